Background: an optimization exercise with open tools, aiming at a short achievable clock period. Do not read the settings as production practice. At most, simulation tests tie the RTL to the original design; equivalence was not proved. Order is by start time. A run may have started before the one above it ended, and the first run may already hold edits. Not every run is shown, and edits may drop behaviour that the tests do not exercise. For runs 3 to 10, 12, 13, 16 and 26, only the layout was checked, not whether the RTL still works. No activity file was given, so power comes from the tool's default toggle rates.

File: design/flow/run.sh
#!/bin/bash
# synth_recipe.tcl (not shown) runs the flow's synth.tcl, then flattens the netlist and writes it again
# the make line also repeats each setting of config.mk as NAME=value (left out here)
make -C /OpenROAD-flow-scripts/flow DESIGN_CONFIG=/design/flow/config.mk WORK_HOME=/design/flow/orfs CLKGATE_MAP_FILE= SYNTH_SCRIPT=/design/flow/synth_recipe.tcl finish
File: design/flow/constraint.sdc
create_clock -name core_clock -period 6.5 [get_ports {clk}]
set_input_delay 1.3000 -clock core_clock [delete_from_list [all_inputs] [get_ports {clk}]]
set_output_delay 1.3000 -clock core_clock [all_outputs]
set_load 0.01 [all_outputs]
File: design/flow/design.v
package mmio_pkg;
    localparam logic [7:0] OFF_COUNT   = 8'h00;
    localparam logic [7:0] OFF_COMPARE = 8'h04;
    localparam logic [7:0] OFF_STATUS  = 8'h08;
    localparam logic [7:0] OFF_TXDATA  = 8'h0C;
    localparam logic [7:0] OFF_CTRL    = 8'h10;
    localparam int ST_MATCH = 0;
    localparam int ST_FULL  = 1;
    localparam int ST_EMPTY = 2;
    localparam int ST_OVF   = 3;
    localparam logic [31:0] COMPARE_RST = 32'hFFFF_FFFF;
endpackage
module sync_fifo #(
    parameter int W     = 8,
    parameter int DEPTH = 4
) (
    input  logic         clk,
    input  logic         reset,
    input  logic         push,
    input  logic         pop,
    input  logic [W-1:0] din,
    output logic [W-1:0] dout,
    output logic         full,
    output logic         empty
);
    localparam int AW = $clog2(DEPTH);
    logic [W-1:0] r_mem [DEPTH];
    logic [AW:0]  r_wr;
    logic [AW:0]  r_rd;
    logic         w_push;
    logic         w_pop;
    assign empty  = r_wr == r_rd;
    assign full   = (r_wr[AW] != r_rd[AW]) && (r_wr[AW-1:0] == r_rd[AW-1:0]);
    assign w_push = push & ~full;
    assign w_pop  = pop & ~empty;
    assign dout   = empty ? '0 : r_mem[r_rd[AW-1:0]];
    always_ff @(posedge clk) begin
        if (w_push) r_mem[r_wr[AW-1:0]] <= din;
    end
    always_ff @(posedge clk or negedge reset) begin
        if (!reset) begin
            r_wr <= '0;
            r_rd <= '0;
        end else begin
            if (w_push) r_wr <= r_wr + 1'b1;
            if (w_pop)  r_rd <= r_rd + 1'b1;
        end
    end
endmodule
module dmem_mmio #(
    parameter int          RAM_WORDS  = 64,
    parameter int          FIFO_DEPTH = 4,
    parameter logic [31:0] MMIO_BASE  = 32'hFFFF_0000
) (
    input  logic        clk,
    input  logic        reset,
    input  logic        memwrite,
    input  logic [31:0] addr,
    input  logic [31:0] writedata,
    output logic [31:0] readdata,
    output logic [7:0]  tx_data,
    output logic        tx_valid,
    input  logic        tx_ready,
    output logic        irq
);
    localparam int RAW = $clog2(RAM_WORDS);
    logic [31:0] r_ram [RAM_WORDS];
    logic [31:0] r_count;
    logic [31:0] r_compare;
    logic        r_match;
    logic        r_ovf;
    logic        r_irq_en;
    logic        w_ram_hit;
    logic        w_mmio_hit;
    logic [7:0]  w_off;
    logic        w_wr_compare;
    logic        w_wr_status;
    logic        w_wr_tx;
    logic        w_wr_ctrl;
    logic        w_full;
    logic        w_empty;
    logic [31:0] w_status;
    logic [31:0] w_mmio_rd;
    assign w_ram_hit    = addr < 32'(RAM_WORDS * 4);
    assign w_mmio_hit   = addr[31:8] == MMIO_BASE[31:8];
    assign w_off        = {addr[7:2], 2'b00};
    assign w_wr_compare = memwrite & w_mmio_hit & (w_off == mmio_pkg::OFF_COMPARE);
    assign w_wr_status  = memwrite & w_mmio_hit & (w_off == mmio_pkg::OFF_STATUS);
    assign w_wr_tx      = memwrite & w_mmio_hit & (w_off == mmio_pkg::OFF_TXDATA);
    assign w_wr_ctrl    = memwrite & w_mmio_hit & (w_off == mmio_pkg::OFF_CTRL);
    always_comb begin
        w_status           = '0;
        w_status[mmio_pkg::ST_MATCH] = r_match;
        w_status[mmio_pkg::ST_FULL]  = w_full;
        w_status[mmio_pkg::ST_EMPTY] = w_empty;
        w_status[mmio_pkg::ST_OVF]   = r_ovf;
        w_mmio_rd = (w_off == mmio_pkg::OFF_COUNT)   ? r_count   :
                    (w_off == mmio_pkg::OFF_COMPARE) ? r_compare :
                    (w_off == mmio_pkg::OFF_STATUS)  ? w_status  :
                    (w_off == mmio_pkg::OFF_CTRL)    ? {31'd0, r_irq_en} : '0;
        readdata  = w_ram_hit  ? r_ram[addr[RAW+1:2]] :
                    w_mmio_hit ? w_mmio_rd : '0;
    end
    always_ff @(posedge clk) begin
        if (memwrite & w_ram_hit) r_ram[addr[RAW+1:2]] <= writedata;
    end
    always_ff @(posedge clk or negedge reset) begin
        if (!reset) begin
            r_count   <= '0;
            r_compare <= mmio_pkg::COMPARE_RST;
            r_match   <= 1'b0;
            r_ovf     <= 1'b0;
            r_irq_en  <= 1'b0;
        end else begin
            r_count <= r_count + 32'd1;
            if (w_wr_compare) r_compare <= writedata;
            r_match <= (r_count == r_compare) | (r_match & ~(w_wr_status & writedata[mmio_pkg::ST_MATCH]));
            r_ovf   <= (w_wr_tx & w_full) | (r_ovf & ~(w_wr_status & writedata[mmio_pkg::ST_OVF]));
            if (w_wr_ctrl) r_irq_en <= writedata[0];
        end
    end
    sync_fifo #(.W(8), .DEPTH(FIFO_DEPTH)) u_fifo (
        .clk   (clk),
        .reset (reset),
        .push  (w_wr_tx & ~w_full),
        .pop   (tx_ready),
        .din   (writedata[7:0]),
        .dout  (tx_data),
        .full  (w_full),
        .empty (w_empty)
    );
    assign tx_valid = ~w_empty;
    assign irq      = r_match & r_irq_en;
endmodule
File: design/flow/config.mk
export PLATFORM = sky130hd
export DESIGN_NAME = dmem_mmio
export DESIGN_NICKNAME = dmem_mmio
export VERILOG_FILES = /design/flow/design.v
export SDC_FILE = /design/flow/constraint.sdc
export NUM_CORES = 4
export LEC_CHECK = 0
export CAP_MARGIN = 20
export CORE_MARGIN = 2
export CORE_UTILIZATION = 40
export SETUP_SLACK_MARGIN = 0.2
export SLEW_MARGIN = 20
==> run_results.csv, run 1 <==
group,metric,value,unit
floorplanning,start_util,40.2,%
hold_path,hold_depth,1,
timing,tns,0,ns
logic_synthesis,synth-main-ff-cell,"edfxtp_1",
route,wirelength,253,mm
hold_path,worstHoldPathType,"flip-flop to flip-flop",
logic_synthesis,yosys-top-cells-area,"edfxtp_1 (75%), mux4_2 (8.5%), mux2i_1 (1.6%)",
hold_path,min_to,"u_fifo.r_wr[2]$_DFFE_PN0P_",
grt,grt_pass1_vias,44100,
clock_tree,cts.htree.levels,4,
logic_synthesis,synth_top_area_cell,"edfxtp_1",
logic_synthesis,yosys-top-cells-count,"edfxtp_1 (2080), mux4_2 (315), a22oi_1 (178)",
grt,grt_pass1_wl,350,mm
layout,drive_above_1_share,25.3,%
timing,slew_violations,0,
timing,hold_viol,0,
critical_path,startpoint_type,"primary input",
logic_synthesis,yosysMostFrequentCell,"edfxtp_1",
grt,grt_usage,23.6,%
critical_path,critical_path.max_fanout,12,
grt,overflow,0,
run,max_cap_violations,0,
layout,multiInputGateArea,18200,µm²
critical_path,cp.arrival,5.03,ns
critical_path,reg2regPathDepth,5,
critical_path,crit_path_cell_trace,"clkdlybuf4s50_1 > nand3b_1 > buf_4 > nor2_4 > buf_4 > a22oi_1 > nand4_1 > a21oi_1 > o2111ai_2 > o2bb2ai_1 > clkdlybuf4s50_1",
logic_synthesis,synth.top_cell.area_share,75.1,%
critical_path,critPathRequiredTime,5.20,ns
route,post-route-drc-count,0,
logic_synthesis,synth_async_sr_flop_share,3.39,%
grt,grt_max_degree,74,
power_and_ir_drop,leakage,30.9,nW
layout,syn2layout_area_growth,16.4,%
timing,relSlewSlack,26.3,%
clock_tree,cts_sinks,2153,
clock_tree,clock_latency,0.85,ns
layout,final_core_util,46.8,%
layout,area.sequential,64300,µm²
logic_synthesis,synth-seq-cells,2153,
timing,rsz0062_at_grt,"no",
logic_synthesis,syn_area,83200,µm²
logic_synthesis,synth-edff-count,2080,
critical_path,r2r-end,"u_fifo.r_mem[3][4]$_DFFE_PP_",
route,drtPass1Iterations,6,
timing,finClkSkew,0.0174,ns
clock_tree,cts_buffers,205,
power_and_ir_drop,power_density,296,nW/µm²
layout,nets,4675,
critical_path,path_class,"primary input to output pin",
layout,fill_cells,17200,
place,gp_congestion,0.849,
floorplanning,rows,167,
logic_synthesis,ys_seq_area_share,77.3,%
route,detail-route-antenna-nets,0,
grt,antenna_found_initial,14,
route,routedWlPerCell,33.8,µm
clock_tree,clk_path_buf_depth,3,
power_and_ir_drop,max-vdd-ir-drop,288,µV
logic_synthesis,syn_nets,4270,
route,drt-initial-drc-count,6961,
logic_synthesis,yosys_warnings,2,
floorplanning,io_pins,110,
logic_synthesis,ys_types,64,
floorplanning,die-area,212000,µm²
timing,worst_pin_slew,1.10,ns
floorplanning,die_w,460,µm
floorplanning,die_h,460,µm
clock_tree,clk_pin_slew,0.06,ns
timing,fin_crit_sh,97.4,%
critical_path,critPathTopFamily,"buffers and inverters",
route,vias_per_cell,6.12,
timing,post-route-min-period,6.33,ns
critical_path,endpoint_kind,"output pin",
run_status,outcome,"no timing/DRC/antenna violations",
clock_tree,cts_tree,"done",
timing,setup_viol,0,
place,dpl.hpwl,149,mm
floorplanning,core,207000,µm²
route,vias,45800,
logic_synthesis,syn_inst,4196,
critical_path,r2r-start,"u_fifo.r_rd[0]$_DFFE_PN0P_",
critical_path,cp.depth,11,
critical_path,crit_buf_inv,4,
critical_path,max_stage_delay,0.56,ns
hold_path,hp-start,"u_fifo.r_wr[2]$_DFFE_PN0P_",
clock_tree,root_buffer,"clkbuf_16",
critical_path,slowest_stage,"clkdlybuf4s50_1",
timing,max_freq,0.158,GHz
clock_tree,holdBufCountCts,0,
critical_path,r2r_setup_slack,3.99,ns
logic_synthesis,avgSynthCellArea,19.8,µm²
place,io_buffer_count,107,
==> flip-flops by register name, indices dropped and copies added (netlist names) <==
signal        flops
r_ram          2048
r_ovf             1
u_fifo.r_wr       3
u_fifo.r_rd       3
r_irq_en          1
r_compare        32
u_fifo.r_mem     32
r_match           1
r_count          32
==> per-layer routing <==
| metal | track usage [%] | part of all wire [%] | vias up |
|---|---|---|---|
| met3 | 5.61 | 10 | 341 |
| li1 | - | - | 18400 |
| met1 | 33.4 | 40 | 24500 |
| met4 | 5.87 | 2.3 | 2 |
| met5 | 0 | 0.0032 | - |
| met2 | 36.9 | 47 | 2581 |
==> stage by stage <==
step | hold WS [ns] | area [µm²] | setup slack (ns) | total power [mW] | cells
floorplan | 0.462 | 83200 | 1.99 | 16.3 | 4196
global placement | 0.475 | 90200 | -0.0236 | 17.2 | 7095
detailed placement | 0.484 | 90200 | -0.0481 | 17.2 | 7095
CTS | 0.496 | 96700 | 0.174 | 28.8 | 7475
global route | 0.527 | 96800 | 0.180 | 29.4 | 7478
finish | 0.493 | 96800 | 0.169 | 28.6 | 7482
==> area by class of cell <==
cell class | instances | share of cell area, %
antenna | 4 | 0.0103
clock inverter | 105 | 0.993
inverter | 10 | 0.0401
timing repair buffer | 458 | 4.51
tap | 2704 | 3.50
sequential | 2153 | 66.5
clock buffer | 275 | 5.68
multi-input combinational | 1773 | 18.8
==> logic make-up after synthesis <==
kind of cell	share of synthesized area (%)
compound gates	5.77
xor+xnor	0.727
fa+ha+maj	0.0903
buf+inv	1.56
flops	77.3
mux	11.9
simple gates	2.61
==> where the power goes <==
part / leakage, nW / switching (mW) / total, mW / internal [mW]
logic: 8.18 / 1.06 / 1.69 / 0.631
registers: 19.6 / 0.0373 / 15.3 / 15.2
clock network: 3.13 / 5.20 / 11.7 / 6.50
==> timing repair <==
action	CTS	global route
pin swaps	1	2
resized for setup	2	5
setup buffers	0	3
hold endpoints to repair	0	0
endpoints found under the setup margin	2	10
==> cell usage in the layout (no fill, tap or decap), types with 7 or more instances in the layout <==
cell type        synthesis  layout
and3_1                  16      15
edfxtp_1              2080    2080
clkinv_2                 0      30
inv_6                    0       7
nor2_1                 138      64
xor2_1                  41      41
a32oi_1                 16      16
a31oi_1                 10      10
nor4_1                  22      20
mux4_2                 315     315
dfrtp_1                 41      41
bufinv_16                0      14
clkdlybuf4s50_1          0      71
a221o_1                 17      17
o21ai_0                 77      77
o22ai_1                 86      86
mux2_1                  30      30
clkinv_1                 0      42
buf_4                   30     293
nor3_1                  15      12
clkbuf_1                94      65
a22oi_1                178     178
nand4_1                 37      37
clkbuf_16                0     210
nand2_1                142     141
buf_2                  117      27
xnor2_1                 28      28
nor2b_1                 16      10
a21oi_1                 61      61
a22o_1                  28      28
and2_1                   9       9
a221oi_1               137     137
inv_1                    8       7
dfstp_2                 32      32
buf_12                   0      64
mux2i_1                134     134
a211oi_1                 8       8
nor2_4                   0      72
mux2_2                 100     100
nand3_1                 37      35
==> worst max-delay path by stage <==
stage | startpoint | to
floorplan | addr[2] | readdata[15]
global placement | addr[2] | readdata[24]
detailed placement | addr[2] | readdata[24]
CTS | addr[2] | readdata[24]
global route | addr[5] | readdata[24]
finish | addr[5] | readdata[29]
==> inputs of run 2 (changes only) <==
--- a/design/flow/config.mk
+++ b/design/flow/config.mk
@@ -5,8 +5,9 @@
 export SDC_FILE = /design/flow/constraint.sdc
 export NUM_CORES = 4
 export LEC_CHECK = 0
+export ABC_CLOCK_PERIOD_IN_PS = 3000
 export CAP_MARGIN = 20
 export CORE_MARGIN = 2
 export CORE_UTILIZATION = 40
-export SETUP_SLACK_MARGIN = 0.2
+export SETUP_SLACK_MARGIN = 3.0
 export SLEW_MARGIN = 20
==> run 2 against run 1 <==
Compared with the run above: non-clock buffer count up 319; maximum frequency up 19%; via count up 5.1%; clock power about the same; routed wire length up 8.4%; sequential power about the same; design area up 6.0%; setup slack better by 1.0 ns; power up 1.2%; largest power group unchanged; still clean on timing, DRC and antenna; flip-flop and latch count unchanged; sequential share of layout area down 3.8 points.
==> run_results.csv, run 2 <==
group,metric,value,unit
run_status,outcome,"no timing/DRC/antenna violations",
critical_path,critPathRequiredTime,5.20,ns
logic_synthesis,syn_nets,4270,
place,pre_cts_slack,-0.171,ns
clock_tree,holdBufCountCts,0,
grt,grt_max_degree,74,
route,drt-initial-drc-count,7345,
floorplanning,die_w,460,µm
layout,largest_reg_flops,2048,
clock_tree,clk_path_buf_depth,3,
critical_path,path_class,"primary input to output pin",
critical_path,cpMostUsedCell,"buf_16",
floorplanning,start_util,40.2,%
logic_synthesis,synth_async_sr_flop_share,3.39,%
critical_path,crit_start,"addr[2]",
logic_synthesis,syn_area,83200,µm²
timing,setup_ws,1.18,ns
layout,final_core_util,49.6,%
logic_synthesis,yosys-mux-area-fraction,11.9,%
place,dpl.hpwl,157,mm
clock_tree,cts.htree.levels,4,
floorplanning,die_h,460,µm
grt,grt_usage,25.2,%
critical_path,cp.arrival,4.02,ns
route,routedWlPerCell,35.1,µm
logic_synthesis,synth_xor_area_share,0.727,%
run,max_cap_violations,0,
critical_path,crit_path_cell_trace,"buf_16 > buf_16 > buf_12 > buf_12 > buf_16 > buf_4 > mux4_2 > a22oi_1 > nand2_2 > nor4_4 > buf_6 > o22ai_1 > buf_2",
logic_synthesis,synth_top_area_cell,"edfxtp_1",
route,drtPass1Iterations,8,
timing,rsz0062_at_grt,"yes",
timing,max_freq,0.188,GHz
logic_synthesis,synth-seq-cells,2153,
timing,tns,0,ns
floorplanning,core,207000,µm²
logic_synthesis,yosys-top-cells-count,"edfxtp_1 (2080), mux4_2 (315), a22oi_1 (178)",
logic_synthesis,syn_inst,4196,
critical_path,critical_path.max_fanout,6,
grt,grt_pass1_wl,370,mm
critical_path,r2r_setup_slack,4.23,ns
logic_synthesis,ys_types,64,
floorplanning,io_pins,110,
power_and_ir_drop,max-vdd-ir-drop,304,µV
place,io_buffer_count,107,
timing,worst_pin_slew,1.25,ns
hold_path,worstHoldPathType,"flip-flop to flip-flop",
logic_synthesis,yosys_warnings,2,
critical_path,crit_end,"readdata[6]",
logic_synthesis,synth-edff-count,2080,
timing,slew_violations,0,
route,wirelength,274,mm
critical_path,r2r-start,"r_count[2]$_DFF_PN0_",
timing,fin_crit_sh,81.8,%
critical_path,startpoint_type,"primary input",
clock_tree,clk_pin_slew,0.06,ns
clock_tree,cts_tree,"done",
route,post-route-drc-count,0,
route,vias,48100,
logic_synthesis,synth-main-ff-cell,"edfxtp_1",
clock_tree,cts_buffers,209,
floorplanning,die-area,212000,µm²
grt,grt.met3_usage,5.56,%
logic_synthesis,synth-compound-area-share,5.77,%
grt,grt_pass1_vias,45700,
critical_path,r2r-end,"r_count[31]$_DFF_PN0_",
critical_path,max_stage_delay,0.50,ns
power_and_ir_drop,power.switching,6.54,mW
timing,relSlewSlack,16.4,%
grt,met2_usage,39.6,%
power_and_ir_drop,power,29.0,mW
place,gp_congestion,0.869,
timing,hold_viol,0,
power_and_ir_drop,clkPwrFrac,39.6,%
critical_path,endpoint_kind,"output pin",
power_and_ir_drop,p_sw_share,22.6,%
timing,post-route-min-period,5.32,ns
power_and_ir_drop,combPwrFrac,7.8,%
layout,final_cell_mix,"edfxtp_1 (2080), buf_4 (406), mux4_2 (315)",
power_and_ir_drop,power_density,282,nW/µm²
grt,met1_usage,34.4,%
power_and_ir_drop,intPower,22.4,mW
grt,grt.busiest_layer,"met2",
layout,final_common_cell,"edfxtp_1",
logic_synthesis,synth_adder_area_share,0.0903,%
logic_synthesis,yosysMostFrequentCell,"edfxtp_1",
logic_synthesis,ys_seq_area_share,77.3,%
clock_tree,root_buffer,"clkbuf_16",
clock_tree,cts_sinks,2153,
timing,finClkSkew,0.0128,ns
layout,nets,5003,
timing,setup_viol,0,
timing,hold_ws,0.510,ns
logic_synthesis,synth_comb_area_leader,"multiplexers",
layout,syn2layout_area_growth,23.4,%
logic_synthesis,synth-simple-area-share,2.61,%
logic_synthesis,yosys-top-cells-area,"edfxtp_1 (75%), mux4_2 (8.5%), mux2i_1 (1.6%)",
grt,overflow,0,
logic_synthesis,synth.top_cell.area_share,75.1,%
route,vias_per_cell,6.16,
power_and_ir_drop,power_frac_seq,52.6,%
layout,drive_above_1_share,35.2,%
clock_tree,clock_latency,0.86,ns
critical_path,slowest_stage,"mux4_2",
critical_path,reg2regPathDepth,7,
power_and_ir_drop,leakage,33.9,nW
route,detail-route-antenna-nets,0,
grt,antenna_found_initial,14,
floorplanning,rows,167,
logic_synthesis,avgSynthCellArea,19.8,µm²
-- run 2: how the worst min path moves through the flow --
stage | to | cells past startpoint | from
4_1_cts | u_fifo.r_wr[2]$_DFFE_PN0P_ | 1 | u_fifo.r_wr[2]$_DFFE_PN0P_
2_1_floorplan | u_fifo.r_wr[2]$_DFFE_PN0P_ | 1 | u_fifo.r_wr[2]$_DFFE_PN0P_
6_report | r_ovf$_DFF_PN0_ | 2 | r_ovf$_DFF_PN0_
3_3_place_gp | u_fifo.r_wr[2]$_DFFE_PN0P_ | 1 | u_fifo.r_wr[2]$_DFFE_PN0P_
5_1_grt | r_count[31]$_DFF_PN0_ | 1 | r_count[31]$_DFF_PN0_
3_5_place_dp | u_fifo.r_wr[2]$_DFFE_PN0P_ | 1 | u_fifo.r_wr[2]$_DFFE_PN0P_
-- run 2: critical path, delay by kind of cell --
family	cells	cell delay (ns)
AND/OR/NAND/NOR	2	0.65
AO/OA/AOI/OAI	2	0.35
multiplexers	1	0.50
buffers and inverters	8	1.21
-- run 2: layer usage --
layer / wire (µm) / vias to the layer above
met2: 128000 / 2972
met5: 83 / -
li1: - / 19100
met3: 28400 / 524
met1: 106000 / 25500
met4: 11200 / 10
-- run 2: repair_timing --
action,4_1_cts,5_1_grt
resized for setup,519,209
endpoints found under the setup margin,1805,1898
pin swaps,106,110
cloned,28,10
setup buffers,108,165
-- run 2: metrics by stage --
stage                     cells  area (µm²)
after floorplan            4196       84000
after global placement     7111       90400
after detailed placement   7111       90400
after CTS                  7631      100000
after global routing       7807      103000
final                      7809      103000
-- run 2: kinds of logic (layout without fill, tap and decap cells) --
kind of cell    count (synthesis)  count (layout)
xor+xnor                       69              69
buf+inv                       270            1171
compound gates                659             659
mux                           579             579
fa+ha+maj                       6               6
other cells                     0               3
flops                        2153            2153
simple gates                  460             465
-- run 2: cell type report --
type | count | area [µm²]
Antenna cell | 3 | 7.51
Clock buffer | 281 | 5560
Clock inverter | 103 | 758
Fill cell | 16700 | 104000
Inverter | 10 | 38.8
Multi-Input combinational cell | 1778 | 19800
Sequential cell | 2153 | 64300
Tap cell | 2704 | 3380
Timing Repair Buffer | 777 | 8740
-- run 2: power by group through the flow --
stage / Clock (mW) / Combinational [mW] / Sequential (mW)
2_1_floorplan: 0 / 0.813 / 15.5
3_3_place_gp: 0 / 1.74 / 15.6
3_5_place_dp: 0 / 1.75 / 15.6
4_1_cts: 11.6 / 2.03 / 15.3
5_1_grt: 12.1 / 2.34 / 15.2
6_report: 11.5 / 2.27 / 15.2
==> inputs of run 3 (changes only) <==
--- a/design/flow/design.v
+++ b/design/flow/design.v
@@ -10,6 +10,28 @@
     localparam int ST_OVF   = 3;
     localparam logic [31:0] COMPARE_RST = 32'hFFFF_FFFF;
 endpackage
+module dec3 (
+    input  logic [2:0] a,
+    output logic [7:0] y
+);
+    always_comb
+        for (int i = 0; i < 8; i++) y[i] = a == 3'(i);
+endmodule
+module dec3e (
+    input  logic       en,
+    input  logic [2:0] a,
+    output logic [7:0] y
+);
+    always_comb
+        for (int i = 0; i < 8; i++) y[i] = en & (a == 3'(i));
+endmodule
+module sel8 (
+    input  logic [7:0] s,
+    input  logic [7:0] d,
+    output logic       y
+);
+    assign y = |(s & d);
+endmodule
 module sync_fifo #(
     parameter int W     = 8,
     parameter int DEPTH = 4
@@ -63,8 +85,7 @@
     input  logic        tx_ready,
     output logic        irq
 );
-    localparam int RAW = $clog2(RAM_WORDS);
-    logic [31:0] r_ram [RAM_WORDS];
+    logic [31:0] r_ram [64];
     logic [31:0] r_count;
     logic [31:0] r_compare;
     logic        r_match;
@@ -72,7 +93,7 @@
     logic        r_irq_en;
     logic        w_ram_hit;
     logic        w_mmio_hit;
-    logic [7:0]  w_off;
+    logic [5:0]  w_word;
     logic        w_wr_compare;
     logic        w_wr_status;
     logic        w_wr_tx;
@@ -81,28 +102,47 @@
     logic        w_empty;
     logic [31:0] w_status;
     logic [31:0] w_mmio_rd;
-    assign w_ram_hit    = addr < 32'(RAM_WORDS * 4);
+    logic [31:0] w_ram_rd;
+    assign w_ram_hit    = addr[31:8] == 24'd0;
     assign w_mmio_hit   = addr[31:8] == MMIO_BASE[31:8];
-    assign w_off        = {addr[7:2], 2'b00};
-    assign w_wr_compare = memwrite & w_mmio_hit & (w_off == mmio_pkg::OFF_COMPARE);
-    assign w_wr_status  = memwrite & w_mmio_hit & (w_off == mmio_pkg::OFF_STATUS);
-    assign w_wr_tx      = memwrite & w_mmio_hit & (w_off == mmio_pkg::OFF_TXDATA);
-    assign w_wr_ctrl    = memwrite & w_mmio_hit & (w_off == mmio_pkg::OFF_CTRL);
+    assign w_word       = addr[7:2];
+    assign w_wr_compare = memwrite & w_mmio_hit & (w_word == 6'd1);
+    assign w_wr_status  = memwrite & w_mmio_hit & (w_word == 6'd2);
+    assign w_wr_tx      = memwrite & w_mmio_hit & (w_word == 6'd3);
+    assign w_wr_ctrl    = memwrite & w_mmio_hit & (w_word == 6'd4);
+    localparam int NCOPY = 4;
+    logic [7:0] w_lo [NCOPY];
+    logic [7:0] w_hi [NCOPY];
+    for (genvar c = 0; c < NCOPY; c++) begin : g_dec
+        dec3  u_lo (.a(addr[4:2]), .y(w_lo[c]));
+        dec3e u_hi (.en(w_ram_hit), .a(addr[7:5]), .y(w_hi[c]));
+    end
+    for (genvar b = 0; b < 32; b++) begin : g_bit
+        logic [7:0] w_g;
+        for (genvar h = 0; h < 8; h++) begin : g_grp
+            sel8 u_sel (
+                .s (w_lo[b / (32 / NCOPY)]),
+                .d ({r_ram[8*h+7][b], r_ram[8*h+6][b], r_ram[8*h+5][b], r_ram[8*h+4][b],
+                     r_ram[8*h+3][b], r_ram[8*h+2][b], r_ram[8*h+1][b], r_ram[8*h+0][b]}),
+                .y (w_g[h])
+            );
+        end
+        sel8 u_top (.s(w_hi[b / (32 / NCOPY)]), .d(w_g), .y(w_ram_rd[b]));
+    end
     always_comb begin
         w_status           = '0;
         w_status[mmio_pkg::ST_MATCH] = r_match;
         w_status[mmio_pkg::ST_FULL]  = w_full;
         w_status[mmio_pkg::ST_EMPTY] = w_empty;
         w_status[mmio_pkg::ST_OVF]   = r_ovf;
-        w_mmio_rd = (w_off == mmio_pkg::OFF_COUNT)   ? r_count   :
-                    (w_off == mmio_pkg::OFF_COMPARE) ? r_compare :
-                    (w_off == mmio_pkg::OFF_STATUS)  ? w_status  :
-                    (w_off == mmio_pkg::OFF_CTRL)    ? {31'd0, r_irq_en} : '0;
-        readdata  = w_ram_hit  ? r_ram[addr[RAW+1:2]] :
-                    w_mmio_hit ? w_mmio_rd : '0;
+        w_mmio_rd = ({32{w_word == 6'd0}} & r_count)   |
+                    ({32{w_word == 6'd1}} & r_compare) |
+                    ({32{w_word == 6'd2}} & w_status)  |
+                    ({32{w_word == 6'd4}} & {31'd0, r_irq_en});
+        readdata  = w_ram_rd | ({32{w_mmio_hit}} & w_mmio_rd);
     end
     always_ff @(posedge clk) begin
-        if (memwrite & w_ram_hit) r_ram[addr[RAW+1:2]] <= writedata;
+        if (memwrite & w_ram_hit) r_ram[w_word] <= writedata;
     end
     always_ff @(posedge clk or negedge reset) begin
         if (!reset) begin
==> design/flow/config.mk (replaced) <==
export PLATFORM = sky130hd
export DESIGN_NAME = dmem_mmio
export DESIGN_NICKNAME = dmem_mmio
export VERILOG_FILES = /design/flow/design.v
export SDC_FILE = /design/flow/constraint.sdc
export NUM_CORES = 4
export LEC_CHECK = 0
export ABC_CLOCK_PERIOD_IN_PS = 1000
export CAP_MARGIN = 20
export CORE_MARGIN = 2
export CORE_UTILIZATION = 60
export GPL_TIMING_DRIVEN = 1
export SETUP_SLACK_MARGIN = 4.5
export SLEW_MARGIN = 20
export SYNTH_HIERARCHICAL = 1
export SYNTH_MINIMUM_KEEP_SIZE = 0
export TNS_END_PERCENT = 5
==> run 3 against run 2 <==
Compared with the run above: still clean; power fell by 3.9%; clock-buffer cell count fell by 27; register-to-register slack lost 0.21 ns; synthesized area decreased by 5.1%; sequential power about the same; hold slack worse by 0.20 ns; via count is 3.4% lower; critical path type unchanged; critical endpoint is now readdata[5].
==> run_results.csv, run 3 <==
group,metric,value,unit
clock_tree,clk_path_buf_depth,3,
logic_synthesis,synth_async_sr_flop_share,3.39,%
critical_path,cpMostUsedCell,"buf_12",
clock_tree,clk_pin_slew,0.06,ns
layout,drive_above_1_share,21.4,%
layout,syn2layout_area_growth,19.1,%
run_status,outcome,"no timing/DRC/antenna violations",
route,post-route-drc-count,0,
hold_path,worstHoldPathType,"primary input to async pin",
logic_synthesis,syn_area,79000,µm²
logic_synthesis,synth-edff-count,2080,
route,vias,46500,
clock_tree,clock_latency,0.84,ns
logic_synthesis,synth_top_area_cell,"edfxtp_1",
timing,tns,0,ns
critical_path,critPathTopFamily,"compound AO/OA/AOI/OAI gates",
timing,hold_viol,0,
grt,grt_pass1_vias,44700,
critical_path,max_stage_delay,0.33,ns
critical_path,critPathRequiredTime,5.20,ns
place,io_buffer_count,107,
grt,grt_max_degree,71,
power_and_ir_drop,p_sw_share,20.9,%
critical_path,startpoint_type,"primary input",
critical_path,crit_path_cell_trace,"buf_12 > buf_12 > and3b_2 > buf_12 > a22oi_1 > nand4_1 > a22oi_2 > nand4_1 > o21bai_4 > buf_6",
logic_synthesis,yosys-top-cells-area,"edfxtp_1 (79%), a22oi_1 (11%), nand4_1 (2.5%)",
timing,max_freq,0.200,GHz
power_and_ir_drop,combPwrFrac,3.6,%
logic_synthesis,syn_nets,4187,
clock_tree,holdBufCountCts,0,
logic_synthesis,yosysMostFrequentCell,"edfxtp_1",
route,drt-initial-drc-count,7119,
critical_path,endpoint_kind,"output pin",
clock_tree,root_buffer,"clkbuf_16",
grt,overflow,0,
power_and_ir_drop,intPower,22.0,mW
logic_synthesis,synth.top_cell.area_share,79.1,%
layout,layout.cells.non_filler,6643,
timing,fin_crit_sh,76.8,%
power_and_ir_drop,power.switching,5.82,mW
route,vias_per_cell,7.00,
place,placed_area,84800,µm²
timing,relSlewSlack,22.9,%
layout,largest_reg_flops,2048,
layout,final_area,94000,µm²
logic_synthesis,ys_types,64,
logic_synthesis,syn_inst,4113,
logic_synthesis,synth-seq-cells,2153,
power_and_ir_drop,clkPwrFrac,41.8,%
clock_tree,cts_sinks,2153,
power_and_ir_drop,power_density,296,nW/µm²
logic_synthesis,yosys-top-cells-count,"edfxtp_1 (2080), a22oi_1 (1180), nand4_1 (314)",
clock_tree,cts_tree,"done",
logic_synthesis,yosys_warnings,12,
timing,worst_pin_slew,1.16,ns
timing,slew_violations,0,
floorplanning,rows,133,
power_and_ir_drop,power_frac_seq,54.6,%
timing,post-route-min-period,4.99,ns
power_and_ir_drop,max-vdd-ir-drop,261,µV
layout,final_core_util,71.8,%
layout,final_cell_mix,"edfxtp_1 (2080), a22oi_1 (1104), nand4_1 (314)",
timing,setup_viol,0,
place,dp_cells,6112,
floorplanning,die_w,367,µm
run,max_cap_violations,0,
critical_path,crit_buf_inv,4,
critical_path,critical_path.max_fanout,53,
route,routedWlPerCell,35.0,µm
power_and_ir_drop,leakage,29.4,nW
logic_synthesis,ys_seq_area_share,81.5,%
grt,antenna_found_initial,5,
route,drtPass1Iterations,14,
layout,nets,4785,
critical_path,path_class,"primary input to output pin",
critical_path,slowest_stage,"o21bai_4",
logic_synthesis,synth-main-ff-cell,"edfxtp_1",
place,gp_congestion,0.855,
floorplanning,core,131000,µm²
clock_tree,cts_buffers,208,
floorplanning,die-area,135000,µm²
critical_path,cp.arrival,3.69,ns
clock_tree,cts.htree.levels,4,
route,wirelength,233,mm
floorplanning,die_h,367,µm
floorplanning,start_util,60.3,%
place,dpl.hpwl,129,mm
timing,rsz0062_at_grt,"yes",
floorplanning,io_pins,110,
layout,final_common_cell,"edfxtp_1",
timing,finClkSkew,0.0177,ns
route,detail-route-antenna-nets,0,
logic_synthesis,avgSynthCellArea,19.2,µm²
grt,grt_pass1_wl,327,mm
grt,grt_usage,34.2,%
## run 3: cell count changes after synthesis, moves of 30 or more
cell      before   now
mux4_2       315     0
nand4_1       37   314
clkbuf_1      94    15
o22ai_1       86     0
a22oi_1      178  1180
buf_4         30     0
mux2_2       100     3
a21oi_1       61     4
buf_2        117     8
a221oi_1     137     0
nor2_1       138    70
o21ai_0       77     3
nand2_1      142    17
mux2i_1      134     4
## run 3: cells by family (layout without fill, tap and decap cells)
family / after synthesis / after routing / share of synthesized area [%]
compound gates: 1231 / 1231 / 11.7
xor+xnor: 72 / 72 / 0.827
fa+ha+maj: 6 / 6 / 0.0951
buf+inv: 48 / 820 / 0.312
flops: 2153 / 2153 / 81.5
mux: 45 / 45 / 0.916
other cells: 0 / 1 / 0
simple gates: 558 / 560 / 4.67
## run 3: through the flow
step           total power [mW]  worst slack (ns)  hold slack [ns]
2_1_floorplan              15.9              1.98            0.474
3_3_place_gp               16.4             0.359            0.502
3_5_place_dp               16.4             0.321            0.501
4_1_cts                    27.9              1.53            0.270
5_1_grt                    28.5              1.51            0.292
6_report                   27.9              1.51            0.309
## run 3: layout make-up
cell class | instances | area, µm²
flip-flops and latches | 2153 | 64300
fillers | 8224 | 37000
inverters | 11 | 41.3
repair buffers | 423 | 4930
multi-input cells | 1914 | 16000
clock inverters | 132 | 1060
clock buffers | 254 | 5470
well taps | 1755 | 2200
diodes | 1 | 2.50
## run 3: worst register-to-register path: stages, from the launching register on
cell and delay, ns:
dfrtp_4 0.53, xnor2_1 0.19, nand3_2 0.13, inv_1 0.15, nor3b_1 0.26, buf_4 0.20, nand2_1 0.08, a31oi_2 0.57
## run 3: power by group through the flow
stage	combinational (mW)	clock, mW	sequential, mW
after floorplan	0.366	0	15.5
after global placement	0.927	0	15.5
after detailed placement	0.943	0	15.5
after CTS	0.988	11.7	15.2
after global routing	1.06	12.2	15.2
final	1.01	11.6	15.2
## run 3: Yosys stat by module (local to each module, per instance), a selection
module / cells inside / times used
dmem_mmio: 2514 / 1
dec3e: 8 / 4
dec3: 8 / 4
sel8: 5 / 288
## run 3: worst paths after layout
check / slack, ns / cells past startpoint / end / startpoint
setup / recovery: 1.51 / 10 / readdata[5] / addr[2]
hold / removal: 0.31 / 1 / u_fifo.r_wr[1]$_DFFE_PN0P_ / reset
setup reg to reg: 4.02 / 7 / u_fifo.r_mem[3][3]$_DFFE_PP_ / u_fifo.r_rd[1]$_DFFE_PN0P_
hold reg to reg: 0.51 / 1 / r_count[31]$_DFF_PN0_ / r_count[31]$_DFF_PN0_
max in group asynchronous: 5.00 / 2 / r_count[10]$_DFF_PN0_ / reset
min in group core_clock: 0.51 / 1 / r_count[31]$_DFF_PN0_ / r_count[31]$_DFF_PN0_
## run 3: routing by layer
metal  wire, µm  global-route usage, %  up-vias
met4       6780                   10.9        0
met3      23400                   6.11      387
li1           -                      -    19200
met1      92000                   50.0    24100
met2     110000                   53.2     2767
met5          0                      0        -
## run 3: timing repair
| item | 4_1_cts | 5_1_grt |
|---|---|---|
| endpoints found under the setup margin | 2160 | 2168 |
| gates resized for setup | 446 | 64 |
| gates cloned | 12 | 4 |
| pin swaps | 89 | 38 |
| setup buffers | 95 | 33 |
==> inputs of run 4 (changes only) <==
--- a/design/flow/design.v
+++ b/design/flow/design.v
@@ -16,14 +16,6 @@
 );
     always_comb
         for (int i = 0; i < 8; i++) y[i] = a == 3'(i);
-endmodule
-module dec3e (
-    input  logic       en,
-    input  logic [2:0] a,
-    output logic [7:0] y
-);
-    always_comb
-        for (int i = 0; i < 8; i++) y[i] = en & (a == 3'(i));
 endmodule
 module sel8 (
     input  logic [7:0] s,
@@ -115,7 +107,7 @@
     logic [7:0] w_hi [NCOPY];
     for (genvar c = 0; c < NCOPY; c++) begin : g_dec
         dec3  u_lo (.a(addr[4:2]), .y(w_lo[c]));
-        dec3e u_hi (.en(w_ram_hit), .a(addr[7:5]), .y(w_hi[c]));
+        dec3  u_hi (.a(addr[7:5]), .y(w_hi[c]));
     end
     for (genvar b = 0; b < 32; b++) begin : g_bit
         logic [7:0] w_g;
@@ -139,7 +131,7 @@
                     ({32{w_word == 6'd1}} & r_compare) |
                     ({32{w_word == 6'd2}} & w_status)  |
                     ({32{w_word == 6'd4}} & {31'd0, r_irq_en});
-        readdata  = w_ram_rd | ({32{w_mmio_hit}} & w_mmio_rd);
+        readdata  = ({32{w_ram_hit}} & w_ram_rd) | ({32{w_mmio_hit}} & w_mmio_rd);
     end
     always_ff @(posedge clk) begin
         if (memwrite & w_ram_hit) r_ram[w_word] <= writedata;
==> run 4 against run 3 <==
Compared with the run above: utilization is 3.0 points higher; clock power is 4% lower; global-route usage grew 2.9 points; synthesized cell count hardly changed; design area up 3.3%; combinational power is 44% higher; power fell by 0.52%; die area decreased by 0.29%; non-clock buffer count is 170 higher; critical path depth stayed put; maximum frequency is 0.72% lower; clock skew decreased by 0.0021 ns; critical path type unchanged; highest routed layer is now met5.
==> run_results.csv, run 4 <==
group,metric,value,unit
timing,slew_violations,0,
floorplanning,die-area,134000,µm²
clock_tree,cts.htree.levels,4,
timing,hold_viol,0,
layout,layout.cells.non_filler,6790,
layout,final_cell_mix,"edfxtp_1 (2080), a22oi_1 (931), nand4_1 (313)",
timing,fin_crit_sh,77.4,%
critical_path,path_class,"primary input to output pin",
layout,drive_above_1_share,26.1,%
place,gp_congestion,0.848,
logic_synthesis,yosys-top-cells-area,"edfxtp_1 (79%), a22oi_1 (11%), nand4_1 (2.5%)",
floorplanning,rows,132,
timing,relSlewSlack,22.4,%
route,detail-route-antenna-nets,0,
critical_path,endpoint_kind,"output pin",
hold_path,worstHoldPathType,"primary input to async pin",
timing,worst_pin_slew,1.16,ns
clock_tree,clk_pin_slew,0.06,ns
route,routedWlPerCell,37.6,µm
layout,final_common_cell,"edfxtp_1",
power_and_ir_drop,power_density,285,nW/µm²
clock_tree,clk_path_buf_depth,3,
run,max_cap_violations,0,
route,post-route-drc-count,0,
layout,largest_reg_flops,2048,
floorplanning,start_util,60.6,%
logic_synthesis,syn_area,78700,µm²
critical_path,startpoint_type,"primary input",
timing,setup_viol,0,
logic_synthesis,syn_nets,4189,
timing,finClkSkew,0.0155,ns
floorplanning,die_h,366,µm
clock_tree,cts_buffers,205,
place,pre_cts_slack,0.501,ns
logic_synthesis,synth_top_area_cell,"edfxtp_1",
timing,max_freq,0.199,GHz
critical_path,cp.arrival,3.73,ns
logic_synthesis,synth_async_sr_flop_share,3.39,%
critical_path,critPathRequiredTime,5.20,ns
clock_tree,cts_sinks,2153,
clock_tree,holdBufCountCts,0,
grt,grt_pass1_wl,348,mm
route,wirelength,255,mm
floorplanning,die_w,366,µm
clock_tree,root_buffer,"clkbuf_16",
floorplanning,io_pins,110,
logic_synthesis,synth-edff-count,2080,
power_and_ir_drop,leakage,30.6,nW
logic_synthesis,ys_types,59,
logic_synthesis,synth-main-ff-cell,"edfxtp_1",
logic_synthesis,ys_seq_area_share,81.7,%
timing,rsz0062_at_grt,"yes",
grt,grt_pass1_vias,45900,
logic_synthesis,avgSynthCellArea,19.1,µm²
route,vias_per_cell,7.19,
route,drt-initial-drc-count,7430,
power_and_ir_drop,max-vdd-ir-drop,291,µV
floorplanning,core,130000,µm²
logic_synthesis,synth-seq-cells,2153,
timing,tns,0,ns
clock_tree,clock_latency,0.84,ns
timing,setup_ws,1.47,ns
grt,grt_max_degree,71,
logic_synthesis,yosys_warnings,11,
route,vias,48800,
timing,post-route-min-period,5.03,ns
logic_synthesis,synth.top_cell.area_share,79.3,%
place,dpl.hpwl,131,mm
layout,syn2layout_area_growth,23.4,%
logic_synthesis,yosys-top-cells-count,"edfxtp_1 (2080), a22oi_1 (1180), nand4_1 (313)",
clock_tree,cts_tree,"done",
layout,nets,4954,
run_status,outcome,"no timing/DRC/antenna violations",
logic_synthesis,yosysMostFrequentCell,"edfxtp_1",
critical_path,critical_path.max_fanout,9,
place,dp_cells,6145,
timing,hold_ws,0.317,ns
grt,antenna_found_initial,2,
grt,grt_usage,37.1,%
place,io_buffer_count,107,
logic_synthesis,syn_inst,4115,
grt,overflow,0,
route,drtPass1Iterations,6,
[run 4: cell types whose count changed in the layout (fill, tap and decap cells not counted), sizes merged, moves of 13 or more]
cell / previous run / this run
and3b: 12 / 27
buf: 391 / 533
clkbuf: 258 / 301
clkinv: 103 / 81
dlymetal6s2s: 0 / 13
o21bai: 28 / 0
o2bb2ai: 0 / 28
[run 4: power breakdown]
group / internal [mW] / total (mW) / switching (mW) / leakage, nW
sequential: 15.2 / 15.2 / 0.0000000163 / 19.6
combinational: 0.499 / 1.45 / 0.951 / 8.05
clock: 6.04 / 11.1 / 5.02 / 2.97
total: 21.7 / 27.7 / 5.97 / 30.6
[run 4: kinds of logic after synthesis]
kind of cell	synth area share (%)
XOR/XNOR	0.830
flip-flops	81.7
buffers and inverters	0.292
adder cells (fa/ha/maj)	0.0954
AO/OA/AOI/OAI	11.8
multiplexers	0.790
AND/OR/NAND/NOR	4.49
[run 4: modules after synthesis (local to each module, per instance), excerpt]
module     flops+latches  cell area (µm²)
dmem_mmio           2115            66000
dec3                   0             65.1
sel8                   0             36.3
[run 4: repair_timing]
action                     in CTS  in global routing
resized for setup             596                158
setup buffers                 150                 41
setup endpoints to repair    2160               2166
pin swaps                     231                218
cloned                         57                 21
[run 4: final timing paths]
kind / from / to / slack, ns / depth (start not counted)
max reg2reg: u_fifo.r_wr[0]$_DFFE_PN0P_ / u_fifo.r_mem[3][2]$_DFFE_PP_ / 3.97 / 7
max: addr[4] / readdata[23] / 1.47 / 10
max in group asynchronous: reset / r_count[0]$_DFF_PN0_ / 5.05 / 2
min reg2reg: r_ovf$_DFF_PN0_ / r_ovf$_DFF_PN0_ / 0.51 / 2
min in group core_clock: r_ovf$_DFF_PN0_ / r_ovf$_DFF_PN0_ / 0.51 / 2
min: reset / u_fifo.r_rd[0]$_DFFE_PN0P_ / 0.32 / 1
[run 4: final cells by class]
type | count | area, µm²
inverters | 11 | 41.3
repair buffers | 593 | 7810
flip-flops and latches | 2153 | 64300
fillers | 7561 | 32700
well taps | 1742 | 2180
diodes | 2 | 5.00
clock inverters | 99 | 637
clock buffers | 274 | 5460
multi-input cells | 1916 | 16700
[run 4: through the flow]
stage          power, mW  cell area, µm²  util, %
6_report            27.7           97100     74.8
5_1_grt             28.4           97100     74.8
2_1_floorplan       15.9           79100        -
3_5_place_dp        16.6           84700     65.2
4_1_cts             27.7           95600     73.6
3_3_place_gp        16.6           84700     65.2
[run 4: layer usage]
layer / share of wire [%] / global-route usage (%)
met5: 0.0051 / 0
met1: 37 / 52.5
met3: 12 / 8.09
met2: 46 / 56.9
met4: 5.0 / 15.6
[run 4: worst max-delay path: stages]
cell       delay [ns]
buf_16           0.13
buf_12           0.14
and3b_4          0.25
buf_12           0.17
a22oi_1          0.26
nand4_1          0.20
a22oi_2          0.29
nand4_1          0.47
o2bb2ai_4        0.34
buf_6            0.16
==> inputs of run 5 (changes only) <==
--- a/design/flow/design.v
+++ b/design/flow/design.v
@@ -102,7 +102,7 @@
     assign w_wr_status  = memwrite & w_mmio_hit & (w_word == 6'd2);
     assign w_wr_tx      = memwrite & w_mmio_hit & (w_word == 6'd3);
     assign w_wr_ctrl    = memwrite & w_mmio_hit & (w_word == 6'd4);
-    localparam int NCOPY = 4;
+    localparam int NCOPY = 8;
     logic [7:0] w_lo [NCOPY];
     logic [7:0] w_hi [NCOPY];
     for (genvar c = 0; c < NCOPY; c++) begin : g_dec
==> run 5 against run 4 <==
Compared with the run above: still clean; clock power rose by 4%; largest power group unchanged; highest routed layer unchanged; final cell count increased by 1.6%; synthesized area rose by 0.66%; flip-flop and latch count did not move.
==> run_results.csv, run 5 <==
group,metric,value,unit
critical_path,r2r-end,"u_fifo.r_mem[3][4]$_DFFE_PP_",
route,detail-route-antenna-nets,0,
timing,finClkSkew,0.0220,ns
logic_synthesis,synth-edff-count,2080,
logic_synthesis,yosys-top-cells-count,"edfxtp_1 (2080), a22oi_1 (1180), nand4_1 (313)",
grt,overflow,0,
route,drtPass1Iterations,8,
critical_path,critPathRequiredTime,5.20,ns
logic_synthesis,syn_nets,4253,
grt,antenna_found_initial,6,
floorplanning,rows,133,
critical_path,reg2regPathDepth,9,
clock_tree,cts_buffers,206,
critical_path,startpoint_type,"primary input",
clock_tree,clk_pin_slew,0.06,ns
critical_path,endpoint_kind,"output pin",
layout,fill_cells,7538,
timing,worst_pin_slew,1.18,ns
floorplanning,die-area,135000,µm²
power_and_ir_drop,max-vdd-ir-drop,292,µV
logic_synthesis,synth_top_area_cell,"edfxtp_1",
clock_tree,clock_latency,0.83,ns
critical_path,r2r-start,"u_fifo.r_wr[1]$_DFFE_PN0P_",
timing,fin_crit_sh,74.1,%
route,routedWlPerCell,37.1,µm
timing,post-route-min-period,4.81,ns
timing,slew_violations,0,
grt,grt_max_degree,72,
grt,grt_pass1_vias,46400,
timing,setup_viol,0,
critical_path,path_class,"primary input to output pin",
power_and_ir_drop,leakage,31.1,nW
power_and_ir_drop,power_density,285,nW/µm²
layout,nets,5054,
logic_synthesis,ys_seq_area_share,81.2,%
clock_tree,clk_path_buf_depth,3,
floorplanning,core,131000,µm²
logic_synthesis,synth_async_sr_flop_share,3.39,%
critical_path,cp.arrival,3.51,ns
place,gp_congestion,0.887,
route,vias,49500,
clock_tree,holdBufCountCts,0,
floorplanning,die_w,367,µm
floorplanning,io_pins,110,
layout,n_antenna_cell,0,
logic_synthesis,yosys-top-cells-area,"edfxtp_1 (79%), a22oi_1 (11%), nand4_1 (2.5%)",
timing,relSlewSlack,21.4,%
clock_tree,cts_sinks,2153,
clock_tree,cts_tree,"done",
logic_synthesis,yosys_warnings,11,
layout,largest_reg_flops,2048,
logic_synthesis,ys_types,59,
logic_synthesis,syn_area,79200,µm²
clock_tree,root_buffer,"clkbuf_16",
critical_path,r2r_setup_slack,4.22,ns
place,dpl.hpwl,137,mm
run,max_cap_violations,0,
timing,hold_viol,0,
layout,drive_above_1_share,28.9,%
clock_tree,cts.htree.levels,4,
timing,rsz0062_at_grt,"yes",
floorplanning,start_util,60.4,%
layout,syn2layout_area_growth,24.4,%
timing,max_freq,0.208,GHz
logic_synthesis,synth-seq-cells,2153,
run_status,outcome,"no timing/DRC/antenna violations",
route,post-route-drc-count,0,
layout,final_common_cell,"edfxtp_1",
logic_synthesis,syn_inst,4179,
power_and_ir_drop,power,28.1,mW
logic_synthesis,avgSynthCellArea,19.0,µm²
grt,grt_pass1_wl,350,mm
logic_synthesis,synth-main-ff-cell,"edfxtp_1",
layout,final_cell_mix,"edfxtp_1 (2080), a22oi_1 (873), nand4_1 (313)",
timing,tns,0,ns
grt,grt_usage,37.1,%
route,wirelength,256,mm
route,vias_per_cell,7.17,
place,io_buffer_count,107,
hold_path,worstHoldPathType,"primary input to async pin",
critical_path,critical_path.max_fanout,8,
logic_synthesis,synth.top_cell.area_share,78.8,%
logic_synthesis,yosysMostFrequentCell,"edfxtp_1",
route,drt-initial-drc-count,8242,
floorplanning,die_h,367,µm
-- run 5: cell count changes after synthesis, sizes merged --
cell   before  now
and3       15   23
nor3       18   26
and3b      24   48
nor3b      25   49
-- run 5: what timing repair did --
action                                  in CTS  in global routing
gates cloned                                56                 19
pin swaps                                  247                254
endpoints found under the setup margin    2161               2168
resized for setup                          672                262
hold endpoints to repair                     0                  0
setup buffers                              151                 88
-- run 5: worst max-delay path, stage by stage --
cell	delay, ns
buf_16	0.14
buf_12	0.14
buf_16	0.14
and3b_4	0.27
buf_12	0.18
a22oi_2	0.16
nand4_1	0.18
a22oi_2	0.30
nand4_1	0.29
o2bb2ai_2	0.23
buf_2	0.17
-- run 5: power breakdown --
group | internal (mW) | leakage [nW] | total [mW] | switching (mW)
Clock | 6.49 | 3.13 | 11.5 | 5.01
Combinational | 0.502 | 8.38 | 1.42 | 0.921
Sequential | 15.2 | 19.6 | 15.2 | 0.0000000170
Total | 22.2 | 31.1 | 28.1 | 5.93
-- run 5: logic make-up after synthesis --
kind of cell	count (synthesis)	share of synthesized area [%]
xor+xnor	72	0.824
mux	45	0.785
flops	2153	81.2
simple gates	622	5.12
buf+inv	50	0.290
compound gates	1231	11.7
fa+ha+maj	6	0.0947
-- run 5: how the worst max path moves through the flow --
stage,startpoint,to,depth (start not counted)
after floorplan,addr[9],readdata[11],5
after global placement,addr[2],readdata[3],9
after detailed placement,addr[4],readdata[7],9
after CTS,addr[4],readdata[22],9
after global routing,addr[2],readdata[8],8
final,addr[4],readdata[7],11
-- run 5: layout make-up --
| class | count | area, µm² | area share, % |
|---|---|---|---|
| repair buffers | 608 | 7660 | 7.77 |
| multi-input cells | 2000 | 18000 | 18.2 |
| flip-flops and latches | 2153 | 64300 | 65.2 |
| well taps | 1755 | 2200 | 2.23 |
| clock inverters | 111 | 892 | 0.905 |
| clock buffers | 262 | 5500 | 5.58 |
| inverters | 11 | 41.3 | 0.0419 |
-- run 5: per-layer routing --
layer / global-route usage [%] / share of wire [%] / vias to the layer above
li1: - / - / 20000
met1: 54.3 / 38 / 25500
met2: 54.3 / 45 / 3545
met3: 9.46 / 13 / 542
met4: 14.0 / 4.1 / 4
met5: 0 / 0.013 / -
-- run 5: Yosys stat by module (local to each module, per instance), a selection --
| module | flip-flops and latches | copies in the design | cells inside |
|---|---|---|---|
| dec3 | 0 | 16 | 8 |
| sel8 | 0 | 288 | 5 |
| dmem_mmio | 2115 | 1 | 2516 |
-- run 5: stage by stage --
stage          cell area, µm²  hold WS [ns]  cells  setup slack, ns  utilization [%]
2_1_floorplan           80000         0.474   4179             2.54                -
3_3_place_gp            85300         0.507   6210            0.623             65.0
3_5_place_dp            85300         0.505   6212            0.620             65.0
4_1_cts                 96200         0.263   6792             1.76             73.3
5_1_grt                 98600         0.270   6900             1.66             75.1
6_report                98600         0.294   6900             1.69             75.1
==> inputs of run 6 (changes only) <==
--- a/design/flow/design.v
+++ b/design/flow/design.v
@@ -17,12 +17,57 @@
     always_comb
         for (int i = 0; i < 8; i++) y[i] = a == 3'(i);
 endmodule
+module dec3z (
+    input  logic [26:0] a,
+    output logic [7:0]  y
+);
+    logic zero;
+    assign zero = a[26:3] == 24'd0;
+    always_comb
+        for (int i = 0; i < 8; i++) y[i] = zero & (a[2:0] == 3'(i));
+endmodule
+module aoi22 (
+    input  logic a1, a2, b1, b2,
+    output logic y
+);
+    assign y = ~((a1 & a2) | (b1 & b2));
+endmodule
+module aoi221 (
+    input  logic a1, a2, b1, b2, c,
+    output logic y
+);
+    assign y = ~((a1 & a2) | (b1 & b2) | c);
+endmodule
+module nand4 (
+    input  logic a, b, c, d,
+    output logic y
+);
+    assign y = ~(a & b & c & d);
+endmodule
 module sel8 (
     input  logic [7:0] s,
     input  logic [7:0] d,
     output logic       y
 );
-    assign y = |(s & d);
+    logic [3:0] n;
+    aoi22 u0 (.a1(s[0]), .a2(d[0]), .b1(s[1]), .b2(d[1]), .y(n[0]));
+    aoi22 u1 (.a1(s[2]), .a2(d[2]), .b1(s[3]), .b2(d[3]), .y(n[1]));
+    aoi22 u2 (.a1(s[4]), .a2(d[4]), .b1(s[5]), .b2(d[5]), .y(n[2]));
+    aoi22 u3 (.a1(s[6]), .a2(d[6]), .b1(s[7]), .b2(d[7]), .y(n[3]));
+    nand4 u4 (.a(n[0]), .b(n[1]), .c(n[2]), .d(n[3]), .y(y));
+endmodule
+module sel8m (
+    input  logic [7:0] s,
+    input  logic [7:0] d,
+    input  logic       m,
+    output logic       y
+);
+    logic [3:0] n;
+    aoi22  u0 (.a1(s[0]), .a2(d[0]), .b1(s[1]), .b2(d[1]), .y(n[0]));
+    aoi22  u1 (.a1(s[2]), .a2(d[2]), .b1(s[3]), .b2(d[3]), .y(n[1]));
+    aoi22  u2 (.a1(s[4]), .a2(d[4]), .b1(s[5]), .b2(d[5]), .y(n[2]));
+    aoi221 u3 (.a1(s[6]), .a2(d[6]), .b1(s[7]), .b2(d[7]), .c(m), .y(n[3]));
+    nand4  u4 (.a(n[0]), .b(n[1]), .c(n[2]), .d(n[3]), .y(y));
 endmodule
 module sync_fifo #(
     parameter int W     = 8,
@@ -94,7 +139,7 @@
     logic        w_empty;
     logic [31:0] w_status;
     logic [31:0] w_mmio_rd;
-    logic [31:0] w_ram_rd;
+    logic [31:0] w_mm;
     assign w_ram_hit    = addr[31:8] == 24'd0;
     assign w_mmio_hit   = addr[31:8] == MMIO_BASE[31:8];
     assign w_word       = addr[7:2];
@@ -107,7 +152,7 @@
     logic [7:0] w_hi [NCOPY];
     for (genvar c = 0; c < NCOPY; c++) begin : g_dec
         dec3  u_lo (.a(addr[4:2]), .y(w_lo[c]));
-        dec3  u_hi (.a(addr[7:5]), .y(w_hi[c]));
+        dec3z u_hi (.a(addr[31:5]), .y(w_hi[c]));
     end
     for (genvar b = 0; b < 32; b++) begin : g_bit
         logic [7:0] w_g;
@@ -119,7 +164,7 @@
                 .y (w_g[h])
             );
         end
-        sel8 u_top (.s(w_hi[b / (32 / NCOPY)]), .d(w_g), .y(w_ram_rd[b]));
+        sel8m u_top (.s(w_hi[b / (32 / NCOPY)]), .d(w_g), .m(w_mm[b]), .y(readdata[b]));
     end
     always_comb begin
         w_status           = '0;
@@ -131,7 +176,7 @@
                     ({32{w_word == 6'd1}} & r_compare) |
                     ({32{w_word == 6'd2}} & w_status)  |
                     ({32{w_word == 6'd4}} & {31'd0, r_irq_en});
-        readdata  = ({32{w_ram_hit}} & w_ram_rd) | ({32{w_mmio_hit}} & w_mmio_rd);
+        w_mm      = {32{w_mmio_hit}} & w_mmio_rd;
     end
     always_ff @(posedge clk) begin
         if (memwrite & w_ram_hit) r_ram[w_word] <= writedata;
==> run 6 against run 5 <==
Compared with the run above: first-iteration DRC count fell by 21%; highest routed layer unchanged; critical path depth is 3 higher; setup slack worse by 0.053 ns; global-route usage down 0.37 points; register-to-register slack lost 0.09 ns; combinational power is 11% higher; clock power barely moved; power rose by 1.3%; critical path type unchanged; still clean on timing, DRC and antenna; clock skew increased by 0.0021 ns; flip-flop and latch count is the same; design area grew 7.4%.
==> run_results.csv, run 6 <==
group,metric,value,unit
run_status,outcome,"no timing/DRC/antenna violations",
timing,rsz0062_at_grt,"yes",
clock_tree,cts_buffers,209,
floorplanning,die-area,146000,µm²
floorplanning,die_h,382,µm
logic_synthesis,synth-main-ff-cell,"edfxtp_1",
clock_tree,clock_latency,0.86,ns
logic_synthesis,syn_inst,4286,
timing,post-route-min-period,4.87,ns
route,routedWlPerCell,37.3,µm
run,max_cap_violations,0,
logic_synthesis,synth_async_sr_flop_share,3.39,%
layout,final_area,106000,µm²
critical_path,critical_path.max_fanout,8,
critical_path,critPathRequiredTime,5.20,ns
route,drt-initial-drc-count,6550,
route,post-route-drc-count,0,
logic_synthesis,synth-seq-cells,2153,
logic_synthesis,synth_top_area_cell,"edfxtp_1",
critical_path,reg2regPathDepth,5,
grt,grt_pass1_vias,49000,
logic_synthesis,yosys_warnings,12,
layout,final_core_util,74.7,%
floorplanning,core,142000,µm²
critical_path,r2r-end,"r_count[30]$_DFF_PN0_",
layout,syn2layout_area_growth,23.6,%
layout,fill_cells,8166,
logic_synthesis,ys_seq_area_share,75.0,%
floorplanning,io_pins,110,
route,vias,51300,
clock_tree,cts.htree.levels,4,
layout,final_cell_mix,"edfxtp_1 (2080), a22oi_2 (1141), buf_4 (411)",
timing,hold_viol,0,
critical_path,startpoint_type,"primary input",
timing,hold_ws,0.261,ns
layout,nets,5322,
power_and_ir_drop,leakage,33.7,nW
logic_synthesis,syn_nets,4360,
power_and_ir_drop,max-vdd-ir-drop,366,µV
timing,finClkSkew,0.0242,ns
place,gp_congestion,0.915,
logic_synthesis,synth-edff-count,2080,
critical_path,endpoint_kind,"output pin",
place,placed_area,92900,µm²
power_and_ir_drop,intPower,22.4,mW
logic_synthesis,yosysMostFrequentCell,"edfxtp_1",
power_and_ir_drop,power_density,269,nW/µm²
power_and_ir_drop,power_frac_seq,53.4,%
timing,setup_viol,0,
timing,slew_violations,0,
clock_tree,clk_path_buf_depth,3,
grt,grt_pass1_wl,373,mm
route,wirelength,273,mm
route,drtPass1Iterations,6,
logic_synthesis,avgSynthCellArea,20.0,µm²
clock_tree,root_buffer,"clkbuf_16",
power_and_ir_drop,clkPwrFrac,41.1,%
grt,overflow,0,
layout,final_common_cell,"edfxtp_1",
logic_synthesis,yosys-top-cells-area,"edfxtp_1 (73%), a22oi_2 (16%), nand4_1 (2.3%)",
power_and_ir_drop,combPwrFrac,5.6,%
timing,fin_crit_sh,74.9,%
floorplanning,start_util,60.5,%
logic_synthesis,ys_types,55,
layout,largest_reg_flops,2048,
critical_path,cp.arrival,3.57,ns
clock_tree,clk_pin_slew,0.06,ns
grt,antenna_found_initial,9,
logic_synthesis,synth.top_cell.area_share,72.9,%
timing,relSlewSlack,23.9,%
hold_path,worstHoldPathType,"primary input to async pin",
floorplanning,rows,138,
critical_path,r2r_setup_slack,4.13,ns
layout,drive_above_1_share,47.4,%
grt,grt_max_degree,70,
timing,max_freq,0.205,GHz
place,dpl.hpwl,145,mm
power_and_ir_drop,p_sw_share,21.4,%
route,vias_per_cell,7.01,
place,io_buffer_count,107,
clock_tree,cts_tree,"done",
timing,worst_pin_slew,1.14,ns
floorplanning,die_w,382,µm
critical_path,path_class,"primary input to output pin",
power_and_ir_drop,power,28.5,mW
logic_synthesis,yosys-top-cells-count,"edfxtp_1 (2080), a22oi_2 (1120), nand4_1 (310)",
critical_path,r2r-start,"r_count[0]$_DFF_PN0_",
clock_tree,cts_sinks,2153,
timing,tns,0,ns
logic_synthesis,syn_area,85700,µm²
grt,grt_usage,36.7,%
power_and_ir_drop,power.switching,6.09,mW
route,detail-route-antenna-nets,0,
==> run 6: changes by cell type after synthesis, sizes merged, moves of 28 or more <==
cell     delta
a221oi     +32
o2bb2ai    -28
nor3       +66
nor4      +100
a22oi      -31
==> run 6: layout make-up <==
class | count | area [µm²] | area share (%)
flip-flops and latches | 2153 | 64300 | 60.7
clock buffers | 287 | 5770 | 5.45
multi-input cells | 2087 | 23400 | 22.1
repair buffers | 779 | 9190 | 8.67
well taps | 1890 | 2360 | 2.23
inverters | 18 | 70.1 | 0.0661
diodes | 8 | 20.0 | 0.0189
clock inverters | 97 | 807 | 0.762
==> run 6: repair_timing <==
action / in CTS / in global routing
gates cloned: 51 / 19
pin swaps: 171 / 142
hold endpoints to repair: 0 / 0
hold buffers: 0 / 0
gates resized for setup: 668 / 140
setup buffers: 201 / 85
endpoints found under the setup margin: 2178 / 2179
==> run 6: per-stage QoR <==
| step | cells | setup WS (ns) |
|---|---|---|
| 3_5_place_dp | 6570 | 0.476 |
| 4_1_cts | 7206 | 1.64 |
| 6_report | 7319 | 1.63 |
| 3_3_place_gp | 6569 | 0.450 |
| 5_1_grt | 7312 | 1.61 |
| 2_1_floorplan | 4286 | 2.19 |
==> run 6: power groups by stage <==
stage | combinational [mW] | clock (mW) | sequential [mW]
after floorplan | 0.601 | 0 | 15.5
after global placement | 1.22 | 0 | 15.5
after detailed placement | 1.24 | 0 | 15.5
after CTS | 1.50 | 11.8 | 15.2
after global routing | 1.64 | 12.3 | 15.2
final | 1.58 | 11.7 | 15.2
==> run 6: worst max-delay path by stage <==
stage          cells past startpoint     from     endpoint  slack (ns)
2_1_floorplan                      5  addr[4]  readdata[0]        2.19
3_3_place_gp                       8  addr[4]  readdata[8]        0.45
3_5_place_dp                       8  addr[4]  readdata[8]        0.48
4_1_cts                           13  addr[3]  readdata[7]        1.64
5_1_grt                           13  addr[3]  readdata[7]        1.61
6_report                          14  addr[3]  readdata[1]        1.63
==> run 6: logic make-up (layout without fill, tap and decap cells) <==
| kind of cell | count (synthesis) | in the layout | synth area share (%) |
|---|---|---|---|
| AND/OR/NAND/NOR | 749 | 763 | 5.59 |
| AO/OA/AOI/OAI | 1201 | 1201 | 17.3 |
| XOR/XNOR | 72 | 72 | 0.762 |
| buffers and inverters | 60 | 1181 | 0.342 |
| other | 0 | 8 | 0 |
| flip-flops | 2153 | 2153 | 75.0 |
| multiplexers | 45 | 45 | 0.857 |
| adder cells (fa/ha/maj) | 6 | 6 | 0.0876 |
==> run 6: worst max-delay path, cell delays in order <==
cell and delay (ns):
buf_16 0.09, buf_16 0.14, buf_12 0.15, buf_8 0.12
buf_12 0.10, nor3b_4 0.04, buf_6 0.15, buf_16 0.17
buf_12 0.16, a22oi_2 0.18, nand4_1 0.11, a22oi_2 0.28
nand4_1 0.29, buf_2 0.24
==> run 6: metal layers <==
| layer | GRT usage (%) | wire length [µm] |
|---|---|---|
| met2 | 53.2 | 121000 |
| met3 | 9.62 | 31200 |
| met4 | 17.0 | 13900 |
| met5 | 0 | 22 |
| met1 | 52.5 | 106000 |
==> run 6: per-module statistics from Yosys (local to each module, per instance), excerpt <==
module,flip-flops and latches,times used
dmem_mmio,2115,1
dec3z,0,8
dec3,0,8
aoi221,0,32
aoi22,0,1120
nand4,0,288
==> inputs of run 7 (changes only) <==
==> design/flow/flow/run.sh (new file) <==
#!/bin/bash
# Own flow: the standard layout, unchanged (kept as a starting point).
cp standard.sh standard_sh.txt
bash standard.sh > standard.log 2>&1
==> design/flow/standard.sh (new file) <==
#!/bin/bash
# synth_recipe.tcl (not shown) runs the flow's synth.tcl, then flattens the netlist and writes it again
# the make line also repeats each setting of config.mk as NAME=value (left out here)
make -C /OpenROAD-flow-scripts/flow DESIGN_CONFIG=/design/flow/config.mk WORK_HOME=/design/flow/orfs CLKGATE_MAP_FILE= SYNTH_SCRIPT=/design/flow/synth_recipe.tcl "${@:-finish}"
removed: design/flow/run.sh
==> run 7 against run 6 <==
Compared with the run above: clock-buffer cell count unchanged; critical path depth unchanged; synthesized cell count unchanged; hold slack unchanged; power unchanged; sequential power about the same; flip-flop and latch count unchanged; routed wire length unchanged; utilization unchanged; critical endpoint unchanged; largest cell class unchanged.
==> run_results.csv, run 7 <==
group,metric,value,unit
timing,worst_pin_slew,1.14,ns
floorplanning,start_util,60.5,%
grt,grt_usage,36.7,%
layout,multiInputGateArea,23400,µm²
route,post-route-drc-count,0,
floorplanning,die_w,382,µm
grt,grt_pass1_wl,373,mm
timing,tns,0,ns
critical_path,reg2regPathDepth,5,
critical_path,critPathTopFamily,"buffers and inverters",
clock_tree,cts.htree.levels,4,
place,dpl.hpwl,145,mm
floorplanning,die-area,146000,µm²
critical_path,r2r_setup_slack,4.13,ns
clock_tree,clk_pin_slew,0.06,ns
clock_tree,cts_sinks,2153,
logic_synthesis,avgSynthCellArea,20.0,µm²
timing,rsz0062_at_grt,"yes",
clock_tree,cts_buffers,209,
timing,setup_viol,0,
power_and_ir_drop,power,28.5,mW
logic_synthesis,yosysMostFrequentCell,"edfxtp_1",
layout,drive_above_1_share,47.4,%
route,routedWlPerCell,37.3,µm
logic_synthesis,yosys-top-cells-area,"edfxtp_1 (73%), a22oi_2 (16%), nand4_1 (2.3%)",
power_and_ir_drop,power_density,269,nW/µm²
critical_path,max_stage_delay,0.29,ns
logic_synthesis,synth_top_area_cell,"edfxtp_1",
floorplanning,io_pins,110,
grt,grt_max_degree,70,
timing,slew_violations,0,
critical_path,endpoint_kind,"output pin",
floorplanning,rows,138,
timing,fin_crit_sh,74.9,%
layout,final_cell_mix,"edfxtp_1 (2080), a22oi_2 (1141), buf_4 (411)",
logic_synthesis,synth-seq-cells,2153,
clock_tree,root_buffer,"clkbuf_16",
power_and_ir_drop,max-vdd-ir-drop,366,µV
critical_path,r2r-end,"r_count[30]$_DFF_PN0_",
timing,relSlewSlack,23.9,%
critical_path,crit_path_cell_trace,"buf_16 > buf_16 > buf_12 > buf_8 > buf_12 > nor3b_4 > buf_6 > buf_16 > buf_12 > a22oi_2 > nand4_1 > a22oi_2 > nand4_1 > buf_2",
logic_synthesis,synth-edff-count,2080,
critical_path,r2r-start,"r_count[0]$_DFF_PN0_",
logic_synthesis,synth.top_cell.area_share,72.9,%
floorplanning,die_h,382,µm
route,vias_per_cell,7.01,
logic_synthesis,yosys_warnings,12,
place,io_buffer_count,107,
logic_synthesis,syn_inst,4286,
route,drtPass1Iterations,6,
logic_synthesis,ys_seq_area_share,75.0,%
route,vias,51300,
timing,finClkSkew,0.0242,ns
layout,area.sequential,64300,µm²
clock_tree,clk_path_buf_depth,3,
clock_tree,cts_tree,"done",
hold_path,worstHoldPathType,"primary input to async pin",
critical_path,slowest_stage,"nand4_1",
clock_tree,holdBufCountCts,0,
logic_synthesis,ys_types,55,
grt,antenna_found_initial,9,
critical_path,critPathRequiredTime,5.20,ns
layout,syn2layout_area_growth,23.6,%
timing,max_freq,0.205,GHz
route,wirelength,273,mm
layout,final_core_util,74.7,%
logic_synthesis,synth-main-ff-cell,"edfxtp_1",
timing,post-route-min-period,4.87,ns
grt,grt_pass1_vias,49000,
clock_tree,clock_latency,0.86,ns
timing,hold_viol,0,
run,max_cap_violations,0,
power_and_ir_drop,leakage,33.7,nW
layout,final_common_cell,"edfxtp_1",
critical_path,critical_path.max_fanout,8,
critical_path,crit_buf_inv,9,
layout,fill_cells,8166,
logic_synthesis,yosys-top-cells-count,"edfxtp_1 (2080), a22oi_2 (1120), nand4_1 (310)",
logic_synthesis,syn_area,85700,µm²
place,gp_congestion,0.915,
critical_path,startpoint_type,"primary input",
logic_synthesis,syn_nets,4360,
layout,largest_reg_flops,2048,
route,detail-route-antenna-nets,0,
critical_path,path_class,"primary input to output pin",
floorplanning,core,142000,µm²
grt,overflow,0,
route,drt-initial-drc-count,6550,
critical_path,cp.arrival,3.57,ns
layout,nets,5322,
logic_synthesis,synth_async_sr_flop_share,3.39,%
run_status,outcome,"no timing/DRC/antenna violations",
run 7: cell counts in the layout (fill, tap and decap cells not counted):
No cell type changed its count.
run 7: cells by family after synthesis:
group | Yosys count | synth area share [%]
AOI/OAI and AO/OA | 1201 | 17.3
and+or+nand+nor | 749 | 5.59
adders and majority gates | 6 | 0.0876
buffers and inverters | 60 | 0.342
xor gates and xnor gates | 72 | 0.762
muxes | 45 | 0.857
DFF | 2153 | 75.0
run 7: metrics by stage:
stage	std cells	setup WS [ns]	cell area, µm²	hold WS [ns]
after global placement	6569	0.450	92800	0.488
final	7319	1.63	106000	0.261
after detailed placement	6570	0.476	92900	0.506
after global routing	7312	1.61	106000	0.247
after CTS	7206	1.64	104000	0.233
after floorplan	4286	2.19	86500	0.465
run 7: worst max path at each step:
stage / start / to / slack, ns / cells after the start
6_report: addr[3] / readdata[1] / 1.63 / 14
3_5_place_dp: addr[4] / readdata[8] / 0.48 / 8
4_1_cts: addr[3] / readdata[7] / 1.64 / 13
5_1_grt: addr[3] / readdata[7] / 1.61 / 13
3_3_place_gp: addr[4] / readdata[8] / 0.45 / 8
2_1_floorplan: addr[4] / readdata[0] / 2.19 / 5
run 7: layer usage:
layer  part of all wire [%]  GRT usage [%]  wire length (µm)  vias up
met5                 0.0081              0                22        -
met4                    5.1           17.0             13900        4
met3                     11           9.62             31200      587
met2                     44           53.2            121000     3150
met1                     39           52.5            106000    26700
li1                       -              -                 -    20800
run 7: layout make-up:
type | count | share of cell area, %
diodes | 8 | 0.0189
clock buffers | 287 | 5.45
clock inverters | 97 | 0.762
inverters | 18 | 0.0661
multi-input cells | 2087 | 22.1
flip-flops and latches | 2153 | 60.7
well taps | 1890 | 2.23
repair buffers | 779 | 8.67
run 7: Yosys stat by module (local to each module, per instance), excerpt:
module / area (µm²) / flops+latches
dmem_mmio: 65900 / 2115
dec3z: 159 / 0
dec3: 65.1 / 0
aoi221: 15.0 / 0
aoi22: 12.5 / 0
nand4: 6.26 / 0
run 7: where the power goes:
part / leakage [nW] / switching [mW] / internal [mW]
Sequential: 19.6 / 0.0000000165 / 15.2
Clock: 3.20 / 5.09 / 6.62
Combinational: 10.9 / 0.995 / 0.589
run 7: repair_timing:
item                                     CTS  global route
setup buffers                            201            85
pin swaps                                171           142
cloned                                    51            19
resized for setup                        668           140
endpoints found under the setup margin  2178          2179
==> inputs of run 8 (changes only) <==
--- a/design/flow/design.v
+++ b/design/flow/design.v
@@ -17,14 +17,19 @@
     always_comb
         for (int i = 0; i < 8; i++) y[i] = a == 3'(i);
 endmodule
-module dec3z (
-    input  logic [26:0] a,
-    output logic [7:0]  y
-);
-    logic zero;
-    assign zero = a[26:3] == 24'd0;
+module dec3e (
+    input  logic       en,
+    input  logic [2:0] a,
+    output logic [7:0] y
+);
     always_comb
-        for (int i = 0; i < 8; i++) y[i] = zero & (a[2:0] == 3'(i));
+        for (int i = 0; i < 8; i++) y[i] = en & (a == 3'(i));
+endmodule
+module zero24 (
+    input  logic [23:0] a,
+    output logic        z
+);
+    assign z = a == 24'd0;
 endmodule
 module aoi22 (
     input  logic a1, a2, b1, b2,
@@ -147,24 +152,29 @@
     assign w_wr_status  = memwrite & w_mmio_hit & (w_word == 6'd2);
     assign w_wr_tx      = memwrite & w_mmio_hit & (w_word == 6'd3);
     assign w_wr_ctrl    = memwrite & w_mmio_hit & (w_word == 6'd4);
-    localparam int NCOPY = 8;
-    logic [7:0] w_lo [NCOPY];
-    logic [7:0] w_hi [NCOPY];
-    for (genvar c = 0; c < NCOPY; c++) begin : g_dec
-        dec3  u_lo (.a(addr[4:2]), .y(w_lo[c]));
-        dec3z u_hi (.a(addr[31:5]), .y(w_hi[c]));
+    logic [7:0] w_lo [32];
+    logic [7:0] w_hi [8];
+    logic [3:0] w_z;
+    for (genvar c = 0; c < 4; c++) begin : g_z
+        zero24 u_z (.a(addr[31:8]), .z(w_z[c]));
+    end
+    for (genvar c = 0; c < 8; c++) begin : g_hi
+        dec3e u_hi (.en(w_z[c / 2]), .a(addr[7:5]), .y(w_hi[c]));
+    end
+    for (genvar c = 0; c < 32; c++) begin : g_lo
+        dec3 u_lo (.a(addr[4:2]), .y(w_lo[c]));
     end
     for (genvar b = 0; b < 32; b++) begin : g_bit
         logic [7:0] w_g;
         for (genvar h = 0; h < 8; h++) begin : g_grp
             sel8 u_sel (
-                .s (w_lo[b / (32 / NCOPY)]),
+                .s (w_lo[b]),
                 .d ({r_ram[8*h+7][b], r_ram[8*h+6][b], r_ram[8*h+5][b], r_ram[8*h+4][b],
                      r_ram[8*h+3][b], r_ram[8*h+2][b], r_ram[8*h+1][b], r_ram[8*h+0][b]}),
                 .y (w_g[h])
             );
         end
-        sel8m u_top (.s(w_hi[b / (32 / NCOPY)]), .d(w_g), .m(w_mm[b]), .y(readdata[b]));
+        sel8m u_top (.s(w_hi[b / 4]), .d(w_g), .m(w_mm[b]), .y(readdata[b]));
     end
     always_comb begin
         w_status           = '0;
==> design/flow/run.sh (new file) <==
#!/bin/bash
# synth_recipe.tcl (not shown) runs the flow's synth.tcl, then flattens the netlist and writes it again
# the make line also repeats each setting of config.mk as NAME=value (left out here)
make -C /OpenROAD-flow-scripts/flow DESIGN_CONFIG=/design/flow/config.mk WORK_HOME=/design/flow/orfs CLKGATE_MAP_FILE= SYNTH_SCRIPT=/design/flow/synth_recipe.tcl finish
removed: design/flow/flow/run.sh
removed: design/flow/standard.sh
==> run 8 against run 7 <==
Compared with the run above: still clean on timing, DRC and antenna; first-iteration DRC count grew 36%; utilization fell by 1.7 points; clock skew up 0.013 ns; sequential share of layout area increased by 0.52 points; clock power rose by 5%; critical path type unchanged; critical endpoint is now readdata[21]; largest cell class unchanged; largest power group unchanged.
==> run_results.csv, run 8 <==
group,metric,value,unit
timing,worst_pin_slew,1.15,ns
logic_synthesis,ys_types,58,
floorplanning,start_util,60.5,%
logic_synthesis,synth-main-ff-cell,"edfxtp_1",
critical_path,endpoint_kind,"output pin",
clock_tree,clk_path_buf_depth,3,
clock_tree,clock_latency,0.85,ns
layout,fill_cells,8626,
power_and_ir_drop,power_density,276,nW/µm²
run,max_cap_violations,0,
grt,grt_usage,41.4,%
critical_path,r2r_setup_slack,4.13,ns
place,io_buffer_count,107,
clock_tree,root_buffer,"clkbuf_16",
timing,finClkSkew,0.0373,ns
critical_path,cp.depth,11,
timing,hold_viol,0,
layout,final_common_cell,"edfxtp_1",
timing,max_freq,0.211,GHz
power_and_ir_drop,max-vdd-ir-drop,240,µV
critical_path,crit_path_cell_trace,"buf_12 > nand4_1 > or4_4 > or2_4 > buf_12 > buf_8 > buf_6 > nor2_4 > a221oi_2 > nand4_1 > buf_2",
grt,antenna_found_initial,19,
power_and_ir_drop,leakage,33.4,nW
logic_synthesis,synth_adder_area_share,0.0863,%
floorplanning,core,144000,µm²
logic_synthesis,yosys-top-cells-area,"edfxtp_1 (72%), a22oi_2 (16%), nand4_1 (2.3%)",
grt,grt_max_degree,71,
logic_synthesis,synth-simple-area-share,7.03,%
clock_tree,clk_pin_slew,0.06,ns
floorplanning,die_h,385,µm
layout,largest_reg_flops,2048,
critical_path,startpoint_type,"primary input",
logic_synthesis,synth-edff-count,2080,
critical_path,slowest_stage,"or4_4",
run_status,outcome,"no timing/DRC/antenna violations",
timing,hold_ws,0.297,ns
logic_synthesis,synth-compound-area-share,17.1,%
timing,relSlewSlack,23.6,%
timing,setup_viol,0,
logic_synthesis,yosys-mux-area-fraction,0.844,%
floorplanning,io_pins,110,
place,pre_cts_slack,0.465,ns
logic_synthesis,syn_area,87000,µm²
floorplanning,die-area,148000,µm²
layout,nets,5306,
critical_path,path_class,"primary input to output pin",
place,gp_congestion,0.876,
critical_path,crit_start,"addr[23]",
critical_path,critPathTopFamily,"simple AND/OR/NAND/NOR gates",
critical_path,r2r-start,"r_count[1]$_DFF_PN0_",
logic_synthesis,syn_inst,4402,
logic_synthesis,synth_comb_area_leader,"compound AO/OA/AOI/OAI gates",
layout,drive_above_1_share,47.9,%
logic_synthesis,synth_xor_area_share,0.751,%
layout,final_cell_mix,"edfxtp_1 (2080), a22oi_2 (1143), buf_4 (409)",
grt,overflow,0,
route,post-route-drc-count,0,
route,wirelength,309,mm
route,drt-initial-drc-count,8881,
route,detail-route-antenna-nets,0,
logic_synthesis,avgSynthCellArea,19.8,µm²
logic_synthesis,synth-seq-cells,2153,
route,routedWlPerCell,42.2,µm
critical_path,critPathRequiredTime,5.20,ns
route,drtPass1Iterations,5,
timing,tns,0,ns
critical_path,reg2regPathDepth,5,
logic_synthesis,yosys_warnings,12,
critical_path,max_stage_delay,0.61,ns
clock_tree,holdBufCountCts,0,
floorplanning,die_w,385,µm
route,vias_per_cell,7.35,
logic_synthesis,synth.top_cell.area_share,71.8,%
critical_path,cp.arrival,3.43,ns
route,vias,53900,
logic_synthesis,synth_async_sr_flop_share,3.39,%
grt,grt_pass1_vias,50300,
timing,setup_ws,1.77,ns
logic_synthesis,syn_nets,4476,
timing,rsz0062_at_grt,"yes",
critical_path,crit_end,"readdata[21]",
floorplanning,rows,139,
clock_tree,cts_sinks,2153,
critical_path,critical_path.max_fanout,6,
timing,post-route-min-period,4.73,ns
place,dpl.hpwl,166,mm
logic_synthesis,yosys-top-cells-count,"edfxtp_1 (2080), a22oi_2 (1120), nand4_1 (314)",
clock_tree,cts_buffers,210,
timing,fin_crit_sh,72.8,%
grt,grt_pass1_wl,413,mm
logic_synthesis,yosysMostFrequentCell,"edfxtp_1",
layout,syn2layout_area_growth,20.7,%
clock_tree,cts_tree,"done",
clock_tree,cts.htree.levels,4,
hold_path,worstHoldPathType,"primary input to async pin",
logic_synthesis,synth_top_area_cell,"edfxtp_1",
critical_path,crit_buf_inv,5,
timing,slew_violations,0,
critical_path,r2r-end,"r_count[30]$_DFF_PN0_",
logic_synthesis,ys_seq_area_share,73.9,%
==> run 8: cell count changes in the layout (fill, tap and decap cells not counted), sizes merged, moves of 15 or more <==
cell    before  now
and3        15   39
and3b       35   96
and4b        0   24
and4bb       0   24
buf        745  628
clkbuf     305  290
nand2b      18    2
nor3b       25   97
nor4       118   46
or3         17    1
==> run 8: layout make-up <==
cell class / instances / area (µm²) / share of cell area [%]
Tap cell: 1903 / 2380 / 2.27
Inverter: 10 / 41.3 / 0.0393
Antenna cell: 10 / 25.0 / 0.0238
Sequential cell: 2153 / 64300 / 61.3
Timing Repair Buffer: 659 / 7060 / 6.72
Multi-Input combinational cell: 2198 / 24300 / 23.1
Clock buffer: 277 / 5730 / 5.45
Clock inverter: 114 / 1170 / 1.12
==> run 8: routing by layer <==
| metal | vias up | share of wire, % | wire length [µm] | global-route usage (%) |
|---|---|---|---|---|
| met5 | - | 0.016 | 51 | 0 |
| met4 | 6 | 5.7 | 17600 | 20.4 |
| met3 | 877 | 13 | 40300 | 9.68 |
| met2 | 4014 | 45 | 139000 | 61.7 |
| met1 | 27900 | 36 | 112000 | 58.1 |
| li1 | 21000 | - | - | - |
==> run 8: per-module statistics from Yosys, one instance, submodules excluded, a selection <==
module	area (µm²)	cells inside	flops+latches	copies in the design
aoi221	15.0	1	0	32
dec3	65.1	8	0	32
aoi22	12.5	1	0	1120
dmem_mmio	65900	2511	2115	1
dec3e	96.3	8	0	8
nand4	6.26	1	0	288
zero24	57.6	9	0	4
==> run 8: worst min-delay path by stage <==
stage,to,slack [ns],startpoint
2_1_floorplan,r_ovf$_DFF_PN0_,0.47,r_ovf$_DFF_PN0_
3_3_place_gp,r_ovf$_DFF_PN0_,0.50,r_ovf$_DFF_PN0_
3_5_place_dp,r_ovf$_DFF_PN0_,0.50,r_ovf$_DFF_PN0_
4_1_cts,u_fifo.r_wr[1]$_DFFE_PN0P_,0.25,reset
5_1_grt,u_fifo.r_wr[1]$_DFFE_PN0P_,0.27,reset
6_report,u_fifo.r_rd[0]$_DFFE_PN0P_,0.30,reset
==> run 8: cells by family (layout without fill, tap and decap cells) <==
| logic type | after synthesis | count (layout) |
|---|---|---|
| flip-flops | 2153 | 2153 |
| other | 0 | 10 |
| AND/OR/NAND/NOR | 873 | 874 |
| buffers and inverters | 52 | 1060 |
| XOR/XNOR | 72 | 72 |
| multiplexers | 45 | 45 |
| adder cells (fa/ha/maj) | 6 | 6 |
| AO/OA/AOI/OAI | 1201 | 1201 |
==> run 8: what timing repair did <==
item | 4_1_cts | 5_1_grt
gates resized for setup | 595 | 161
setup endpoints to repair | 2179 | 2178
cloned | 36 | 13
setup buffers | 126 | 46
pin swaps | 100 | 85
==> run 8: power breakdown <==
| group | switching (mW) | total, mW | internal [mW] | leakage [nW] |
|---|---|---|---|---|
| logic | 0.956 | 1.48 | 0.527 | 10.5 |
| clock network | 5.17 | 12.3 | 7.12 | 3.35 |
| registers | 0.0000000166 | 15.2 | 15.2 | 19.6 |
==> run 8: stage by stage <==
stage	cell area [µm²]	cells	util [%]	power, mW
2_1_floorplan	87500	4402	-	16.1
3_3_place_gp	93500	6700	65.0	16.7
3_5_place_dp	93500	6700	65.0	16.7
4_1_cts	104000	7253	72.1	28.9
5_1_grt	105000	7316	73.0	29.6
6_report	105000	7324	73.0	29.0
==> inputs of run 9 (changes only) <==
--- a/design/flow/design.v
+++ b/design/flow/design.v
@@ -30,6 +30,38 @@
     output logic        z
 );
     assign z = a == 24'd0;
+endmodule
+module pagedec (
+    input  logic [29:0] a,
+    output logic [3:0]  p
+);
+    logic hit;
+    assign hit  = a[29:6] == 24'hFFFF00;
+    assign p[0] = hit & (a[5:0] == 6'd0);
+    assign p[1] = hit & (a[5:0] == 6'd1);
+    assign p[2] = hit & (a[5:0] == 6'd2);
+    assign p[3] = hit & (a[5:0] == 6'd4);
+endmodule
+module mmsel2 (
+    input  logic [1:0] p,
+    input  logic [1:0] d,
+    output logic       y
+);
+    assign y = |(p & d);
+endmodule
+module mmsel3 (
+    input  logic [2:0] p,
+    input  logic [2:0] d,
+    output logic       y
+);
+    assign y = |(p & d);
+endmodule
+module mmsel4 (
+    input  logic [3:0] p,
+    input  logic [3:0] d,
+    output logic       y
+);
+    assign y = |(p & d);
 endmodule
 module aoi22 (
     input  logic a1, a2, b1, b2,
@@ -143,7 +175,6 @@
     logic        w_full;
     logic        w_empty;
     logic [31:0] w_status;
-    logic [31:0] w_mmio_rd;
     logic [31:0] w_mm;
     assign w_ram_hit    = addr[31:8] == 24'd0;
     assign w_mmio_hit   = addr[31:8] == MMIO_BASE[31:8];
@@ -164,6 +195,17 @@
     for (genvar c = 0; c < 32; c++) begin : g_lo
         dec3 u_lo (.a(addr[4:2]), .y(w_lo[c]));
     end
+    logic [3:0] w_p [4];
+    for (genvar c = 0; c < 4; c++) begin : g_page
+        pagedec u_pd (.a(addr[31:2]), .p(w_p[c]));
+    end
+    mmsel4 u_mm0 (.p(w_p[0]), .d({r_irq_en, w_status[0], r_compare[0], r_count[0]}), .y(w_mm[0]));
+    for (genvar b = 1; b < 4; b++) begin : g_mm3
+        mmsel3 u_mm (.p(w_p[0][2:0]), .d({w_status[b], r_compare[b], r_count[b]}), .y(w_mm[b]));
+    end
+    for (genvar b = 4; b < 32; b++) begin : g_mm2
+        mmsel2 u_mm (.p(w_p[b / 8][1:0]), .d({r_compare[b], r_count[b]}), .y(w_mm[b]));
+    end
     for (genvar b = 0; b < 32; b++) begin : g_bit
         logic [7:0] w_g;
         for (genvar h = 0; h < 8; h++) begin : g_grp
@@ -182,11 +224,6 @@
         w_status[mmio_pkg::ST_FULL]  = w_full;
         w_status[mmio_pkg::ST_EMPTY] = w_empty;
         w_status[mmio_pkg::ST_OVF]   = r_ovf;
-        w_mmio_rd = ({32{w_word == 6'd0}} & r_count)   |
-                    ({32{w_word == 6'd1}} & r_compare) |
-                    ({32{w_word == 6'd2}} & w_status)  |
-                    ({32{w_word == 6'd4}} & {31'd0, r_irq_en});
-        w_mm      = {32{w_mmio_hit}} & w_mmio_rd;
     end
     always_ff @(posedge clk) begin
         if (memwrite & w_ram_hit) r_ram[w_word] <= writedata;
==> run 9 against run 8 <==
Compared with the run above: still clean; combinational power grew 4%; register-to-register slack worse by 0.05 ns; via count barely moved; sequential share of layout area shrank 0.48 points; clock-buffer cell count rose by 5; maximum frequency shrank 0.25%; flip-flop and latch count unchanged; critical path type unchanged; largest power group unchanged; highest routed layer unchanged.
==> run_results.csv, run 9 <==
group,metric,value,unit
floorplanning,die-area,148000,µm²
clock_tree,clk_path_buf_depth,3,
power_and_ir_drop,power,28.6,mW
clock_tree,clk_pin_slew,0.06,ns
critical_path,r2r_setup_slack,4.08,ns
critical_path,crit_start,"addr[27]",
route,routedWlPerCell,42.2,µm
grt,grt_pass1_vias,50200,
floorplanning,rows,139,
timing,tns,0,ns
place,placed_area,93500,µm²
critical_path,cp.arrival,3.44,ns
clock_tree,clock_latency,0.84,ns
critical_path,r2r-end,"u_fifo.r_mem[3][1]$_DFFE_PP_",
layout,final_common_cell,"edfxtp_1",
layout,drive_above_1_share,48.0,%
floorplanning,io_pins,110,
clock_tree,root_buffer,"clkbuf_16",
power_and_ir_drop,p_sw_share,21.4,%
clock_tree,holdBufCountCts,0,
route,wirelength,308,mm
timing,hold_ws,0.310,ns
power_and_ir_drop,power_density,270,nW/µm²
critical_path,max_stage_delay,0.34,ns
logic_synthesis,syn_inst,4393,
power_and_ir_drop,max-vdd-ir-drop,305,µV
run,max_cap_violations,0,
timing,fin_crit_sh,73.0,%
clock_tree,cts_tree,"done",
power_and_ir_drop,power.switching,6.12,mW
power_and_ir_drop,power_frac_seq,53.3,%
route,drtPass1Iterations,6,
layout,final_area,106000,µm²
timing,finClkSkew,0.0158,ns
clock_tree,cts_buffers,209,
timing,setup_viol,0,
grt,grt_usage,41.0,%
layout,fill_cells,8356,
grt,grt_pass1_wl,409,mm
timing,worst_pin_slew,1.11,ns
hold_path,worstHoldPathType,"primary input to async pin",
place,dpl.hpwl,161,mm
clock_tree,cts.htree.levels,4,
route,drt-initial-drc-count,8354,
power_and_ir_drop,combPwrFrac,5.4,%
logic_synthesis,avgSynthCellArea,19.8,µm²
timing,max_freq,0.211,GHz
power_and_ir_drop,clkPwrFrac,41.3,%
logic_synthesis,syn_area,87000,µm²
power_and_ir_drop,intPower,22.4,mW
layout,nets,5291,
place,gp_congestion,0.875,
timing,hold_viol,0,
logic_synthesis,syn_nets,4467,
power_and_ir_drop,leakage,32.8,nW
route,vias_per_cell,7.37,
grt,grt_max_degree,71,
floorplanning,die_h,385,µm
timing,post-route-min-period,4.74,ns
floorplanning,die_w,385,µm
timing,slew_violations,0,
timing,rsz0062_at_grt,"yes",
critical_path,path_class,"primary input to output pin",
grt,antenna_found_initial,12,
place,io_buffer_count,107,
critical_path,critPathRequiredTime,5.20,ns
route,detail-route-antenna-nets,0,
critical_path,crit_path_cell_trace,"buf_12 > nor4_2 > nand4_1 > nor2_4 > buf_12 > buf_8 > and4b_4 > a221oi_2 > nand4_1 > buf_2",
logic_synthesis,yosys_warnings,13,
critical_path,endpoint_kind,"output pin",
run_status,outcome,"no timing/DRC/antenna violations",
critical_path,startpoint_type,"primary input",
timing,relSlewSlack,25.8,%
clock_tree,cts_sinks,2153,
critical_path,slowest_stage,"and4b_4",
route,post-route-drc-count,0,
critical_path,critical_path.max_fanout,10,
grt,overflow,0,
layout,syn2layout_area_growth,21.7,%
layout,largest_reg_flops,2048,
route,vias,53800,
critical_path,reg2regPathDepth,9,
floorplanning,start_util,60.5,%
floorplanning,core,144000,µm²
layout,final_cell_mix,"edfxtp_1 (2080), a22oi_2 (1121), buf_4 (327)",
critical_path,r2r-start,"u_fifo.r_rd[0]$_DFFE_PN0P_",
==> run 9: changes by cell type in the layout (fill, tap and decap cells not counted), sizes merged, moves of 11 or more <==
cell / delta
nor3: -58
nor2: +32
buf: -29
a22o: +28
a22oi: -27
bufinv: -12
nand4b: +11
==> run 9: how the worst max path moves through the flow <==
stage / end / cells past startpoint
final: readdata[27] / 10
after global routing: readdata[27] / 11
after CTS: readdata[17] / 9
after detailed placement: readdata[23] / 9
after global placement: readdata[23] / 9
after floorplan: readdata[22] / 6
==> run 9: timing repair <==
| item | in CTS | in global routing |
|---|---|---|
| gates resized for setup | 747 | 90 |
| gates cloned | 39 | 18 |
| setup buffers | 162 | 57 |
| setup endpoints to repair | 2160 | 2163 |
| pin swaps | 133 | 90 |
==> run 9: critical path: cells and delay by family <==
kind,cells,cell delay [ns]
AND/OR/NAND/NOR,5,1.40
AO/OA/AOI/OAI,1,0.12
buffers and inverters,4,0.60
==> run 9: power by group through the flow <==
stage               Combinational [mW]  Clock, mW  Sequential [mW]
finish                            1.54       11.8             15.2
floorplan                        0.620          0             15.5
CTS                               1.46       11.8             15.2
detailed placement                1.23          0             15.5
global route                      1.60       12.4             15.2
global placement                  1.21          0             15.5
==> run 9: final cells by class <==
| class | count | area [µm²] | area share, % |
|---|---|---|---|
| timing repair buffer | 628 | 7440 | 7.03 |
| tap | 1903 | 2380 | 2.25 |
| clock inverter | 105 | 827 | 0.781 |
| multi-input combinational | 2212 | 25000 | 23.7 |
| sequential | 2153 | 64300 | 60.8 |
| clock buffer | 282 | 5760 | 5.44 |
| inverter | 13 | 48.8 | 0.0461 |
| antenna | 5 | 12.5 | 0.0118 |
==> run 9: stage by stage <==
step	utilization [%]	std cells	worst slack [ns]
6_report	73.6	7301	1.76
2_1_floorplan	-	4393	2.58
3_3_place_gp	65.0	6629	0.468
4_1_cts	72.6	7217	1.89
5_1_grt	73.6	7297	1.71
3_5_place_dp	65.0	6629	0.501
==> run 9: per-layer routing <==
layer  track usage, %  vias up  wire (µm)  share of wire, %
li1                 -    21000          -                 -
met5                0        -         92             0.030
met2             60.5     3996     136000                44
met4             18.9       12      18000               5.8
met3             10.5      855      41000                13
met1             57.9    27900     113000                37
==> inputs of run 10 (changes only) <==
--- a/design/flow/design.v
+++ b/design/flow/design.v
@@ -17,30 +17,62 @@
     always_comb
         for (int i = 0; i < 8; i++) y[i] = a == 3'(i);
 endmodule
-module dec3e (
-    input  logic       en,
+module dec3n (
     input  logic [2:0] a,
     output logic [7:0] y
 );
     always_comb
-        for (int i = 0; i < 8; i++) y[i] = en & (a == 3'(i));
-endmodule
-module zero24 (
-    input  logic [23:0] a,
-    output logic        z
-);
-    assign z = a == 24'd0;
+        for (int i = 0; i < 8; i++) y[i] = a != 3'(i);
+endmodule
+module hidec (
+    input  logic [26:0] a,
+    output logic [7:0]  y
+);
+    logic [5:0] n;
+    logic [1:0] nz;
+    logic [7:0] dn;
+    for (genvar k = 0; k < 6; k++) begin : g_n
+        nor4 u (.a(a[3+4*k]), .b(a[4+4*k]), .c(a[5+4*k]), .d(a[6+4*k]), .y(n[k]));
+    end
+    nand3 u_nz0 (.a(n[0]), .b(n[1]), .c(n[2]), .y(nz[0]));
+    nand3 u_nz1 (.a(n[3]), .b(n[4]), .c(n[5]), .y(nz[1]));
+    dec3n u_dn (.a(a[2:0]), .y(dn));
+    for (genvar i = 0; i < 8; i++) begin : g_y
+        nor3 u (.a(nz[0]), .b(nz[1]), .c(dn[i]), .y(y[i]));
+    end
 endmodule
 module pagedec (
     input  logic [29:0] a,
     output logic [3:0]  p
 );
-    logic hit;
-    assign hit  = a[29:6] == 24'hFFFF00;
-    assign p[0] = hit & (a[5:0] == 6'd0);
-    assign p[1] = hit & (a[5:0] == 6'd1);
-    assign p[2] = hit & (a[5:0] == 6'd2);
-    assign p[3] = hit & (a[5:0] == 6'd4);
+    logic [3:0] one_n;
+    logic [1:0] zero;
+    logic       z765;
+    logic       ones;
+    logic       rest_n;
+    logic [3:0] sel_n;
+    for (genvar k = 0; k < 4; k++) begin : g_one
+        nand4 u (.a(a[14+4*k]), .b(a[15+4*k]), .c(a[16+4*k]), .d(a[17+4*k]), .y(one_n[k]));
+    end
+    nor4 u_z0 (.a(a[6]),  .b(a[7]),  .c(a[8]),  .d(a[9]),  .y(zero[0]));
+    nor4 u_z1 (.a(a[10]), .b(a[11]), .c(a[12]), .d(a[13]), .y(zero[1]));
+    nor3 u_z2 (.a(a[3]),  .b(a[4]),  .c(a[5]),  .y(z765));
+    nor4 u_on (.a(one_n[0]), .b(one_n[1]), .c(one_n[2]), .d(one_n[3]), .y(ones));
+    nand3 u_rs (.a(zero[0]), .b(zero[1]), .c(z765), .y(rest_n));
+    sel3n u_sel (.on(ones), .a(a[2:0]), .y(sel_n));
+    for (genvar i = 0; i < 4; i++) begin : g_p
+        nor2 u (.a(rest_n), .b(sel_n[i]), .y(p[i]));
+    end
+endmodule
+module sel3n (
+    input  logic       on,
+    input  logic [2:0] a,
+    output logic [3:0] y
+);
+    assign y[0] = ~(on & (a == 3'd0));
+    assign y[1] = ~(on & (a == 3'd1));
+    assign y[2] = ~(on & (a == 3'd2));
+    assign y[3] = ~(on & (a == 3'd4));
 endmodule
 module mmsel2 (
     input  logic [1:0] p,
@@ -74,6 +106,30 @@
     output logic y
 );
     assign y = ~((a1 & a2) | (b1 & b2) | c);
+endmodule
+module nor4 (
+    input  logic a, b, c, d,
+    output logic y
+);
+    assign y = ~(a | b | c | d);
+endmodule
+module nor3 (
+    input  logic a, b, c,
+    output logic y
+);
+    assign y = ~(a | b | c);
+endmodule
+module nor2 (
+    input  logic a, b,
+    output logic y
+);
+    assign y = ~(a | b);
+endmodule
+module nand3 (
+    input  logic a, b, c,
+    output logic y
+);
+    assign y = ~(a & b & c);
 endmodule
 module nand4 (
     input  logic a, b, c, d,
@@ -123,23 +179,33 @@
     logic [W-1:0] r_mem [DEPTH];
     logic [AW:0]  r_wr;
     logic [AW:0]  r_rd;
+    logic         r_empty;
+    logic         r_full;
     logic         w_push;
     logic         w_pop;
-    assign empty  = r_wr == r_rd;
-    assign full   = (r_wr[AW] != r_rd[AW]) && (r_wr[AW-1:0] == r_rd[AW-1:0]);
-    assign w_push = push & ~full;
-    assign w_pop  = pop & ~empty;
-    assign dout   = empty ? '0 : r_mem[r_rd[AW-1:0]];
+    logic [AW:0]  w_wr_nx;
+    logic [AW:0]  w_rd_nx;
+    assign empty   = r_empty;
+    assign full    = r_full;
+    assign w_push  = push & ~r_full;
+    assign w_pop   = pop & ~r_empty;
+    assign w_wr_nx = w_push ? r_wr + 1'b1 : r_wr;
+    assign w_rd_nx = w_pop  ? r_rd + 1'b1 : r_rd;
+    assign dout    = r_empty ? '0 : r_mem[r_rd[AW-1:0]];
     always_ff @(posedge clk) begin
         if (w_push) r_mem[r_wr[AW-1:0]] <= din;
     end
     always_ff @(posedge clk or negedge reset) begin
         if (!reset) begin
-            r_wr <= '0;
-            r_rd <= '0;
+            r_wr    <= '0;
+            r_rd    <= '0;
+            r_empty <= 1'b1;
+            r_full  <= 1'b0;
         end else begin
-            if (w_push) r_wr <= r_wr + 1'b1;
-            if (w_pop)  r_rd <= r_rd + 1'b1;
+            r_wr    <= w_wr_nx;
+            r_rd    <= w_rd_nx;
+            r_empty <= w_wr_nx == w_rd_nx;
+            r_full  <= (w_wr_nx[AW] != w_rd_nx[AW]) && (w_wr_nx[AW-1:0] == w_rd_nx[AW-1:0]);
         end
     end
 endmodule
@@ -185,12 +251,8 @@
     assign w_wr_ctrl    = memwrite & w_mmio_hit & (w_word == 6'd4);
     logic [7:0] w_lo [32];
     logic [7:0] w_hi [8];
-    logic [3:0] w_z;
-    for (genvar c = 0; c < 4; c++) begin : g_z
-        zero24 u_z (.a(addr[31:8]), .z(w_z[c]));
-    end
     for (genvar c = 0; c < 8; c++) begin : g_hi
-        dec3e u_hi (.en(w_z[c / 2]), .a(addr[7:5]), .y(w_hi[c]));
+        hidec u_hi (.a(addr[31:5]), .y(w_hi[c]));
     end
     for (genvar c = 0; c < 32; c++) begin : g_lo
         dec3 u_lo (.a(addr[4:2]), .y(w_lo[c]));
==> run 10 against run 9 <==
Compared with the run above: combinational power rose by 8%; flip-flop and latch count rose by 2; highest routed layer unchanged; setup slack lost 0.40 ns; largest power group unchanged.
==> run_results.csv, run 10 <==
group,metric,value,unit
run_status,outcome,"no timing/DRC/antenna violations",
critical_path,critPathRequiredTime,5.20,ns
run,max_cap_violations,0,
critical_path,crit_buf_inv,6,
power_and_ir_drop,leakage,32.2,nW
clock_tree,clk_pin_slew,0.06,ns
critical_path,slowest_stage,"nor4_4",
layout,final_common_cell,"edfxtp_1",
floorplanning,io_pins,110,
critical_path,max_stage_delay,0.57,ns
clock_tree,clock_latency,0.86,ns
timing,post-route-min-period,5.15,ns
place,gp_congestion,0.864,
power_and_ir_drop,combPwrFrac,5.8,%
timing,rsz0062_at_grt,"yes",
clock_tree,clk_path_buf_depth,3,
layout,syn2layout_area_growth,18.1,%
timing,fin_crit_sh,79.2,%
layout,fill_cells,9108,
logic_synthesis,syn_nets,4548,
floorplanning,die_h,386,µm
route,detail-route-antenna-nets,0,
clock_tree,cts_tree,"done",
layout,drive_above_1_share,45.3,%
grt,antenna_found_initial,15,
layout,nets,5343,
route,routedWlPerCell,40.6,µm
power_and_ir_drop,power_frac_seq,52.7,%
route,post-route-drc-count,0,
floorplanning,die-area,149000,µm²
clock_tree,cts_sinks,2155,
timing,finClkSkew,0.0249,ns
timing,setup_viol,0,
layout,largest_reg_flops,2048,
timing,relSlewSlack,19.6,%
critical_path,startpoint_type,"primary input",
route,drtPass1Iterations,6,
floorplanning,start_util,60.4,%
grt,grt_pass1_wl,404,mm
place,dpl.hpwl,168,mm
critical_path,path_class,"primary input to output pin",
place,io_buffer_count,107,
logic_synthesis,avgSynthCellArea,19.6,µm²
timing,worst_pin_slew,1.21,ns
critical_path,cp.arrival,3.85,ns
clock_tree,cts_buffers,210,
route,wirelength,299,mm
timing,tns,0,ns
route,vias,53800,
critical_path,endpoint_kind,"output pin",
route,drt-initial-drc-count,9096,
grt,grt_max_degree,72,
layout,final_cell_mix,"edfxtp_1 (2080), a22oi_2 (1121), buf_4 (409)",
grt,grt_pass1_vias,50300,
power_and_ir_drop,intPower,22.7,mW
clock_tree,cts.htree.levels,4,
route,vias_per_cell,7.31,
timing,hold_viol,0,
power_and_ir_drop,p_sw_share,21.5,%
critical_path,critical_path.max_fanout,4,
logic_synthesis,syn_inst,4474,
timing,max_freq,0.194,GHz
critical_path,cp.depth,13,
clock_tree,root_buffer,"clkbuf_16",
power_and_ir_drop,max-vdd-ir-drop,292,µV
power_and_ir_drop,power.switching,6.23,mW
critical_path,reg2regPathDepth,4,
timing,slew_violations,0,
hold_path,worstHoldPathType,"primary input to async pin",
grt,grt_usage,39.4,%
power_and_ir_drop,clkPwrFrac,41.5,%
clock_tree,holdBufCountCts,0,
grt,overflow,0,
critical_path,cpMostUsedCell,"buf_6",
logic_synthesis,yosys_warnings,13,
floorplanning,rows,140,
floorplanning,die_w,386,µm
logic_synthesis,syn_area,87800,µm²
layout,area.sequential,64400,µm²
critical_path,critPathTopFamily,"simple AND/OR/NAND/NOR gates",
power_and_ir_drop,power_density,279,nW/µm²
layout,final_core_util,71.3,%
floorplanning,core,145000,µm²
critical_path,crit_path_cell_trace,"buf_6 > buf_6 > nand4_1 > nor4_4 > buf_4 > or4b_4 > nor2_4 > buf_6 > buf_6 > a22o_1 > a221oi_2 > nand4_1 > buf_2",
layout,multiInputGateArea,24300,µm²
## run 10: changes by cell type in the layout (fill, tap and decap cells not counted), sizes merged, moves of 10 or more
cell	change
and3	-10
and4	-12
and4b	-24
and4bb	-24
buf	-25
clkbuf	-14
nand3	+27
nand3b	+26
nor3	+63
nor4	+32
or3b	+24
## run 10: metrics by stage
| stage | hold slack [ns] | setup slack (ns) | cell area (µm²) | total power, mW | std cells |
|---|---|---|---|---|---|
| after floorplan | 0.478 | 2.43 | 88000 | 16.3 | 4474 |
| after global placement | 0.492 | 0.0902 | 94700 | 17.0 | 6871 |
| after detailed placement | 0.500 | 0.0631 | 94700 | 17.0 | 6871 |
| after CTS | 0.454 | 1.47 | 103000 | 29.0 | 7318 |
| after global routing | 0.485 | 1.35 | 104000 | 29.6 | 7357 |
| final | 0.455 | 1.35 | 104000 | 29.0 | 7358 |
## run 10: repair_timing
action                                 in CTS  in global routing
setup endpoints to repair                2165               2178
pin swaps                                 101                 48
gates cloned                               21                  7
setup buffers                              45                 30
endpoints found under the hold margin       0                  0
gates resized for setup                   455                 76
## run 10: worst register-to-register path, delay by kind of cell (launching register included)
kind                      cells  cell delay, ns
DFF                           1            0.62
xor gates and xnor gates      1            0.26
AOI/OAI and AO/OA             1            0.16
and+or+nand+nor               2            1.01
## run 10: power groups by stage
stage | clock [mW] | combinational, mW | sequential, mW
2_1_floorplan | 0 | 0.789 | 15.5
3_3_place_gp | 0 | 1.45 | 15.6
3_5_place_dp | 0 | 1.47 | 15.6
4_1_cts | 12.1 | 1.61 | 15.3
5_1_grt | 12.6 | 1.75 | 15.3
6_report | 12.0 | 1.67 | 15.3
## run 10: per-layer routing
| metal | global-route usage [%] | wire length [µm] | vias to the layer above |
|---|---|---|---|
| li1 | - | - | 21200 |
| met1 | 56.1 | 111000 | 27900 |
| met2 | 57.6 | 132000 | 3904 |
| met3 | 9.60 | 38900 | 812 |
| met4 | 19.1 | 16800 | 14 |
| met5 | 0 | 92 | - |
## run 10: worst paths after layout
path / from / endpoint / slack, ns
max: addr[25] / readdata[21] / 1.35
max in group asynchronous: reset / r_count[20]$_DFF_PN0_ / 4.89
min: reset / u_fifo.r_wr[2]$_DFF_PN0_ / 0.46
max reg2reg: r_count[10]$_DFF_PN0_ / r_match$_DFF_PN0_ / 4.38
min reg2reg: r_count[25]$_DFF_PN0_ / r_count[25]$_DFF_PN0_ / 0.55
min in group core_clock: r_count[25]$_DFF_PN0_ / r_count[25]$_DFF_PN0_ / 0.55
## run 10: cell type report
type,count,share of cell area [%]
inverters,14,0.0531
diodes,3,0.00724
clock inverters,104,0.964
well taps,1917,2.31
flip-flops and latches,2155,62.1
clock buffers,277,5.53
repair buffers,598,5.56
multi-input cells,2290,23.5
==> inputs of run 11 (changes only) <==
--- a/design/flow/design.v
+++ b/design/flow/design.v
@@ -17,62 +17,30 @@
     always_comb
         for (int i = 0; i < 8; i++) y[i] = a == 3'(i);
 endmodule
-module dec3n (
+module dec3e (
+    input  logic       en,
     input  logic [2:0] a,
     output logic [7:0] y
 );
     always_comb
-        for (int i = 0; i < 8; i++) y[i] = a != 3'(i);
-endmodule
-module hidec (
-    input  logic [26:0] a,
-    output logic [7:0]  y
-);
-    logic [5:0] n;
-    logic [1:0] nz;
-    logic [7:0] dn;
-    for (genvar k = 0; k < 6; k++) begin : g_n
-        nor4 u (.a(a[3+4*k]), .b(a[4+4*k]), .c(a[5+4*k]), .d(a[6+4*k]), .y(n[k]));
-    end
-    nand3 u_nz0 (.a(n[0]), .b(n[1]), .c(n[2]), .y(nz[0]));
-    nand3 u_nz1 (.a(n[3]), .b(n[4]), .c(n[5]), .y(nz[1]));
-    dec3n u_dn (.a(a[2:0]), .y(dn));
-    for (genvar i = 0; i < 8; i++) begin : g_y
-        nor3 u (.a(nz[0]), .b(nz[1]), .c(dn[i]), .y(y[i]));
-    end
+        for (int i = 0; i < 8; i++) y[i] = en & (a == 3'(i));
+endmodule
+module zero24 (
+    input  logic [23:0] a,
+    output logic        z
+);
+    assign z = a == 24'd0;
 endmodule
 module pagedec (
     input  logic [29:0] a,
     output logic [3:0]  p
 );
-    logic [3:0] one_n;
-    logic [1:0] zero;
-    logic       z765;
-    logic       ones;
-    logic       rest_n;
-    logic [3:0] sel_n;
-    for (genvar k = 0; k < 4; k++) begin : g_one
-        nand4 u (.a(a[14+4*k]), .b(a[15+4*k]), .c(a[16+4*k]), .d(a[17+4*k]), .y(one_n[k]));
-    end
-    nor4 u_z0 (.a(a[6]),  .b(a[7]),  .c(a[8]),  .d(a[9]),  .y(zero[0]));
-    nor4 u_z1 (.a(a[10]), .b(a[11]), .c(a[12]), .d(a[13]), .y(zero[1]));
-    nor3 u_z2 (.a(a[3]),  .b(a[4]),  .c(a[5]),  .y(z765));
-    nor4 u_on (.a(one_n[0]), .b(one_n[1]), .c(one_n[2]), .d(one_n[3]), .y(ones));
-    nand3 u_rs (.a(zero[0]), .b(zero[1]), .c(z765), .y(rest_n));
-    sel3n u_sel (.on(ones), .a(a[2:0]), .y(sel_n));
-    for (genvar i = 0; i < 4; i++) begin : g_p
-        nor2 u (.a(rest_n), .b(sel_n[i]), .y(p[i]));
-    end
-endmodule
-module sel3n (
-    input  logic       on,
-    input  logic [2:0] a,
-    output logic [3:0] y
-);
-    assign y[0] = ~(on & (a == 3'd0));
-    assign y[1] = ~(on & (a == 3'd1));
-    assign y[2] = ~(on & (a == 3'd2));
-    assign y[3] = ~(on & (a == 3'd4));
+    logic hit;
+    assign hit  = a[29:6] == 24'hFFFF00;
+    assign p[0] = hit & (a[5:0] == 6'd0);
+    assign p[1] = hit & (a[5:0] == 6'd1);
+    assign p[2] = hit & (a[5:0] == 6'd2);
+    assign p[3] = hit & (a[5:0] == 6'd4);
 endmodule
 module mmsel2 (
     input  logic [1:0] p,
@@ -106,30 +74,6 @@
     output logic y
 );
     assign y = ~((a1 & a2) | (b1 & b2) | c);
-endmodule
-module nor4 (
-    input  logic a, b, c, d,
-    output logic y
-);
-    assign y = ~(a | b | c | d);
-endmodule
-module nor3 (
-    input  logic a, b, c,
-    output logic y
-);
-    assign y = ~(a | b | c);
-endmodule
-module nor2 (
-    input  logic a, b,
-    output logic y
-);
-    assign y = ~(a | b);
-endmodule
-module nand3 (
-    input  logic a, b, c,
-    output logic y
-);
-    assign y = ~(a & b & c);
 endmodule
 module nand4 (
     input  logic a, b, c, d,
@@ -251,8 +195,12 @@
     assign w_wr_ctrl    = memwrite & w_mmio_hit & (w_word == 6'd4);
     logic [7:0] w_lo [32];
     logic [7:0] w_hi [8];
+    logic [3:0] w_z;
+    for (genvar c = 0; c < 4; c++) begin : g_z
+        zero24 u_z (.a(addr[31:8]), .z(w_z[c]));
+    end
     for (genvar c = 0; c < 8; c++) begin : g_hi
-        hidec u_hi (.a(addr[31:5]), .y(w_hi[c]));
+        dec3e u_hi (.en(w_z[c / 2]), .a(addr[7:5]), .y(w_hi[c]));
     end
     for (genvar c = 0; c < 32; c++) begin : g_lo
         dec3 u_lo (.a(addr[4:2]), .y(w_lo[c]));
==> run 11 against run 10 <==
Compared with the run above: sequential power hardly changed; critical path depth decreased by 4; clock skew rose by 0.0015 ns; sequential share of layout area fell by 0.81 points; final cell count shrank 0.82%; register-to-register slack worse by 0.42 ns; maximum frequency up 9.5%; non-clock buffer count rose by 36.
==> run_results.csv, run 11 <==
group,metric,value,unit
hold_path,worstHoldPathType,"primary input to async pin",
critical_path,crit_buf_inv,3,
logic_synthesis,syn_area,87000,µm²
critical_path,r2r_setup_slack,3.96,ns
grt,grt.met3_usage,11.4,%
timing,max_freq,0.213,GHz
timing,slew_violations,0,
grt,grt_pass1_vias,50100,
grt,overflow,0,
layout,fill_cells,8673,
layout,nets,5289,
logic_synthesis,yosys_warnings,13,
place,gp_congestion,0.964,
floorplanning,start_util,60.5,%
floorplanning,core,144000,µm²
power_and_ir_drop,power_density,274,nW/µm²
critical_path,cp.arrival,3.40,ns
clock_tree,clk_path_buf_depth,3,
floorplanning,die_h,385,µm
logic_synthesis,avgSynthCellArea,19.8,µm²
power_and_ir_drop,power,28.8,mW
route,drt-initial-drc-count,9280,
floorplanning,die-area,148000,µm²
critical_path,reg2regPathDepth,5,
layout,largest_reg_flops,2048,
timing,post-route-min-period,4.70,ns
layout,final_core_util,73.0,%
timing,rsz0062_at_grt,"yes",
route,post-route-drc-count,0,
run,max_cap_violations,0,
timing,hold_viol,0,
run_status,outcome,"no timing/DRC/antenna violations",
layout,final_cell_mix,"edfxtp_1 (2080), a22oi_2 (1121), buf_4 (348)",
clock_tree,clk_pin_slew,0.06,ns
timing,fin_crit_sh,72.3,%
clock_tree,cts.htree.levels,4,
floorplanning,io_pins,110,
place,placed_area,93300,µm²
grt,met1_usage,59.2,%
route,drtPass1Iterations,6,
route,detail-route-antenna-nets,0,
route,wirelength,298,mm
layout,drive_above_1_share,47.4,%
floorplanning,rows,139,
critical_path,critical_path.max_fanout,28,
clock_tree,cts_buffers,210,
grt,met2_usage,55.1,%
power_and_ir_drop,max-vdd-ir-drop,256,µV
clock_tree,cts_sinks,2155,
critical_path,path_class,"primary input to output pin",
critical_path,max_stage_delay,0.62,ns
critical_path,r2r-end,"r_count[20]$_DFF_PN0_",
place,io_buffer_count,107,
clock_tree,holdBufCountCts,0,
critical_path,crit_path_cell_trace,"buf_16 > or4_4 > nor3_1 > and3_4 > a222oi_1 > inv_1 > a221oi_2 > nand4_1 > buf_2",
critical_path,endpoint_kind,"output pin",
place,dp_cells,6648,
floorplanning,die_w,385,µm
critical_path,startpoint_type,"primary input",
timing,worst_pin_slew,1.19,ns
place,dpl.hpwl,162,mm
critical_path,critPathTopFamily,"compound AO/OA/AOI/OAI gates",
grt,grt.busiest_layer,"met1",
layout,final_area,105000,µm²
timing,relSlewSlack,20.2,%
power_and_ir_drop,leakage,32.7,nW
timing,setup_viol,0,
timing,finClkSkew,0.0265,ns
clock_tree,cts_tree,"done",
grt,grt_max_degree,71,
route,vias,53600,
place,pre_cts_slack,0.588,ns
layout,syn2layout_area_growth,20.8,%
layout,layout.cells.non_filler,7298,
grt,grt_usage,39.9,%
logic_synthesis,syn_nets,4458,
critical_path,r2r-start,"r_count[0]$_DFF_PN0_",
timing,tns,0,ns
route,vias_per_cell,7.35,
layout,final_common_cell,"edfxtp_1",
timing,hold_ws,0.366,ns
grt,antenna_found_initial,26,
logic_synthesis,syn_inst,4384,
critical_path,slowest_stage,"a222oi_1",
route,routedWlPerCell,40.9,µm
timing,setup_ws,1.80,ns
grt,grt_pass1_wl,399,mm
critical_path,critPathRequiredTime,5.20,ns
clock_tree,root_buffer,"clkbuf_16",
clock_tree,clock_latency,0.85,ns
## run 11: what timing repair did
action | CTS | global route
pin swaps | 116 | 56
setup buffers | 164 | 44
setup endpoints to repair | 2173 | 2173
cloned | 40 | 10
gates resized for setup | 688 | 94
## run 11: power by group
group / internal [mW] / switching, mW / total [mW]
Sequential: 15.2 / 0.0275 / 15.3
Combinational: 0.726 / 1.06 / 1.79
Clock: 6.64 / 5.13 / 11.8
## run 11: worst max path at each step
stage,from,to,depth (start not counted)
2_1_floorplan,addr[7],u_fifo.r_empty$_DFF_PN1_,10
4_1_cts,addr[3],readdata[3],8
5_1_grt,addr[14],readdata[3],11
3_5_place_dp,addr[23],readdata[16],8
6_report,addr[6],readdata[2],9
3_3_place_gp,addr[22],readdata[23],8
## run 11: worst reg2reg max path: stages, from the launching register on
cell and delay, ns:
dfrtp_1 0.49, ha_1 0.26, and4_1 0.28, nor3b_2 0.96, nand4_1 0.24, xnor2_1 0.19
## run 11: cell type report
cell class | instances | area [µm²] | area share [%]
Antenna cell | 5 | 12.5 | 0.0119
Clock buffer | 276 | 5730 | 5.45
Clock inverter | 111 | 856 | 0.815
Inverter | 14 | 58.8 | 0.0560
Multi-Input combinational cell | 2200 | 24500 | 23.3
Sequential cell | 2155 | 64400 | 61.3
Tap cell | 1903 | 2380 | 2.27
Timing Repair Buffer | 634 | 7120 | 6.78
## run 11: layer usage
metal  up-vias  wire length [µm]
met1     27800            114000
met4        14             15200
met2      4063            125000
met5         -                80
li1      21000                 -
met3       728             43800
==> inputs of run 12 (changes only) <==
--- a/design/flow/design.v
+++ b/design/flow/design.v
@@ -17,51 +17,76 @@
     always_comb
         for (int i = 0; i < 8; i++) y[i] = a == 3'(i);
 endmodule
-module dec3e (
-    input  logic       en,
+module dec3n (
     input  logic [2:0] a,
     output logic [7:0] y
 );
     always_comb
-        for (int i = 0; i < 8; i++) y[i] = en & (a == 3'(i));
-endmodule
-module zero24 (
-    input  logic [23:0] a,
-    output logic        z
-);
-    assign z = a == 24'd0;
-endmodule
-module pagedec (
-    input  logic [29:0] a,
-    output logic [3:0]  p
-);
-    logic hit;
-    assign hit  = a[29:6] == 24'hFFFF00;
-    assign p[0] = hit & (a[5:0] == 6'd0);
-    assign p[1] = hit & (a[5:0] == 6'd1);
-    assign p[2] = hit & (a[5:0] == 6'd2);
-    assign p[3] = hit & (a[5:0] == 6'd4);
+        for (int i = 0; i < 8; i++) y[i] = a != 3'(i);
+endmodule
+module hidec (
+    input  logic [26:0] a,
+    output logic [7:0]  y
+);
+    logic [5:0] n;
+    logic [1:0] nz;
+    logic [7:0] dn;
+    for (genvar k = 0; k < 6; k++) begin : g_n
+        nor4 u (.a(a[3+4*k]), .b(a[4+4*k]), .c(a[5+4*k]), .d(a[6+4*k]), .y(n[k]));
+    end
+    nand3 u_nz0 (.a(n[0]), .b(n[1]), .c(n[2]), .y(nz[0]));
+    nand3 u_nz1 (.a(n[3]), .b(n[4]), .c(n[5]), .y(nz[1]));
+    dec3n u_dn (.a(a[2:0]), .y(dn));
+    for (genvar i = 0; i < 8; i++) begin : g_y
+        nor3 u (.a(nz[0]), .b(nz[1]), .c(dn[i]), .y(y[i]));
+    end
+endmodule
+module pagen (
+    input  logic [26:0] a,
+    output logic        y
+);
+    assign y = ~((a[26:3] == 24'hFFFF00) & (a[2:0] == 3'd0));
+endmodule
+module wsel (
+    input  logic [2:0] a,
+    output logic [3:0] s
+);
+    assign s[0] = a == 3'd0;
+    assign s[1] = a == 3'd1;
+    assign s[2] = a == 3'd2;
+    assign s[3] = a == 3'd4;
 endmodule
 module mmsel2 (
-    input  logic [1:0] p,
+    input  logic       pn,
+    input  logic [1:0] s,
     input  logic [1:0] d,
     output logic       y
 );
-    assign y = |(p & d);
+    logic n0;
+    aoi22 u0 (.a1(s[0]), .a2(d[0]), .b1(s[1]), .b2(d[1]), .y(n0));
+    nor2  u1 (.a(pn), .b(n0), .y(y));
 endmodule
 module mmsel3 (
-    input  logic [2:0] p,
+    input  logic       pn,
+    input  logic [2:0] s,
     input  logic [2:0] d,
     output logic       y
 );
-    assign y = |(p & d);
+    logic n0, n1;
+    aoi22 u0 (.a1(s[0]), .a2(d[0]), .b1(s[1]), .b2(d[1]), .y(n0));
+    nand2 u1 (.a(s[2]), .b(d[2]), .y(n1));
+    aoi21 u2 (.a1(n0), .a2(n1), .b(pn), .y(y));
 endmodule
 module mmsel4 (
-    input  logic [3:0] p,
+    input  logic       pn,
+    input  logic [3:0] s,
     input  logic [3:0] d,
     output logic       y
 );
-    assign y = |(p & d);
+    logic n0, n1;
+    aoi22 u0 (.a1(s[0]), .a2(d[0]), .b1(s[1]), .b2(d[1]), .y(n0));
+    aoi22 u1 (.a1(s[2]), .a2(d[2]), .b1(s[3]), .b2(d[3]), .y(n1));
+    aoi21 u2 (.a1(n0), .a2(n1), .b(pn), .y(y));
 endmodule
 module aoi22 (
     input  logic a1, a2, b1, b2,
@@ -74,6 +99,42 @@
     output logic y
 );
     assign y = ~((a1 & a2) | (b1 & b2) | c);
+endmodule
+module nor4 (
+    input  logic a, b, c, d,
+    output logic y
+);
+    assign y = ~(a | b | c | d);
+endmodule
+module nor3 (
+    input  logic a, b, c,
+    output logic y
+);
+    assign y = ~(a | b | c);
+endmodule
+module nor2 (
+    input  logic a, b,
+    output logic y
+);
+    assign y = ~(a | b);
+endmodule
+module nand2 (
+    input  logic a, b,
+    output logic y
+);
+    assign y = ~(a & b);
+endmodule
+module aoi21 (
+    input  logic a1, a2, b,
+    output logic y
+);
+    assign y = ~((a1 & a2) | b);
+endmodule
+module nand3 (
+    input  logic a, b, c,
+    output logic y
+);
+    assign y = ~(a & b & c);
 endmodule
 module nand4 (
     input  logic a, b, c, d,
@@ -195,26 +256,24 @@
     assign w_wr_ctrl    = memwrite & w_mmio_hit & (w_word == 6'd4);
     logic [7:0] w_lo [32];
     logic [7:0] w_hi [8];
-    logic [3:0] w_z;
-    for (genvar c = 0; c < 4; c++) begin : g_z
-        zero24 u_z (.a(addr[31:8]), .z(w_z[c]));
-    end
     for (genvar c = 0; c < 8; c++) begin : g_hi
-        dec3e u_hi (.en(w_z[c / 2]), .a(addr[7:5]), .y(w_hi[c]));
+        hidec u_hi (.a(addr[31:5]), .y(w_hi[c]));
     end
     for (genvar c = 0; c < 32; c++) begin : g_lo
         dec3 u_lo (.a(addr[4:2]), .y(w_lo[c]));
     end
-    logic [3:0] w_p [4];
+    logic [3:0] w_pn;
+    logic [3:0] w_s [4];
     for (genvar c = 0; c < 4; c++) begin : g_page
-        pagedec u_pd (.a(addr[31:2]), .p(w_p[c]));
-    end
-    mmsel4 u_mm0 (.p(w_p[0]), .d({r_irq_en, w_status[0], r_compare[0], r_count[0]}), .y(w_mm[0]));
+        pagen u_pn (.a(addr[31:5]), .y(w_pn[c]));
+        wsel  u_ws (.a(addr[4:2]),  .s(w_s[c]));
+    end
+    mmsel4 u_mm0 (.pn(w_pn[0]), .s(w_s[0]), .d({r_irq_en, w_status[0], r_compare[0], r_count[0]}), .y(w_mm[0]));
     for (genvar b = 1; b < 4; b++) begin : g_mm3
-        mmsel3 u_mm (.p(w_p[0][2:0]), .d({w_status[b], r_compare[b], r_count[b]}), .y(w_mm[b]));
+        mmsel3 u_mm (.pn(w_pn[0]), .s(w_s[0][2:0]), .d({w_status[b], r_compare[b], r_count[b]}), .y(w_mm[b]));
     end
     for (genvar b = 4; b < 32; b++) begin : g_mm2
-        mmsel2 u_mm (.p(w_p[b / 8][1:0]), .d({r_compare[b], r_count[b]}), .y(w_mm[b]));
+        mmsel2 u_mm (.pn(w_pn[b / 8]), .s(w_s[b / 8][1:0]), .d({r_compare[b], r_count[b]}), .y(w_mm[b]));
     end
     for (genvar b = 0; b < 32; b++) begin : g_bit
         logic [7:0] w_g;
==> design/flow/flow/run.sh (new file) <==
#!/bin/bash
# Own flow: the standard layout (standard.sh, every step unchanged) with
# the address pins constrained to the middle of the left edge (flow/io.tcl).
set -euo pipefail
bash standard.sh IO_CONSTRAINTS=$PWD/flow/io.tcl finish > standard.log 2>&1
==> design/flow/flow/io.tcl (new file) <==
# Pin constraints, sourced by the floorplan step (IO_CONSTRAINTS): the address
# pins that select the read word go to the middle of the left edge so no bit
# slice is more than about half a die height plus a die width from them.
set die [[ord::get_db_block] getDieArea]
set h [expr {[$die dy] / 1000.0}]
set lo [expr {round($h * 0.35)}]
set hi [expr {round($h * 0.65)}]
set names {}
for {set i 2} {$i < 32} {incr i} { lappend names "addr\[$i\]" }
set_io_pin_constraint -pin_names $names -region left:$lo-$hi
==> design/flow/standard.sh (new file) <==
#!/bin/bash
# synth_recipe.tcl (not shown) runs the flow's synth.tcl, then flattens the netlist and writes it again
# the make line also repeats each setting of config.mk as NAME=value (left out here)
make -C /OpenROAD-flow-scripts/flow DESIGN_CONFIG=/design/flow/config.mk WORK_HOME=/design/flow/orfs CLKGATE_MAP_FILE= SYNTH_SCRIPT=/design/flow/synth_recipe.tcl "${@:-finish}"
removed: design/flow/run.sh
==> run 12 against run 11 <==
Compared with the run above: sequential power hardly changed; die area is 1.1% higher; sequential share of layout area shrank 2.0 points; non-clock buffer count is 187 higher; combinational power increased by 9%; final cell count grew 4.6%; power grew 1.9%; utilization up 1.5 points; clock-buffer cell count is 15 lower; register-to-register slack improved by 0.40 ns.
==> run_results.csv, run 12 <==
group,metric,value,unit
run_status,outcome,"no timing/DRC/antenna violations",
route,drt-initial-drc-count,9268,
floorplanning,die_w,387,µm
layout,nets,5592,
clock_tree,clk_path_buf_depth,3,
route,post-route-drc-count,0,
layout,final_common_cell,"edfxtp_1",
clock_tree,clk_pin_slew,0.07,ns
critical_path,critical_path.max_fanout,6,
timing,setup_ws,1.78,ns
clock_tree,cts_buffers,211,
route,detail-route-antenna-nets,0,
grt,grt_usage,40.6,%
floorplanning,die_h,387,µm
layout,final_area,109000,µm²
floorplanning,die-area,150000,µm²
critical_path,r2r-start,"r_compare[18]$_DFFE_PN1P_",
timing,worst_pin_slew,1.10,ns
timing,tns,0,ns
floorplanning,rows,140,
critical_path,critPathRequiredTime,5.20,ns
place,io_buffer_count,107,
power_and_ir_drop,leakage,34.2,nW
timing,rsz0062_at_grt,"yes",
place,dp_cells,6856,
hold_path,worstHoldPathType,"primary input to async pin",
layout,drive_above_1_share,49.0,%
grt,overflow,0,
floorplanning,start_util,60.4,%
place,pre_cts_slack,0.500,ns
power_and_ir_drop,power_density,271,nW/µm²
grt,grt_pass1_vias,51800,
layout,syn2layout_area_growth,23.4,%
grt,antenna_found_initial,18,
timing,hold_viol,0,
timing,post-route-min-period,4.72,ns
clock_tree,cts_tree,"done",
place,placed_area,94900,µm²
grt,grt_pass1_wl,416,mm
timing,hold_ws,0.348,ns
floorplanning,core,146000,µm²
layout,layout.cells.non_filler,7634,
clock_tree,cts.htree.levels,4,
critical_path,r2r_setup_slack,4.36,ns
route,vias,56100,
route,vias_per_cell,7.34,
critical_path,cp.arrival,3.42,ns
place,dpl.hpwl,168,mm
timing,slew_violations,0,
route,wirelength,316,mm
timing,max_freq,0.212,GHz
timing,finClkSkew,0.0181,ns
timing,fin_crit_sh,72.5,%
run,max_cap_violations,0,
clock_tree,cts_sinks,2155,
critical_path,path_class,"primary input to output pin",
logic_synthesis,syn_area,87900,µm²
logic_synthesis,avgSynthCellArea,19.5,µm²
logic_synthesis,yosys_warnings,13,
critical_path,reg2regPathDepth,4,
place,gp_congestion,0.878,
grt,grt_max_degree,72,
critical_path,endpoint_kind,"output pin",
timing,setup_viol,0,
critical_path,startpoint_type,"primary input",
logic_synthesis,syn_nets,4573,
layout,final_cell_mix,"edfxtp_1 (2080), a22oi_2 (1153), buf_4 (444)",
floorplanning,io_pins,110,
logic_synthesis,syn_inst,4499,
route,routedWlPerCell,41.4,µm
route,drtPass1Iterations,5,
power_and_ir_drop,max-vdd-ir-drop,248,µV
layout,largest_reg_flops,2048,
clock_tree,holdBufCountCts,0,
critical_path,r2r-end,"r_match$_DFF_PN0_",
clock_tree,root_buffer,"clkbuf_16",
timing,relSlewSlack,27.0,%
clock_tree,clock_latency,0.85,ns
-- run 12: routing by layer --
layer	up-vias	track usage [%]	part of all wire [%]
met4	12	19.8	6.1
met5	-	0.255	0.038
li1	21800	-	-
met2	4257	61.2	45
met1	29100	55.6	36
met3	949	10.4	13
-- run 12: how the worst max path moves through the flow --
stage	from	to	slack [ns]	cells past startpoint
after floorplan	addr[7]	u_fifo.r_empty$_DFF_PN1_	2.51	10
after global placement	addr[28]	readdata[9]	0.53	7
after detailed placement	addr[28]	readdata[9]	0.50	7
after CTS	addr[5]	readdata[20]	1.91	10
after global routing	addr[5]	readdata[20]	1.80	10
final	addr[5]	readdata[20]	1.78	10
-- run 12: through the flow --
step           total power [mW]  util, %
2_1_floorplan              16.3        -
3_3_place_gp               17.0     65.2
3_5_place_dp               17.1     65.2
4_1_cts                    29.3     73.3
5_1_grt                    30.0     74.5
6_report                   29.4     74.6
-- run 12: cell type report --
class                      instances  area [µm²]
sequential                      2155       64400
fill                            8342       37000
multi-input combinational       2318       25400
timing repair buffer             821        9440
clock buffer                     261        5630
tap                             1917        2400
clock inverter                   135        1190
inverter                          11        45.0
antenna                           16        40.0
-- run 12: worst max-delay path: stages --
cell and delay [ns]:
buf_16 0.13, or4b_4 0.55, nor3_4 0.14, nand4_1 0.34, buf_12 0.29, buf_8 0.13
nor2_4 0.16, a221oi_4 0.06, nand4_1 0.14, buf_2 0.16
-- run 12: power breakdown --
| part | leakage, nW | internal (mW) | switching, mW |
|---|---|---|---|
| sequential | 19.6 | 15.2 | 0.0325 |
| clock | 3.35 | 6.89 | 5.26 |
| combinational | 11.3 | 0.799 | 1.15 |
-- run 12: repair_timing --
item | CTS | global route
setup buffers | 214 | 67
gates cloned | 52 | 31
gates resized for setup | 675 | 125
pin swaps | 172 | 117
endpoints found under the setup margin | 2162 | 2170
==> inputs of run 13 (changes only) <==
==> design/flow/run.sh (new file) <==
#!/bin/bash
# synth_recipe.tcl (not shown) runs the flow's synth.tcl, then flattens the netlist and writes it again
# the make line also repeats each setting of config.mk as NAME=value (left out here)
make -C /OpenROAD-flow-scripts/flow DESIGN_CONFIG=/design/flow/config.mk WORK_HOME=/design/flow/orfs CLKGATE_MAP_FILE= SYNTH_SCRIPT=/design/flow/synth_recipe.tcl finish
removed: design/flow/flow/run.sh
removed: design/flow/flow/io.tcl
removed: design/flow/standard.sh
==> run 13 against run 12 <==
Compared with the run above: critical path depth is 1 lower; largest cell class unchanged; setup slack better by 0.012 ns; maximum frequency is 0.26% higher; global-route usage is 0.24 points higher; clock skew is 0.022 ns higher; still clean; register-to-register slack better by 0.07 ns; highest routed layer unchanged.
==> run_results.csv, run 13 <==
group,metric,value,unit
timing,tns,0,ns
place,dpl.hpwl,171,mm
floorplanning,start_util,60.4,%
power_and_ir_drop,clkPwrFrac,41.1,%
critical_path,r2r-end,"r_match$_DFF_PN0_",
logic_synthesis,yosys_warnings,13,
power_and_ir_drop,power_frac_seq,52.2,%
grt,antenna_found_initial,14,
power_and_ir_drop,leakage,34.2,nW
logic_synthesis,avgSynthCellArea,19.5,µm²
route,drtPass1Iterations,6,
clock_tree,holdBufCountCts,0,
timing,setup_ws,1.80,ns
timing,slew_violations,0,
route,routedWlPerCell,41.1,µm
grt,overflow,0,
floorplanning,die-area,150000,µm²
logic_synthesis,syn_nets,4573,
critical_path,r2r_setup_slack,4.43,ns
logic_synthesis,syn_inst,4499,
floorplanning,core,146000,µm²
critical_path,r2r-start,"r_compare[29]$_DFFE_PN1P_",
power_and_ir_drop,power.switching,6.37,mW
layout,final_core_util,74.6,%
power_and_ir_drop,intPower,22.9,mW
layout,nets,5631,
critical_path,endpoint_kind,"output pin",
run_status,outcome,"no timing/DRC/antenna violations",
floorplanning,die_w,387,µm
timing,max_freq,0.213,GHz
place,io_buffer_count,107,
place,pre_cts_slack,0.500,ns
timing,finClkSkew,0.0400,ns
critical_path,slowest_stage,"nand4_1",
hold_path,worstHoldPathType,"primary input to async pin",
clock_tree,cts_sinks,2155,
route,vias_per_cell,7.29,
place,dp_cells,6873,
floorplanning,io_pins,110,
layout,final_cell_mix,"edfxtp_1 (2080), a22oi_2 (1153), buf_4 (515)",
route,drt-initial-drc-count,8721,
critical_path,cp.arrival,3.40,ns
clock_tree,cts_tree,"done",
place,gp_congestion,0.925,
timing,post-route-min-period,4.70,ns
place,placed_area,94900,µm²
critical_path,critPathTopFamily,"buffers and inverters",
clock_tree,cts_buffers,211,
critical_path,max_stage_delay,0.45,ns
route,wirelength,315,mm
clock_tree,root_buffer,"clkbuf_16",
timing,hold_ws,0.403,ns
critical_path,critical_path.max_fanout,8,
clock_tree,clk_pin_slew,0.06,ns
route,detail-route-antenna-nets,0,
floorplanning,die_h,387,µm
timing,rsz0062_at_grt,"yes",
layout,largest_reg_flops,2048,
critical_path,path_class,"primary input to output pin",
timing,hold_viol,0,
floorplanning,rows,140,
critical_path,critPathRequiredTime,5.20,ns
layout,drive_above_1_share,49.7,%
route,vias,55800,
critical_path,crit_path_cell_trace,"buf_16 > buf_16 > nor3b_2 > buf_6 > a22oi_2 > nand4_1 > a22oi_2 > nand4_1 > buf_2",
grt,grt_pass1_vias,52100,
timing,setup_viol,0,
route,post-route-drc-count,0,
power_and_ir_drop,p_sw_share,21.8,%
grt,grt_usage,40.8,%
grt,grt_pass1_wl,416,mm
timing,fin_crit_sh,72.4,%
layout,multiInputGateArea,25500,µm²
layout,syn2layout_area_growth,23.6,%
clock_tree,cts.htree.levels,4,
clock_tree,clk_path_buf_depth,3,
layout,final_area,109000,µm²
logic_synthesis,syn_area,87900,µm²
critical_path,startpoint_type,"primary input",
layout,final_common_cell,"edfxtp_1",
power_and_ir_drop,power,29.3,mW
power_and_ir_drop,combPwrFrac,6.8,%
run,max_cap_violations,0,
timing,relSlewSlack,25.5,%
power_and_ir_drop,max-vdd-ir-drop,257,µV
grt,grt_max_degree,72,
critical_path,reg2regPathDepth,4,
layout,fill_cells,8516,
power_and_ir_drop,power_density,269,nW/µm²
layout,layout.cells.non_filler,7647,
clock_tree,clock_latency,0.84,ns
timing,worst_pin_slew,1.12,ns
layout,area.sequential,64400,µm²
critical_path,crit_buf_inv,4,
-- run 13: area by class of cell --
class	count	area share, %
clock buffer	267	5.24
tap	1917	2.21
antenna	3	0.00691
clock inverter	116	0.973
multi-input combinational	2318	23.5
inverter	11	0.0415
sequential	2155	59.3
timing repair buffer	860	8.77
-- run 13: power by group through the flow --
stage,clock (mW),combinational (mW),sequential [mW]
CTS,12.1,1.82,15.3
finish,12.0,1.98,15.3
floorplan,0,0.802,15.5
global placement,0,1.49,15.6
global route,12.6,2.05,15.3
detailed placement,0,1.51,15.6
-- run 13: how the worst max path moves through the flow --
stage | from | to | slack [ns] | depth (start not counted)
final | addr[3] | readdata[30] | 1.80 | 9
after floorplan | addr[7] | u_fifo.r_empty$_DFF_PN1_ | 2.51 | 10
after detailed placement | addr[23] | readdata[5] | 0.50 | 9
after global routing | addr[3] | readdata[30] | 1.85 | 9
after global placement | addr[23] | readdata[5] | 0.52 | 9
after CTS | addr[3] | readdata[30] | 1.90 | 8
-- run 13: timing repair --
| action | CTS | global route |
|---|---|---|
| pin swaps | 191 | 128 |
| cloned | 42 | 21 |
| setup endpoints to repair | 2162 | 2162 |
| setup buffers | 202 | 121 |
| resized for setup | 702 | 166 |
-- run 13: layer usage --
layer  part of all wire (%)  up-vias  routed length, µm  global-route usage (%)
li1                       -    21800                  -                       -
met1                     36    28700             114000                    57.4
met2                     44     4281             137000                    59.6
met3                     14      916              43800                    10.6
met4                    6.3       10              19900                    20.2
met5                  0.023        -                 71                       0
==> inputs of run 14 (changes only) <==
--- a/design/flow/design.v
+++ b/design/flow/design.v
@@ -62,9 +62,7 @@
     input  logic [1:0] d,
     output logic       y
 );
-    logic n0;
-    aoi22 u0 (.a1(s[0]), .a2(d[0]), .b1(s[1]), .b2(d[1]), .y(n0));
-    nor2  u1 (.a(pn), .b(n0), .y(y));
+    assign y = ~pn & |(s & d);
 endmodule
 module mmsel3 (
     input  logic       pn,
@@ -72,10 +70,7 @@
     input  logic [2:0] d,
     output logic       y
 );
-    logic n0, n1;
-    aoi22 u0 (.a1(s[0]), .a2(d[0]), .b1(s[1]), .b2(d[1]), .y(n0));
-    nand2 u1 (.a(s[2]), .b(d[2]), .y(n1));
-    aoi21 u2 (.a1(n0), .a2(n1), .b(pn), .y(y));
+    assign y = ~pn & |(s & d);
 endmodule
 module mmsel4 (
     input  logic       pn,
@@ -83,10 +78,7 @@
     input  logic [3:0] d,
     output logic       y
 );
-    logic n0, n1;
-    aoi22 u0 (.a1(s[0]), .a2(d[0]), .b1(s[1]), .b2(d[1]), .y(n0));
-    aoi22 u1 (.a1(s[2]), .a2(d[2]), .b1(s[3]), .b2(d[3]), .y(n1));
-    aoi21 u2 (.a1(n0), .a2(n1), .b(pn), .y(y));
+    assign y = ~pn & |(s & d);
 endmodule
 module aoi22 (
     input  logic a1, a2, b1, b2,
@@ -118,18 +110,6 @@
 );
     assign y = ~(a | b);
 endmodule
-module nand2 (
-    input  logic a, b,
-    output logic y
-);
-    assign y = ~(a & b);
-endmodule
-module aoi21 (
-    input  logic a1, a2, b,
-    output logic y
-);
-    assign y = ~((a1 & a2) | b);
-endmodule
 module nand3 (
     input  logic a, b, c,
     output logic y
==> run 14 against run 13 <==
Compared with the run above: synthesized cell count about the same; via count about the same; flip-flop and latch count unchanged; maximum frequency rose by 0.91%.
==> run_results.csv, run 14 <==
group,metric,value,unit
run_status,outcome,"no timing/DRC/antenna violations",
floorplanning,die_w,386,µm
route,vias_per_cell,7.25,
layout,fill_cells,8493,
grt,grt_max_degree,72,
timing,fin_crit_sh,71.7,%
grt,overflow,0,
clock_tree,root_buffer,"clkbuf_16",
route,vias,55700,
route,highest_layer,"met5",
route,wl_met3,38.7,mm
timing,max_freq,0.215,GHz
timing,slew_violations,0,
clock_tree,cts_buffers,210,
floorplanning,start_util,60.3,%
timing,setup_viol,0,
layout,syn2layout_area_growth,23.7,%
critical_path,endpoint_kind,"output pin",
clock_tree,cts_sinks,2155,
place,pre_cts_slack,0.575,ns
place,dpl.hpwl,164,mm
critical_path,critPathRequiredTime,5.20,ns
floorplanning,io_pins,110,
critical_path,startpoint_type,"primary input",
critical_path,path_class,"primary input to output pin",
place,io_buffer_count,107,
clock_tree,clk_pin_slew,0.06,ns
floorplanning,die-area,149000,µm²
timing,worst_pin_slew,1.09,ns
timing,rsz0062_at_grt,"yes",
layout,final_cell_mix,"edfxtp_1 (2080), a22oi_2 (1120), buf_4 (524)",
critical_path,slowest_stage,"nand4_1",
timing,tns,0,ns
route,drt-initial-drc-count,8537,
power_and_ir_drop,power,29.3,mW
logic_synthesis,syn_area,87700,µm²
route,wl_met1,111,mm
power_and_ir_drop,leakage,34.4,nW
critical_path,crit_buf_inv,3,
route,post-route-drc-count,0,
layout,drive_above_1_share,49.0,%
critical_path,cpMostUsedCell,"nand4_1",
clock_tree,cts.htree.levels,4,
route,detail-route-antenna-nets,0,
clock_tree,clock_latency,0.86,ns
layout,nets,5646,
grt,grt_usage,41.1,%
power_and_ir_drop,max-vdd-ir-drop,296,µV
timing,setup_ws,1.84,ns
timing,hold_viol,0,
critical_path,critical_path.max_fanout,23,
route,wl_met2,142,mm
grt,grt_pass1_wl,420,mm
power_and_ir_drop,power_density,270,nW/µm²
place,gp_congestion,0.886,
logic_synthesis,avgSynthCellArea,19.5,µm²
route,routedWlPerCell,40.8,µm
layout,largest_reg_flops,2048,
critical_path,crit_path_cell_trace,"bufbuf_16 > nor3b_4 > buf_4 > a22oi_2 > nand4_1 > a221oi_2 > nand4_1 > buf_2",
floorplanning,die_h,386,µm
route,drtPass1Iterations,5,
timing,relSlewSlack,27.5,%
timing,finClkSkew,0.0126,ns
grt,antenna_found_initial,15,
critical_path,max_stage_delay,0.38,ns
logic_synthesis,syn_nets,4570,
critical_path,critPathTopFamily,"buffers and inverters",
timing,post-route-min-period,4.66,ns
clock_tree,cts_tree,"done",
hold_path,worstHoldPathType,"primary input to async pin",
critical_path,cp.arrival,3.36,ns
floorplanning,rows,140,
route,wirelength,314,mm
logic_synthesis,syn_inst,4496,
run,max_cap_violations,0,
floorplanning,core,145000,µm²
layout,final_common_cell,"edfxtp_1",
grt,grt_pass1_vias,52200,
clock_tree,clk_path_buf_depth,3,
logic_synthesis,yosys_warnings,13,
-- run 14: metal layers --
layer / global-route usage (%) / vias to the layer above
li1: - / 21900
met1: 55.4 / 28700
met2: 62.4 / 4080
met3: 9.07 / 1009
met4: 23.6 / 8
met5: 0.390 / -
-- run 14: path summary, 6_finish.rpt --
| path | startpoint | endpoint | slack, ns | cells past startpoint |
|---|---|---|---|---|
| worst max-delay path | addr[3] | readdata[29] | 1.84 | 8 |
| worst min-delay path | reset | u_fifo.r_rd[2]$_DFF_PN0_ | 0.30 | 1 |
| worst max register to register | u_fifo.r_full$_DFF_PN0_ | u_fifo.r_empty$_DFF_PN1_ | 4.49 | 7 |
| worst min register to register | u_fifo.r_rd[2]$_DFF_PN0_ | u_fifo.r_rd[2]$_DFF_PN0_ | 0.51 | 2 |
| max in group asynchronous | reset | r_count[22]$_DFF_PN0_ | 4.96 | 2 |
| min in group core_clock | u_fifo.r_rd[2]$_DFF_PN0_ | u_fifo.r_rd[2]$_DFF_PN0_ | 0.51 | 2 |
-- run 14: timing repair --
| item | CTS | global route |
|---|---|---|
| hold buffers | 0 | 0 |
| cloned | 43 | 10 |
| setup buffers | 236 | 129 |
| pin swaps | 185 | 145 |
| setup endpoints to repair | 2173 | 2163 |
| resized for setup | 737 | 161 |
-- run 14: per-stage QoR --
step	area (µm²)	std cells	util, %	hold WS [ns]
3_5_place_dp	94700	6856	65.1	0.497
6_report	109000	7682	74.7	0.296
4_1_cts	106000	7528	73.2	0.255
5_1_grt	109000	7671	74.6	0.266
3_3_place_gp	94700	6856	65.1	0.493
2_1_floorplan	88200	4496	-	0.478
-- run 14: layout make-up --
cell class | count | area (µm²) | share of cell area, %
Sequential cell | 2155 | 64400 | 59.3
Timing Repair Buffer | 879 | 9510 | 8.76
Inverter | 11 | 43.8 | 0.0403
Tap cell | 1917 | 2400 | 2.21
Antenna cell | 12 | 30.0 | 0.0277
Clock inverter | 120 | 1070 | 0.988
Multi-Input combinational cell | 2315 | 25500 | 23.5
Clock buffer | 273 | 5660 | 5.21
-- run 14: where the power goes --
| group | switching, mW | internal, mW |
|---|---|---|
| Combinational | 1.16 | 0.800 |
| Sequential | 0.0277 | 15.2 |
| Clock | 5.24 | 6.80 |
| Total | 6.42 | 22.8 |
==> inputs of run 15 (changes only) <==
--- a/design/flow/config.mk
+++ b/design/flow/config.mk
@@ -8,7 +8,7 @@
 export ABC_CLOCK_PERIOD_IN_PS = 1000
 export CAP_MARGIN = 20
 export CORE_MARGIN = 2
-export CORE_UTILIZATION = 60
+export CORE_UTILIZATION = 68
 export GPL_TIMING_DRIVEN = 1
 export SETUP_SLACK_MARGIN = 4.5
 export SLEW_MARGIN = 20
==> run 15 against run 14 <==
Compared with the run above: global-route usage up 3.6 points; non-clock buffer count down 4; design area down 0.49%; utilization up 9.8 points; synthesized cell count unchanged; final cell count down 3.6%; sequential power about the same; maximum frequency down 0.70%; sequential share of layout area up 0.29 points; critical path type unchanged; hold slack better by 0.12 ns.
==> run_results.csv, run 15 <==
group,metric,value,unit
logic_synthesis,syn_nets,4570,
floorplanning,die-area,132000,µm²
place,placed_area,94000,µm²
layout,final_cell_mix,"edfxtp_1 (2080), a22oi_2 (1120), buf_4 (520)",
power_and_ir_drop,power.switching,6.41,mW
layout,syn2layout_area_growth,23.1,%
route,vias,57500,
floorplanning,die_h,363,µm
place,dpl.hpwl,161,mm
critical_path,critical_path.max_fanout,17,
critical_path,crit_buf_inv,3,
clock_tree,cts_buffers,204,
timing,worst_pin_slew,1.10,ns
grt,grt_pass1_vias,52800,
critical_path,crit_path_cell_trace,"buf_16 > buf_16 > and3b_4 > a22oi_2 > nand4_1 > a221oi_4 > nand4_1 > buf_2",
grt,grt_pass1_wl,403,mm
layout,fill_cells,5643,
grt,grt_max_degree,73,
power_and_ir_drop,clkPwrFrac,40.1,%
clock_tree,clk_path_buf_depth,3,
run,max_cap_violations,0,
logic_synthesis,yosys_warnings,13,
power_and_ir_drop,intPower,22.5,mW
place,dp_cells,6577,
power_and_ir_drop,power_density,268,nW/µm²
logic_synthesis,syn_inst,4496,
run_status,outcome,"no timing/DRC/antenna violations",
layout,layout.cells.non_filler,7408,
critical_path,endpoint_kind,"output pin",
route,drt-initial-drc-count,11000,
route,detail-route-antenna-nets,0,
timing,rsz0062_at_grt,"yes",
critical_path,cp.arrival,3.39,ns
route,post-route-drc-count,0,
logic_synthesis,avgSynthCellArea,19.5,µm²
floorplanning,start_util,68.6,%
layout,largest_reg_flops,2048,
floorplanning,die_w,363,µm
layout,nets,5636,
power_and_ir_drop,combPwrFrac,7.1,%
timing,finClkSkew,0.0213,ns
timing,fin_crit_sh,72.2,%
timing,post-route-min-period,4.69,ns
critical_path,slowest_stage,"a221oi_4",
place,pre_cts_slack,0.457,ns
layout,drive_above_1_share,48.8,%
clock_tree,clock_latency,0.84,ns
timing,relSlewSlack,27.0,%
clock_tree,clk_pin_slew,0.06,ns
clock_tree,cts_sinks,2155,
timing,setup_ws,1.81,ns
layout,multiInputGateArea,25600,µm²
timing,setup_viol,0,
floorplanning,io_pins,110,
place,gp_congestion,0.913,
layout,area.sequential,64400,µm²
power_and_ir_drop,max-vdd-ir-drop,336,µV
layout,final_area,108000,µm²
clock_tree,cts_tree,"done",
timing,max_freq,0.213,GHz
timing,tns,0,ns
power_and_ir_drop,p_sw_share,22.2,%
critical_path,max_stage_delay,0.37,ns
clock_tree,root_buffer,"clkbuf_16",
critical_path,critPathTopFamily,"simple AND/OR/NAND/NOR gates",
place,io_buffer_count,107,
route,vias_per_cell,7.76,
route,wirelength,309,mm
grt,overflow,0,
floorplanning,core,128000,µm²
route,drtPass1Iterations,7,
critical_path,startpoint_type,"primary input",
route,routedWlPerCell,41.7,µm
clock_tree,holdBufCountCts,0,
floorplanning,rows,131,
grt,antenna_found_initial,16,
timing,hold_viol,0,
power_and_ir_drop,power_frac_seq,52.8,%
logic_synthesis,syn_area,87700,µm²
timing,slew_violations,0,
grt,grt_usage,44.7,%
critical_path,path_class,"primary input to output pin",
layout,final_common_cell,"edfxtp_1",
power_and_ir_drop,leakage,34.4,nW
clock_tree,cts.htree.levels,4,
hold_path,worstHoldPathType,"primary input to async pin",
critical_path,critPathRequiredTime,5.20,ns
run 15: what timing repair did:
| item | in CTS | in global routing |
|---|---|---|
| setup buffers | 177 | 217 |
| gates cloned | 22 | 25 |
| setup endpoints to repair | 2162 | 2162 |
| gates resized for setup | 634 | 309 |
| pin swaps | 148 | 186 |
run 15: cell type report:
cell class / instances / area share (%)
Antenna cell: 10 / 0.0232
Inverter: 11 / 0.0405
Tap cell: 1662 / 1.92
Clock buffer: 272 / 5.22
Timing Repair Buffer: 875 / 8.75
Multi-Input combinational cell: 2315 / 23.7
Clock inverter: 108 / 0.724
Sequential cell: 2155 / 59.6
run 15: worst paths after layout:
check / from / endpoint / slack (ns) / cells after the start
setup / recovery: addr[3] / readdata[11] / 1.81 / 8
hold / removal: reset / u_fifo.r_full$_DFF_PN0_ / 0.41 / 1
setup reg to reg: u_fifo.r_rd[0]$_DFF_PN0_ / u_fifo.r_empty$_DFF_PN1_ / 4.30 / 9
hold reg to reg: r_count[31]$_DFF_PN0_ / r_count[31]$_DFF_PN0_ / 0.54 / 1
max in group asynchronous: reset / r_count[26]$_DFF_PN0_ / 4.85 / 2
min in group core_clock: r_count[31]$_DFF_PN0_ / r_count[31]$_DFF_PN0_ / 0.54 / 1
run 15: layer usage:
layer	up-vias	GRT usage (%)	share of wire, %
li1	21800	-	-
met4	10	26.8	8.3
met3	1422	14.7	16
met5	-	0.726	0.050
met1	28700	60.9	33
met2	5492	63.3	42
run 15: power groups by stage:
stage          Sequential (mW)  Combinational (mW)  Clock (mW)
2_1_floorplan             15.5               0.799           0
3_3_place_gp              15.6                1.46           0
3_5_place_dp              15.6                1.49           0
4_1_cts                   15.3                1.74        11.5
5_1_grt                   15.3                2.13        12.1
6_report                  15.3                2.06        11.6
run 15: through the flow:
stage          power (mW)  hold WS [ns]  util [%]
2_1_floorplan        16.3         0.478         -
5_1_grt              29.5         0.402      84.5
6_report             28.9         0.412      84.5
3_3_place_gp         17.0         0.497      73.5
4_1_cts              28.6         0.379      81.7
3_5_place_dp         17.1         0.496      73.5
run 15: worst register-to-register path, delay by kind of cell, from the launching register on:
family	cells	cell delay, ns
xor+xnor	1	0.20
fa+ha+maj	1	0.28
buf+inv	5	0.67
flops	1	0.49
mux	1	0.31
simple gates	1	0.19
==> inputs of run 16 (changes only) <==
--- a/design/flow/design.v
+++ b/design/flow/design.v
@@ -234,12 +234,12 @@
     assign w_wr_status  = memwrite & w_mmio_hit & (w_word == 6'd2);
     assign w_wr_tx      = memwrite & w_mmio_hit & (w_word == 6'd3);
     assign w_wr_ctrl    = memwrite & w_mmio_hit & (w_word == 6'd4);
-    logic [7:0] w_lo [32];
+    logic [7:0] w_lo [16];
     logic [7:0] w_hi [8];
     for (genvar c = 0; c < 8; c++) begin : g_hi
         hidec u_hi (.a(addr[31:5]), .y(w_hi[c]));
     end
-    for (genvar c = 0; c < 32; c++) begin : g_lo
+    for (genvar c = 0; c < 16; c++) begin : g_lo
         dec3 u_lo (.a(addr[4:2]), .y(w_lo[c]));
     end
     logic [3:0] w_pn;
@@ -259,7 +259,7 @@
         logic [7:0] w_g;
         for (genvar h = 0; h < 8; h++) begin : g_grp
             sel8 u_sel (
-                .s (w_lo[b]),
+                .s (w_lo[b / 2]),
                 .d ({r_ram[8*h+7][b], r_ram[8*h+6][b], r_ram[8*h+5][b], r_ram[8*h+4][b],
                      r_ram[8*h+3][b], r_ram[8*h+2][b], r_ram[8*h+1][b], r_ram[8*h+0][b]}),
                 .y (w_g[h])
--- a/design/flow/config.mk
+++ b/design/flow/config.mk
@@ -8,7 +8,7 @@
 export ABC_CLOCK_PERIOD_IN_PS = 1000
 export CAP_MARGIN = 20
 export CORE_MARGIN = 2
-export CORE_UTILIZATION = 68
+export CORE_UTILIZATION = 60
 export GPL_TIMING_DRIVEN = 1
 export SETUP_SLACK_MARGIN = 4.5
 export SLEW_MARGIN = 20
==> run 16 against run 15 <==
Compared with the run above: synthesized cell count down 2.8%; largest power group unchanged; first-iteration DRC count is 38% lower; clock-buffer cell count down 8; global-route usage decreased by 7.4 points; largest cell class unchanged; critical path depth up 1; routed wire length shrank 9.3%; design area decreased by 1.1%; power decreased by 0.22%; sequential share of layout area increased by 0.66 points.
==> run_results.csv, run 16 <==
group,metric,value,unit
timing,setup_viol,0,
layout,final_cell_mix,"edfxtp_1 (2080), a22oi_2 (1120), buf_4 (435)",
grt,antenna_found_initial,14,
critical_path,endpoint_kind,"output pin",
layout,multiInputGateArea,24700,µm²
timing,relSlewSlack,22.6,%
route,drt-initial-drc-count,6795,
layout,drive_above_1_share,48.1,%
timing,tns,0,ns
clock_tree,clk_pin_slew,0.06,ns
route,wirelength,280,mm
place,dpl.hpwl,155,mm
critical_path,cp.arrival,3.48,ns
critical_path,crit_path_cell_trace,"clkbuf_8 > buf_8 > nor3b_4 > buf_6 > a22oi_2 > nand4_1 > a221oi_2 > nand4_1 > buf_2",
hold_path,worstHoldPathType,"primary input to async pin",
route,detail-route-antenna-nets,0,
route,vias,52400,
timing,max_freq,0.209,GHz
critical_path,max_stage_delay,0.38,ns
grt,grt_usage,37.3,%
power_and_ir_drop,p_sw_share,21.8,%
timing,slew_violations,0,
logic_synthesis,syn_area,86700,µm²
floorplanning,core,143000,µm²
power_and_ir_drop,power.switching,6.29,mW
clock_tree,cts_sinks,2155,
critical_path,path_class,"primary input to output pin",
route,post-route-drc-count,0,
layout,final_common_cell,"edfxtp_1",
critical_path,startpoint_type,"primary input",
power_and_ir_drop,power_frac_seq,52.9,%
grt,overflow,0,
place,io_buffer_count,107,
critical_path,critPathRequiredTime,5.20,ns
run_status,outcome,"no timing/DRC/antenna violations",
floorplanning,start_util,60.4,%
power_and_ir_drop,intPower,22.6,mW
floorplanning,die-area,148000,µm²
layout,nets,5433,
clock_tree,cts.htree.levels,4,
layout,final_area,107000,µm²
floorplanning,io_pins,110,
power_and_ir_drop,clkPwrFrac,40.5,%
layout,syn2layout_area_growth,23.2,%
place,gp_congestion,0.856,
timing,hold_viol,0,
floorplanning,die_h,384,µm
route,drtPass1Iterations,5,
floorplanning,die_w,384,µm
power_and_ir_drop,power,28.9,mW
clock_tree,clock_latency,0.83,ns
timing,fin_crit_sh,73.5,%
timing,rsz0062_at_grt,"yes",
timing,finClkSkew,0.0139,ns
clock_tree,clk_path_buf_depth,3,
power_and_ir_drop,power_density,270,nW/µm²
clock_tree,cts_tree,"done",
power_and_ir_drop,combPwrFrac,6.6,%
critical_path,slowest_stage,"nand4_1",
route,routedWlPerCell,37.7,µm
timing,post-route-min-period,4.78,ns
power_and_ir_drop,max-vdd-ir-drop,270,µV
clock_tree,root_buffer,"clkbuf_16",
critical_path,critical_path.max_fanout,12,
grt,grt_pass1_vias,49500,
logic_synthesis,syn_inst,4368,
critical_path,cpMostUsedCell,"nand4_1",
layout,fill_cells,8354,
layout,area.sequential,64400,µm²
route,vias_per_cell,7.05,
grt,grt_pass1_wl,380,mm
layout,largest_reg_flops,2048,
clock_tree,cts_buffers,211,
logic_synthesis,avgSynthCellArea,19.8,µm²
place,placed_area,94000,µm²
grt,grt_max_degree,71,
run,max_cap_violations,0,
logic_synthesis,yosys_warnings,13,
timing,worst_pin_slew,1.15,ns
power_and_ir_drop,leakage,33.5,nW
logic_synthesis,syn_nets,4442,
floorplanning,rows,139,
run 16: stage by stage:
stage          util, %  cells  worst slack, ns  hold slack (ns)
4_1_cts           73.0   7279             1.78            0.287
2_1_floorplan        -   4368             2.51            0.478
6_report          74.5   7439             1.72            0.333
5_1_grt           74.5   7434             1.75            0.314
3_5_place_dp      65.5   6590            0.658            0.501
3_3_place_gp      65.5   6589            0.708            0.502
run 16: area by class of cell:
type,count,area share (%)
sequential,2155,60.3
multi-input combinational,2189,23.2
timing repair buffer,791,8.19
clock buffer,264,5.24
tap,1903,2.23
clock inverter,117,0.854
inverter,11,0.0422
antenna,9,0.0211
run 16: power by group through the flow:
| stage | clock (mW) | sequential (mW) | combinational (mW) |
|---|---|---|---|
| floorplan | 0 | 15.5 | 0.800 |
| global placement | 0 | 15.6 | 1.48 |
| detailed placement | 0 | 15.6 | 1.50 |
| CTS | 11.8 | 15.3 | 1.74 |
| global route | 12.3 | 15.3 | 1.99 |
| finish | 11.7 | 15.3 | 1.91 |
run 16: path summary, 6_finish.rpt:
path | from | to | slack [ns] | cells after the start
setup / recovery | addr[2] | readdata[29] | 1.72 | 9
max in group asynchronous | reset | r_count[6]$_DFF_PN0_ | 4.99 | 2
setup reg to reg | r_count[2]$_DFF_PN0_ | r_count[21]$_DFF_PN0_ | 4.20 | 4
hold reg to reg | r_count[31]$_DFF_PN0_ | r_count[31]$_DFF_PN0_ | 0.54 | 1
min in group core_clock | r_count[31]$_DFF_PN0_ | r_count[31]$_DFF_PN0_ | 0.54 | 1
hold / removal | reset | u_fifo.r_rd[2]$_DFF_PN0_ | 0.33 | 1
run 16: metal layers:
| metal | GRT usage [%] | routed length [µm] |
|---|---|---|
| met5 | 0 | 34 |
| met3 | 7.55 | 30500 |
| met4 | 14.4 | 13400 |
| met2 | 57.1 | 128000 |
| met1 | 53.3 | 108000 |
run 16: timing repair:
action / in CTS / in global routing
setup buffers: 285 / 133
gates resized for setup: 551 / 110
cloned: 23 / 18
pin swaps: 188 / 121
hold buffers: 0 / 0
setup endpoints to repair: 2173 / 2173
run 16: critical path: cells and delay by family:
kind / cells / cell delay [ns]
buf+inv: 4 / 0.85
compound gates: 2 / 0.49
simple gates: 3 / 0.78
==> inputs of run 17 (changes only) <==
--- a/design/flow/design.v
+++ b/design/flow/design.v
@@ -45,7 +45,24 @@
     input  logic [26:0] a,
     output logic        y
 );
-    assign y = ~((a[26:3] == 24'hFFFF00) & (a[2:0] == 3'd0));
+    logic [3:0] o;
+    logic [3:0] z;
+    logic [1:0] ones;
+    logic [1:0] zn;
+    logic       zeros;
+    for (genvar k = 0; k < 4; k++) begin : g_o
+        nand4 u (.a(a[11+4*k]), .b(a[12+4*k]), .c(a[13+4*k]), .d(a[14+4*k]), .y(o[k]));
+    end
+    nor3 u_z0 (.a(a[0]), .b(a[1]),  .c(a[2]),  .y(z[0]));
+    nor3 u_z1 (.a(a[3]), .b(a[4]),  .c(a[5]),  .y(z[1]));
+    nor3 u_z2 (.a(a[6]), .b(a[7]),  .c(a[8]),  .y(z[2]));
+    nor2 u_z3 (.a(a[9]), .b(a[10]), .y(z[3]));
+    nor2  u_a  (.a(o[0]), .b(o[1]), .y(ones[0]));
+    nor2  u_b  (.a(o[2]), .b(o[3]), .y(ones[1]));
+    nand2 u_c  (.a(z[0]), .b(z[1]), .y(zn[0]));
+    nand2 u_d  (.a(z[2]), .b(z[3]), .y(zn[1]));
+    nor2  u_f  (.a(zn[0]), .b(zn[1]), .y(zeros));
+    nand3 u_y  (.a(ones[0]), .b(ones[1]), .c(zeros), .y(y));
 endmodule
 module wsel (
     input  logic [2:0] a,
@@ -62,7 +79,9 @@
     input  logic [1:0] d,
     output logic       y
 );
-    assign y = ~pn & |(s & d);
+    logic n0;
+    aoi22 u0 (.a1(s[0]), .a2(d[0]), .b1(s[1]), .b2(d[1]), .y(n0));
+    nor2  u1 (.a(pn), .b(n0), .y(y));
 endmodule
 module mmsel3 (
     input  logic       pn,
@@ -70,7 +89,10 @@
     input  logic [2:0] d,
     output logic       y
 );
-    assign y = ~pn & |(s & d);
+    logic n0, n1;
+    aoi22 u0 (.a1(s[0]), .a2(d[0]), .b1(s[1]), .b2(d[1]), .y(n0));
+    nand2 u1 (.a(s[2]), .b(d[2]), .y(n1));
+    aoi21 u2 (.a1(n0), .a2(n1), .b(pn), .y(y));
 endmodule
 module mmsel4 (
     input  logic       pn,
@@ -78,7 +100,10 @@
     input  logic [3:0] d,
     output logic       y
 );
-    assign y = ~pn & |(s & d);
+    logic n0, n1;
+    aoi22 u0 (.a1(s[0]), .a2(d[0]), .b1(s[1]), .b2(d[1]), .y(n0));
+    aoi22 u1 (.a1(s[2]), .a2(d[2]), .b1(s[3]), .b2(d[3]), .y(n1));
+    aoi21 u2 (.a1(n0), .a2(n1), .b(pn), .y(y));
 endmodule
 module aoi22 (
     input  logic a1, a2, b1, b2,
@@ -110,6 +135,18 @@
 );
     assign y = ~(a | b);
 endmodule
+module nand2 (
+    input  logic a, b,
+    output logic y
+);
+    assign y = ~(a & b);
+endmodule
+module aoi21 (
+    input  logic a1, a2, b,
+    output logic y
+);
+    assign y = ~((a1 & a2) | b);
+endmodule
 module nand3 (
     input  logic a, b, c,
     output logic y
@@ -234,12 +271,12 @@
     assign w_wr_status  = memwrite & w_mmio_hit & (w_word == 6'd2);
     assign w_wr_tx      = memwrite & w_mmio_hit & (w_word == 6'd3);
     assign w_wr_ctrl    = memwrite & w_mmio_hit & (w_word == 6'd4);
-    logic [7:0] w_lo [16];
+    logic [7:0] w_lo [32];
     logic [7:0] w_hi [8];
     for (genvar c = 0; c < 8; c++) begin : g_hi
         hidec u_hi (.a(addr[31:5]), .y(w_hi[c]));
     end
-    for (genvar c = 0; c < 16; c++) begin : g_lo
+    for (genvar c = 0; c < 32; c++) begin : g_lo
         dec3 u_lo (.a(addr[4:2]), .y(w_lo[c]));
     end
     logic [3:0] w_pn;
@@ -259,7 +296,7 @@
         logic [7:0] w_g;
         for (genvar h = 0; h < 8; h++) begin : g_grp
             sel8 u_sel (
-                .s (w_lo[b / 2]),
+                .s (w_lo[b]),
                 .d ({r_ram[8*h+7][b], r_ram[8*h+6][b], r_ram[8*h+5][b], r_ram[8*h+4][b],
                      r_ram[8*h+3][b], r_ram[8*h+2][b], r_ram[8*h+1][b], r_ram[8*h+0][b]}),
                 .y (w_g[h])
==> run 17 against run 16 <==
Compared with the run above: register-to-register slack better by 0.21 ns; die area up 1.4%; flip-flop and latch count unchanged; still clean on timing, DRC and antenna; critical path type unchanged; critical path depth unchanged.
==> run_results.csv, run 17 <==
group,metric,value,unit
run_status,outcome,"no timing/DRC/antenna violations",
grt,grt_max_degree,70,
floorplanning,core,146000,µm²
clock_tree,clk_pin_slew,0.06,ns
route,vias_per_cell,7.25,
place,gp_congestion,0.903,
layout,final_common_cell,"edfxtp_1",
timing,relSlewSlack,25.8,%
timing,finClkSkew,0.0121,ns
timing,tns,0,ns
critical_path,reg2regPathDepth,6,
logic_synthesis,syn_nets,4589,
power_and_ir_drop,leakage,34.2,nW
critical_path,crit_buf_inv,4,
critical_path,r2r-start,"u_fifo.r_full$_DFF_PN0_",
logic_synthesis,yosys_warnings,13,
clock_tree,root_buffer,"clkbuf_16",
critical_path,r2r_setup_slack,4.41,ns
route,wirelength,315,mm
power_and_ir_drop,power_density,268,nW/µm²
grt,antenna_found_initial,19,
clock_tree,holdBufCountCts,0,
floorplanning,start_util,60.4,%
critical_path,max_stage_delay,0.50,ns
clock_tree,clk_path_buf_depth,3,
place,io_buffer_count,107,
route,drt-initial-drc-count,8775,
timing,worst_pin_slew,1.11,ns
timing,post-route-min-period,4.82,ns
critical_path,cp.arrival,3.52,ns
clock_tree,cts.htree.levels,4,
floorplanning,die_w,387,µm
floorplanning,die_h,387,µm
layout,syn2layout_area_growth,23.5,%
critical_path,critPathRequiredTime,5.20,ns
power_and_ir_drop,power,29.1,mW
grt,grt_pass1_vias,51500,
critical_path,r2r-end,"u_fifo.r_empty$_DFF_PN1_",
power_and_ir_drop,max-vdd-ir-drop,266,µV
layout,nets,5678,
critical_path,critical_path.max_fanout,8,
timing,fin_crit_sh,74.2,%
hold_path,worstHoldPathType,"primary input to async pin",
layout,final_cell_mix,"edfxtp_1 (2080), a22oi_2 (1153), buf_4 (549)",
timing,setup_ws,1.68,ns
timing,max_freq,0.207,GHz
grt,grt_usage,41.1,%
grt,grt_pass1_wl,419,mm
critical_path,endpoint_kind,"output pin",
run,max_cap_violations,0,
place,dpl.hpwl,171,mm
timing,setup_viol,0,
layout,largest_reg_flops,2048,
logic_synthesis,avgSynthCellArea,19.5,µm²
grt,overflow,0,
route,post-route-drc-count,0,
clock_tree,cts_sinks,2155,
critical_path,startpoint_type,"primary input",
timing,hold_viol,0,
route,routedWlPerCell,40.9,µm
critical_path,slowest_stage,"nand4_1",
timing,slew_violations,0,
timing,rsz0062_at_grt,"yes",
floorplanning,rows,140,
route,drtPass1Iterations,6,
clock_tree,cts_buffers,211,
clock_tree,cts_tree,"done",
critical_path,critPathTopFamily,"simple AND/OR/NAND/NOR gates",
floorplanning,die-area,150000,µm²
route,vias,55900,
floorplanning,io_pins,110,
critical_path,path_class,"primary input to output pin",
place,pre_cts_slack,0.437,ns
logic_synthesis,syn_area,88000,µm²
critical_path,crit_path_cell_trace,"buf_16 > buf_16 > and3b_2 > buf_4 > a22oi_2 > nand4_1 > a22oi_2 > nand4_1 > buf_2",
layout,drive_above_1_share,49.4,%
clock_tree,clock_latency,0.83,ns
logic_synthesis,syn_inst,4515,
route,detail-route-antenna-nets,0,
-- run 17: cell types whose count changed in the layout (fill, tap and decap cells not counted), sizes merged, moves of 6 or more --
cell / before / now
bufbuf: 1 / 7
and3: 21 / 37
nor2: 105 / 114
nor3: 93 / 117
nor3b: 56 / 104
and3b: 50 / 96
nand2: 15 / 26
buf: 754 / 858
diode: 9 / 17
-- run 17: power breakdown --
part | internal (mW) | total [mW] | leakage (nW) | switching [mW]
sequential | 15.2 | 15.3 | 19.6 | 0.0312
clock | 6.67 | 11.8 | 3.25 | 5.15
combinational | 0.843 | 2.02 | 11.4 | 1.18
total | 22.8 | 29.1 | 34.2 | 6.36
-- run 17: cell type report --
type                       count  area, µm²
antenna                       17       42.5
clock buffer                 272       5670
clock inverter               115        911
fill                        8587      36900
inverter                      11       45.0
multi-input combinational   2334      25500
sequential                  2155      64400
tap                         1917       2400
timing repair buffer         891       9690
-- run 17: metal layers --
layer / vias up / global-route usage [%] / share of wire [%]
met1: 28800 / 57.5 / 37
met3: 910 / 11.1 / 13
met5: - / 0 / 0.029
li1: 22000 / - / -
met4: 16 / 19.4 / 6.2
met2: 4190 / 60.3 / 44
-- run 17: stage by stage --
step                      instances  utilization (%)  hold WS (ns)  instance area, µm²
final                          7712             74.7         0.454              109000
after global routing           7699             74.6         0.461              109000
after CTS                      7498             72.9         0.416              106000
after detailed placement       6866             65.3         0.499               95000
after global placement         6865             65.3         0.493               95000
after floorplan                4515                -         0.478               88400
-- run 17: worst register-to-register path, delay by kind of cell (launching register included) --
family                    cells  cell delay (ns)
and+or+nand+nor               3             0.74
DFF                           1             0.58
xor gates and xnor gates      1             0.17
muxes                         1             0.35
buffers and inverters         1             0.18
-- run 17: how the worst max path moves through the flow --
stage                  start                       end  slack [ns]  cells after the start
finish               addr[3]              readdata[30]        1.68                      9
global route         addr[3]              readdata[30]        1.64                      9
CTS                  addr[3]              readdata[30]        1.78                      9
detailed placement  addr[15]              readdata[25]        0.44                      7
global placement    addr[13]              readdata[30]        0.52                      7
floorplan            addr[7]  u_fifo.r_empty$_DFF_PN1_        2.51                     10
-- run 17: repair_timing --
action / CTS / global route
pin swaps: 165 / 185
resized for setup: 660 / 143
endpoints found under the hold margin: 0 / 0
gates cloned: 40 / 16
setup buffers: 205 / 181
setup endpoints to repair: 2162 / 2166
==> inputs of run 18 (changes only) <==
--- a/design/flow/config.mk
+++ b/design/flow/config.mk
@@ -10,8 +10,8 @@
 export CORE_MARGIN = 2
 export CORE_UTILIZATION = 60
 export GPL_TIMING_DRIVEN = 1
-export SETUP_SLACK_MARGIN = 4.5
+export SETUP_SLACK_MARGIN = 4.0
 export SLEW_MARGIN = 20
 export SYNTH_HIERARCHICAL = 1
 export SYNTH_MINIMUM_KEEP_SIZE = 0
-export TNS_END_PERCENT = 5
+export TNS_END_PERCENT = 20
==> run 18 against run 17 <==
Compared with the run above: still clean on timing, DRC and antenna; via count increased by 4.7%; clock skew is 0.032 ns higher; synthesized area is the same; global-route usage grew 0.86 points; largest cell class unchanged.
==> run_results.csv, run 18 <==
group,metric,value,unit
run_status,outcome,"no timing/DRC/antenna violations",
power_and_ir_drop,clkPwrFrac,40.9,%
layout,syn2layout_area_growth,28.3,%
grt,overflow,0,
logic_synthesis,avgSynthCellArea,19.5,µm²
layout,final_cell_mix,"edfxtp_1 (2080), a22oi_2 (1153), buf_4 (572)",
timing,hold_viol,0,
layout,fill_cells,7822,
critical_path,crit_path_cell_trace,"buf_16 > buf_4 > buf_16 > nor3b_1 > buf_4 > a22oi_2 > nand4_1 > a221oi_2 > nand4_1 > buf_2",
place,dpl.hpwl,168,mm
floorplanning,io_pins,110,
layout,drive_above_1_share,52.0,%
logic_synthesis,yosys_warnings,13,
floorplanning,rows,140,
clock_tree,cts_buffers,208,
timing,worst_pin_slew,1.12,ns
floorplanning,die-area,150000,µm²
clock_tree,cts.htree.levels,4,
timing,slew_violations,0,
power_and_ir_drop,intPower,22.9,mW
floorplanning,core,146000,µm²
logic_synthesis,syn_area,88000,µm²
timing,post-route-min-period,4.71,ns
route,wirelength,342,mm
critical_path,critPathRequiredTime,5.20,ns
route,drtPass1Iterations,6,
power_and_ir_drop,power.switching,6.50,mW
critical_path,cp.arrival,3.41,ns
route,detail-route-antenna-nets,0,
critical_path,r2r-end,"u_fifo.r_empty$_DFF_PN1_",
route,vias,58500,
power_and_ir_drop,combPwrFrac,7.1,%
critical_path,r2r-start,"u_fifo.r_full$_DFF_PN0_",
critical_path,r2r_setup_slack,4.44,ns
layout,nets,5870,
hold_path,worstHoldPathType,"primary input to async pin",
timing,setup_viol,0,
floorplanning,start_util,60.4,%
power_and_ir_drop,power_density,260,nW/µm²
timing,fin_crit_sh,72.5,%
power_and_ir_drop,power_frac_seq,52.0,%
grt,grt_pass1_wl,426,mm
run,max_cap_violations,0,
layout,final_common_cell,"edfxtp_1",
place,io_buffer_count,107,
place,gp_congestion,0.924,
grt,grt_max_degree,70,
timing,finClkSkew,0.0437,ns
floorplanning,die_w,387,µm
route,drt-initial-drc-count,9859,
critical_path,critical_path.max_fanout,16,
clock_tree,clk_path_buf_depth,3,
critical_path,reg2regPathDepth,6,
grt,antenna_found_initial,25,
timing,hold_ws,0.348,ns
logic_synthesis,syn_nets,4589,
route,vias_per_cell,7.39,
grt,grt_pass1_vias,51900,
power_and_ir_drop,p_sw_share,22.1,%
clock_tree,cts_tree,"done",
route,post-route-drc-count,0,
critical_path,max_stage_delay,0.31,ns
power_and_ir_drop,leakage,36.0,nW
timing,rsz0062_at_grt,"yes",
power_and_ir_drop,max-vdd-ir-drop,304,µV
timing,relSlewSlack,25.4,%
floorplanning,die_h,387,µm
critical_path,path_class,"primary input to output pin",
critical_path,endpoint_kind,"output pin",
timing,max_freq,0.212,GHz
route,routedWlPerCell,43.2,µm
power_and_ir_drop,power,29.4,mW
critical_path,startpoint_type,"primary input",
timing,tns,0,ns
layout,largest_reg_flops,2048,
clock_tree,clock_latency,0.87,ns
grt,grt_usage,41.9,%
clock_tree,cts_sinks,2155,
logic_synthesis,syn_inst,4515,
place,placed_area,94700,µm²
layout,final_area,113000,µm²
clock_tree,root_buffer,"clkbuf_16",
clock_tree,clk_pin_slew,0.06,ns
critical_path,slowest_stage,"a221oi_2",
==> run 18: area by class of cell <==
| cell class | count | area (µm²) | share of cell area [%] |
|---|---|---|---|
| Sequential cell | 2155 | 64400 | 57.0 |
| Multi-Input combinational cell | 2334 | 25800 | 22.9 |
| Clock buffer | 292 | 5820 | 5.16 |
| Timing Repair Buffer | 1086 | 13500 | 11.9 |
| Inverter | 11 | 45.0 | 0.0399 |
| Tap cell | 1917 | 2400 | 2.12 |
| Clock inverter | 99 | 895 | 0.792 |
| Antenna cell | 24 | 60.1 | 0.0532 |
==> run 18: what timing repair did <==
action                                   CTS  global route
hold buffers                               0             0
cloned                                    69            76
gates resized for setup                  786           366
pin swaps                                176           232
endpoints found under the setup margin  2162          2162
endpoints found under the hold margin      0             0
setup buffers                            235           246
==> run 18: worst max path at each step <==
| stage | start | endpoint | slack, ns | cells past startpoint |
|---|---|---|---|---|
| 6_report | addr[2] | readdata[31] | 1.79 | 10 |
| 5_1_grt | addr[3] | readdata[30] | 1.79 | 10 |
| 4_1_cts | addr[2] | readdata[30] | 1.84 | 9 |
| 3_5_place_dp | addr[13] | readdata[14] | 0.36 | 8 |
| 3_3_place_gp | addr[13] | readdata[14] | 0.46 | 8 |
| 2_1_floorplan | addr[7] | u_fifo.r_empty$_DFF_PN1_ | 2.51 | 10 |
==> run 18: per-layer routing <==
layer  wire (µm)  GRT usage, %  vias to the layer above
met4       26000          21.3                       34
met1      118000          58.9                    30000
li1            -             -                    22400
met3       53900          11.1                     1188
met2      144000          60.8                     4931
met5         386         0.766                        -
==> run 18: metrics by stage <==
| stage | utilization (%) | std cells | worst slack (ns) |
|---|---|---|---|
| finish | 77.6 | 7918 | 1.79 |
| detailed placement | 65.1 | 6877 | 0.359 |
| CTS | 73.9 | 7572 | 1.84 |
| global route | 77.5 | 7896 | 1.79 |
| floorplan | - | 4515 | 2.51 |
| global placement | 65.1 | 6877 | 0.457 |
==> run 18: power groups by stage <==
stage | Clock, mW | Combinational, mW | Sequential, mW
after CTS | 12.0 | 1.83 | 15.3
after floorplan | 0 | 0.803 | 15.5
after detailed placement | 0 | 1.50 | 15.6
after global routing | 12.5 | 2.15 | 15.3
final | 12.0 | 2.08 | 15.3
after global placement | 0 | 1.48 | 15.6
==> run 18: worst max-delay path: cells and delay by family <==
family / cells / cell delay, ns
and+or+nand+nor: 3 / 0.65
buffers and inverters: 5 / 0.92
AOI/OAI and AO/OA: 2 / 0.46
==> inputs of run 19 (changes only) <==
--- a/design/flow/design.v
+++ b/design/flow/design.v
@@ -45,24 +45,7 @@
     input  logic [26:0] a,
     output logic        y
 );
-    logic [3:0] o;
-    logic [3:0] z;
-    logic [1:0] ones;
-    logic [1:0] zn;
-    logic       zeros;
-    for (genvar k = 0; k < 4; k++) begin : g_o
-        nand4 u (.a(a[11+4*k]), .b(a[12+4*k]), .c(a[13+4*k]), .d(a[14+4*k]), .y(o[k]));
-    end
-    nor3 u_z0 (.a(a[0]), .b(a[1]),  .c(a[2]),  .y(z[0]));
-    nor3 u_z1 (.a(a[3]), .b(a[4]),  .c(a[5]),  .y(z[1]));
-    nor3 u_z2 (.a(a[6]), .b(a[7]),  .c(a[8]),  .y(z[2]));
-    nor2 u_z3 (.a(a[9]), .b(a[10]), .y(z[3]));
-    nor2  u_a  (.a(o[0]), .b(o[1]), .y(ones[0]));
-    nor2  u_b  (.a(o[2]), .b(o[3]), .y(ones[1]));
-    nand2 u_c  (.a(z[0]), .b(z[1]), .y(zn[0]));
-    nand2 u_d  (.a(z[2]), .b(z[3]), .y(zn[1]));
-    nor2  u_f  (.a(zn[0]), .b(zn[1]), .y(zeros));
-    nand3 u_y  (.a(ones[0]), .b(ones[1]), .c(zeros), .y(y));
+    assign y = ~((a[26:3] == 24'hFFFF00) & (a[2:0] == 3'd0));
 endmodule
 module wsel (
     input  logic [2:0] a,
@@ -79,9 +62,7 @@
     input  logic [1:0] d,
     output logic       y
 );
-    logic n0;
-    aoi22 u0 (.a1(s[0]), .a2(d[0]), .b1(s[1]), .b2(d[1]), .y(n0));
-    nor2  u1 (.a(pn), .b(n0), .y(y));
+    assign y = ~pn & |(s & d);
 endmodule
 module mmsel3 (
     input  logic       pn,
@@ -89,10 +70,7 @@
     input  logic [2:0] d,
     output logic       y
 );
-    logic n0, n1;
-    aoi22 u0 (.a1(s[0]), .a2(d[0]), .b1(s[1]), .b2(d[1]), .y(n0));
-    nand2 u1 (.a(s[2]), .b(d[2]), .y(n1));
-    aoi21 u2 (.a1(n0), .a2(n1), .b(pn), .y(y));
+    assign y = ~pn & |(s & d);
 endmodule
 module mmsel4 (
     input  logic       pn,
@@ -100,10 +78,7 @@
     input  logic [3:0] d,
     output logic       y
 );
-    logic n0, n1;
-    aoi22 u0 (.a1(s[0]), .a2(d[0]), .b1(s[1]), .b2(d[1]), .y(n0));
-    aoi22 u1 (.a1(s[2]), .a2(d[2]), .b1(s[3]), .b2(d[3]), .y(n1));
-    aoi21 u2 (.a1(n0), .a2(n1), .b(pn), .y(y));
+    assign y = ~pn & |(s & d);
 endmodule
 module aoi22 (
     input  logic a1, a2, b1, b2,
@@ -135,18 +110,6 @@
 );
     assign y = ~(a | b);
 endmodule
-module nand2 (
-    input  logic a, b,
-    output logic y
-);
-    assign y = ~(a & b);
-endmodule
-module aoi21 (
-    input  logic a1, a2, b,
-    output logic y
-);
-    assign y = ~((a1 & a2) | b);
-endmodule
 module nand3 (
     input  logic a, b, c,
     output logic y
==> design/flow/flow/run.sh (new file) <==
#!/bin/bash
# Own flow: the standard layout (standard.sh, every step unchanged), with
# one extra step after placement: the readdata output buffers are moved next
# to the gates that drive them (flow/move_obuf.tcl), then legalized.
set -euo pipefail
bash standard.sh place > standard_place.log 2>&1
RES_DIR=$PWD/orfs/results/sky130hd/dmem_mmio/base openroad -no_init -exit flow/move_obuf.tcl > move_obuf.log 2>&1
bash standard.sh finish > standard_finish.log 2>&1
==> design/flow/flow/move_obuf.tcl (new file) <==
# Move each readdata output buffer from its pin to the cell that drives it,
# so the buffer (sized later by the flow's repair) drives the long wire to
# the pin instead of the small driving gate. Then legalize.
set res $::env(RES_DIR)
read_db $res/3_place.odb
set blk [ord::get_db_block]
set moved 0
foreach bt [$blk getBTerms] {
  if {![string match readdata* [$bt getName]]} { continue }
  set ob {}
  foreach it [[$bt getNet] getITerms] { set ob [$it getInst] }
  if {$ob eq {}} { continue }
  set drv {}
  foreach it [$ob getITerms] {
    if {[$it isInputSignal]} {
      foreach it2 [[$it getNet] getITerms] {
        if {[$it2 isOutputSignal]} { set drv [$it2 getInst] }
      }
    }
  }
  if {$drv eq {}} { continue }
  set b [$drv getBBox]
  $ob setLocation [$b xMin] [$b yMin]
  incr moved
}
puts "moved $moved output buffers"
detailed_placement
check_placement -verbose
write_db $res/3_place.odb
==> design/flow/standard.sh (new file) <==
#!/bin/bash
# synth_recipe.tcl (not shown) runs the flow's synth.tcl, then flattens the netlist and writes it again
# the make line also repeats each setting of config.mk as NAME=value (left out here)
make -C /OpenROAD-flow-scripts/flow DESIGN_CONFIG=/design/flow/config.mk WORK_HOME=/design/flow/orfs CLKGATE_MAP_FILE= SYNTH_SCRIPT=/design/flow/synth_recipe.tcl "${@:-finish}"
--- a/design/flow/config.mk
+++ b/design/flow/config.mk
@@ -10,8 +10,8 @@
 export CORE_MARGIN = 2
 export CORE_UTILIZATION = 60
 export GPL_TIMING_DRIVEN = 1
-export SETUP_SLACK_MARGIN = 4.0
+export SETUP_SLACK_MARGIN = 4.5
 export SLEW_MARGIN = 20
 export SYNTH_HIERARCHICAL = 1
 export SYNTH_MINIMUM_KEEP_SIZE = 0
-export TNS_END_PERCENT = 20
+export TNS_END_PERCENT = 5
removed: design/flow/run.sh
==> run 19 against run 18 <==
Compared with the run above: sequential share of layout area is 2.8 points higher; non-clock buffer count decreased by 266; design area shrank 4.6%; synthesized area down 0.26%; routed wire length shrank 9.0%; clock skew decreased by 0.016 ns; hold slack got worse by 0.053 ns; utilization decreased by 3.5 points; critical endpoint is now readdata[19]; largest cell class unchanged.
==> run_results.csv, run 19 <==
group,metric,value,unit
critical_path,path_class,"primary input to output pin",
floorplanning,core,145000,µm²
timing,slew_violations,0,
grt,grt_pass1_vias,51900,
layout,final_cell_mix,"edfxtp_1 (2080), a22oi_2 (1123), buf_4 (501)",
layout,final_common_cell,"edfxtp_1",
timing,hold_ws,0.295,ns
route,post-route-drc-count,0,
power_and_ir_drop,max-vdd-ir-drop,259,µV
critical_path,slowest_stage,"a221oi_2",
timing,setup_ws,1.95,ns
run_status,outcome,"no timing/DRC/antenna violations",
grt,grt_usage,40.6,%
floorplanning,die-area,149000,µm²
route,drtPass1Iterations,6,
clock_tree,clk_pin_slew,0.06,ns
place,placed_area,94700,µm²
timing,hold_viol,0,
power_and_ir_drop,power,28.7,mW
timing,tns,0,ns
route,vias,55500,
timing,worst_pin_slew,1.07,ns
critical_path,startpoint_type,"primary input",
route,detail-route-antenna-nets,0,
route,wl_met3,37.3,mm
place,dp_cells,6856,
floorplanning,rows,140,
clock_tree,cts_buffers,210,
clock_tree,root_buffer,"clkbuf_16",
logic_synthesis,yosys_warnings,13,
floorplanning,die_h,386,µm
layout,final_area,108000,µm²
critical_path,critPathRequiredTime,5.20,ns
timing,max_freq,0.220,GHz
grt,overflow,0,
timing,rsz0062_at_grt,"yes",
clock_tree,cts_tree,"done",
hold_path,worstHoldPathType,"primary input to async pin",
place,io_buffer_count,107,
timing,setup_viol,0,
place,dpl.hpwl,164,mm
layout,drive_above_1_share,48.3,%
floorplanning,io_pins,110,
route,wl_met2,142,mm
power_and_ir_drop,power_density,267,nW/µm²
floorplanning,die_w,386,µm
run,max_cap_violations,0,
logic_synthesis,syn_nets,4570,
clock_tree,cts_sinks,2155,
route,routedWlPerCell,40.9,µm
place,pre_cts_slack,0.575,ns
route,highest_layer,"met5",
route,vias_per_cell,7.30,
logic_synthesis,syn_inst,4496,
timing,post-route-min-period,4.55,ns
layout,layout.cells.non_filler,7611,
critical_path,cp.arrival,3.25,ns
route,wl_met1,110,mm
clock_tree,holdBufCountCts,0,
layout,syn2layout_area_growth,22.7,%
grt,antenna_found_initial,13,
critical_path,endpoint_kind,"output pin",
grt,grt_max_degree,72,
timing,finClkSkew,0.0279,ns
logic_synthesis,syn_area,87700,µm²
layout,nets,5587,
clock_tree,clk_path_buf_depth,3,
critical_path,max_stage_delay,0.38,ns
route,wirelength,312,mm
clock_tree,cts.htree.levels,4,
clock_tree,clock_latency,0.86,ns
floorplanning,start_util,60.3,%
grt,grt_pass1_wl,414,mm
timing,fin_crit_sh,70.0,%
layout,final_core_util,74.1,%
place,gp_congestion,0.886,
layout,largest_reg_flops,2048,
power_and_ir_drop,leakage,33.9,nW
logic_synthesis,avgSynthCellArea,19.5,µm²
route,drt-initial-drc-count,8255,
timing,relSlewSlack,29.0,%
critical_path,critical_path.max_fanout,7,
critical_path,crit_path_cell_trace,"buf_16 > buf_16 > buf_12 > buf_6 > nor3b_1 > buf_4 > a22oi_2 > nand4_1 > a221oi_2 > nand4_1 > buf_4",
run 19: final timing paths:
kind | start | to | slack, ns | depth (start not counted)
worst max register to register | u_fifo.r_full$_DFF_PN0_ | u_fifo.r_empty$_DFF_PN1_ | 4.48 | 7
worst min-delay path | reset | u_fifo.r_full$_DFF_PN0_ | 0.29 | 1
max in group asynchronous | reset | r_count[18]$_DFF_PN0_ | 4.94 | 2
min in group core_clock | u_fifo.r_rd[2]$_DFF_PN0_ | u_fifo.r_rd[2]$_DFF_PN0_ | 0.51 | 2
worst max-delay path | addr[3] | readdata[19] | 1.95 | 11
worst min register to register | u_fifo.r_rd[2]$_DFF_PN0_ | u_fifo.r_rd[2]$_DFF_PN0_ | 0.51 | 2
run 19: power breakdown:
part	internal, mW	switching (mW)
registers	15.2	0.0273
clock network	6.35	5.18
logic	0.783	1.15
total	22.4	6.36
run 19: critical path: cells and delay by family:
family | cells | cell delay (ns)
buffers and inverters | 6 | 0.94
AO/OA/AOI/OAI | 2 | 0.56
AND/OR/NAND/NOR | 3 | 0.41
run 19: layout make-up:
| type | count | area, µm² |
|---|---|---|
| Sequential cell | 2155 | 64400 |
| Inverter | 11 | 43.8 |
| Tap cell | 1917 | 2400 |
| Clock inverter | 93 | 763 |
| Timing Repair Buffer | 820 | 8890 |
| Clock buffer | 292 | 5650 |
| Multi-Input combinational cell | 2315 | 25500 |
| Antenna cell | 8 | 20.0 |
| Fill cell | 8646 | 37700 |
run 19: what timing repair did:
item,4_1_cts,5_1_grt
setup endpoints to repair,2173,2164
setup buffers,200,110
cloned,35,16
endpoints found under the hold margin,0,0
resized for setup,774,171
pin swaps,160,130
run 19: per-layer routing:
layer  global-route usage (%)  vias up
met2                     62.7     3991
li1                         -    21800
met4                     22.2        6
met3                     8.82      944
met5                    0.455        -
met1                     54.3    28800
==> inputs of run 20 (changes only) <==
==> design/flow/flow/run.sh (replaced) <==
#!/bin/bash
# Own flow: the standard layout (standard.sh, every step unchanged), with
# one extra step after placement: the readdata output buffers are moved next
# to the gates that drive them, and the addr input buffers to the centre of
# the cells they drive (flow/move_obuf.tcl), then legalized.
set -euo pipefail
bash standard.sh place > standard_place.log 2>&1
RES_DIR=$PWD/orfs/results/sky130hd/dmem_mmio/base openroad -no_init -exit flow/move_obuf.tcl > move_obuf.log 2>&1
bash standard.sh finish > standard_finish.log 2>&1
==> design/flow/flow/move_obuf.tcl (replaced) <==
# Move each readdata output buffer from its pin to the cell that drives it,
# so the buffer (sized later by the flow's repair) drives the long wire to
# the pin instead of the small driving gate; and move each addr input buffer
# to the centre of the cells it drives. Then legalize.
set res $::env(RES_DIR)
read_db $res/3_place.odb
set blk [ord::get_db_block]
set moved 0
foreach bt [$blk getBTerms] {
  set name [$bt getName]
  if {[string match readdata* $name]} {
    set ob {}
    foreach it [[$bt getNet] getITerms] { set ob [$it getInst] }
    if {$ob eq {}} { continue }
    set drv {}
    foreach it [$ob getITerms] {
      if {[$it isInputSignal]} {
        foreach it2 [[$it getNet] getITerms] {
          if {[$it2 isOutputSignal]} { set drv [$it2 getInst] }
        }
      }
    }
    if {$drv eq {}} { continue }
    set b [$drv getBBox]
    $ob setLocation [$b xMin] [$b yMin]
    incr moved
  } elseif {[string match addr* $name]} {
    set ib {}
    foreach it [[$bt getNet] getITerms] { set ib [$it getInst] }
    if {$ib eq {}} { continue }
    set sx 0; set sy 0; set n 0
    foreach it [$ib getITerms] {
      if {[$it isOutputSignal]} {
        foreach it2 [[$it getNet] getITerms] {
          if {[$it2 isInputSignal]} {
            set b [[$it2 getInst] getBBox]
            set sx [expr {$sx + [$b xMin]}]; set sy [expr {$sy + [$b yMin]}]; incr n
          }
        }
      }
    }
    if {$n == 0} { continue }
    $ib setLocation [expr {$sx / $n}] [expr {$sy / $n}]
    incr moved
  }
}
puts "moved $moved port buffers"
detailed_placement
check_placement -verbose
write_db $res/3_place.odb
==> run 20 against run 19 <==
Compared with the run above: first-iteration DRC count is 2.0% higher; sequential share of layout area hardly changed; clock power about the same.
==> run_results.csv, run 20 <==
group,metric,value,unit
critical_path,crit_path_cell_trace,"buf_16 > buf_16 > nor3_2 > buf_4 > a22oi_2 > nand4_1 > a221oi_2 > nand4_1 > clkdlybuf4s15_2",
critical_path,max_stage_delay,0.39,ns
route,drt-initial-drc-count,8421,
critical_path,startpoint_type,"primary input",
timing,finClkSkew,0.0253,ns
logic_synthesis,syn_area,87700,µm²
critical_path,slowest_stage,"a221oi_2",
clock_tree,cts_sinks,2155,
place,dpl.hpwl,164,mm
critical_path,r2r-end,"u_fifo.r_empty$_DFF_PN1_",
critical_path,r2r_setup_slack,4.50,ns
clock_tree,cts.htree.levels,4,
route,routedWlPerCell,41.1,µm
grt,grt_usage,40.9,%
route,vias_per_cell,7.30,
layout,final_common_cell,"edfxtp_1",
logic_synthesis,yosys_warnings,13,
timing,tns,0,ns
logic_synthesis,avgSynthCellArea,19.5,µm²
critical_path,critical_path.max_fanout,32,
floorplanning,die_w,386,µm
floorplanning,die_h,386,µm
grt,overflow,0,
critical_path,crit_start,"addr[4]",
timing,hold_ws,0.296,ns
grt,grt_max_degree,72,
timing,hold_viol,0,
critical_path,path_class,"primary input to output pin",
critical_path,endpoint_kind,"output pin",
place,gp_congestion,0.886,
place,pre_cts_slack,0.575,ns
clock_tree,cts_buffers,210,
timing,setup_viol,0,
timing,setup_ws,1.97,ns
logic_synthesis,syn_nets,4570,
timing,post-route-min-period,4.53,ns
route,drtPass1Iterations,6,
power_and_ir_drop,leakage,33.8,nW
clock_tree,clk_path_buf_depth,3,
route,post-route-drc-count,0,
power_and_ir_drop,clkPwrFrac,40.2,%
floorplanning,io_pins,110,
timing,relSlewSlack,28.3,%
layout,nets,5575,
floorplanning,core,145000,µm²
floorplanning,start_util,60.3,%
layout,drive_above_1_share,48.2,%
clock_tree,clock_latency,0.86,ns
power_and_ir_drop,max-vdd-ir-drop,261,µV
critical_path,critPathRequiredTime,5.20,ns
floorplanning,rows,140,
power_and_ir_drop,combPwrFrac,6.7,%
critical_path,reg2regPathDepth,7,
power_and_ir_drop,power.switching,6.35,mW
grt,grt_pass1_vias,52000,
critical_path,cp.arrival,3.23,ns
layout,multiInputGateArea,25600,µm²
route,vias,55500,
timing,max_freq,0.221,GHz
clock_tree,cts_tree,"done",
grt,antenna_found_initial,11,
timing,worst_pin_slew,1.08,ns
route,wirelength,313,mm
critical_path,r2r-start,"u_fifo.r_full$_DFF_PN0_",
floorplanning,die-area,149000,µm²
power_and_ir_drop,p_sw_share,22.1,%
timing,slew_violations,0,
critical_path,crit_buf_inv,4,
layout,final_cell_mix,"edfxtp_1 (2080), a22oi_2 (1120), buf_4 (493)",
power_and_ir_drop,power_frac_seq,53.1,%
hold_path,worstHoldPathType,"primary input to async pin",
layout,largest_reg_flops,2048,
power_and_ir_drop,power,28.7,mW
clock_tree,clk_pin_slew,0.06,ns
power_and_ir_drop,power_density,267,nW/µm²
layout,syn2layout_area_growth,22.7,%
logic_synthesis,syn_inst,4496,
clock_tree,root_buffer,"clkbuf_16",
run_status,outcome,"no timing/DRC/antenna violations",
layout,fill_cells,8611,
route,detail-route-antenna-nets,0,
place,io_buffer_count,107,
clock_tree,holdBufCountCts,0,
grt,grt_pass1_wl,417,mm
critical_path,critPathTopFamily,"buffers and inverters",
timing,rsz0062_at_grt,"yes",
timing,fin_crit_sh,69.8,%
layout,area.sequential,64400,µm²
run,max_cap_violations,0,
power_and_ir_drop,intPower,22.4,mW
==> run 20: power groups by stage <==
stage / Combinational [mW] / Clock (mW) / Sequential [mW]
3_5_place_dp: 1.51 / 0 / 15.6
5_1_grt: 2.01 / 12.1 / 15.3
3_3_place_gp: 1.49 / 0 / 15.6
6_report: 1.93 / 11.5 / 15.3
4_1_cts: 1.80 / 11.6 / 15.3
2_1_floorplan: 0.799 / 0 / 15.5
==> run 20: layout make-up <==
class	count	share of cell area, %
Antenna cell	11	0.0256
Clock buffer	291	5.24
Clock inverter	93	0.732
Inverter	11	0.0407
Multi-Input combinational cell	2315	23.8
Sequential cell	2155	59.8
Tap cell	1917	2.23
Timing Repair Buffer	808	8.13
==> run 20: repair_timing <==
| item | in CTS | in global routing |
|---|---|---|
| endpoints found under the setup margin | 2173 | 2164 |
| cloned | 33 | 18 |
| pin swaps | 169 | 107 |
| gates resized for setup | 793 | 165 |
| setup buffers | 205 | 92 |
==> run 20: worst max-delay path by stage <==
stage                                     to  slack (ns)  cells after the start
finish                           readdata[3]        1.97                      9
global route                    readdata[21]        1.94                     10
CTS                             readdata[21]        2.02                      9
detailed placement              readdata[17]        0.57                      9
global placement                readdata[29]        0.59                      8
floorplan           u_fifo.r_empty$_DFF_PN1_        2.51                     10
==> run 20: routing by layer <==
layer  track usage [%]  vias to the layer above  wire length, µm
met5                 0                        -              152
met2              62.2                     4086           142000
met3              9.84                      959            38900
li1                  -                    21700                -
met4              23.5                        6            21400
met1              54.4                    28700           110000
==> run 20: per-stage QoR <==
| stage | util [%] | instances | area [µm²] |
|---|---|---|---|
| 2_1_floorplan | - | 4496 | 88200 |
| 5_1_grt | 74.0 | 7591 | 108000 |
| 3_5_place_dp | 65.1 | 6856 | 94700 |
| 3_3_place_gp | 65.1 | 6856 | 94700 |
| 6_report | 74.0 | 7601 | 108000 |
| 4_1_cts | 72.7 | 7478 | 106000 |
==> run 20: worst reg2reg max path, delay by kind of cell, from the launching register on <==
family / cells / cell delay [ns]
mux: 1 / 0.35
simple gates: 3 / 0.68
xor+xnor: 1 / 0.17
buf+inv: 2 / 0.38
flops: 1 / 0.36
==> inputs of run 21 (changes only) <==
--- a/design/flow/design.v
+++ b/design/flow/design.v
@@ -45,7 +45,24 @@
     input  logic [26:0] a,
     output logic        y
 );
-    assign y = ~((a[26:3] == 24'hFFFF00) & (a[2:0] == 3'd0));
+    logic [3:0] o;
+    logic [3:0] z;
+    logic [1:0] ones;
+    logic [1:0] zn;
+    logic       zeros;
+    for (genvar k = 0; k < 4; k++) begin : g_o
+        nand4 u (.a(a[11+4*k]), .b(a[12+4*k]), .c(a[13+4*k]), .d(a[14+4*k]), .y(o[k]));
+    end
+    nor3 u_z0 (.a(a[0]), .b(a[1]),  .c(a[2]),  .y(z[0]));
+    nor3 u_z1 (.a(a[3]), .b(a[4]),  .c(a[5]),  .y(z[1]));
+    nor3 u_z2 (.a(a[6]), .b(a[7]),  .c(a[8]),  .y(z[2]));
+    nor2 u_z3 (.a(a[9]), .b(a[10]), .y(z[3]));
+    nor2  u_a  (.a(o[0]), .b(o[1]), .y(ones[0]));
+    nor2  u_b  (.a(o[2]), .b(o[3]), .y(ones[1]));
+    nand2 u_c  (.a(z[0]), .b(z[1]), .y(zn[0]));
+    nand2 u_d  (.a(z[2]), .b(z[3]), .y(zn[1]));
+    nor2  u_f  (.a(zn[0]), .b(zn[1]), .y(zeros));
+    nand3 u_y  (.a(ones[0]), .b(ones[1]), .c(zeros), .y(y));
 endmodule
 module wsel (
     input  logic [2:0] a,
@@ -62,7 +79,9 @@
     input  logic [1:0] d,
     output logic       y
 );
-    assign y = ~pn & |(s & d);
+    logic n0;
+    aoi22 u0 (.a1(s[0]), .a2(d[0]), .b1(s[1]), .b2(d[1]), .y(n0));
+    nor2  u1 (.a(pn), .b(n0), .y(y));
 endmodule
 module mmsel3 (
     input  logic       pn,
@@ -70,7 +89,10 @@
     input  logic [2:0] d,
     output logic       y
 );
-    assign y = ~pn & |(s & d);
+    logic n0, n1;
+    aoi22 u0 (.a1(s[0]), .a2(d[0]), .b1(s[1]), .b2(d[1]), .y(n0));
+    nand2 u1 (.a(s[2]), .b(d[2]), .y(n1));
+    aoi21 u2 (.a1(n0), .a2(n1), .b(pn), .y(y));
 endmodule
 module mmsel4 (
     input  logic       pn,
@@ -78,7 +100,10 @@
     input  logic [3:0] d,
     output logic       y
 );
-    assign y = ~pn & |(s & d);
+    logic n0, n1;
+    aoi22 u0 (.a1(s[0]), .a2(d[0]), .b1(s[1]), .b2(d[1]), .y(n0));
+    aoi22 u1 (.a1(s[2]), .a2(d[2]), .b1(s[3]), .b2(d[3]), .y(n1));
+    aoi21 u2 (.a1(n0), .a2(n1), .b(pn), .y(y));
 endmodule
 module aoi22 (
     input  logic a1, a2, b1, b2,
@@ -110,6 +135,18 @@
 );
     assign y = ~(a | b);
 endmodule
+module nand2 (
+    input  logic a, b,
+    output logic y
+);
+    assign y = ~(a & b);
+endmodule
+module aoi21 (
+    input  logic a1, a2, b,
+    output logic y
+);
+    assign y = ~((a1 & a2) | b);
+endmodule
 module nand3 (
     input  logic a, b, c,
     output logic y
==> run 21 against run 20 <==
Compared with the run above: global-route usage rose by 1.0 points; design area rose by 2.1%; clock power barely moved; synthesized cell count rose by 0.42%; non-clock buffer count rose by 101; critical path depth did not move; first-iteration DRC count rose by 4.8%; die area rose by 0.26%.
==> run_results.csv, run 21 <==
group,metric,value,unit
grt,grt.busiest_layer,"met2",
place,pre_cts_slack,0.437,ns
clock_tree,clk_pin_slew,0.06,ns
critical_path,crit_buf_inv,4,
layout,final_cell_mix,"edfxtp_1 (2080), a22oi_2 (1153), buf_4 (526)",
power_and_ir_drop,max-vdd-ir-drop,283,µV
route,post-route-drc-count,0,
timing,hold_viol,0,
route,vias,56500,
route,drtPass1Iterations,6,
timing,slew_violations,0,
floorplanning,die_h,387,µm
clock_tree,holdBufCountCts,0,
clock_tree,cts_buffers,210,
critical_path,crit_path_cell_trace,"buf_16 > buf_16 > nor3_2 > buf_4 > a22oi_2 > nand4_1 > a221oi_2 > nand4_1 > buf_6",
critical_path,critPathRequiredTime,5.20,ns
timing,worst_pin_slew,1.12,ns
critical_path,r2r-end,"u_fifo.r_empty$_DFF_PN1_",
grt,met1_usage,57.4,%
layout,final_core_util,75.5,%
critical_path,critPathTopFamily,"buffers and inverters",
critical_path,path_class,"primary input to output pin",
layout,largest_reg_flops,2048,
hold_path,worstHoldPathType,"primary input to async pin",
critical_path,slowest_stage,"a221oi_2",
timing,fin_crit_sh,69.5,%
clock_tree,cts_sinks,2155,
route,detail-route-antenna-nets,0,
timing,setup_ws,1.98,ns
layout,nets,5695,
floorplanning,io_pins,110,
critical_path,cp.arrival,3.22,ns
layout,syn2layout_area_growth,24.9,%
grt,grt_max_degree,70,
run_status,outcome,"no timing/DRC/antenna violations",
route,routedWlPerCell,41.7,µm
power_and_ir_drop,leakage,34.8,nW
grt,grt.met3_usage,12.8,%
route,drt-initial-drc-count,8829,
logic_synthesis,syn_nets,4589,
floorplanning,die-area,150000,µm²
route,vias_per_cell,7.31,
grt,met2_usage,61.5,%
clock_tree,cts_tree,"done",
timing,tns,0,ns
critical_path,startpoint_type,"primary input",
run,max_cap_violations,0,
critical_path,endpoint_kind,"output pin",
critical_path,max_stage_delay,0.39,ns
timing,max_freq,0.221,GHz
timing,setup_viol,0,
critical_path,reg2regPathDepth,7,
clock_tree,clock_latency,0.85,ns
logic_synthesis,syn_inst,4515,
place,io_buffer_count,107,
timing,post-route-min-period,4.52,ns
power_and_ir_drop,power_density,266,nW/µm²
critical_path,critical_path.max_fanout,8,
place,dpl.hpwl,171,mm
clock_tree,root_buffer,"clkbuf_16",
timing,rsz0062_at_grt,"yes",
layout,drive_above_1_share,49.9,%
clock_tree,cts.htree.levels,4,
logic_synthesis,avgSynthCellArea,19.5,µm²
floorplanning,start_util,60.4,%
floorplanning,rows,140,
grt,grt_pass1_vias,52200,
grt,grt_usage,41.9,%
grt,antenna_found_initial,24,
grt,grt_pass1_wl,427,mm
logic_synthesis,syn_area,88000,µm²
timing,finClkSkew,0.0386,ns
place,gp_congestion,0.903,
grt,overflow,0,
route,wirelength,322,mm
floorplanning,core,146000,µm²
critical_path,r2r_setup_slack,4.39,ns
critical_path,r2r-start,"u_fifo.r_full$_DFF_PN0_",
timing,relSlewSlack,25.4,%
clock_tree,clk_path_buf_depth,3,
floorplanning,die_w,387,µm
layout,final_common_cell,"edfxtp_1",
logic_synthesis,yosys_warnings,13,
run 21: worst max path at each step:
stage,start,endpoint,slack [ns],depth (start not counted)
final,addr[2],readdata[6],1.98,9
after global routing,addr[3],readdata[18],2.01,11
after CTS,addr[3],readdata[17],2.09,10
after detailed placement,addr[15],readdata[25],0.44,7
after global placement,addr[13],readdata[30],0.52,7
after floorplan,addr[7],u_fifo.r_empty$_DFF_PN1_,2.51,10
run 21: layout make-up:
type                       count  area [µm²]
antenna                       16        40.0
clock inverter               120         935
fill                        8364       35700
timing repair buffer         909       10500
sequential                  2155       64400
multi-input combinational   2334       25800
inverter                      11        45.0
tap                         1917        2400
clock buffer                 271        5700
run 21: report_power, final:
group          switching (mW)  internal, mW  leakage (nW)  total (mW)
Combinational            1.21         0.887          12.0        2.10
Sequential             0.0300          15.2          19.6        15.3
Clock                    5.17          6.68          3.25        11.8
run 21: metrics by stage:
stage,total power [mW],hold WS [ns],instance area [µm²],std cells
6_report,29.2,0.436,110000,7733
5_1_grt,29.9,0.446,110000,7721
4_1_cts,29.1,0.401,107000,7543
3_5_place_dp,17.1,0.499,95000,6866
3_3_place_gp,17.1,0.493,95000,6865
2_1_floorplan,16.3,0.478,88400,4515
run 21: layer usage:
metal | vias to the layer above | share of wire (%)
met4 | 24 | 6.5
met5 | - | 0.058
met1 | 29200 | 36
met2 | 4340 | 43
li1 | 22000 | -
met3 | 991 | 14
run 21: timing repair:
item / in CTS / in global routing
gates resized for setup: 787 / 193
gates cloned: 52 / 20
pin swaps: 186 / 234
setup buffers: 234 / 154
setup endpoints to repair: 2162 / 2163
run 21: worst register-to-register path, stage by stage (launching register included):
cell	delay (ns)
dfrtp_1	0.55
nor4b_4	0.33
buf_6	0.17
buf_6	0.10
nand3b_1	0.19
xor2_2	0.26
xnor2_2	0.23
nor3b_2	0.20
==> inputs of run 22 (changes only) <==
--- a/design/flow/config.mk
+++ b/design/flow/config.mk
@@ -10,8 +10,8 @@
 export CORE_MARGIN = 2
 export CORE_UTILIZATION = 60
 export GPL_TIMING_DRIVEN = 1
-export SETUP_SLACK_MARGIN = 4.5
+export SETUP_SLACK_MARGIN = 4.0
 export SLEW_MARGIN = 20
 export SYNTH_HIERARCHICAL = 1
 export SYNTH_MINIMUM_KEEP_SIZE = 0
-export TNS_END_PERCENT = 5
+export TNS_END_PERCENT = 20
==> run 22 against run 21 <==
Compared with the run above: still clean on timing, DRC and antenna; register-to-register slack gained 0.06 ns; first-iteration DRC count is 12% higher; maximum frequency down 0.88%; sequential power about the same; synthesized cell count did not move; critical path depth grew 1; critical path type unchanged; largest cell class unchanged; largest power group unchanged.
==> run_results.csv, run 22 <==
group,metric,value,unit
power_and_ir_drop,power.switching,6.39,mW
hold_path,worstHoldPathType,"primary input to async pin",
timing,setup_ws,1.94,ns
critical_path,r2r_setup_slack,4.45,ns
power_and_ir_drop,power_frac_seq,52.6,%
grt,antenna_found_initial,35,
grt,grt_pass1_wl,425,mm
floorplanning,rows,140,
layout,drive_above_1_share,50.4,%
power_and_ir_drop,max-vdd-ir-drop,260,µV
logic_synthesis,syn_inst,4515,
floorplanning,die_w,387,µm
grt,grt_max_degree,70,
timing,finClkSkew,0.0265,ns
layout,final_common_cell,"edfxtp_1",
power_and_ir_drop,clkPwrFrac,40.6,%
clock_tree,holdBufCountCts,0,
place,dpl.hpwl,168,mm
floorplanning,io_pins,110,
route,drt-initial-drc-count,9906,
logic_synthesis,yosys_warnings,13,
clock_tree,clk_pin_slew,0.06,ns
clock_tree,cts_sinks,2155,
clock_tree,cts_buffers,209,
clock_tree,clk_path_buf_depth,3,
power_and_ir_drop,p_sw_share,22.0,%
power_and_ir_drop,power_density,261,nW/µm²
critical_path,crit_path_cell_trace,"buf_16 > buf_12 > buf_8 > nor3b_2 > buf_4 > a22oi_2 > nand4_1 > a221oi_2 > nand4_1 > buf_4",
clock_tree,root_buffer,"clkbuf_16",
timing,tns,0,ns
place,gp_congestion,0.924,
run_status,outcome,"no timing/DRC/antenna violations",
floorplanning,die-area,150000,µm²
route,routedWlPerCell,43.9,µm
clock_tree,cts.htree.levels,4,
timing,relSlewSlack,21.2,%
critical_path,max_stage_delay,0.35,ns
layout,final_cell_mix,"edfxtp_1 (2080), a22oi_2 (1153), buf_4 (477)",
timing,hold_viol,0,
critical_path,reg2regPathDepth,6,
layout,syn2layout_area_growth,26.4,%
timing,worst_pin_slew,1.18,ns
grt,grt_pass1_vias,51900,
timing,fin_crit_sh,70.1,%
route,vias_per_cell,7.44,
floorplanning,die_h,387,µm
critical_path,cp.arrival,3.26,ns
critical_path,endpoint_kind,"output pin",
place,pre_cts_slack,0.359,ns
clock_tree,clock_latency,0.86,ns
route,detail-route-antenna-nets,0,
route,vias,57700,
critical_path,critPathRequiredTime,5.20,ns
logic_synthesis,avgSynthCellArea,19.5,µm²
logic_synthesis,syn_area,88000,µm²
run,max_cap_violations,0,
critical_path,slowest_stage,"a221oi_2",
critical_path,critical_path.max_fanout,10,
route,post-route-drc-count,0,
route,drtPass1Iterations,6,
power_and_ir_drop,intPower,22.7,mW
critical_path,r2r-start,"u_fifo.r_full$_DFF_PN0_",
critical_path,path_class,"primary input to output pin",
place,io_buffer_count,107,
power_and_ir_drop,combPwrFrac,6.8,%
layout,nets,5736,
power_and_ir_drop,leakage,35.1,nW
timing,slew_violations,0,
timing,post-route-min-period,4.56,ns
timing,rsz0062_at_grt,"yes",
grt,grt_usage,41.8,%
timing,setup_viol,0,
floorplanning,core,146000,µm²
timing,max_freq,0.219,GHz
route,wirelength,340,mm
clock_tree,cts_tree,"done",
grt,overflow,0,
floorplanning,start_util,60.4,%
critical_path,startpoint_type,"primary input",
layout,largest_reg_flops,2048,
logic_synthesis,syn_nets,4589,
critical_path,r2r-end,"u_fifo.r_mem[0][2]$_DFFE_PP_",
## run 22: cell type report
class / count / area, µm²
clock buffer: 268 / 5580
inverter: 11 / 45.0
clock inverter: 101 / 928
tap: 1917 / 2400
sequential: 2155 / 64400
fill: 7966 / 34400
multi-input combinational: 2334 / 25800
timing repair buffer: 951 / 12000
antenna: 15 / 37.5
## run 22: worst max path at each step
stage	slack, ns	end	cells after the start	from
3_3_place_gp	0.46	readdata[14]	8	addr[13]
5_1_grt	1.95	readdata[11]	10	addr[4]
3_5_place_dp	0.36	readdata[14]	8	addr[13]
6_report	1.94	readdata[26]	10	addr[3]
4_1_cts	2.03	readdata[26]	10	addr[3]
2_1_floorplan	2.51	u_fifo.r_empty$_DFF_PN1_	10	addr[7]
## run 22: power by group through the flow
stage          Clock [mW]  Combinational, mW  Sequential (mW)
6_report             11.8               1.98             15.3
5_1_grt              12.3               2.04             15.3
2_1_floorplan           0              0.803             15.5
3_5_place_dp            0               1.50             15.6
4_1_cts              11.8               1.78             15.3
3_3_place_gp            0               1.48             15.6
## run 22: per-stage QoR
step / instances / utilization, % / power (mW) / cell area, µm² / hold WS, ns
detailed placement: 6877 / 65.1 / 17.1 / 94700 / 0.495
floorplan: 4515 / - / 16.3 / 88400 / 0.478
global placement: 6877 / 65.1 / 17.1 / 94700 / 0.493
finish: 7752 / 76.4 / 29.1 / 111000 / 0.327
global route: 7741 / 76.4 / 29.6 / 111000 / 0.326
CTS: 7525 / 73.7 / 28.8 / 107000 / 0.305
## run 22: per-layer routing
metal / wire length [µm] / GRT usage, % / share of wire (%) / vias up
li1: - / - / - / 22100
met1: 116000 / 58.2 / 34 / 29700
met2: 145000 / 60.7 / 43 / 4810
met3: 53900 / 11.8 / 16 / 1113
met4: 24600 / 21.5 / 7.2 / 24
met5: 149 / 0 / 0.044 / -
## run 22: repair_timing
action / in CTS / in global routing
setup buffers: 222 / 137
gates resized for setup: 869 / 295
setup endpoints to repair: 2162 / 2161
pin swaps: 164 / 162
gates cloned: 57 / 73
## run 22: worst max-delay path: cells and delay by family
kind,cells,cell delay (ns)
buffers and inverters,5,0.83
AO/OA/AOI/OAI,2,0.59
AND/OR/NAND/NOR,3,0.49
==> inputs of run 23 (changes only) <==
==> design/flow/flow/run.sh (replaced) <==
#!/bin/bash
# Own flow: the standard layout (standard.sh, every step unchanged), with
# one extra step after placement: the readdata output buffers are moved next
# to the gates that drive them (flow/move_obuf.tcl), then legalized.
set -euo pipefail
bash standard.sh place > standard_place.log 2>&1
RES_DIR=$PWD/orfs/results/sky130hd/dmem_mmio/base openroad -no_init -exit flow/move_obuf.tcl > move_obuf.log 2>&1
bash standard.sh finish > standard_finish.log 2>&1
==> design/flow/flow/move_obuf.tcl (replaced) <==
# Move each readdata output buffer from its pin to the cell that drives it,
# so the buffer (sized later by the flow's repair) drives the long wire to
# the pin instead of the small driving gate. Then legalize.
set res $::env(RES_DIR)
read_db $res/3_place.odb
set blk [ord::get_db_block]
set moved 0
foreach bt [$blk getBTerms] {
  if {![string match readdata* [$bt getName]]} { continue }
  set ob {}
  foreach it [[$bt getNet] getITerms] { set ob [$it getInst] }
  if {$ob eq {}} { continue }
  set drv {}
  foreach it [$ob getITerms] {
    if {[$it isInputSignal]} {
      foreach it2 [[$it getNet] getITerms] {
        if {[$it2 isOutputSignal]} { set drv [$it2 getInst] }
      }
    }
  }
  if {$drv eq {}} { continue }
  set b [$drv getBBox]
  $ob setLocation [$b xMin] [$b yMin]
  incr moved
}
puts "moved $moved output buffers"
detailed_placement
check_placement -verbose
write_db $res/3_place.odb
--- a/design/flow/config.mk
+++ b/design/flow/config.mk
@@ -10,8 +10,8 @@
 export CORE_MARGIN = 2
 export CORE_UTILIZATION = 60
 export GPL_TIMING_DRIVEN = 1
-export SETUP_SLACK_MARGIN = 4.0
+export SETUP_SLACK_MARGIN = 4.5
 export SLEW_MARGIN = 20
 export SYNTH_HIERARCHICAL = 1
 export SYNTH_MINIMUM_KEEP_SIZE = 0
-export TNS_END_PERCENT = 20
+export TNS_END_PERCENT = 5
==> run 23 against run 22 <==
Compared with the run above: still clean on timing, DRC and antenna; sequential power barely moved; routed wire length fell by 5.3%; maximum frequency rose by 1.1%; clock-buffer cell count rose by 3; first-iteration DRC count fell by 12%; final cell count fell by 0.13%; utilization fell by 0.93 points; combinational power rose by 6%; synthesized area did not move; critical path depth fell by 1; synthesized cell count did not move; critical path type unchanged; largest power group unchanged; highest routed layer unchanged.
==> run_results.csv, run 23 <==
group,metric,value,unit
floorplanning,core,146000,µm²
logic_synthesis,syn_area,88000,µm²
floorplanning,rows,140,
power_and_ir_drop,max-vdd-ir-drop,283,µV
clock_tree,cts.htree.levels,4,
timing,max_freq,0.222,GHz
clock_tree,root_buffer,"clkbuf_16",
grt,overflow,0,
grt,grt_pass1_wl,423,mm
clock_tree,clk_path_buf_depth,3,
route,vias_per_cell,7.29,
route,drt-initial-drc-count,8764,
timing,worst_pin_slew,1.17,ns
logic_synthesis,yosys_warnings,13,
floorplanning,die-area,150000,µm²
route,post-route-drc-count,0,
power_and_ir_drop,power_frac_seq,52.3,%
timing,fin_crit_sh,69.4,%
critical_path,critPathRequiredTime,5.20,ns
power_and_ir_drop,combPwrFrac,7.2,%
timing,post-route-min-period,4.51,ns
critical_path,startpoint_type,"primary input",
timing,tns,0,ns
clock_tree,cts_tree,"done",
logic_synthesis,avgSynthCellArea,19.5,µm²
run,max_cap_violations,0,
grt,antenna_found_initial,19,
layout,nets,5710,
critical_path,path_class,"primary input to output pin",
timing,rsz0062_at_grt,"yes",
route,detail-route-antenna-nets,0,
floorplanning,die_h,387,µm
timing,finClkSkew,0.0372,ns
timing,hold_viol,0,
layout,final_core_util,75.5,%
run_status,outcome,"no timing/DRC/antenna violations",
route,wirelength,322,mm
critical_path,crit_path_cell_trace,"buf_16 > buf_16 > nor3_1 > buf_4 > a22oi_2 > nand4_1 > a221oi_2 > nand4_1 > buf_6",
power_and_ir_drop,power_density,266,nW/µm²
floorplanning,io_pins,110,
logic_synthesis,syn_inst,4515,
hold_path,worstHoldPathType,"primary input to async pin",
timing,relSlewSlack,22.0,%
timing,setup_viol,0,
place,io_buffer_count,107,
clock_tree,clock_latency,0.85,ns
timing,slew_violations,0,
layout,drive_above_1_share,49.8,%
floorplanning,die_w,387,µm
place,dpl.hpwl,171,mm
clock_tree,cts_sinks,2155,
grt,grt_pass1_vias,52000,
power_and_ir_drop,clkPwrFrac,40.6,%
route,drtPass1Iterations,6,
critical_path,r2r_setup_slack,4.41,ns
clock_tree,cts_buffers,210,
route,routedWlPerCell,41.6,µm
floorplanning,start_util,60.4,%
clock_tree,holdBufCountCts,0,
critical_path,endpoint_kind,"output pin",
grt,grt_max_degree,70,
power_and_ir_drop,power.switching,6.42,mW
critical_path,crit_buf_inv,4,
power_and_ir_drop,intPower,22.8,mW
layout,syn2layout_area_growth,24.9,%
route,vias,56400,
place,gp_congestion,0.903,
power_and_ir_drop,leakage,34.8,nW
clock_tree,clk_pin_slew,0.06,ns
critical_path,critical_path.max_fanout,8,
layout,final_common_cell,"edfxtp_1",
critical_path,max_stage_delay,0.39,ns
grt,grt_usage,41.4,%
critical_path,cp.arrival,3.21,ns
critical_path,critPathTopFamily,"buffers and inverters",
critical_path,slowest_stage,"a221oi_2",
layout,largest_reg_flops,2048,
logic_synthesis,syn_nets,4589,
layout,final_cell_mix,"edfxtp_1 (2080), a22oi_2 (1153), buf_4 (560)",
power_and_ir_drop,p_sw_share,22.0,%
## run 23: power groups by stage
stage | combinational [mW] | clock [mW] | sequential [mW]
detailed placement | 1.51 | 0 | 15.6
floorplan | 0.803 | 0 | 15.5
global route | 2.17 | 12.4 | 15.3
CTS | 1.88 | 11.9 | 15.3
finish | 2.09 | 11.9 | 15.3
global placement | 1.49 | 0 | 15.6
## run 23: layer usage
metal / global-route usage, % / vias to the layer above / wire length (µm)
met4: 20.6 / 16 / 21100
li1: - / 22000 / -
met3: 11.3 / 987 / 45600
met5: 0 / - / 104
met1: 57.2 / 29000 / 114000
met2: 61.3 / 4452 / 141000
## run 23: layout make-up
cell class / count / area [µm²]
multi-input cells: 2334 / 25700
clock inverters: 120 / 935
well taps: 1917 / 2400
inverters: 11 / 45.0
flip-flops and latches: 2155 / 64400
clock buffers: 271 / 5700
repair buffers: 924 / 10600
diodes: 10 / 25.0
fillers: 8387 / 35700
## run 23: metrics by stage
stage               cells  setup slack [ns]  instance area [µm²]  hold slack (ns)  power, mW
floorplan            4515              2.51                88400            0.478       16.3
finish               7742              1.99               110000            0.425       29.2
global route         7734              2.00               110000            0.435       29.9
CTS                  7515              2.02               107000            0.401       29.0
detailed placement   6866             0.437                95000            0.499       17.1
global placement     6865             0.520                95000            0.493       17.1
## run 23: worst paths after layout
kind,from,to,cells past startpoint
hold reg to reg,u_fifo.r_wr[2]$_DFF_PN0_,u_fifo.r_wr[2]$_DFF_PN0_,2
setup reg to reg,u_fifo.r_full$_DFF_PN0_,u_fifo.r_empty$_DFF_PN1_,7
min in group core_clock,u_fifo.r_wr[2]$_DFF_PN0_,u_fifo.r_wr[2]$_DFF_PN0_,2
max in group asynchronous,reset,r_count[24]$_DFF_PN0_,2
setup / recovery,addr[3],readdata[6],9
hold / removal,reset,u_fifo.r_full$_DFF_PN0_,1
## run 23: worst reg2reg max path: stages (launching register included)
cell and delay [ns]:
dfrtp_1 0.56, nor4b_4 0.30, buf_6 0.18, buf_6 0.10, nand3b_1 0.20, xor2_2 0.26, xnor2_2 0.22, nor3b_2 0.20
## run 23: what timing repair did
item,CTS,global route
setup buffers,212,191
endpoints found under the setup margin,2162,2163
cloned,46,26
pin swaps,148,195
gates resized for setup,714,206
==> inputs of run 24 (changes only) <==
--- a/design/flow/config.mk
+++ b/design/flow/config.mk
@@ -8,7 +8,7 @@
 export ABC_CLOCK_PERIOD_IN_PS = 1000
 export CAP_MARGIN = 20
 export CORE_MARGIN = 2
-export CORE_UTILIZATION = 60
+export CORE_UTILIZATION = 66
 export GPL_TIMING_DRIVEN = 1
 export SETUP_SLACK_MARGIN = 4.5
 export SLEW_MARGIN = 20
==> run 24 against run 23 <==
Compared with the run above: still clean; first-iteration DRC count increased by 13%; clock-buffer cell count down 9; register-to-register slack better by 0.10 ns; setup slack worse by 0.015 ns; power is essentially flat; synthesized cell count unchanged; maximum frequency fell by 0.33%; critical path type unchanged; critical endpoint is now readdata[26]; largest cell class unchanged; highest routed layer unchanged.
==> run_results.csv, run 24 <==
group,metric,value,unit
timing,fin_crit_sh,69.6,%
grt,antenna_found_initial,21,
place,gp_congestion,0.892,
layout,fill_cells,6218,
critical_path,r2r_setup_slack,4.51,ns
critical_path,r2r-end,"u_fifo.r_empty$_DFF_PN1_",
run_status,outcome,"no timing/DRC/antenna violations",
power_and_ir_drop,leakage,34.1,nW
floorplanning,die_w,369,µm
clock_tree,clk_path_buf_depth,3,
timing,hold_viol,0,
clock_tree,root_buffer,"clkbuf_16",
place,pre_cts_slack,0.440,ns
logic_synthesis,syn_area,88000,µm²
layout,final_common_cell,"edfxtp_1",
route,routedWlPerCell,41.3,µm
critical_path,crit_path_cell_trace,"buf_6 > buf_8 > nor4_4 > nand3_2 > buf_12 > nor3_4 > buf_4 > buf_4 > a221oi_4 > nand4_1 > buf_6",
critical_path,startpoint_type,"primary input",
critical_path,slowest_stage,"nor4_4",
clock_tree,cts_buffers,207,
timing,finClkSkew,0.0214,ns
critical_path,reg2regPathDepth,6,
clock_tree,cts_tree,"done",
hold_path,worstHoldPathType,"primary input to async pin",
route,drt-initial-drc-count,9907,
floorplanning,die-area,136000,µm²
timing,setup_ws,1.97,ns
clock_tree,holdBufCountCts,0,
grt,overflow,0,
route,detail-route-antenna-nets,0,
floorplanning,core,132000,µm²
timing,max_freq,0.221,GHz
grt,grt_pass1_vias,52200,
clock_tree,clk_pin_slew,0.06,ns
logic_synthesis,yosys_warnings,13,
route,drtPass1Iterations,6,
critical_path,path_class,"primary input to output pin",
timing,setup_viol,0,
timing,tns,0,ns
layout,multiInputGateArea,25800,µm²
power_and_ir_drop,power_density,270,nW/µm²
timing,slew_violations,0,
place,dpl.hpwl,164,mm
layout,final_cell_mix,"edfxtp_1 (2080), a22oi_2 (1153), buf_4 (486)",
critical_path,crit_start,"addr[11]",
grt,grt_pass1_wl,407,mm
timing,post-route-min-period,4.53,ns
clock_tree,clock_latency,0.85,ns
route,post-route-drc-count,0,
layout,drive_above_1_share,49.1,%
critical_path,critPathRequiredTime,5.20,ns
power_and_ir_drop,power,29.2,mW
clock_tree,cts_sinks,2155,
floorplanning,io_pins,110,
layout,area.sequential,64400,µm²
timing,rsz0062_at_grt,"yes",
timing,relSlewSlack,18.4,%
critical_path,cp.arrival,3.23,ns
critical_path,max_stage_delay,0.31,ns
layout,largest_reg_flops,2048,
critical_path,crit_end,"readdata[26]",
power_and_ir_drop,max-vdd-ir-drop,313,µV
logic_synthesis,syn_nets,4589,
grt,grt_max_degree,70,
logic_synthesis,avgSynthCellArea,19.5,µm²
route,wirelength,309,mm
floorplanning,die_h,369,µm
critical_path,endpoint_kind,"output pin",
layout,nets,5601,
run,max_cap_violations,0,
floorplanning,rows,133,
route,vias_per_cell,7.55,
logic_synthesis,syn_inst,4515,
critical_path,critical_path.max_fanout,8,
grt,grt_usage,44.0,%
critical_path,r2r-start,"u_fifo.r_full$_DFF_PN0_",
timing,worst_pin_slew,1.22,ns
place,io_buffer_count,107,
route,vias,56400,
layout,syn2layout_area_growth,23.0,%
clock_tree,cts.htree.levels,4,
floorplanning,start_util,66.7,%
==> run 24: through the flow <==
stage | area [µm²] | hold slack [ns] | utilization [%] | cells
global route | 108000 | 0.315 | 82.0 | 7461
CTS | 106000 | 0.288 | 80.2 | 7311
detailed placement | 94500 | 0.498 | 71.6 | 6697
finish | 108000 | 0.325 | 82.0 | 7465
global placement | 94500 | 0.491 | 71.6 | 6697
floorplan | 88400 | 0.478 | - | 4515
==> run 24: worst min-delay path by stage <==
| stage | to | startpoint | slack (ns) |
|---|---|---|---|
| 2_1_floorplan | u_fifo.r_wr[2]$_DFF_PN0_ | u_fifo.r_wr[2]$_DFF_PN0_ | 0.48 |
| 3_3_place_gp | u_fifo.r_wr[2]$_DFF_PN0_ | u_fifo.r_wr[2]$_DFF_PN0_ | 0.49 |
| 3_5_place_dp | u_fifo.r_rd[2]$_DFF_PN0_ | u_fifo.r_rd[2]$_DFF_PN0_ | 0.50 |
| 4_1_cts | u_fifo.r_full$_DFF_PN0_ | reset | 0.29 |
| 5_1_grt | u_fifo.r_full$_DFF_PN0_ | reset | 0.32 |
| 6_report | u_fifo.r_full$_DFF_PN0_ | reset | 0.33 |
==> run 24: report_power, final <==
group	internal, mW	total [mW]	leakage (nW)	switching, mW
Combinational	0.810	1.98	11.2	1.16
Clock	6.83	12.0	3.28	5.14
Sequential	15.2	15.3	19.6	0.0310
==> run 24: final cells by class <==
| class | instances | area share [%] |
|---|---|---|
| inverters | 11 | 0.0405 |
| clock buffers | 262 | 5.19 |
| repair buffers | 818 | 8.34 |
| flip-flops and latches | 2155 | 59.5 |
| clock inverters | 117 | 1.02 |
| well taps | 1755 | 2.03 |
| multi-input cells | 2334 | 23.9 |
| diodes | 13 | 0.0301 |
==> run 24: timing repair <==
action,CTS,global route
gates cloned,26,22
setup endpoints to repair,2162,2162
gates resized for setup,747,184
setup buffers,209,118
hold endpoints to repair,0,0
pin swaps,142,137
==> run 24: critical path, delay by kind of cell <==
kind | cells | cell delay, ns
buffers and inverters | 6 | 0.93
AO/OA/AOI/OAI | 1 | 0.06
AND/OR/NAND/NOR | 4 | 0.91
==> run 24: per-layer routing <==
layer	GRT usage [%]	vias up	share of wire [%]
met3	12.8	1173	15
met4	25.0	16	7.9
met2	64.7	4687	44
met5	0.605	-	0.074
li1	-	21800	-
met1	59.3	28700	33
==> inputs of run 25 (changes only) <==
--- a/design/flow/config.mk
+++ b/design/flow/config.mk
@@ -8,9 +8,9 @@
 export ABC_CLOCK_PERIOD_IN_PS = 1000
 export CAP_MARGIN = 20
 export CORE_MARGIN = 2
-export CORE_UTILIZATION = 66
+export CORE_UTILIZATION = 60
 export GPL_TIMING_DRIVEN = 1
-export SETUP_SLACK_MARGIN = 4.5
+export SETUP_SLACK_MARGIN = 3.0
 export SLEW_MARGIN = 20
 export SYNTH_HIERARCHICAL = 1
 export SYNTH_MINIMUM_KEEP_SIZE = 0
==> run 25 against run 24 <==
Compared with the run above: still clean on timing, DRC and antenna; final cell count increased by 1.5%; combinational power hardly changed; critical path depth down 2; synthesized cell count did not move; routed wire length grew 1.5%; maximum frequency is 0.29% higher; non-clock buffer count shrank 59; setup slack better by 0.013 ns; clock power about the same; global-route usage decreased by 2.6 points; hold slack better by 0.11 ns; flip-flop and latch count is the same; highest routed layer unchanged.
==> run_results.csv, run 25 <==
group,metric,value,unit
run_status,outcome,"no timing/DRC/antenna violations",
layout,nets,5545,
critical_path,crit_path_cell_trace,"buf_16 > buf_16 > buf_8 > and3b_2 > a22oi_2 > nand4_1 > a221oi_2 > nand4_1 > buf_4",
route,vias_per_cell,7.33,
critical_path,slowest_stage,"a221oi_2",
place,gp_congestion,0.903,
timing,setup_viol,0,
run,max_cap_violations,0,
grt,grt.met3_usage,10.6,%
timing,max_freq,0.222,GHz
clock_tree,clock_latency,0.85,ns
clock_tree,clk_pin_slew,0.06,ns
logic_synthesis,syn_nets,4589,
timing,hold_viol,0,
layout,final_cell_mix,"edfxtp_1 (2080), a22oi_2 (1153), buf_4 (492)",
power_and_ir_drop,max-vdd-ir-drop,283,µV
layout,syn2layout_area_growth,21.8,%
power_and_ir_drop,power,29.1,mW
critical_path,critPathTopFamily,"buffers and inverters",
route,drtPass1Iterations,5,
route,detail-route-antenna-nets,0,
critical_path,crit_end,"readdata[21]",
floorplanning,io_pins,110,
critical_path,crit_buf_inv,4,
timing,rsz0062_at_grt,"yes",
clock_tree,clk_path_buf_depth,3,
hold_path,worstHoldPathType,"primary input to async pin",
layout,final_common_cell,"edfxtp_1",
grt,grt.busiest_layer,"met2",
timing,worst_pin_slew,1.14,ns
grt,grt_pass1_vias,51800,
layout,fill_cells,8728,
critical_path,crit_start,"addr[4]",
logic_synthesis,avgSynthCellArea,19.5,µm²
grt,antenna_found_initial,21,
timing,slew_violations,0,
timing,relSlewSlack,23.9,%
power_and_ir_drop,power_density,271,nW/µm²
critical_path,reg2regPathDepth,6,
floorplanning,die_w,387,µm
timing,post-route-min-period,4.51,ns
floorplanning,start_util,60.4,%
timing,fin_crit_sh,69.4,%
grt,met1_usage,57.7,%
clock_tree,cts_buffers,210,
clock_tree,cts.htree.levels,4,
critical_path,startpoint_type,"primary input",
critical_path,max_stage_delay,0.35,ns
floorplanning,core,146000,µm²
place,dpl.hpwl,171,mm
floorplanning,rows,140,
logic_synthesis,syn_inst,4515,
grt,grt_usage,41.4,%
place,io_buffer_count,107,
route,post-route-drc-count,0,
grt,grt_max_degree,70,
critical_path,r2r-start,"u_fifo.r_full$_DFF_PN0_",
timing,finClkSkew,0.0386,ns
floorplanning,die_h,387,µm
critical_path,cp.arrival,3.21,ns
clock_tree,cts_sinks,2155,
logic_synthesis,syn_area,88000,µm²
critical_path,cp.depth,9,
grt,overflow,0,
floorplanning,die-area,150000,µm²
clock_tree,root_buffer,"clkbuf_16",
layout,largest_reg_flops,2048,
timing,tns,0,ns
logic_synthesis,yosys_warnings,13,
route,routedWlPerCell,41.3,µm
route,drt-initial-drc-count,8675,
clock_tree,cts_tree,"done",
grt,met2_usage,61.1,%
route,vias,55500,
power_and_ir_drop,leakage,33.4,nW
critical_path,r2r_setup_slack,4.50,ns
grt,grt_pass1_wl,422,mm
layout,final_area,107000,µm²
critical_path,path_class,"primary input to output pin",
critical_path,endpoint_kind,"output pin",
clock_tree,holdBufCountCts,0,
route,wirelength,313,mm
critical_path,critPathRequiredTime,5.20,ns
critical_path,critical_path.max_fanout,8,
critical_path,r2r-end,"u_fifo.r_empty$_DFF_PN1_",
layout,drive_above_1_share,47.9,%
place,placed_area,95000,µm²
run 25: changes by cell type in the layout (fill, tap and decap cells not counted), sizes merged:
cell / before / now
diode: 13 / 8
bufbuf: 1 / 14
buf: 792 / 731
clkinv: 90 / 99
dlymetal6s2s: 1 / 0
clkbuf: 284 / 281
inv: 16 / 17
bufinv: 19 / 13
clkdlybuf4s15: 1 / 0
clkinvlp: 3 / 2
clkdlybuf4s50: 1 / 4
run 25: worst min path at each step:
stage                                        start                       end  slack [ns]  cells past startpoint
after global routing                         reset   u_fifo.r_full$_DFF_PN0_        0.43                      1
after global placement    u_fifo.r_wr[2]$_DFF_PN0_  u_fifo.r_wr[2]$_DFF_PN0_        0.49                      2
after CTS                                    reset   u_fifo.r_full$_DFF_PN0_        0.40                      1
final                                        reset   u_fifo.r_full$_DFF_PN0_        0.43                      1
after floorplan           u_fifo.r_wr[2]$_DFF_PN0_  u_fifo.r_wr[2]$_DFF_PN0_        0.48                      2
after detailed placement  u_fifo.r_wr[2]$_DFF_PN0_  u_fifo.r_wr[2]$_DFF_PN0_        0.50                      2
run 25: power breakdown:
part	switching (mW)	internal, mW
Sequential	0.0318	15.2
Combinational	1.16	0.792
Clock	5.17	6.68
Total	6.35	22.7
run 25: layer usage:
layer	part of all wire (%)	routed length [µm]
met1	37	114000
met2	44	138000
met3	13	41400
met4	6.2	19500
met5	0.032	99
run 25: metrics by stage:
step	instances	hold WS (ns)	setup slack (ns)	util, %
after floorplan	4515	0.478	2.51	-
after global placement	6865	0.493	0.520	65.3
after detailed placement	6866	0.499	0.437	65.3
after CTS	7500	0.401	2.02	73.1
after global routing	7570	0.431	2.01	73.6
final	7575	0.431	1.99	73.6
run 25: final cells by class:
| class | count | area [µm²] | share of cell area [%] |
|---|---|---|---|
| clock inverter | 120 | 935 | 0.872 |
| sequential | 2155 | 64400 | 60.1 |
| tap | 1917 | 2400 | 2.24 |
| clock buffer | 271 | 5700 | 5.32 |
| multi-input combinational | 2334 | 25400 | 23.7 |
| antenna | 8 | 20.0 | 0.0187 |
| timing repair buffer | 759 | 8260 | 7.71 |
| inverter | 11 | 41.3 | 0.0385 |
run 25: worst register-to-register path, cell delays in order (launching register included):
cell and delay, ns:
dfrtp_1 0.56, nor4b_4 0.29, buf_4 0.21, nor2b_4 0.22, mux2_4 0.34, xor2_2 0.16
nor3b_2 0.15
run 25: timing repair:
item,in CTS,in global routing
hold endpoints to repair,0,0
setup buffers,199,61
gates resized for setup,687,38
pin swaps,140,57
gates cloned,44,6
setup endpoints to repair,2050,162
==> inputs of run 26 (changes only) <==
--- a/design/flow/design.v
+++ b/design/flow/design.v
@@ -271,12 +271,12 @@
     assign w_wr_status  = memwrite & w_mmio_hit & (w_word == 6'd2);
     assign w_wr_tx      = memwrite & w_mmio_hit & (w_word == 6'd3);
     assign w_wr_ctrl    = memwrite & w_mmio_hit & (w_word == 6'd4);
-    logic [7:0] w_lo [32];
+    logic [7:0] w_lo [64];
     logic [7:0] w_hi [8];
     for (genvar c = 0; c < 8; c++) begin : g_hi
         hidec u_hi (.a(addr[31:5]), .y(w_hi[c]));
     end
-    for (genvar c = 0; c < 32; c++) begin : g_lo
+    for (genvar c = 0; c < 64; c++) begin : g_lo
         dec3 u_lo (.a(addr[4:2]), .y(w_lo[c]));
     end
     logic [3:0] w_pn;
@@ -296,7 +296,7 @@
         logic [7:0] w_g;
         for (genvar h = 0; h < 8; h++) begin : g_grp
             sel8 u_sel (
-                .s (w_lo[b]),
+                .s (w_lo[2 * b + h / 4]),
                 .d ({r_ram[8*h+7][b], r_ram[8*h+6][b], r_ram[8*h+5][b], r_ram[8*h+4][b],
                      r_ram[8*h+3][b], r_ram[8*h+2][b], r_ram[8*h+1][b], r_ram[8*h+0][b]}),
                 .y (w_g[h])
--- a/design/flow/config.mk
+++ b/design/flow/config.mk
@@ -10,7 +10,7 @@
 export CORE_MARGIN = 2
 export CORE_UTILIZATION = 60
 export GPL_TIMING_DRIVEN = 1
-export SETUP_SLACK_MARGIN = 3.0
+export SETUP_SLACK_MARGIN = 4.5
 export SLEW_MARGIN = 20
 export SYNTH_HIERARCHICAL = 1
 export SYNTH_MINIMUM_KEEP_SIZE = 0
==> run 26 against run 25 <==
Compared with the run above: sequential power about the same; global-route usage fell by 2.4 points; critical endpoint is now readdata[29]; still clean on timing, DRC and antenna; clock-buffer cell count shrank 10; die area increased by 2.3%; power is 2.1% higher; routed wire length fell by 1.5%; clock skew decreased by 0.0047 ns; critical path depth is 1 higher; hold slack lost 0.14 ns; design area increased by 4.2%.
==> run_results.csv, run 26 <==
group,metric,value,unit
run_status,outcome,"no timing/DRC/antenna violations",
timing,relSlewSlack,24.9,%
route,drt-initial-drc-count,8593,
floorplanning,io_pins,110,
clock_tree,root_buffer,"clkbuf_16",
grt,grt_usage,39.0,%
clock_tree,clk_path_buf_depth,3,
power_and_ir_drop,power.switching,6.50,mW
critical_path,critPathTopFamily,"simple AND/OR/NAND/NOR gates",
critical_path,r2r_setup_slack,4.53,ns
hold_path,worstHoldPathType,"primary input to async pin",
critical_path,startpoint_type,"primary input",
critical_path,slowest_stage,"nand4_1",
power_and_ir_drop,power_frac_seq,51.4,%
timing,finClkSkew,0.0339,ns
route,drtPass1Iterations,5,
power_and_ir_drop,power,29.7,mW
critical_path,endpoint_kind,"output pin",
route,vias,57100,
critical_path,cp.arrival,3.41,ns
floorplanning,rows,142,
floorplanning,die_h,391,µm
layout,layout.cells.non_filler,7942,
logic_synthesis,avgSynthCellArea,18.9,µm²
power_and_ir_drop,leakage,35.7,nW
logic_synthesis,syn_nets,4845,
layout,final_area,112000,µm²
route,detail-route-antenna-nets,0,
route,routedWlPerCell,38.8,µm
route,wirelength,308,mm
power_and_ir_drop,p_sw_share,21.9,%
logic_synthesis,syn_area,90100,µm²
floorplanning,start_util,60.3,%
timing,fin_crit_sh,72.4,%
timing,post-route-min-period,4.71,ns
layout,syn2layout_area_growth,24.0,%
timing,setup_viol,0,
clock_tree,cts.htree.levels,4,
layout,final_cell_mix,"edfxtp_1 (2080), a22oi_2 (1153), buf_4 (419)",
power_and_ir_drop,intPower,23.2,mW
critical_path,max_stage_delay,0.46,ns
grt,grt_pass1_wl,410,mm
layout,area.sequential,64400,µm²
critical_path,reg2regPathDepth,7,
critical_path,path_class,"primary input to output pin",
grt,overflow,0,
grt,antenna_found_initial,26,
power_and_ir_drop,power_density,266,nW/µm²
critical_path,crit_buf_inv,5,
critical_path,critPathRequiredTime,5.20,ns
place,dpl.hpwl,165,mm
grt,grt_max_degree,71,
route,post-route-drc-count,0,
timing,worst_pin_slew,1.13,ns
critical_path,crit_path_cell_trace,"buf_16 > buf_12 > buf_6 > and3b_2 > buf_4 > a22oi_2 > nand4_1 > a22oi_2 > nand4_1 > buf_4",
timing,hold_viol,0,
layout,final_common_cell,"edfxtp_1",
grt,grt_pass1_vias,52600,
layout,fill_cells,8675,
layout,multiInputGateArea,28500,µm²
floorplanning,die-area,153000,µm²
clock_tree,cts_tree,"done",
place,placed_area,96200,µm²
clock_tree,clk_pin_slew,0.06,ns
place,io_buffer_count,107,
critical_path,r2r-end,"u_fifo.r_empty$_DFF_PN1_",
place,pre_cts_slack,0.508,ns
floorplanning,core,149000,µm²
layout,drive_above_1_share,50.7,%
critical_path,critical_path.max_fanout,8,
power_and_ir_drop,clkPwrFrac,41.2,%
timing,setup_ws,1.79,ns
floorplanning,die_w,391,µm
clock_tree,cts_sinks,2155,
timing,rsz0062_at_grt,"yes",
timing,max_freq,0.213,GHz
logic_synthesis,yosys_warnings,13,
clock_tree,cts_buffers,212,
route,vias_per_cell,7.18,
logic_synthesis,syn_inst,4771,
clock_tree,clock_latency,0.83,ns
power_and_ir_drop,combPwrFrac,7.4,%
run,max_cap_violations,0,
place,gp_congestion,0.885,
layout,nets,5815,
timing,tns,0,ns
critical_path,r2r-start,"u_fifo.r_full$_DFF_PN0_",
timing,slew_violations,0,
power_and_ir_drop,max-vdd-ir-drop,257,µV
layout,largest_reg_flops,2048,
place,dp_cells,7132,
[run 26: worst max-delay path by stage]
stage / startpoint / end / slack [ns] / cells after the start
3_5_place_dp: addr[13] / readdata[30] / 0.51 / 8
6_report: addr[2] / readdata[29] / 1.79 / 10
3_3_place_gp: addr[13] / readdata[30] / 0.52 / 8
4_1_cts: addr[4] / readdata[1] / 1.94 / 9
2_1_floorplan: addr[7] / u_fifo.r_empty$_DFF_PN1_ / 2.51 / 10
5_1_grt: addr[2] / readdata[14] / 1.79 / 10
[run 26: through the flow]
step	util (%)	hold WS, ns
after floorplan	-	0.478
after global placement	64.4	0.498
after detailed placement	64.4	0.503
after CTS	72.6	0.235
after global routing	74.7	0.269
final	74.7	0.293
[run 26: worst reg2reg max path: stages (launching register included)]
cell     delay, ns
dfrtp_1       0.36
buf_4         0.18
nor4b_4       0.30
buf_6         0.17
nor2b_4       0.20
mux2_4        0.35
xor2_4        0.17
nor3b_2       0.16
[run 26: what timing repair did]
item                                     CTS  global route
endpoints found under the setup margin  2162          2162
setup buffers                            171           155
pin swaps                                167           218
hold buffers                               0             0
resized for setup                        786           283
gates cloned                              53            30
[run 26: layer usage]
metal | track usage [%] | vias up | part of all wire (%)
met5 | 0 | - | 0.047
met4 | 15.0 | 22 | 4.8
met1 | 56.4 | 29600 | 38
met3 | 8.77 | 743 | 13
met2 | 58.0 | 3943 | 44
li1 | - | 22800 | -
[run 26: cell type report]
| cell class | count | area share (%) |
|---|---|---|
| sequential | 2155 | 57.7 |
| multi-input combinational | 2590 | 25.5 |
| timing repair buffer | 771 | 8.39 |
| clock buffer | 261 | 4.97 |
| tap | 2016 | 2.26 |
| clock inverter | 130 | 1.17 |
| inverter | 11 | 0.0370 |
| antenna | 8 | 0.0179 |
[run 26: power by group through the flow]
| stage | Combinational [mW] | Clock (mW) | Sequential [mW] |
|---|---|---|---|
| floorplan | 0.848 | 0 | 15.5 |
| global placement | 1.60 | 0 | 15.6 |
| detailed placement | 1.62 | 0 | 15.6 |
| CTS | 1.93 | 12.3 | 15.3 |
| global route | 2.27 | 12.8 | 15.3 |
| finish | 2.19 | 12.2 | 15.3 |
==> inputs of run 27 (changes only) <==
--- a/design/flow/design.v
+++ b/design/flow/design.v
@@ -271,12 +271,12 @@
     assign w_wr_status  = memwrite & w_mmio_hit & (w_word == 6'd2);
     assign w_wr_tx      = memwrite & w_mmio_hit & (w_word == 6'd3);
     assign w_wr_ctrl    = memwrite & w_mmio_hit & (w_word == 6'd4);
-    logic [7:0] w_lo [64];
+    logic [7:0] w_lo [32];
     logic [7:0] w_hi [8];
     for (genvar c = 0; c < 8; c++) begin : g_hi
         hidec u_hi (.a(addr[31:5]), .y(w_hi[c]));
     end
-    for (genvar c = 0; c < 64; c++) begin : g_lo
+    for (genvar c = 0; c < 32; c++) begin : g_lo
         dec3 u_lo (.a(addr[4:2]), .y(w_lo[c]));
     end
     logic [3:0] w_pn;
@@ -296,7 +296,7 @@
         logic [7:0] w_g;
         for (genvar h = 0; h < 8; h++) begin : g_grp
             sel8 u_sel (
-                .s (w_lo[2 * b + h / 4]),
+                .s (w_lo[b]),
                 .d ({r_ram[8*h+7][b], r_ram[8*h+6][b], r_ram[8*h+5][b], r_ram[8*h+4][b],
                      r_ram[8*h+3][b], r_ram[8*h+2][b], r_ram[8*h+1][b], r_ram[8*h+0][b]}),
                 .y (w_g[h])
--- a/design/flow/config.mk
+++ b/design/flow/config.mk
@@ -9,6 +9,7 @@
 export CAP_MARGIN = 20
 export CORE_MARGIN = 2
 export CORE_UTILIZATION = 60
+export GPL_ROUTABILITY_DRIVEN = 0
 export GPL_TIMING_DRIVEN = 1
 export SETUP_SLACK_MARGIN = 4.5
 export SLEW_MARGIN = 20
==> run 27 against run 26 <==
Compared with the run above: still clean; via count shrank 2.8%; clock skew down 0.0049 ns; global-route usage grew 2.0 points; final cell count fell by 3.6%; critical path depth decreased by 1; first-iteration DRC count grew 1.6%; sequential power hardly changed; setup slack improved by 0.20 ns; combinational power down 9.6%; design area is 2.9% lower; critical endpoint is now readdata[25]; highest routed layer unchanged.
==> run_results.csv, run 27 <==
group,metric,value,unit
run_status,outcome,"no timing/DRC/antenna violations",
floorplanning,core,146000,µm²
clock_tree,root_buffer,"clkbuf_16",
layout,nets,5635,
route,drt-initial-drc-count,8729,
route,post-route-drc-count,0,
grt,antenna_found_initial,18,
logic_synthesis,yosys_warnings,13,
layout,drive_above_1_share,49.2,%
floorplanning,io_pins,110,
critical_path,reg2regPathDepth,7,
logic_synthesis,avgSynthCellArea,19.5,µm²
critical_path,critical_path.max_fanout,6,
clock_tree,cts_tree,"done",
critical_path,crit_buf_inv,4,
timing,hold_ws,0.350,ns
layout,fill_cells,8574,
logic_synthesis,syn_area,88000,µm²
logic_synthesis,syn_inst,4515,
floorplanning,die-area,150000,µm²
layout,syn2layout_area_growth,23.3,%
route,wirelength,316,mm
route,drtPass1Iterations,7,
logic_synthesis,syn_nets,4589,
timing,setup_viol,0,
critical_path,r2r-start,"u_fifo.r_full$_DFF_PN0_",
critical_path,max_stage_delay,0.38,ns
route,detail-route-antenna-nets,0,
layout,final_cell_mix,"edfxtp_1 (2080), a22oi_2 (1153), buf_4 (505)",
timing,post-route-min-period,4.51,ns
clock_tree,clock_latency,0.84,ns
clock_tree,cts_sinks,2155,
floorplanning,start_util,60.4,%
layout,layout.cells.non_filler,7654,
grt,grt_max_degree,70,
floorplanning,die_h,387,µm
critical_path,crit_path_cell_trace,"buf_16 > buf_12 > buf_16 > and3b_2 > a22oi_2 > nand4_1 > a221oi_2 > nand4_1 > buf_6",
clock_tree,cts_buffers,209,
timing,finClkSkew,0.0290,ns
power_and_ir_drop,max-vdd-ir-drop,297,µV
clock_tree,clk_path_buf_depth,3,
grt,grt_pass1_wl,417,mm
route,routedWlPerCell,41.3,µm
layout,final_core_util,74.5,%
timing,hold_viol,0,
place,dp_cells,6905,
power_and_ir_drop,leakage,34.0,nW
timing,worst_pin_slew,1.20,ns
clock_tree,cts.htree.levels,4,
timing,tns,0,ns
critical_path,startpoint_type,"primary input",
critical_path,r2r-end,"u_fifo.r_empty$_DFF_PN1_",
power_and_ir_drop,power_density,268,nW/µm²
timing,rsz0062_at_grt,"yes",
critical_path,endpoint_kind,"output pin",
grt,grt_pass1_vias,51700,
critical_path,cp.arrival,3.21,ns
floorplanning,rows,140,
run,max_cap_violations,0,
grt,overflow,0,
timing,max_freq,0.222,GHz
route,vias,55500,
critical_path,path_class,"primary input to output pin",
floorplanning,die_w,387,µm
critical_path,r2r_setup_slack,4.52,ns
timing,slew_violations,0,
layout,final_common_cell,"edfxtp_1",
place,io_buffer_count,107,
hold_path,worstHoldPathType,"primary input to async pin",
critical_path,critPathRequiredTime,5.20,ns
critical_path,slowest_stage,"a221oi_2",
grt,grt_usage,40.9,%
critical_path,critPathTopFamily,"buffers and inverters",
timing,fin_crit_sh,69.3,%
clock_tree,holdBufCountCts,0,
clock_tree,clk_pin_slew,0.06,ns
layout,largest_reg_flops,2048,
timing,relSlewSlack,20.1,%
route,vias_per_cell,7.25,
place,dpl.hpwl,171,mm
## run 27: where the power goes
| group | switching, mW | leakage, nW | internal (mW) |
|---|---|---|---|
| logic | 1.16 | 11.1 | 0.827 |
| clock network | 5.10 | 3.23 | 6.71 |
| registers | 0.0272 | 19.6 | 15.2 |
## run 27: stage by stage
stage	instance area (µm²)	total power, mW	worst slack, ns
6_report	108000	29.1	1.99
5_1_grt	108000	29.7	2.00
4_1_cts	106000	28.9	2.00
3_5_place_dp	95200	17.1	0.306
3_3_place_gp	95200	17.1	0.271
2_1_floorplan	88400	16.3	2.51
## run 27: area by class of cell
cell class	count	area, µm²	share of cell area, %
antenna	4	10.0	0.00923
timing repair buffer	850	9440	8.71
multi-input combinational	2334	25500	23.6
inverter	11	45.0	0.0415
clock buffer	282	5700	5.26
clock inverter	101	895	0.825
tap	1917	2400	2.21
sequential	2155	64400	59.4
## run 27: worst max-delay path by stage
stage	slack, ns	depth (start not counted)	to	from
2_1_floorplan	2.51	10	u_fifo.r_empty$_DFF_PN1_	addr[7]
3_3_place_gp	0.27	10	readdata[17]	addr[9]
3_5_place_dp	0.31	10	readdata[17]	addr[9]
4_1_cts	2.00	9	readdata[16]	addr[3]
5_1_grt	2.00	11	readdata[11]	addr[4]
6_report	1.99	9	readdata[25]	addr[2]
## run 27: worst register-to-register path: stages, from the launching register on
cell	delay (ns)
dfrtp_1	0.35
buf_4	0.19
nor4b_4	0.30
buf_6	0.18
nor2b_4	0.21
mux2_4	0.35
xor2_4	0.17
nor3b_2	0.16
## run 27: timing repair
item / 4_1_cts / 5_1_grt
pin swaps: 139 / 175
resized for setup: 661 / 245
gates cloned: 33 / 27
setup buffers: 190 / 111
endpoints found under the setup margin: 2162 / 2162
## run 27: per-layer routing
layer,share of wire [%],wire [µm],global-route usage [%],up-vias
met1,36,115000,57.4,28600
li1,-,-,-,21800
met2,44,139000,60.7,4125
met4,5.9,18800,19.8,14
met3,14,42800,9.95,854
met5,0.026,83,0,-
==> inputs of run 28 (changes only) <==
--- a/design/flow/config.mk
+++ b/design/flow/config.mk
@@ -8,8 +8,7 @@
 export ABC_CLOCK_PERIOD_IN_PS = 1000
 export CAP_MARGIN = 20
 export CORE_MARGIN = 2
-export CORE_UTILIZATION = 60
-export GPL_ROUTABILITY_DRIVEN = 0
+export CORE_UTILIZATION = 55
 export GPL_TIMING_DRIVEN = 1
 export SETUP_SLACK_MARGIN = 4.5
 export SLEW_MARGIN = 20
==> run 28 against run 27 <==
Compared with the run above: design area is 0.87% higher; largest power group unchanged; synthesized area stayed put; final cell count is 2.1% higher; still clean; critical path type unchanged.
==> run_results.csv, run 28 <==
group,metric,value,unit
clock_tree,root_buffer,"clkbuf_16",
floorplanning,rows,146,
timing,hold_viol,0,
timing,tns,0,ns
layout,final_area,109000,µm²
grt,antenna_found_initial,12,
layout,largest_reg_flops,2048,
logic_synthesis,syn_nets,4589,
power_and_ir_drop,clkPwrFrac,40.8,%
grt,grt_usage,37.5,%
place,pre_cts_slack,0.599,ns
critical_path,crit_path_cell_trace,"buf_16 > buf_16 > nor3b_2 > buf_4 > a22oi_2 > nand4_1 > a221oi_2 > nand4_1 > buf_6",
grt,grt_max_degree,71,
clock_tree,clk_path_buf_depth,3,
grt,overflow,0,
critical_path,endpoint_kind,"output pin",
power_and_ir_drop,power_density,267,nW/µm²
timing,setup_ws,1.97,ns
layout,nets,5635,
power_and_ir_drop,power_frac_seq,52.2,%
critical_path,crit_buf_inv,4,
route,drt-initial-drc-count,7774,
timing,hold_ws,0.445,ns
floorplanning,start_util,55.5,%
place,placed_area,95200,µm²
layout,final_cell_mix,"edfxtp_1 (2080), a22oi_2 (1153), buf_4 (477)",
critical_path,critPathTopFamily,"buffers and inverters",
route,vias_per_cell,6.98,
place,dpl.hpwl,171,mm
power_and_ir_drop,max-vdd-ir-drop,278,µV
timing,worst_pin_slew,1.11,ns
critical_path,r2r_setup_slack,4.47,ns
critical_path,cp.arrival,3.23,ns
grt,grt_pass1_vias,51500,
logic_synthesis,syn_inst,4515,
route,vias,54600,
power_and_ir_drop,power.switching,6.49,mW
timing,max_freq,0.221,GHz
critical_path,cp.depth,9,
power_and_ir_drop,leakage,34.3,nW
run,max_cap_violations,0,
timing,setup_viol,0,
clock_tree,clock_latency,0.84,ns
clock_tree,cts_tree,"done",
layout,layout.cells.non_filler,7813,
critical_path,slowest_stage,"a221oi_2",
clock_tree,cts_buffers,213,
floorplanning,die-area,163000,µm²
layout,final_common_cell,"edfxtp_1",
place,dp_cells,7043,
critical_path,critPathRequiredTime,5.20,ns
place,io_buffer_count,107,
critical_path,critical_path.max_fanout,7,
clock_tree,cts.htree.levels,4,
run_status,outcome,"no timing/DRC/antenna violations",
critical_path,path_class,"primary input to output pin",
route,post-route-drc-count,0,
route,drtPass1Iterations,5,
layout,final_core_util,69.0,%
layout,syn2layout_area_growth,24.3,%
clock_tree,cts_sinks,2155,
clock_tree,clk_pin_slew,0.06,ns
critical_path,max_stage_delay,0.43,ns
hold_path,worstHoldPathType,"primary input to async pin",
route,detail-route-antenna-nets,0,
power_and_ir_drop,intPower,22.8,mW
floorplanning,io_pins,110,
timing,relSlewSlack,26.3,%
route,wirelength,312,mm
floorplanning,die_h,404,µm
timing,slew_violations,0,
critical_path,r2r-start,"u_fifo.r_rd[0]$_DFF_PN0_",
critical_path,reg2regPathDepth,8,
grt,grt_pass1_wl,416,mm
logic_synthesis,yosys_warnings,13,
floorplanning,die_w,404,µm
route,routedWlPerCell,40.0,µm
layout,drive_above_1_share,49.4,%
place,gp_congestion,0.836,
timing,finClkSkew,0.0359,ns
power_and_ir_drop,combPwrFrac,7.0,%
timing,rsz0062_at_grt,"yes",
logic_synthesis,avgSynthCellArea,19.5,µm²
power_and_ir_drop,p_sw_share,22.2,%
floorplanning,core,159000,µm²
power_and_ir_drop,power,29.3,mW
logic_synthesis,syn_area,88000,µm²
timing,fin_crit_sh,69.8,%
critical_path,r2r-end,"u_fifo.r_empty$_DFF_PN1_",
critical_path,startpoint_type,"primary input",
layout,fill_cells,10400,
timing,post-route-min-period,4.53,ns
run 28: changes by cell type in the layout (fill, tap and decap cells not counted), moves of 12 or more:
cell / previous run / this run
buf_12: 88 / 119
buf_16: 39 / 52
buf_4: 505 / 477
clkbuf_1: 59 / 47
nor3_2: 57 / 37
nor3_4: 36 / 57
run 28: routing by layer:
metal | track usage [%] | wire length (µm) | up-vias
li1 | - | - | 21800
met1 | 52.8 | 121000 | 28700
met2 | 57.4 | 142000 | 3304
met3 | 7.80 | 33300 | 752
met4 | 15.5 | 15700 | 2
met5 | 0 | 19 | -
run 28: worst reg2reg max path: stages (launching register included):
cell and delay [ns]:
dfrtp_4 0.48, buf_6 0.14, buf_6 0.13, buf_4 0.13
buf_4 0.13, ha_1 0.28, mux2_4 0.31, xor2_4 0.19
nor3b_2 0.16
run 28: cell type report:
type	instances	area [µm²]	share of cell area [%]
repair buffers	846	9860	9.01
clock inverters	124	1060	0.971
diodes	2	5.00	0.00458
flip-flops and latches	2155	64400	58.9
inverters	11	45.0	0.0412
multi-input cells	2334	25800	23.6
clock buffers	269	5640	5.16
well taps	2072	2590	2.37
run 28: worst max path at each step:
stage,startpoint,endpoint,slack (ns)
after floorplan,addr[7],u_fifo.r_empty$_DFF_PN1_,2.51
after global placement,addr[26],readdata[17],0.67
after detailed placement,addr[13],readdata[13],0.60
after CTS,addr[3],readdata[3],2.04
after global routing,addr[3],readdata[3],2.01
final,addr[3],readdata[3],1.97
run 28: what timing repair did:
action | 4_1_cts | 5_1_grt
setup endpoints to repair | 2173 | 2162
setup buffers | 235 | 74
hold buffers | 0 | 0
pin swaps | 194 | 162
cloned | 45 | 19
resized for setup | 855 | 150
run 28: power by group through the flow:
stage               registers, mW  logic (mW)  clock network [mW]
finish                       15.3        2.04                11.9
detailed placement           15.6        1.51                   0
floorplan                    15.5       0.803                   0
CTS                          15.3        1.91                12.0
global placement             15.6        1.49                   0
global route                 15.3        2.13                12.6

what the ideal ports hide:
Ports are ideal in the flow. The routed layouts listed here were re-timed in OpenROAD. Step 1: set_driving_cell puts a clkbuf_16 on clk and a buf_2 on each other input, an assumption about the parent block. Step 2, shift: input delay + t, output delay - t, t = (earliest + latest rising clock arrival at the registers) / 2. This alone moves slack from input paths to output paths. Three values: ideal ports, drivers, drivers and shift; two values: the first two.
run | t, ns | setup slack, ns | clock arrival spread, ns | slew at the worst register clock pin (ns)
run 1 | 0.926 | 0.169 / 0.047 / 0.047 | 0.042 / 0.042 | 0.07 / 0.07
run 2 | 0.929 | 1.184 / 0.907 / 0.907 | 0.048 / 0.049 | 0.07 / 0.07
run 3 | 0.921 | 1.508 / 1.422 / 1.422 | 0.031 / 0.031 | 0.07 / 0.07
run 4 | 0.917 | 1.472 / 1.271 / 1.271 | 0.031 / 0.030 | 0.07 / 0.07
run 5 | 0.913 | 1.687 / 1.308 / 1.308 | 0.033 / 0.033 | 0.07 / 0.07
run 6 | 0.936 | 1.633 / 1.332 / 1.332 | 0.027 / 0.027 | 0.07 / 0.07
run 7 | 0.936 | 1.633 / 1.332 / 1.332 | 0.027 / 0.027 | 0.07 / 0.07
run 8 | 0.921 | 1.770 / 1.345 / 1.345 | 0.042 / 0.042 | 0.07 / 0.07
run 9 | 0.930 | 1.758 / 1.343 / 1.343 | 0.031 / 0.031 | 0.07 / 0.07
run 10 | 0.935 | 1.355 / 1.251 / 1.251 | 0.036 / 0.037 | 0.07 / 0.07
run 11 | 0.915 | 1.802 / 1.225 / 1.225 | 0.038 / 0.037 | 0.07 / 0.07
run 12 | 0.931 | 1.784 / 1.336 / 1.336 | 0.033 / 0.033 | 0.07 / 0.07
run 13 | 0.913 | 1.796 / 1.262 / 1.262 | 0.043 / 0.043 | 0.07 / 0.07
run 14 | 0.944 | 1.839 / 1.271 / 1.271 | 0.027 / 0.027 | 0.07 / 0.07
run 15 | 0.919 | 1.806 / 1.081 / 1.081 | 0.029 / 0.029 | 0.07 / 0.07
run 16 | 0.911 | 1.724 / 1.335 / 1.335 | 0.026 / 0.025 | 0.07 / 0.07
run 17 | 0.912 | 1.677 / 1.235 / 1.235 | 0.029 / 0.030 | 0.07 / 0.07
run 18 | 0.931 | 1.790 / 1.298 / 1.298 | 0.046 / 0.047 | 0.07 / 0.07
run 19 | 0.937 | 1.950 / 1.514 / 1.514 | 0.034 / 0.034 | 0.07 / 0.07
run 20 | 0.935 | 1.966 / 1.471 / 1.471 | 0.037 / 0.037 | 0.07 / 0.07
run 21 | 0.918 | 1.982 / 1.370 / 1.370 | 0.048 / 0.049 | 0.07 / 0.07
run 22 | 0.931 | 1.942 / 1.298 / 1.298 | 0.047 / 0.047 | 0.07 / 0.07
run 23 | 0.923 | 1.989 / 1.402 / 1.402 | 0.050 / 0.050 | 0.07 / 0.07
run 24 | 0.924 | 1.975 / 1.367 / 1.367 | 0.039 / 0.039 | 0.07 / 0.07
run 25 | 0.921 | 1.988 / 1.437 / 1.437 | 0.049 / 0.048 | 0.06 / 0.06
run 26 | 0.905 | 1.794 / 1.353 / 1.353 | 0.049 / 0.049 | 0.07 / 0.07
run 27 | 0.911 | 1.992 / 1.358 / 1.358 | 0.034 / 0.035 | 0.07 / 0.07
run 28 | 0.920 | 1.965 / 1.384 / 1.384 | 0.050 / 0.050 | 0.07 / 0.07
After both steps every run listed still meets setup and hold. For run 15, which loses most, drivers alone change the setup slack by -0.725 ns; drivers and shift together by -0.725 ns.
